Background: an optimization exercise with open tools, aiming at small area and a short achievable clock period. Do not read the settings as production practice.
The RTL was checked by simulation tests, not by an equivalence proof against the original design.
Order is by start time. A run may have started before the one above it ended, and the first run may already hold edits.
Not every run is shown, and edits may drop behaviour that the tests do not exercise.
Power figures rest on the tool's default switching activity, not on a simulated workload.

$ cat constraint.sdc
create_clock -name core_clock -period 11.5 [get_ports {clock}]
set_input_delay 2.3000 -clock core_clock [delete_from_list [all_inputs] [get_ports {clock}]]
set_output_delay 2.3000 -clock core_clock [all_outputs]
set_load 0.01 [all_outputs]
$ cat standard.sh
#!/bin/bash
# synth_recipe.tcl (not shown) runs the flow's synth.tcl, then flattens the netlist and writes it again
# the make line also repeats each setting of config.mk as NAME=value (left out here)
make -C /OpenROAD-flow-scripts/flow DESIGN_CONFIG=/design/flow/config.mk WORK_HOME=/design/flow/orfs CLKGATE_MAP_FILE= SYNTH_SCRIPT=/design/flow/synth_recipe.tcl "${@:-finish}"
$ cat design.v
`timescale 1ns/1ps
module core_pipe (
    input  logic                  clock,
    input  logic                  reset,
    input  logic [31:0]           inst,
    input  logic [64-1:0] pc,
    input  logic                  hold,
    output logic                  wb_write_enable,
    output logic [4:0]            wb_regnum,
    output logic [64-1:0] wb_data,
    output logic                  redirect,
    output logic [64-1:0] redirect_pc,
    output logic                  reserved_inst,
    output logic                  overflow
);
    localparam int XL = 64;
    typedef struct packed {
        logic       we;         
        logic       rsv;        
        logic       ovf_chk;    
        logic       sub;        
        logic       sel_sum;
        logic       sel_lui;
        logic       sel_and;
        logic       sel_or;
        logic       sel_xor;
        logic       sel_slt;
        logic       sel_sltu;
        logic       sel_lt;     
        logic       sel_oth;    
        logic       beq;
        logic       bne;
        logic       bc;
        logic       rdb;        
        logic [4:0] dest;
    } dec_t;
    logic            f_valid;
    dec_t            f_dec;
    logic [25:0]     f_off;           
    logic [XL-1:0]   f_pc;
    logic [XL-1:0]   oa0, oa1, ob0, ob1;
    logic [XL-1:0]   op_a, op_b;
    logic            fwd_as, fwd_a0, fwd_bs, fwd_b0;
    logic [XL-1:0]   d_sum;
    logic [XL-1:0]   d_oth;           
    logic            d_sel_sum;
    logic            d_sel_lt;
    logic            d_ovf_f;         
    logic [4:0]      d_rd;
    logic            d_we_nz;         
    logic            d_we_any;        
    logic            d_rsv, d_ovf, d_taken;
    logic [XL-1:0]   d_res;
    logic            d_wr;            
    logic [XL-1:0]   w_res;
    logic [4:0]      w_rd;
    logic            w_we, w_rsv, w_ovf;
    logic [31:1][XL-1:0] rf;
    logic [31:1]     rf_valid;
    logic [XL-1:0]   lres;            
    logic [XL-1:0]   a, b;            
    logic            go;              
    logic            wr_nz;           
    always_comb begin
        d_res    = d_sel_sum ? d_sum : d_oth;
        d_res[0] = (d_sel_sum || d_sel_lt) ? d_sum[0] : d_oth[0];
    end
    assign d_wr  = d_we_nz && !d_ovf;
    dec_t          i_dec;
    logic [5:0]    i_op, i_fn;
    logic          i_sp;
    logic [XL-1:0] i_immval;
    logic [31:1]   sel_a, sel_b;
    logic          byp_a, byp_b;
    logic [XL-1:0] rf_a0, rf_a1, rf_b0, rf_b1;
    always_comb begin
        i_op = inst[31:26];
        i_fn = inst[5:0];
        i_sp = (i_op == 6'h00);
        i_dec.sel_sum  = (i_sp && (i_fn == 6'h2c || i_fn == 6'h2d || i_fn == 6'h2e || i_fn == 6'h2f)) ||
                         i_op == 6'h19;
        i_dec.sel_lui  = (i_op == 6'h0f);
        i_dec.sel_and  = (i_sp && i_fn == 6'h24) || i_op == 6'h0c;
        i_dec.sel_or   = (i_sp && i_fn == 6'h25) || i_op == 6'h0d;
        i_dec.sel_xor  = (i_sp && i_fn == 6'h26) || i_op == 6'h0e;
        i_dec.sel_slt  = (i_sp && i_fn == 6'h2a) || i_op == 6'h0a;
        i_dec.sel_sltu = (i_sp && i_fn == 6'h2b);
        i_dec.sel_lt   = i_dec.sel_slt || i_dec.sel_sltu;
        i_dec.sel_oth  = i_dec.sel_and || i_dec.sel_or || i_dec.sel_xor || i_dec.sel_lui;
        i_dec.beq      = (i_op == 6'h04);
        i_dec.bne      = (i_op == 6'h05);
        i_dec.bc       = (i_op == 6'h32);
        i_dec.we       = i_dec.sel_sum || i_dec.sel_lui || i_dec.sel_and || i_dec.sel_or || i_dec.sel_xor ||
                         i_dec.sel_slt || i_dec.sel_sltu;
        i_dec.rsv      = !(i_dec.we || i_dec.beq || i_dec.bne || i_dec.bc) && (inst != 32'h0);
        i_dec.ovf_chk  = i_sp && (i_fn == 6'h2c || i_fn == 6'h2e);
        i_dec.sub      = (i_sp && (i_fn == 6'h2e || i_fn == 6'h2f || i_fn == 6'h2a || i_fn == 6'h2b)) ||
                         i_op == 6'h0a || i_op == 6'h04 || i_op == 6'h05;
        i_dec.rdb      = i_sp || i_op == 6'h04 || i_op == 6'h05;
        i_dec.dest     = i_sp ? inst[15:11] : inst[20:16];
    end
    assign i_immval = (inst[31:26] == 6'h0f) ? {{(XL-32){inst[15]}}, inst[15:0], 16'h0000}
                    : (inst[31:26] == 6'h19 || inst[31:26] == 6'h0a) ? {{(XL-16){inst[15]}}, inst[15:0]}
                    : {{(XL-16){1'b0}}, inst[15:0]};
    assign byp_a = d_wr && (d_rd == inst[25:21]);
    assign byp_b = d_wr && (d_rd == inst[20:16]);
    always_comb begin
        for (int i = 1; i < 32; i++) begin
            sel_a[i] = (inst[25:21] == 5'(i)) && rf_valid[i];
            sel_b[i] = (inst[20:16] == 5'(i)) && rf_valid[i];
        end
    end
    always_comb begin
        rf_a0 = '0;
        rf_b0 = '0;
        rf_a1 = '0;
        rf_b1 = '0;
        for (int i = 1; i < 16; i++) begin
            rf_a0 = rf_a0 | (rf[i] & {XL{sel_a[i]}});
            rf_b0 = rf_b0 | (rf[i] & {XL{sel_b[i]}});
        end
        for (int i = 16; i < 32; i++) begin
            rf_a1 = rf_a1 | (rf[i] & {XL{sel_a[i]}});
            rf_b1 = rf_b1 | (rf[i] & {XL{sel_b[i]}});
        end
    end
    logic          fo_a, fo_b;
    assign fo_a = go && wr_nz && (f_dec.sel_oth || f_dec.sel_lt) && (f_dec.dest == inst[25:21]);
    assign fo_b = go && wr_nz && (f_dec.sel_oth || f_dec.sel_lt) && (f_dec.dest == inst[20:16]);
    logic          ra, rb;
    logic [XL-1:0] early_a, early_b;
    assign ra = !hold && !fo_a && !byp_a;
    assign rb = !hold && !fo_b && !byp_b && i_dec.rdb;
    assign early_a = ({XL{hold}} & a)
                   | ({XL{!hold && fo_a}} & lres)
                   | ({XL{!hold && !fo_a && byp_a}} & d_res);
    assign early_b = ({XL{hold}} & (b ^ {XL{f_dec.sub}}))
                   | ({XL{!hold && i_dec.rdb && fo_b}} & lres)
                   | ({XL{!hold && i_dec.rdb && !fo_b && byp_b}} & d_res)
                   | ({XL{!hold && !i_dec.rdb}} & i_immval);
    logic [XL-1:0] sum;
    logic          cout;
    logic          ovf_raw, eq, slt_s;
    logic [XL-1:0] br_off;
    logic          sa_s, sa_0, sb_s, sb_0;
    assign op_a = oa0 | oa1;
    assign op_b = (ob0 | ob1) ^ {XL{f_dec.sub}};
    assign sa_s = fwd_as && !d_ovf_f;
    assign sa_0 = fwd_a0 && !d_ovf_f;
    assign sb_s = fwd_bs && !d_ovf_f;
    assign sb_0 = fwd_b0 && !d_ovf_f;
    always_comb begin
        a    = sa_s ? d_sum : op_a;
        a[0] = sa_0 ? d_sum[0] : op_a[0];
        b    = sb_s ? (d_sum ^ {XL{f_dec.sub}}) : op_b;
        b[0] = sb_0 ? (d_sum[0] ^ f_dec.sub) : op_b[0];
    end
    logic [XL-1:0] g0, p0, x0;
    logic [XL+1:0] sum_x;
    assign g0 = a & b;
    assign p0 = a | b;
    assign x0 = a ^ b;
    assign sum_x = {1'b0, a, 1'b1} + {1'b0, b, f_dec.sub};
    assign sum  = sum_x[XL:1];
    assign cout = sum_x[XL+1];
    assign ovf_raw = (a[XL-1] == b[XL-1]) && (sum[XL-1] != a[XL-1]);
    assign slt_s   = (a[XL-1] == b[XL-1]) ? a[XL-1] : sum[XL-1];
    assign eq      = &x0;             
    assign br_off = f_dec.bc ? {{(XL-28){f_off[25]}}, f_off[25:0], 2'b00}
                             : {{(XL-18){f_off[15]}}, f_off[15:0], 2'b00};
    assign lres = ({XL{f_dec.sel_and}} & g0)
               | ({XL{f_dec.sel_or}}  & p0)
               | ({XL{f_dec.sel_xor}} & x0)
               | ({XL{f_dec.sel_lui}} & b);
    assign go    = f_valid && !hold && !redirect;
    assign wr_nz = f_dec.we && (f_dec.dest != 5'd0);
    always_ff @(posedge clock, posedge reset) begin
        if (reset) begin
            f_valid <= 1'b0;
        end else if (redirect) begin
            f_valid <= 1'b0;
        end else if (!hold) begin
            f_valid <= 1'b1;
        end
    end
    always_ff @(posedge clock) begin
        if (!hold) begin
            f_dec <= i_dec;
            f_off <= inst[25:0];
            f_pc  <= pc;
        end
        oa0    <= early_a | ({XL{ra}} & rf_a0);    
        oa1    <= {XL{ra}} & rf_a1;
        ob0    <= early_b | ({XL{rb}} & rf_b0);
        ob1    <= {XL{rb}} & rf_b1;
        fwd_as <= go && wr_nz && f_dec.sel_sum && (f_dec.dest == inst[25:21]);
        fwd_a0 <= go && wr_nz && (f_dec.sel_sum || f_dec.sel_lt) && (f_dec.dest == inst[25:21]);
        fwd_bs <= go && wr_nz && f_dec.sel_sum && (f_dec.dest == inst[20:16]) && i_dec.rdb;
        fwd_b0 <= go && wr_nz && (f_dec.sel_sum || f_dec.sel_lt) && (f_dec.dest == inst[20:16]) && i_dec.rdb;
    end
    always_ff @(posedge clock, posedge reset) begin
        if (reset) begin
            d_we_any <= 1'b0;
            d_we_nz  <= 1'b0;
            d_rsv    <= 1'b0;
            d_ovf    <= 1'b0;
            d_taken  <= 1'b0;
        end else begin
            d_we_any <= go && f_dec.we;
            d_we_nz  <= go && wr_nz;
            d_rsv    <= go && f_dec.rsv;
            d_ovf    <= go && f_dec.ovf_chk && ovf_raw;
            d_taken  <= go && (f_dec.bc || (f_dec.beq && eq) || (f_dec.bne && !eq));
        end
    end
    always_ff @(posedge clock) begin
        d_sum     <= sum;                
        d_oth     <= lres | ({XL{f_dec.beq || f_dec.bne || f_dec.bc}} & (f_pc + br_off));
        d_sel_sum <= f_dec.sel_sum;
        d_sum[0]  <= f_dec.sel_slt ? slt_s : f_dec.sel_sltu ? !cout : sum[0];
        d_sel_lt  <= f_dec.sel_lt;
        d_ovf_f   <= go && f_dec.ovf_chk && ovf_raw;
        d_rd      <= f_dec.dest;
    end
    always_ff @(posedge clock, posedge reset) begin
        if (reset) begin
            w_we  <= 1'b0;
            w_rsv <= 1'b0;
            w_ovf <= 1'b0;
        end else begin
            w_we  <= d_we_any && !d_ovf;
            w_rsv <= d_rsv;
            w_ovf <= d_ovf;
        end
    end
    always_ff @(posedge clock) begin
        w_res <= d_res;
        w_rd  <= d_rd;
    end
    always_ff @(posedge clock, posedge reset) begin
        if (reset) begin
            rf_valid <= '0;
        end else begin
            for (int i = 1; i < 32; i++) begin
                if (d_wr && d_rd == 5'(i)) rf_valid[i] <= 1'b1;
            end
        end
    end
    always_ff @(posedge clock) begin
        for (int i = 1; i < 32; i++) begin
            if (d_wr && d_rd == 5'(i)) rf[i] <= d_res;
        end
    end
    assign wb_write_enable = w_we;
    assign wb_regnum       = w_rd;
    assign wb_data         = w_res;
    assign reserved_inst   = w_rsv;
    assign overflow        = w_ovf;
    assign redirect        = d_taken;
    assign redirect_pc     = d_oth;
endmodule
$ cat config.mk
export PLATFORM = sky130hd
export DESIGN_NAME = core_pipe
export DESIGN_NICKNAME = core_pipe
export VERILOG_FILES = /design/flow/design.v
export SDC_FILE = /design/flow/constraint.sdc
export NUM_CORES = 8
export LEC_CHECK = 0
export CAP_MARGIN = 20
export CORE_MARGIN = 2
export CORE_UTILIZATION = 35
export SLEW_MARGIN = 20
export TNS_END_PERCENT = 10
$ cat flow/run.sh
#!/bin/bash
# The standard layout (standard.sh) with the standard synthesis, and these changes:
# - the clock tree uses clkbuf_8 and no dummy loads;
# - the port buffers are buf_2 (the repair resizes them where timing needs it).
# Each step's output goes to a log here; ORFS's own logs stay under orfs/logs.
set -euo pipefail
bash standard.sh synth > synth.log 2>&1
bash standard.sh SETUP_SLACK_MARGIN=7.5 \
  "CTS_ARGS=-sink_clustering_enable -repair_clock_nets -dont_use_dummy_load -buf_list sky130_fd_sc_hd__clkbuf_8" \
  "BUFFER_PORTS_ARGS=-buffer_cell sky130_fd_sc_hd__buf_2" \
  finish > layout.log 2>&1
==> results of run 1 <==
==> final cells by class <==
type	instances	area, sq um
Inverter	157	597
Clock buffer	424	5840
Fill cell	29600	192000
Sequential cell	2600	73200
Antenna cell	99	248
Multi-Input combinational cell	5204	38500
Timing Repair Buffer	597	5040
Tap cell	4305	5390
==> per-stage QoR <==
stage | power [W] | utilization
3_3_place_gp | 0.0149 | 0.370
2_1_floorplan | 0.0132 | -
6_report | 0.0221 | 0.402
4_1_cts | 0.0217 | 0.396
3_5_place_dp | 0.0150 | 0.370
5_1_grt | 0.0225 | 0.401
==> metal layers <==
metal	track usage	vias up	wire length, um
met2	0.437	10800	217000
met4	0.182	38	45100
met5	0.000882	-	713
met1	0.393	46600	190000
met3	0.160	2639	105000
li1	-	35700	-
==> final timing paths <==
| check | startpoint | end | slack, ns | cells after the start |
|---|---|---|---|---|
| worst min-delay path | d_rsv$_DFF_PP0_ | w_rsv$_DFF_PP0_ | 0.37 | 0 |
| max in group asynchronous | reset | rf_valid[8]$_DFFE_PP0P_ | 9.52 | 3 |
| worst min register to register | d_rsv$_DFF_PP0_ | w_rsv$_DFF_PP0_ | 0.37 | 0 |
| min in group asynchronous | reset | d_we_any$_DFF_PP0_ | 1.37 | 3 |
| worst max register to register | d_ovf$_DFF_PP0_ | rf[1588]$_DFFE_PP_ | 6.88 | 6 |
| worst max-delay path | inst[17] | ob0[54]$_DFF_P_ | 6.82 | 9 |
==> synth_stat cells (189+ instances only) <==
master,n,share of area
ha_1,189,0.021
edfxtp_1,2095,0.56
a21oi_1,192,0.0085
and3_1,208,0.012
clkbuf_1,487,0.016
nand2_1,295,0.0098
a221oi_1,532,0.041
a22o_1,417,0.032
nor2_1,476,0.016
a22oi_1,960,0.064
dfxtp_1,465,0.083
o21ai_0,409,0.018
==> registers in the layout (all words and copies together), names as in the netlist, 5 cells and up <==
| register | cells |
|---|---|
| f_off | 26 |
| rf | 1984 |
| oa0 | 64 |
| oa1 | 64 |
| d_rd | 5 |
| f_dec | 21 |
| rf_valid | 31 |
| ob1 | 64 |
| d_oth | 64 |
| d_sum | 64 |
| ob0 | 64 |
| f_pc | 64 |
| w_res | 64 |
| w_rd | 5 |
==> power by group <==
| part | internal, W | switching, W | leakage (nW) |
|---|---|---|---|
| registers | 0.0112 | 0.000489 | 23.1 |
| logic | 0.000931 | 0.00272 | 15.4 |
| clock network | 0.00322 | 0.00352 | 3.05 |
| total | 0.0154 | 0.00672 | 41.6 |
==> cell families (layout without fill, tap and decap cells) <==
group,Yosys count,after routing
compound gates,3128,3129
xor+xnor,195,195
fa+ha+maj,191,191
buf+inv,819,1178
flops,2600,2600
mux,75,75
other cells,0,99
simple gates,1561,1614
==> timing repair <==
item	CTS	global route
hold buffers	0	0
setup endpoints to repair	513	820
pin swaps	102	56
gates cloned	32	35
resized for setup	296	174
setup buffers	114	73
==> metrics.md, run 1 <==
| Metric | Value |
|---|---|
| Status | `complete, no violations` |
| Most common cell after layout, fill and taps aside | `edfxtp_1` |
| Slowest CP cell | `and3_4` |
| Post-layout min period | `4.68 ns` |
| Dpl cells | `12,600` |
| DP Area | `119,000 sq um` |
| Xor/xnor share of the synthesized area | `0.0152` |
| Final Cell Area | `129,000 sq um` |
| Clock transition at path regs | `0.06 ns` |
| DR pass1 iterations | `13` |
| Lkg Pwr | `41.6 nW` |
| Area grow syn2layout | `14.5%` |
| Clock Skew | `0.204 ns` |
| Compound-gate portion of the synthesized area | `0.210` |
| DRC | `0` |
| Detailed Route Iter0 Violations | `21,800` |
| Root buffer cell | `clkbuf_8` |
| Max Cap Viol | `0` |
| Max VDD drop | `0.0901 mV` |
| Largest family of logic cells by synthesized area | `compound AO/OA/AOI/OAI gates` |
| Largest stage delay, worst path | `0.82 ns` |
| Number of cell rows | `208` |
| YS warnings | `1` |
| CTS Sinks | `2,600` |
| Total vias in the final route | `95,800` |
| Critical path endpoint category | `flip-flop` |
| RSZ-0062 raised after global routing | `true` |
| Min Hold Slack | `0.366 ns` |
| CTS Buf Count | `424` |
| CTS tree | `done` |
| Final worst path period share | `0.407` |
| #FFs+latches synth | `2,600` |
| Setup TNS | `0 ns` |
| Async set or reset register ratio after synthesis | `0.0154` |
| Syn Std Cell Area | `113,000 sq um` |
| Die height | `571 um` |
| Worst slew pin tran | `1.33 ns` |
| Port Buf Inserts | `235` |
| # H-tree levels | `5` |
| Maximum clock path buffer count | `4` |
| Mean post-synth cell area | `13.1 sq um` |
| Startpoint Class | `input port` |
| Post-synthesis mux area share | `0.00746` |
| GRT overflow | `0` |
| Via/cell ratio | `7.16` |
| Num ports | `236` |
| Clk latency of the worst-skew pair | `1.21 ns` |
| Pre-CTS setup slack | `4.61 ns` |
| Worst path top cell family by delay | `simple AND/OR/NAND/NOR gates` |
| Fraction of layout cells with a size suffix above 1 | `0.169` |
| Adder-cell area share of the yosys netlist | `0.0214` |
| Routed Antenna Nets | `0` |
| Initial antenna violation count | `94` |
| First-pass GRT wire length | `719 mm` |
| Fraction of the mapped netlist area in simple logic gates | `0.0682` |
| Arrival @ worst endpoint | `5.69 ns` |
| Total Nets Final | `9,274` |
| Largest net degree at the start of global routing | `86` |
| # setup viols final | `0` |
| Gate Count Post-Synth | `8,569` |
| Seq/Total Area, Yosys | `0.651` |
| Synth unique cells | `94` |
| CP Cell Sequence | `buf_2 > nor2b_4 > and3_4 > buf_4 > a22oi_1 > and3_1 > a31oi_1 > a21oi_1 > o211ai_1` |
| CP max FO | `23` |
| Gr usage total | `0.316` |
| Starting Density | `0.351` |
| Vias in the first global route | `88,100` |
| Top FF cell, synth | `edfxtp_1` |
| Final hold vios | `0` |
| Setup Crit Path Kind | `in -> reg` |
| Post-Syn Nets | `8,859` |
| Final Max Tran Viols | `0` |
| WP buf/inv | `2` |
| WL per Instance | `41.6 um` |
| Final std cells w/o fill | `13,400` |
| Dpl hpwl | `290 mm` |
| PD cells | `171 nW/um^2` |
| Final WS setup | `6.82 ns` |
| CORE AREA | `321,000 sq um` |
| Tightest Hold Check Type | `reg -> reg` |
| Die area | `326,000 sq um` |
| Slew headroom | `0.110` |
| GP Congestion | `0.995` |
| Die width | `571 um` |
| WL final | `557 mm` |
| Number of synthesized flops with an enable pin | `2,095` |
| Required @ worst endpoint | `12.50 ns` |
| Commonest cells after routing, fill and taps aside | `edfxtp_1, a22oi_1, a221oi_1, dfxtp_1, nor2_1` |
| Fmax achieved | `214 MHz` |
==> run 2: changes to the inputs <==
--- a/design.v
+++ b/design.v
@@ -42,4 +42,5 @@
     logic [XL-1:0]   op_a, op_b;
     logic            fwd_as, fwd_a0, fwd_bs, fwd_b0;
+    logic            fwd_bsp, fwd_bsn, fwd_b0p, fwd_b0n;
     logic [XL-1:0]   d_sum;
     logic [XL-1:0]   d_oth;           
@@ -66,5 +67,5 @@
         d_res[0] = (d_sel_sum || d_sel_lt) ? d_sum[0] : d_oth[0];
     end
-    assign d_wr  = d_we_nz && !d_ovf;
+    assign d_wr  = d_we_nz && !d_ovf_f;
     dec_t          i_dec;
     logic [5:0]    i_op, i_fn;
@@ -135,24 +136,28 @@
                    | ({XL{!hold && fo_a}} & lres)
                    | ({XL{!hold && !fo_a && byp_a}} & d_res);
-    assign early_b = ({XL{hold}} & (b ^ {XL{f_dec.sub}}))
-                   | ({XL{!hold && i_dec.rdb && fo_b}} & lres)
-                   | ({XL{!hold && i_dec.rdb && !fo_b && byp_b}} & d_res)
-                   | ({XL{!hold && !i_dec.rdb}} & i_immval);
+    assign early_b = ({XL{hold}} & b)
+                   | ({XL{!hold && i_dec.rdb && fo_b}} & (lres ^ {XL{i_dec.sub}}))
+                   | ({XL{!hold && i_dec.rdb && !fo_b && byp_b}} & (d_res ^ {XL{i_dec.sub}}))
+                   | ({XL{!hold && !i_dec.rdb}} & (i_immval ^ {XL{i_dec.sub}}));
     logic [XL-1:0] sum;
     logic          cout;
     logic          ovf_raw, eq, slt_s;
     logic [XL-1:0] br_off;
-    logic          sa_s, sa_0, sb_s, sb_0;
+    logic          sa_s, sa_0, sb_o, sb_0o, sb_p, sb_n, sb_0p, sb_0n;
     assign op_a = oa0 | oa1;
-    assign op_b = (ob0 | ob1) ^ {XL{f_dec.sub}};
+    assign op_b = ob0 | ob1;
     assign sa_s = fwd_as && !d_ovf_f;
     assign sa_0 = fwd_a0 && !d_ovf_f;
-    assign sb_s = fwd_bs && !d_ovf_f;
-    assign sb_0 = fwd_b0 && !d_ovf_f;
+    assign sb_o  = !(fwd_bs && !d_ovf_f);
+    assign sb_0o = !(fwd_b0 && !d_ovf_f);
+    assign sb_p  = fwd_bsp && !d_ovf_f;
+    assign sb_n  = fwd_bsn && !d_ovf_f;
+    assign sb_0p = fwd_b0p && !d_ovf_f;
+    assign sb_0n = fwd_b0n && !d_ovf_f;
     always_comb begin
         a    = sa_s ? d_sum : op_a;
         a[0] = sa_0 ? d_sum[0] : op_a[0];
-        b    = sb_s ? (d_sum ^ {XL{f_dec.sub}}) : op_b;
-        b[0] = sb_0 ? (d_sum[0] ^ f_dec.sub) : op_b[0];
+        b    = ({XL{sb_p}} & d_sum) | ({XL{sb_n}} & ~d_sum) | ({XL{sb_o}} & op_b);
+        b[0] = (sb_0p & d_sum[0]) | (sb_0n & !d_sum[0]) | (sb_0o & op_b[0]);
     end
     logic [XL-1:0] g0, p0, x0;
@@ -192,10 +197,16 @@
         oa0    <= early_a | ({XL{ra}} & rf_a0);    
         oa1    <= {XL{ra}} & rf_a1;
-        ob0    <= early_b | ({XL{rb}} & rf_b0);
-        ob1    <= {XL{rb}} & rf_b1;
+        ob0    <= early_b | ({XL{rb && !inst[20]}} & (rf_b0 ^ {XL{i_dec.sub}}));
+        ob1    <= {XL{rb && inst[20]}} & (rf_b1 ^ {XL{i_dec.sub}});
         fwd_as <= go && wr_nz && f_dec.sel_sum && (f_dec.dest == inst[25:21]);
         fwd_a0 <= go && wr_nz && (f_dec.sel_sum || f_dec.sel_lt) && (f_dec.dest == inst[25:21]);
         fwd_bs <= go && wr_nz && f_dec.sel_sum && (f_dec.dest == inst[20:16]) && i_dec.rdb;
         fwd_b0 <= go && wr_nz && (f_dec.sel_sum || f_dec.sel_lt) && (f_dec.dest == inst[20:16]) && i_dec.rdb;
+        fwd_bsp <= go && wr_nz && f_dec.sel_sum && (f_dec.dest == inst[20:16]) && i_dec.rdb && !i_dec.sub;
+        fwd_bsn <= go && wr_nz && f_dec.sel_sum && (f_dec.dest == inst[20:16]) && i_dec.rdb && i_dec.sub;
+        fwd_b0p <= go && wr_nz && (f_dec.sel_sum || f_dec.sel_lt) && (f_dec.dest == inst[20:16]) && i_dec.rdb
+                   && !i_dec.sub;
+        fwd_b0n <= go && wr_nz && (f_dec.sel_sum || f_dec.sel_lt) && (f_dec.dest == inst[20:16]) && i_dec.rdb
+                   && i_dec.sub;
     end
     always_ff @(posedge clock, posedge reset) begin
==> flow/run.sh (replaced) <==
#!/bin/bash
# The standard layout (standard.sh) with the standard synthesis, and these changes:
# - the clock tree uses clkbuf_8, sink clusters of up to 12 within 60 um, and no dummy loads;
# - the port buffers are buf_4 (the repair resizes them where timing needs it).
# Each step's output goes to a log here; ORFS's own logs stay under orfs/logs.
set -euo pipefail
bash standard.sh synth > synth.log 2>&1
bash standard.sh SETUP_SLACK_MARGIN=7.3 \
  "CTS_ARGS=-sink_clustering_enable -repair_clock_nets -dont_use_dummy_load -buf_list sky130_fd_sc_hd__clkbuf_8 -sink_clustering_size 12 -sink_clustering_max_diameter 60" \
  "BUFFER_PORTS_ARGS=-buffer_cell sky130_fd_sc_hd__buf_4" \
  finish > layout.log 2>&1
--- a/config.mk
+++ b/config.mk
@@ -10,3 +10,3 @@
 export CORE_UTILIZATION = 35
 export SLEW_MARGIN = 20
-export TNS_END_PERCENT = 10
+export TNS_END_PERCENT = 100
==> run 2 against run 1 <==
Combinational power increased by 3%. Register-to-register slack improved by 0.20 ns. Core utilization decreased by 0.26 points. Global-route usage increased by 2.9 points. Via count increased by 4.7%. Maximum frequency increased by 3.8%. Critical endpoint is now ob0[10]$_DFF_P_. Still clean on timing, DRC and antenna. Die area increased by 1.7%. Cell count increased by 0.82%. Sequential share of layout area decreased by 0.28 points. Synthesized cell count increased by 2.9%. Non-clock buffer count increased by 35.
==> metrics.md, run 2 <==
| Metric | Value |
|---|---|
| Status | `complete, no violations` |
| Number of flip-flops in the largest register | `1,984` |
| Die height | `576 um` |
| Max VDD drop | `0.0892 mV` |
| Post-synth top cells | `edfxtp_1, a221oi_1, a22oi_1, a22o_1, nor2_1` |
| Dpl cells | `12,900` |
| CTS Buf Count | `278` |
| Area contributors post-synth | `edfxtp_1, dfxtp_1, a221oi_1, a22o_1, a22oi_1` |
| Clock transition at path regs | `0.08 ns` |
| Largest Register | `rf` |
| HP Start | `d_rsv$_DFF_PP0_` |
| Mean post-synth cell area | `13.0 sq um` |
| Final hold vios | `0` |
| Post-layout min period | `4.51 ns` |
| Largest net degree at the start of global routing | `107` |
| Critical path endpoint category | `flip-flop` |
| Gate Count Post-Synth | `8,820` |
| Gr usage total | `0.345` |
| PD cells | `161 nW/um^2` |
| R2r setup slk | `7.08 ns` |
| Async set or reset register ratio after synthesis | `0.0154` |
| Seq/Total Area, Yosys | `0.641` |
| Max Cap Viol | `0` |
| Tightest Hold Check Type | `reg -> reg` |
| Num ports | `236` |
| CP max FO | `34` |
| Area grow syn2layout | `13.3%` |
| Fraction of layout cells with a size suffix above 1 | `0.158` |
| Final std cells w/o fill | `13,500` |
| Starting Density | `0.352` |
| Worst slew pin tran | `1.34 ns` |
| DR pass1 iterations | `17` |
| Slew headroom | `0.107` |
| Top cell type's share of synthesized area | `0.550` |
| Root buffer cell | `clkbuf_8` |
| Syn Std Cell Area | `114,000 sq um` |
| Commonest cells after routing, fill and taps aside | `edfxtp_1, a221oi_1, a22oi_1, a22o_1, buf_4` |
| Min Hold Slack | `0.358 ns` |
| Clk latency of the worst-skew pair | `1.15 ns` |
| Hold path endpoint | `w_rsv$_DFF_PP0_` |
| Top FF cell, synth | `edfxtp_1` |
| Dpl hpwl | `325 mm` |
| Number of cell rows | `209` |
| Hold Buf Count CTS | `0` |
| Number of synthesized flops with an enable pin | `2,095` |
| Fmax achieved | `222 MHz` |
| DRC | `0` |
| Count leader, synth | `edfxtp_1` |
| Hold path depth | `0` |
| CTS tree | `done` |
| # H-tree levels | `5` |
| Reg2reg path depth | `17` |
| Vias in the first global route | `89,500` |
| Fill cell count | `30,100` |
| Most common cell after layout, fill and taps aside | `edfxtp_1` |
| Cell taking the most area after synthesis | `edfxtp_1` |
| Final worst path period share | `0.392` |
| Setup TNS | `0 ns` |
| Die width | `576 um` |
| Final Cell Area | `130,000 sq um` |
| Arrival @ worst endpoint | `5.48 ns` |
| Post-Syn Nets | `9,110` |
| Total vias in the final route | `100,000` |
| Port Buf Inserts | `235` |
| Via/cell ratio | `7.43` |
| RR Endpoint | `d_ovf$_DFF_PP0_` |
| Initial antenna violation count | `105` |
| Setup Crit Path Kind | `in -> reg` |
| CTS Sinks | `2,604` |
| Maximum clock path buffer count | `4` |
| Required @ worst endpoint | `12.47 ns` |
| # setup viols final | `0` |
| Clock Skew | `0.160 ns` |
| #FFs+latches synth | `2,604` |
| GP Congestion | `1.05` |
| FF-to-FF Start | `d_ovf_f$_DFF_P_` |
| Routed Antenna Nets | `0` |
| Lkg Pwr | `42.1 nW` |
| DP Area | `121,000 sq um` |
| RSZ-0062 raised after global routing | `true` |
| Startpoint Class | `input port` |
| First-pass GRT wire length | `787 mm` |
| CORE AREA | `325,000 sq um` |
| Die area | `331,000 sq um` |
| Final Max Tran Viols | `0` |
| Detailed Route Iter0 Violations | `24,300` |
| Total Nets Final | `9,356` |
| YS warnings | `1` |
| WL final | `604 mm` |
| WL per Instance | `44.8 um` |
| GRT overflow | `0` |
| Synth unique cells | `96` |
[run 2: metrics by stage]
step                power (W)  utilization  setup WS, ns
finish                 0.0209        0.399          6.99
global route           0.0212        0.399          7.13
CTS                    0.0204        0.392          7.25
detailed placement     0.0150        0.374          5.47
floorplan              0.0130            -          7.13
global placement       0.0150        0.373          5.17
[run 2: final cells by class]
class                   instances  area [sq um]  area share
repair buffers                632          5740      0.0442
clock buffers                 278          3830      0.0295
well taps                    4325          5410      0.0417
multi-input cells            5358         40300       0.311
repair inverters                2          17.5    0.000135
diodes                        107           268     0.00206
flip-flops and latches       2604         73300       0.566
inverters                     190           738     0.00569
[run 2: cell families (layout without fill, tap and decap cells)]
logic type / count (synthesis) / count (layout) / share of synthesized area
adders and majority gates: 191 / 191 / 0.0210
muxes: 71 / 71 / 0.00682
other: 0 / 107 / 0
and+or+nand+nor: 1654 / 1698 / 0.0688
buffers and inverters: 904 / 1102 / 0.0306
xor gates and xnor gates: 222 / 222 / 0.0170
DFF: 2604 / 2604 / 0.641
AOI/OAI and AO/OA: 3174 / 3176 / 0.215
[run 2: layer usage]
layer / vias to the layer above / global-route usage / wire [um]
li1: 36500 / - / -
met1: 48700 / 0.419 / 199000
met2: 11900 / 0.462 / 228000
met3: 3108 / 0.172 / 112000
met4: 50 / 0.263 / 64000
met5: - / 0.00818 / 775
[run 2: where the power goes]
part	switching, W	leakage [nW]	total (W)	internal [W]
combinational	0.00276	16.7	0.00375	0.000985
clock	0.00327	2.00	0.00542	0.00215
sequential	0.000651	23.4	0.0117	0.0111
total	0.00668	42.1	0.0209	0.0142
[run 2: how the worst max path moves through the flow]
| stage | start | to | slack [ns] |
|---|---|---|---|
| after floorplan | inst[18] | ob0[8]$_DFF_P_ | 7.13 |
| after global placement | inst[29] | ob0[5]$_DFF_P_ | 5.17 |
| after detailed placement | inst[27] | ob0[18]$_DFF_P_ | 5.47 |
| after CTS | inst[22] | oa1[17]$_DFF_P_ | 7.25 |
| after global routing | d_ovf_f$_DFF_P_ | d_sum[0]$_DFF_P_ | 7.13 |
| final | inst[19] | ob0[10]$_DFF_P_ | 6.99 |
[run 2: critical path, cell delays in order]
cell	delay, ns
buf_4	0.22
nor3b_4	0.39
and3_4	0.42
buf_6	0.53
a22oi_1	0.17
nand4_1	0.15
a211o_1	0.32
nor2_1	0.07
a2111oi_0	0.56
o21ai_0	0.27
[run 2: timing repair]
item                                    in CTS  in global routing
setup buffers                               79                105
cloned                                      46                 12
pin swaps                                   62                118
endpoints found under the setup margin     342                287
gates resized for setup                    232                261
==> run 3: changes to the inputs <==
--- a/design.v
+++ b/design.v
@@ -38,5 +38,6 @@
     dec_t            f_dec;
     logic [25:0]     f_off;           
-    logic [XL-1:0]   f_pc;
+    logic [XL-1:0]   f_pc;            
+    logic [26:0]     f_tlo;           
     logic [XL-1:0]   oa0, oa1, ob0, ob1;
     logic [XL-1:0]   op_a, op_b;
@@ -54,4 +55,5 @@
     logic [XL-1:0]   d_res;
     logic            d_wr;            
+    logic [31:1]     d_row;           
     logic [XL-1:0]   w_res;
     logic [4:0]      w_rd;
@@ -143,5 +145,5 @@
     logic          cout;
     logic          ovf_raw, eq, slt_s;
-    logic [XL-1:0] br_off;
+    logic [XL-1:0] br_off;            
     logic          sa_s, sa_0, sb_o, sb_0o, sb_p, sb_n, sb_0p, sb_0n;
     assign op_a = oa0 | oa1;
@@ -172,6 +174,34 @@
     assign slt_s   = (a[XL-1] == b[XL-1]) ? a[XL-1] : sum[XL-1];
     assign eq      = &x0;             
-    assign br_off = f_dec.bc ? {{(XL-28){f_off[25]}}, f_off[25:0], 2'b00}
-                             : {{(XL-18){f_off[15]}}, f_off[15:0], 2'b00};
+    logic          tg_sgn, tg_inc, tg_dec;
+    logic [XL-1:28] tg_hi, pc_ones, pc_zeros;
+    assign tg_sgn = f_dec.bc ? f_off[25] : f_off[15];
+    assign tg_inc = f_tlo[26] && !tg_sgn;
+    assign tg_dec = !f_tlo[26] && tg_sgn;
+    logic [XL-1:28] po [7];
+    logic [XL-1:28] pz [7];
+    always_comb begin
+        po[0][28] = 1'b1;
+        pz[0][28] = 1'b1;
+        for (int i = 29; i < XL; i++) begin
+            po[0][i] = f_pc[i-1];
+            pz[0][i] = !f_pc[i-1];
+        end
+        for (int l = 1; l < 7; l++) begin
+            for (int i = 28; i < XL; i++) begin
+                if (i - 28 >= (1 << (l - 1))) begin
+                    po[l][i] = po[l-1][i] && po[l-1][i - (1 << (l - 1))];
+                    pz[l][i] = pz[l-1][i] && pz[l-1][i - (1 << (l - 1))];
+                end else begin
+                    po[l][i] = po[l-1][i];
+                    pz[l][i] = pz[l-1][i];
+                end
+            end
+        end
+        pc_ones  = po[6];
+        pc_zeros = pz[6];
+        tg_hi = f_pc[XL-1:28] ^ (({(XL-28){tg_inc}} & pc_ones) | ({(XL-28){tg_dec}} & pc_zeros));
+    end
+    assign br_off = {tg_hi, f_tlo[25:0], f_pc[1:0]};    
     assign lres = ({XL{f_dec.sel_and}} & g0)
                | ({XL{f_dec.sel_or}}  & p0)
@@ -194,4 +224,6 @@
             f_off <= inst[25:0];
             f_pc  <= pc;
+            f_tlo <= {1'b0, pc[27:2]}
+                   + {1'b0, (inst[31:26] == 6'h32) ? inst[25:0] : {{10{inst[15]}}, inst[15:0]}};
         end
         oa0    <= early_a | ({XL{ra}} & rf_a0);    
@@ -227,5 +259,5 @@
     always_ff @(posedge clock) begin
         d_sum     <= sum;                
-        d_oth     <= lres | ({XL{f_dec.beq || f_dec.bne || f_dec.bc}} & (f_pc + br_off));
+        d_oth     <= lres | ({XL{f_dec.beq || f_dec.bne || f_dec.bc}} & br_off);
         d_sel_sum <= f_dec.sel_sum;
         d_sum[0]  <= f_dec.sel_slt ? slt_s : f_dec.sel_sltu ? !cout : sum[0];
@@ -233,4 +265,5 @@
         d_ovf_f   <= go && f_dec.ovf_chk && ovf_raw;
         d_rd      <= f_dec.dest;
+        for (int i = 1; i < 32; i++) d_row[i] <= (f_dec.dest == 5'(i));
     end
     always_ff @(posedge clock, posedge reset) begin
@@ -254,5 +287,5 @@
         end else begin
             for (int i = 1; i < 32; i++) begin
-                if (d_wr && d_rd == 5'(i)) rf_valid[i] <= 1'b1;
+                if (d_wr && d_row[i]) rf_valid[i] <= 1'b1;
             end
         end
@@ -260,5 +293,5 @@
     always_ff @(posedge clock) begin
         for (int i = 1; i < 32; i++) begin
-            if (d_wr && d_rd == 5'(i)) rf[i] <= d_res;
+            if (d_wr && d_row[i]) rf[i] <= d_res;
         end
     end
--- a/flow/run.sh
+++ b/flow/run.sh
@@ -6,5 +6,5 @@
 set -euo pipefail
 bash standard.sh synth > synth.log 2>&1
-bash standard.sh SETUP_SLACK_MARGIN=7.3 \
+bash standard.sh SETUP_SLACK_MARGIN=7.45 \
   "CTS_ARGS=-sink_clustering_enable -repair_clock_nets -dont_use_dummy_load -buf_list sky130_fd_sc_hd__clkbuf_8 -sink_clustering_size 12 -sink_clustering_max_diameter 60" \
   "BUFFER_PORTS_ARGS=-buffer_cell sky130_fd_sc_hd__buf_4" \
--- a/config.mk
+++ b/config.mk
@@ -8,5 +8,5 @@
 export CAP_MARGIN = 20
 export CORE_MARGIN = 2
-export CORE_UTILIZATION = 35
+export CORE_UTILIZATION = 45
 export SLEW_MARGIN = 20
 export TNS_END_PERCENT = 100
==> run 3 against run 2 <==
First-iteration DRC count decreased by 9.1%. Count of clock-buffer cells in the layout increased by 5. Clock skew down 0.059 ns. Core utilization increased by 11 points. Via count shrank 4.9%. Sequential power barely moved. Synthesized area decreased by 0.98%. Sequential share of layout area increased by 1.1 points. Routed wire length fell by 8.9%. Critical endpoint is now oa1[50]$_DFF_P_. Synthesized cell count fell by 1.2%. Global-route usage grew 6.2 points.
==> metrics.md, run 3 <==
| Metric | Value |
|---|---|
| Overall power | `0.0196 W` |
| Largest net degree at the start of global routing | `65` |
| Top FF cell, synth | `edfxtp_1` |
| Cell taking the most area after synthesis | `edfxtp_1` |
| Worst path most repeated cell | `buf_4` |
| Fin util | `0.507` |
| Gate Count Post-Synth | `8,717` |
| Fraction of layout cells with a size suffix above 1 | `0.163` |
| PD cells | `154 nW/um^2` |
| Detailed Route Iter0 Violations | `22,100` |
| CP Cell Sequence | `buf_4 > nor2b_1 > and2_1 > and3_4 > buf_4 > a22o_1 > a221oi_1 > a31oi_1` |
| Max Cap Viol | `0` |
| Final Max Tran Viols | `0` |
| Area grow syn2layout | `12.3%` |
| Root buffer cell | `clkbuf_8` |
| Number of cell rows | `184` |
| Final hold vios | `0` |
| First-pass GRT wire length | `725 mm` |
| Final worst path period share | `0.410` |
| Maximum clock path buffer count | `4` |
| Dpl cells | `11,800` |
| CORE AREA | `251,000 sq um` |
| CTS Buf Count | `283` |
| Commonest cells after routing, fill and taps aside | `edfxtp_1, a22oi_1, a22o_1, a221oi_1, buf_4` |
| Num ports | `236` |
| WL per Instance | `44.7 um` |
| Lkg Pwr | `41.1 nW` |
| Fmax achieved | `212 MHz` |
| Die area | `256,000 sq um` |
| Tightest Hold Check Type | `reg -> reg` |
| GP Congestion | `1.01` |
| CTS tree | `done` |
| Die width | `506 um` |
| Via/cell ratio | `7.74` |
| Starting Density | `0.451` |
| Initial antenna violation count | `70` |
| Gr usage total | `0.407` |
| Setup Crit Path Kind | `in -> reg` |
| Post-Syn Nets | `8,974` |
| Dpl hpwl | `299 mm` |
| Clk latency of the worst-skew pair | `1.14 ns` |
| Area contributors post-synth | `edfxtp_1, dfxtp_1, a22oi_1, a221oi_1, a22o_1` |
| R2r setup slk | `7.36 ns` |
| #FFs+latches synth | `2,612` |
| # setup viols final | `0` |
| Setup TNS | `0 ns` |
| Port Buf Inserts | `235` |
| Count leader, synth | `edfxtp_1` |
| DR pass1 iterations | `17` |
| Post-layout min period | `4.72 ns` |
| Arrival @ worst endpoint | `5.66 ns` |
| Required @ worst endpoint | `12.44 ns` |
| Worst slew pin tran | `1.24 ns` |
| Largest stage delay, worst path | `0.84 ns` |
| WL final | `550 mm` |
| Reg2reg path depth | `8` |
| Final std cells w/o fill | `12,300` |
| Top cell type's share of synthesized area | `0.549` |
| Startpoint Class | `input port` |
| GRT overflow | `0` |
| Hold Buf Count CTS | `0` |
| Critical path endpoint category | `flip-flop` |
| Most common cell after layout, fill and taps aside | `edfxtp_1` |
| Largest Register | `rf` |
| CTS Sinks | `2,612` |
| Hold path depth | `0` |
| Mean post-synth cell area | `13.0 sq um` |
| Number of synthesized flops with an enable pin | `2,072` |
| Vias in the first global route | `88,300` |
| Slew headroom | `0.173` |
| RSZ-0062 raised after global routing | `true` |
| Post-synth top cells | `edfxtp_1, a22oi_1, a221oi_1, clkbuf_1, a22o_1` |
| # H-tree levels | `5` |
| Total vias in the final route | `95,400` |
| Die height | `506 um` |
| Total Nets Final | `9,184` |
| Clock Skew | `0.101 ns` |
| Clock transition at path regs | `0.07 ns` |
| DRC | `0` |
| Slowest CP cell | `and3_4` |
| CP max FO | `37` |
| Max VDD drop | `0.143 mV` |
| Synth unique cells | `75` |
| Status | `complete, no violations` |
| Seq/Total Area, Yosys | `0.646` |
| Min Hold Slack | `0.358 ns` |
| Routed Antenna Nets | `0` |
| Number of flip-flops in the largest register | `1,984` |
| YS warnings | `3` |
| Syn Std Cell Area | `113,000 sq um` |
| Async set or reset register ratio after synthesis | `0.0153` |
-- run 3: area by class of cell --
cell class                 count  area, sq um
multi-input combinational   5192        39000
inverter                     235          915
clock buffer                 283         3890
timing repair inverter         1         8.76
timing repair buffer         602         5770
sequential                  2612        73400
antenna                       42          105
fill                       21300       124000
tap                         3348         4190
-- run 3: worst paths after layout --
path                                     from                  endpoint
max                                  inst[23]           oa1[50]$_DFF_P_
min                           d_rsv$_DFF_PP0_           w_rsv$_DFF_PP0_
max reg2reg                f_dec[3]$_DFFE_PN_           oa0[53]$_DFF_P_
min reg2reg                   d_rsv$_DFF_PP0_           w_rsv$_DFF_PP0_
max in group asynchronous               reset  rf_valid[22]$_DFFE_PP0P_
min in group asynchronous               reset       f_valid$_DFFE_PP0P_
-- run 3: timing repair --
action | CTS | global route
pin swaps | 49 | 63
cloned | 29 | 16
setup buffers | 82 | 80
gates resized for setup | 308 | 198
setup endpoints to repair | 368 | 251
-- run 3: logic make-up (layout without fill, tap and decap cells) --
family                   Yosys count  count (layout)  synth area share
XOR/XNOR                         217             217            0.0168
AO/OA/AOI/OAI                   3199            3200             0.214
AND/OR/NAND/NOR                 1514            1542            0.0670
multiplexers                      75              75           0.00675
buffers and inverters            942            1121            0.0314
other                              0              42                 0
adder cells (fa/ha/maj)          158             158            0.0176
flip-flops                      2612            2612             0.646
-- run 3: power breakdown --
group | total, W | leakage (nW) | internal [W] | switching (W)
clock | 0.00543 | 2.03 | 0.00220 | 0.00323
combinational | 0.00278 | 15.6 | 0.000782 | 0.00200
sequential | 0.0114 | 23.5 | 0.0109 | 0.000439
-- run 3: worst max-delay path, delay by kind of cell --
kind            cells  cell delay [ns]
buf+inv             2             0.89
simple gates        3             1.55
compound gates      3             0.81
-- run 3: metal layers --
layer,wire (um),GRT usage,up-vias
li1,-,-,35800
met1,182000,0.502,46500
met2,223000,0.579,10400
met3,99200,0.186,2618
met4,45200,0.252,32
met5,299,0.000926,-
-- run 3: per-stage QoR --
stage	setup slack (ns)	area, sq um
4_1_cts	7.08	125000
6_report	6.78	127000
5_1_grt	6.95	127000
3_3_place_gp	4.82	119000
3_5_place_dp	5.09	119000
2_1_floorplan	6.62	116000
==> run 4: changes to the inputs <==
--- a/design.v
+++ b/design.v
@@ -43,5 +43,5 @@
     logic [XL-1:0]   op_a, op_b;
     logic            fwd_as, fwd_a0, fwd_bs, fwd_b0;
-    logic            fwd_bsp, fwd_bsn, fwd_b0p, fwd_b0n;
+    logic            f_sub_fwd;
     logic [XL-1:0]   d_sum;
     logic [XL-1:0]   d_oth;           
@@ -146,20 +146,18 @@
     logic          ovf_raw, eq, slt_s;
     logic [XL-1:0] br_off;            
-    logic          sa_s, sa_0, sb_o, sb_0o, sb_p, sb_n, sb_0p, sb_0n;
+    logic          sa_s, sa_0, sb_s, sb_0;
+    logic [XL-1:0] d_sum_b;           
     assign op_a = oa0 | oa1;
     assign op_b = ob0 | ob1;
     assign sa_s = fwd_as && !d_ovf_f;
     assign sa_0 = fwd_a0 && !d_ovf_f;
-    assign sb_o  = !(fwd_bs && !d_ovf_f);
-    assign sb_0o = !(fwd_b0 && !d_ovf_f);
-    assign sb_p  = fwd_bsp && !d_ovf_f;
-    assign sb_n  = fwd_bsn && !d_ovf_f;
-    assign sb_0p = fwd_b0p && !d_ovf_f;
-    assign sb_0n = fwd_b0n && !d_ovf_f;
+    assign sb_s = fwd_bs && !d_ovf_f;
+    assign sb_0 = fwd_b0 && !d_ovf_f;
+    assign d_sum_b = d_sum ^ {XL{f_sub_fwd}};
     always_comb begin
         a    = sa_s ? d_sum : op_a;
         a[0] = sa_0 ? d_sum[0] : op_a[0];
-        b    = ({XL{sb_p}} & d_sum) | ({XL{sb_n}} & ~d_sum) | ({XL{sb_o}} & op_b);
-        b[0] = (sb_0p & d_sum[0]) | (sb_0n & !d_sum[0]) | (sb_0o & op_b[0]);
+        b    = sb_s ? d_sum_b : op_b;
+        b[0] = sb_0 ? d_sum_b[0] : op_b[0];
     end
     logic [XL-1:0] g0, p0, x0;
@@ -235,10 +233,5 @@
         fwd_bs <= go && wr_nz && f_dec.sel_sum && (f_dec.dest == inst[20:16]) && i_dec.rdb;
         fwd_b0 <= go && wr_nz && (f_dec.sel_sum || f_dec.sel_lt) && (f_dec.dest == inst[20:16]) && i_dec.rdb;
-        fwd_bsp <= go && wr_nz && f_dec.sel_sum && (f_dec.dest == inst[20:16]) && i_dec.rdb && !i_dec.sub;
-        fwd_bsn <= go && wr_nz && f_dec.sel_sum && (f_dec.dest == inst[20:16]) && i_dec.rdb && i_dec.sub;
-        fwd_b0p <= go && wr_nz && (f_dec.sel_sum || f_dec.sel_lt) && (f_dec.dest == inst[20:16]) && i_dec.rdb
-                   && !i_dec.sub;
-        fwd_b0n <= go && wr_nz && (f_dec.sel_sum || f_dec.sel_lt) && (f_dec.dest == inst[20:16]) && i_dec.rdb
-                   && i_dec.sub;
+        f_sub_fwd <= i_dec.sub;
     end
     always_ff @(posedge clock, posedge reset) begin
==> run 4 against run 3 <==
Still clean. Total power increased by 0.86%. Count of clock-buffer cells in the layout decreased by 2. Combinational power increased by 6%. Clock power about the same. Worst hold slack improved by 0.0011 ns. Register-to-register slack got worse by 0.02 ns. Sequential share of layout area decreased by 1.2 points. Worst setup slack improved by 0.44 ns. First-iteration DRC count decreased by 0.40%. Global-route usage increased by 1.5 points. Critical endpoint is now oa1[52]$_DFF_P_. Highest routed layer unchanged.
==> metrics.md, run 4 <==
| Metric | Value |
|---|---|
| First-pass GRT wire length | `744 mm` |
| Post-synth top cells | `edfxtp_1, a22oi_1, a221oi_1, clkbuf_1, a22o_1` |
| Starting Density | `0.452` |
| Worst path most repeated cell | `nor2_1` |
| Post-Syn Nets | `8,934` |
| Slew headroom | `0.106` |
| Fraction of layout cells with a size suffix above 1 | `0.196` |
| Uppermost routed layer | `met5` |
| Clock Skew | `0.125 ns` |
| Final worst path period share | `0.372` |
| CTS tree | `done` |
| PD cells | `152 nW/um^2` |
| CTS Buf Count | `281` |
| Arrival @ worst endpoint | `5.31 ns` |
| Synth unique cells | `82` |
| Hold Buf Count CTS | `0` |
| Async set or reset register ratio after synthesis | `0.0153` |
| Number of cell rows | `184` |
| Commonest cells after routing, fill and taps aside | `edfxtp_1, a22oi_1, a22o_1, buf_4, a221oi_1` |
| WL per Instance | `46.0 um` |
| Footprint of the multi-input gates | `40,500 sq um` |
| Initial antenna violation count | `61` |
| Port Buf Inserts | `235` |
| Die width | `506 um` |
| Overall power | `0.0198 W` |
| CP Cell Sequence | `buf_4 > nor2b_4 > and2_2 > and3_4 > buf_12 > a22oi_1 > nand4_1 > nor2_1 > nor2_1` |
| Register Area | `73,300 sq um` |
| Setup TNS | `0 ns` |
| Required @ worst endpoint | `12.53 ns` |
| Fill cell count | `21,200` |
| Gr usage total | `0.422` |
| Number of flip-flops in the largest register | `1,984` |
| Die area | `256,000 sq um` |
| Via/cell ratio | `7.78` |
| WL met2 | `231 mm` |
| Largest net degree at the start of global routing | `65` |
| Total vias in the final route | `96,500` |
| CORE AREA | `251,000 sq um` |
| Maximum clock path buffer count | `4` |
| WP buf/inv | `2` |
| Met3 wire len | `101 mm` |
| Routed Antenna Nets | `0` |
| Root buffer cell | `clkbuf_8` |
| Clock transition at path regs | `0.08 ns` |
| Vias in the first global route | `87,600` |
| Worst slew pin tran | `1.33 ns` |
| Startpoint Class | `input port` |
| Final Max Tran Viols | `0` |
| Total Nets Final | `9,260` |
| Max VDD drop | `0.144 mV` |
| Fmax achieved | `234 MHz` |
| Max Cap Viol | `0` |
| Final hold vios | `0` |
| Most common cell after layout, fill and taps aside | `edfxtp_1` |
| Detailed Route Iter0 Violations | `22,000` |
| CP max FO | `46` |
| #FFs+latches synth | `2,609` |
| Gate Count Post-Synth | `8,677` |
| CTS Sinks | `2,609` |
| Largest Register | `rf` |
| Area contributors post-synth | `edfxtp_1, dfxtp_1, a22oi_1, a221oi_1, a22o_1` |
| Top FF cell, synth | `edfxtp_1` |
| Mean post-synth cell area | `13.1 sq um` |
| Dpl hpwl | `301 mm` |
| Met1 Wirelength | `188 mm` |
| Die height | `506 um` |
| DRC | `0` |
| # setup viols final | `0` |
| Dpl cells | `11,700` |
| Area grow syn2layout | `14.5%` |
| Tightest Hold Check Type | `reg -> reg` |
| Seq/Total Area, Yosys | `0.646` |
| Final std cells w/o fill | `12,400` |
| Slowest CP cell | `and3_4` |
| Worst path top cell family by delay | `simple AND/OR/NAND/NOR gates` |
| Clk latency of the worst-skew pair | `1.15 ns` |
| Largest stage delay, worst path | `0.58 ns` |
| # H-tree levels | `5` |
| Number of synthesized flops with an enable pin | `2,072` |
| Cell taking the most area after synthesis | `edfxtp_1` |
| Post-layout min period | `4.28 ns` |
| GRT overflow | `0` |
| Setup Crit Path Kind | `in -> reg` |
| Status | `complete, no violations` |
| WL final | `571 mm` |
| RSZ-0062 raised after global routing | `true` |
| DR pass1 iterations | `12` |
| Num ports | `236` |
| Lkg Pwr | `42.2 nW` |
| Syn Std Cell Area | `113,000 sq um` |
| Critical path endpoint category | `flip-flop` |
| YS warnings | `3` |
| GP Congestion | `1.01` |
| Count leader, synth | `edfxtp_1` |
| Top cell type's share of synthesized area | `0.549` |
run 4: what timing repair did:
item,4_1_cts,5_1_grt
endpoints found under the setup margin,365,198
setup buffers,130,128
pin swaps,85,80
resized for setup,427,286
cloned,59,13
run 4: worst paths after layout:
| check | start | slack, ns | end | cells after the start |
|---|---|---|---|---|
| max reg2reg | d_sel_sum$_DFF_P_ | 7.34 | rf[1721]$_DFFE_PP_ | 3 |
| min in group asynchronous | reset | 1.39 | w_ovf$_DFF_PP0_ | 3 |
| min reg2reg | d_rsv$_DFF_PP0_ | 0.36 | w_rsv$_DFF_PP0_ | 0 |
| max | inst[24] | 7.22 | oa1[52]$_DFF_P_ | 9 |
| max in group asynchronous | reset | 9.58 | d_taken$_DFF_PP0_ | 3 |
| min | d_rsv$_DFF_PP0_ | 0.36 | w_rsv$_DFF_PP0_ | 0 |
run 4: area by class of cell:
cell class                      count  area share
Antenna cell                       45    0.000868
Clock buffer                      281      0.0298
Timing Repair inverter              2    0.000135
Inverter                          180     0.00545
Sequential cell                  2609       0.565
Timing Repair Buffer              696      0.0540
Multi-Input combinational cell   5233       0.312
Tap cell                         3348      0.0323
run 4: per-layer routing:
metal / vias up / GRT usage
li1: 35800 / -
met1: 47200 / 0.521
met2: 10700 / 0.593
met3: 2719 / 0.188
met4: 18 / 0.283
met5: - / 0.000926
run 4: cells by family (layout without fill, tap and decap cells):
| group | count (synthesis) | count (layout) | synth area share |
|---|---|---|---|
| fa+ha+maj | 158 | 158 | 0.0176 |
| flops | 2609 | 2609 | 0.646 |
| xor+xnor | 309 | 309 | 0.0239 |
| simple gates | 1615 | 1662 | 0.0707 |
| buf+inv | 882 | 1159 | 0.0292 |
| mux | 82 | 82 | 0.00782 |
| other cells | 0 | 45 | 0 |
| compound gates | 3022 | 3022 | 0.205 |
run 4: power breakdown:
part / internal, W / leakage, nW / total [W] / switching, W
Combinational: 0.000874 / 16.7 / 0.00296 / 0.00208
Clock: 0.00219 / 2.02 / 0.00542 / 0.00323
Sequential: 0.0109 / 23.4 / 0.0114 / 0.000470
run 4: through the flow:
stage | util | hold WS [ns] | area (sq um) | setup WS, ns
after detailed placement | 0.477 | 0.340 | 120000 | 4.90
after global placement | 0.476 | 0.335 | 120000 | 4.85
final | 0.517 | 0.359 | 130000 | 7.22
after CTS | 0.506 | 0.359 | 127000 | 7.30
after global routing | 0.517 | 0.376 | 130000 | 7.28
after floorplan | - | 0.331 | 116000 | 6.54
==> run 5: changes to the inputs <==
--- a/config.mk
+++ b/config.mk
@@ -8,5 +8,5 @@
 export CAP_MARGIN = 20
 export CORE_MARGIN = 2
-export CORE_UTILIZATION = 45
+export CORE_UTILIZATION = 40
 export SLEW_MARGIN = 20
 export TNS_END_PERCENT = 100
==> run 5 against run 4 <==
Still clean. Combinational power shrank 2%. Routed wire length increased by 2.2%. Sequential power hardly changed. Global-route usage decreased by 3.9 points. Cell count increased by 3.1%. Register-to-register slack lost 0.04 ns. Clock power shrank 2%. Highest routed layer unchanged.
==> metrics.md, run 5 <==
| Metric | Value |
|---|---|
| Status | `complete, no violations` |
| CP max FO | `19` |
| Clk latency of the worst-skew pair | `1.02 ns` |
| Total Nets Final | `9,222` |
| Gate power share | `0.148` |
| Die height | `536 um` |
| Slowest CP cell | `and3_2` |
| Hold path depth | `0` |
| Post-synth top cells | `edfxtp_1, a22oi_1, a221oi_1, clkbuf_1, a22o_1` |
| # setup viols final | `0` |
| CTS Buf Count | `268` |
| # H-tree levels | `5` |
| CTS tree | `done` |
| Critical path endpoint category | `flip-flop` |
| Fraction of layout cells with a size suffix above 1 | `0.186` |
| Gate Count Post-Synth | `8,677` |
| Detailed Route Iter0 Violations | `22,300` |
| Startpoint Class | `input port` |
| Vias in the first global route | `88,600` |
| DRC | `0` |
| Mean post-synth cell area | `13.1 sq um` |
| Number of flip-flops in the largest register | `1,984` |
| Routed Antenna Nets | `0` |
| Lkg Pwr | `41.9 nW` |
| Number of cell rows | `195` |
| WL per Instance | `45.6 um` |
| Final hold vios | `0` |
| CTS Sinks | `2,609` |
| CP Cell Sequence | `buf_4 > nor2b_4 > nor2b_4 > buf_4 > and3_2 > a222oi_1 > nand3_1 > nor2_1 > o21ai_0` |
| R2r setup slk | `7.30 ns` |
| Hold Buf Count CTS | `0` |
| Footprint of the multi-input gates | `40,400 sq um` |
| Largest Register | `rf` |
| Switching fraction of total power | `0.295` |
| DP Area | `120,000 sq um` |
| Async set or reset register ratio after synthesis | `0.0153` |
| Post-layout min period | `4.27 ns` |
| Die area | `288,000 sq um` |
| RSZ-0062 raised after global routing | `true` |
| Gr usage total | `0.382` |
| Max Cap Viol | `0` |
| Root buffer cell | `clkbuf_8` |
| Setup Crit Path Kind | `in -> reg` |
| Clock transition at path regs | `0.09 ns` |
| Number of synthesized flops with an enable pin | `2,072` |
| Largest stage delay, worst path | `0.97 ns` |
| Syn Std Cell Area | `113,000 sq um` |
| Fmax achieved | `234 MHz` |
| Arrival @ worst endpoint | `5.21 ns` |
| Total vias in the final route | `97,600` |
| CORE AREA | `282,000 sq um` |
| First-pass GRT wire length | `758 mm` |
| GP Congestion | `0.989` |
| Slew headroom | `0.124` |
| Reg2reg path depth | `20` |
| Setup TNS | `0 ns` |
| YS warnings | `3` |
| Port Buf Inserts | `235` |
| Required @ worst endpoint | `12.44 ns` |
| Via/cell ratio | `7.64` |
| Psw | `0.00580 W` |
| Top cell type's share of synthesized area | `0.549` |
| Final Cell Area | `129,000 sq um` |
| Clock power share | `0.271` |
| Maximum clock path buffer count | `4` |
| Area grow syn2layout | `14.2%` |
| Most common cell after layout, fill and taps aside | `edfxtp_1` |
| Final Max Tran Viols | `0` |
| Die width | `536 um` |
| Power share of the sequential group | `0.581` |
| Count leader, synth | `edfxtp_1` |
| Internal power | `0.0138 W` |
| Worst slew pin tran | `1.31 ns` |
| Num ports | `236` |
| Synth unique cells | `82` |
| Fill cell count | `24,900` |
| Cell taking the most area after synthesis | `edfxtp_1` |
| Post-Syn Nets | `8,934` |
| Overall power | `0.0196 W` |
| Dpl hpwl | `301 mm` |
| Top FF cell, synth | `edfxtp_1` |
| Min Hold Slack | `0.386 ns` |
| WL final | `583 mm` |
| #FFs+latches synth | `2,609` |
| Seq/Total Area, Yosys | `0.646` |
| Register Area | `73,200 sq um` |
| Initial antenna violation count | `93` |
| Tightest Hold Check Type | `reg -> reg` |
| Clock Skew | `0.114 ns` |
| Largest net degree at the start of global routing | `83` |
| Starting Density | `0.402` |
| Max VDD drop | `0.0966 mV` |
| GRT overflow | `0` |
| Final worst path period share | `0.372` |
| Commonest cells after routing, fill and taps aside | `edfxtp_1, a22oi_1, a22o_1, buf_4, a221oi_1` |
| PD cells | `152 nW/um^2` |
| DR pass1 iterations | `12` |
| Area contributors post-synth | `edfxtp_1, dfxtp_1, a22oi_1, a221oi_1, a22o_1` |
[run 5: cell types whose count changed in the layout (fill, tap and decap cells not counted), sizes merged]
| cell | delta |
|---|---|
| and3 | +10 |
| buf | -31 |
| bufbuf | -5 |
| clkbuf | -11 |
| clkinv | -6 |
| clkinvlp | +1 |
| diode | +29 |
| inv | +4 |
| nand2 | +1 |
| nor2 | -1 |
[run 5: routing by layer]
| layer | global-route usage | share of wire | vias to the layer above | wire, um |
|---|---|---|---|---|
| met5 | 0.00750 | 0.00063 | - | 365 |
| met4 | 0.285 | 0.10 | 50 | 58800 |
| met3 | 0.183 | 0.18 | 3292 | 106000 |
| met2 | 0.532 | 0.40 | 11100 | 231000 |
| met1 | 0.455 | 0.32 | 47400 | 187000 |
| li1 | - | - | 35800 | - |
[run 5: repair_timing]
item,in CTS,in global routing
pin swaps,118,67
gates cloned,63,16
endpoints found under the setup margin,349,208
gates resized for setup,404,215
setup buffers,165,70
[run 5: critical path: cells and delay by family]
kind	cells	cell delay, ns
and+or+nand+nor	5	1.80
buffers and inverters	2	0.64
AOI/OAI and AO/OA	2	0.43
[run 5: path summary, 6_finish.rpt]
path | from | end
min | d_rsv$_DFF_PP0_ | w_rsv$_DFF_PP0_
min reg2reg | d_rsv$_DFF_PP0_ | w_rsv$_DFF_PP0_
min in group asynchronous | reset | w_ovf$_DFF_PP0_
max reg2reg | fwd_bs$_DFF_P_ | d_ovf_f$_DFF_P_
max in group asynchronous | reset | rf_valid[13]$_DFFE_PP0P_
max | inst[21] | oa0[9]$_DFF_P_
[run 5: per-stage QoR]
step / setup WS (ns) / instances / util
floorplan: 6.54 / 8677 / -
detailed placement: 5.22 / 12100 / 0.426
finish: 7.23 / 12800 / 0.459
CTS: 7.38 / 12600 / 0.452
global route: 7.33 / 12700 / 0.458
global placement: 5.27 / 12100 / 0.426
[run 5: power by group through the flow]
| stage | sequential, W | combinational [W] | clock, W |
|---|---|---|---|
| floorplan | 0.0113 | 0.00132 | 0 |
| global placement | 0.0115 | 0.00242 | 0 |
| detailed placement | 0.0115 | 0.00247 | 0 |
| CTS | 0.0113 | 0.00266 | 0.00528 |
| global route | 0.0114 | 0.00297 | 0.00558 |
| finish | 0.0114 | 0.00291 | 0.00531 |
[run 5: cell families after synthesis]
kind of cell	count (synthesis)	synth area share
compound gates	3022	0.205
xor+xnor	309	0.0239
fa+ha+maj	158	0.0176
buf+inv	882	0.0292
flops	2609	0.646
mux	82	0.00782
simple gates	1615	0.0707
[run 5: cell type report]
type / count / share of cell area
sequential: 2609 / 0.566
multi-input combinational: 5243 / 0.312
tap: 3743 / 0.0362
clock buffer: 268 / 0.0285
antenna: 74 / 0.00143
timing repair inverter: 1 / 0.0000870
inverter: 180 / 0.00547
timing repair buffer: 662 / 0.0504
==> run 6: changes to the inputs <==
--- a/flow/run.sh
+++ b/flow/run.sh
@@ -6,5 +6,5 @@
 set -euo pipefail
 bash standard.sh synth > synth.log 2>&1
-bash standard.sh SETUP_SLACK_MARGIN=7.45 \
+bash standard.sh SETUP_SLACK_MARGIN=7.6 \
   "CTS_ARGS=-sink_clustering_enable -repair_clock_nets -dont_use_dummy_load -buf_list sky130_fd_sc_hd__clkbuf_8 -sink_clustering_size 12 -sink_clustering_max_diameter 60" \
   "BUFFER_PORTS_ARGS=-buffer_cell sky130_fd_sc_hd__buf_4" \
--- a/config.mk
+++ b/config.mk
@@ -8,5 +8,5 @@
 export CAP_MARGIN = 20
 export CORE_MARGIN = 2
-export CORE_UTILIZATION = 40
+export CORE_UTILIZATION = 45
 export SLEW_MARGIN = 20
 export TNS_END_PERCENT = 100
==> run 6 against run 5 <==
Still clean. Routed wire length down 0.72%. Clock skew down 0.017 ns. Synthesized area unchanged. Synthesized cell count unchanged. Core utilization up 6.6 points. Clock power up 2%. Via count about the same. Cell area up 1.7%. Critical path type is now reg -> out.
==> metrics.md, run 6 <==
| Metric | Value |
|---|---|
| Status | `complete, no violations` |
| Dpl hpwl | `300 mm` |
| WP buf/inv | `1` |
| Max VDD drop | `0.150 mV` |
| Switching fraction of total power | `0.296` |
| RR Endpoint | `d_ovf_f$_DFF_P_` |
| Seq/Total Area, Yosys | `0.646` |
| Clock Skew | `0.0978 ns` |
| Starting Density | `0.452` |
| Area grow syn2layout | `16.2%` |
| Vias in the first global route | `90,000` |
| Top FF cell, synth | `edfxtp_1` |
| Slew headroom | `0.179` |
| Power share of the sequential group | `0.571` |
| Post-synth top cells | `edfxtp_1, a22oi_1, a221oi_1, clkbuf_1, a22o_1` |
| Gr usage total | `0.433` |
| Clock power share | `0.271` |
| WL per Instance | `46.4 um` |
| Post-Syn Nets | `8,934` |
| Pre-CTS setup slack | `5.44 ns` |
| CP max FO | `1` |
| #FFs+latches synth | `2,609` |
| Overall power | `0.0200 W` |
| Reg2reg path depth | `19` |
| Post-layout min period | `4.07 ns` |
| Lkg Pwr | `42.8 nW` |
| # setup viols final | `0` |
| Largest Register | `rf` |
| Clk latency of the worst-skew pair | `1.11 ns` |
| CTS tree | `done` |
| Setup Crit Path Kind | `reg -> out` |
| Maximum clock path buffer count | `4` |
| Port Buf Inserts | `235` |
| YS warnings | `3` |
| Critical path endpoint category | `output port` |
| Number of synthesized flops with an enable pin | `2,072` |
| Final WS setup | `7.43 ns` |
| First-pass GRT wire length | `765 mm` |
| Cell taking the most area after synthesis | `edfxtp_1` |
| GRT overflow | `0` |
| CTS Buf Count | `279` |
| Tightest Hold Check Type | `reg -> reg` |
| FF-to-FF Start | `d_ovf_f$_DFF_P_` |
| Fraction of layout cells with a size suffix above 1 | `0.219` |
| Worst slew pin tran | `1.23 ns` |
| Setup TNS | `0 ns` |
| PD cells | `152 nW/um^2` |
| Top cell type's share of synthesized area | `0.549` |
| Total vias in the final route | `97,600` |
| Final hold vios | `0` |
| Fill cell count | `20,900` |
| Mean post-synth cell area | `13.1 sq um` |
| # H-tree levels | `5` |
| Final Max Tran Viols | `0` |
| Gate Count Post-Synth | `8,677` |
| Area contributors post-synth | `edfxtp_1, dfxtp_1, a22oi_1, a221oi_1, a22o_1` |
| Count leader, synth | `edfxtp_1` |
| Die height | `506 um` |
| Most common cell after layout, fill and taps aside | `edfxtp_1` |
| Slowest CP cell | `dfxtp_4` |
| Number of cell rows | `184` |
| Commonest cells after routing, fill and taps aside | `edfxtp_1, a22oi_1, a22o_1, buf_4, nor2_1` |
| Die width | `506 um` |
| R2r setup slk | `7.49 ns` |
| WL final | `579 mm` |
| Initial antenna violation count | `77` |
| CP Cell Sequence | `buf_6` |
| RSZ-0062 raised after global routing | `true` |
| Hold path depth | `0` |
| Hold path endpoint | `w_rsv$_DFF_PP0_` |
| DR pass1 iterations | `14` |
| GP Congestion | `1.02` |
| Largest stage delay, worst path | `0.51 ns` |
| Clock transition at path regs | `0.08 ns` |
| Fmax achieved | `246 MHz` |
| Root buffer cell | `clkbuf_8` |
| Psw | `0.00590 W` |
| DRC | `0` |
| Routed Antenna Nets | `0` |
| Final Cell Area | `132,000 sq um` |
| Gate power share | `0.158` |
| HP Start | `d_rsv$_DFF_PP0_` |
| Via/cell ratio | `7.82` |
| Die area | `256,000 sq um` |
| Arrival @ worst endpoint | `1.77 ns` |
| Startpoint Class | `flip-flop` |
| Final std cells w/o fill | `12,500` |
| Num ports | `236` |
| CORE AREA | `251,000 sq um` |
| Dpl cells | `11,700` |
| Syn Std Cell Area | `113,000 sq um` |
| Number of flip-flops in the largest register | `1,984` |
| CTS Sinks | `2,609` |
| Synth unique cells | `82` |
| Async set or reset register ratio after synthesis | `0.0153` |
| Largest net degree at the start of global routing | `88` |
| Worst path top cell family by delay | `flip-flops` |
| Internal power | `0.0141 W` |
| DP Area | `120,000 sq um` |
| Total Nets Final | `9,327` |
| Final worst path period share | `0.354` |
| Required @ worst endpoint | `9.20 ns` |
| Max Cap Viol | `0` |
| Detailed Route Iter0 Violations | `23,400` |
-- run 6: changes by cell type in the layout (fill, tap and decap cells not counted), sizes merged --
cell and change:
and3 -6, buf +104, bufbuf +3, clkbuf +5
clkinv +2, clkinvlp -1, diode -16, inv -1
nand2 -1, nand3 +1, nor2b -1
-- run 6: final cells by class --
cell class | count | area (sq um) | area share
repair buffers | 763 | 7900 | 0.0600
flip-flops and latches | 2609 | 73500 | 0.558
multi-input cells | 5236 | 41400 | 0.314
clock buffers | 279 | 3840 | 0.0292
well taps | 3348 | 4190 | 0.0318
repair inverters | 1 | 8.76 | 0.0000665
inverters | 180 | 708 | 0.00538
diodes | 58 | 145 | 0.00110
-- run 6: worst max path at each step --
| stage | from | to | cells after the start |
|---|---|---|---|
| 6_report | w_res[41]$_DFF_P_ | wb_data[41] | 1 |
| 3_3_place_gp | inst[5] | ob0[10]$_DFF_P_ | 12 |
| 5_1_grt | d_ovf_f$_DFF_P_ | d_ovf_f$_DFF_P_ | 19 |
| 4_1_cts | w_res[12]$_DFF_P_ | wb_data[12] | 1 |
| 3_5_place_dp | f_sub_fwd$_DFF_P_ | d_ovf$_DFF_PP0_ | 13 |
| 2_1_floorplan | inst[27] | f_tlo[24]$_DFFE_PN_ | 15 |
-- run 6: per-stage QoR --
| step | hold WS [ns] | util |
|---|---|---|
| after floorplan | 0.331 | - |
| after global placement | 0.347 | 0.479 |
| after detailed placement | 0.353 | 0.479 |
| after CTS | 0.353 | 0.516 |
| after global routing | 0.374 | 0.524 |
| final | 0.363 | 0.525 |
-- run 6: power by group through the flow --
| stage | combinational, W | clock [W] | sequential [W] |
|---|---|---|---|
| after detailed placement | 0.00251 | 0 | 0.0115 |
| after global routing | 0.00320 | 0.00570 | 0.0114 |
| after CTS | 0.00284 | 0.00537 | 0.0114 |
| final | 0.00315 | 0.00542 | 0.0114 |
| after global placement | 0.00247 | 0 | 0.0115 |
| after floorplan | 0.00135 | 0 | 0.0113 |
-- run 6: layer usage --
layer | wire length [um] | GRT usage | vias to the layer above
met3 | 104000 | 0.211 | 3118
met5 | 594 | 0.00130 | -
li1 | - | - | 36000
met2 | 232000 | 0.602 | 11000
met4 | 56600 | 0.330 | 40
met1 | 186000 | 0.514 | 47400
-- run 6: kinds of logic (layout without fill, tap and decap cells) --
kind of cell             after synthesis  after routing  share of synthesized area
AO/OA/AOI/OAI                       3022           3022                      0.205
multiplexers                          82             82                    0.00782
XOR/XNOR                             309            309                     0.0239
adder cells (fa/ha/maj)              158            158                     0.0176
buffers and inverters                882           1223                     0.0292
AND/OR/NAND/NOR                     1615           1665                     0.0707
other                                  0             58                          0
flip-flops                          2609           2609                      0.646
-- run 6: repair_timing --
action / 4_1_cts / 5_1_grt
hold buffers: 0 / 0
pin swaps: 137 / 107
setup endpoints to repair: 434 / 303
resized for setup: 753 / 186
cloned: 70 / 4
setup buffers: 223 / 106
==> run 7: changes to the inputs <==
--- a/flow/run.sh
+++ b/flow/run.sh
@@ -6,5 +6,5 @@
 set -euo pipefail
 bash standard.sh synth > synth.log 2>&1
-bash standard.sh SETUP_SLACK_MARGIN=7.6 \
+bash standard.sh SETUP_SLACK_MARGIN=7.45 \
   "CTS_ARGS=-sink_clustering_enable -repair_clock_nets -dont_use_dummy_load -buf_list sky130_fd_sc_hd__clkbuf_8 -sink_clustering_size 12 -sink_clustering_max_diameter 60" \
   "BUFFER_PORTS_ARGS=-buffer_cell sky130_fd_sc_hd__buf_4" \
--- a/config.mk
+++ b/config.mk
@@ -8,5 +8,5 @@
 export CAP_MARGIN = 20
 export CORE_MARGIN = 2
-export CORE_UTILIZATION = 45
+export CORE_UTILIZATION = 50
 export SLEW_MARGIN = 20
 export TNS_END_PERCENT = 100
==> run 7 against run 6 <==
Still clean. Routed wire length decreased by 1.1%. Clock power decreased by 0.7%. Worst setup slack got worse by 0.10 ns. First-iteration DRC count decreased by 9.7%. Sequential share of layout area increased by 1.3 points. Cell area decreased by 2.6%. Total power decreased by 1.9%. Flip-flop and latch count unchanged. Core utilization increased by 4.5 points. Via count decreased by 1.4%. Register-to-register slack got worse by 0.12 ns. Critical path type is now in -> reg.
==> metrics.md, run 7 <==
| Metric | Value |
|---|---|
| Status | `complete, no violations` |
| Number of cell rows | `174` |
| Fraction of layout cells with a size suffix above 1 | `0.185` |
| Area contributors post-synth | `edfxtp_1, dfxtp_1, a22oi_1, a221oi_1, a22o_1` |
| Final Max Tran Viols | `0` |
| Commonest cells after routing, fill and taps aside | `edfxtp_1, a22oi_1, a22o_1, a221oi_1, buf_4` |
| Tightest Hold Check Type | `reg -> reg` |
| Initial antenna violation count | `62` |
| Vias in the first global route | `88,000` |
| CORE AREA | `225,000 sq um` |
| Post-synth top cells | `edfxtp_1, a22oi_1, a221oi_1, clkbuf_1, a22o_1` |
| Arrival @ worst endpoint | `5.07 ns` |
| Die width | `480 um` |
| Required @ worst endpoint | `12.40 ns` |
| Critical path endpoint category | `flip-flop` |
| Fmax achieved | `240 MHz` |
| DRC | `0` |
| Async set or reset register ratio after synthesis | `0.0153` |
| Largest net degree at the start of global routing | `65` |
| Root buffer cell | `clkbuf_8` |
| DP Area | `119,000 sq um` |
| Max Cap Viol | `0` |
| Number of synthesized flops with an enable pin | `2,072` |
| Maximum clock path buffer count | `4` |
| Worst slew pin tran | `1.34 ns` |
| Total Nets Final | `9,191` |
| YS warnings | `3` |
| Final worst path period share | `0.362` |
| #FFs+latches synth | `2,609` |
| Clock Skew | `0.112 ns` |
| Lkg Pwr | `41.7 nW` |
| Detailed Route Iter0 Violations | `21,100` |
| CTS tree | `done` |
| Most common cell after layout, fill and taps aside | `edfxtp_1` |
| Fill cell count | `18,100` |
| Count leader, synth | `edfxtp_1` |
| Mean post-synth cell area | `13.1 sq um` |
| DR pass1 iterations | `14` |
| GP Congestion | `1.01` |
| CTS Sinks | `2,609` |
| Reg2reg path depth | `18` |
| Final hold vios | `0` |
| Min Hold Slack | `0.359 ns` |
| GRT overflow | `0` |
| Setup Crit Path Kind | `in -> reg` |
| CTS Buf Count | `279` |
| Top cell type's share of synthesized area | `0.549` |
| # setup viols final | `0` |
| Routed Antenna Nets | `0` |
| Total vias in the final route | `96,300` |
| WL per Instance | `47.8 um` |
| Gr usage total | `0.474` |
| PD cells | `153 nW/um^2` |
| Hold path depth | `0` |
| Setup TNS | `0 ns` |
| CP max FO | `17` |
| Largest Register | `rf` |
| Clock transition at path regs | `0.08 ns` |
| Via/cell ratio | `8.04` |
| Post-Syn Nets | `8,934` |
| Slew headroom | `0.104` |
| Seq/Total Area, Yosys | `0.646` |
| Clk latency of the worst-skew pair | `1.10 ns` |
| R2r setup slk | `7.37 ns` |
| Gate Count Post-Synth | `8,677` |
| Number of flip-flops in the largest register | `1,984` |
| Top FF cell, synth | `edfxtp_1` |
| Die area | `230,000 sq um` |
| Synth unique cells | `82` |
| # H-tree levels | `5` |
| Num ports | `236` |
| Port Buf Inserts | `235` |
| Final Cell Area | `128,000 sq um` |
| Syn Std Cell Area | `113,000 sq um` |
| Area grow syn2layout | `13.1%` |
| Starting Density | `0.503` |
| Post-layout min period | `4.17 ns` |
| Dpl hpwl | `295 mm` |
| Die height | `480 um` |
| WL final | `572 mm` |
| RSZ-0062 raised after global routing | `true` |
| Max VDD drop | `0.0992 mV` |
| Startpoint Class | `input port` |
| First-pass GRT wire length | `749 mm` |
| Cell taking the most area after synthesis | `edfxtp_1` |
| Hold Buf Count CTS | `0` |
run 7: repair_timing:
item,CTS,global route
setup endpoints to repair,373,220
resized for setup,389,224
pin swaps,77,70
cloned,57,12
setup buffers,105,94
run 7: worst paths after layout:
check                           startpoint                        to
min reg2reg                d_rsv$_DFF_PP0_           w_rsv$_DFF_PP0_
max in group asynchronous            reset  rf_valid[10]$_DFFE_PP0P_
max reg2reg                d_ovf_f$_DFF_P_           d_ovf_f$_DFF_P_
min                        d_rsv$_DFF_PP0_           w_rsv$_DFF_PP0_
max                               inst[20]            ob0[0]$_DFF_P_
min in group asynchronous            reset           w_rsv$_DFF_PP0_
run 7: cell type report:
cell class / count / area, sq um / area share
diodes: 49 / 123 / 0.000956
repair inverters: 2 / 17.5 / 0.000137
inverters: 180 / 704 / 0.00549
well taps: 2992 / 3740 / 0.0292
flip-flops and latches: 2609 / 73300 / 0.571
repair buffers: 629 / 6380 / 0.0497
clock buffers: 279 / 3840 / 0.0300
multi-input cells: 5233 / 40100 / 0.313
run 7: layer usage:
metal | wire [um] | part of all wire | global-route usage
met5 | 333 | 0.00058 | 0.00166
met4 | 55600 | 0.097 | 0.340
met3 | 101000 | 0.18 | 0.222
met2 | 229000 | 0.40 | 0.664
met1 | 186000 | 0.33 | 0.572
run 7: cells by family after synthesis:
group | Yosys count | share of synthesized area
AOI/OAI and AO/OA | 3022 | 0.205
DFF | 2609 | 0.646
and+or+nand+nor | 1615 | 0.0707
buffers and inverters | 882 | 0.0292
xor gates and xnor gates | 309 | 0.0239
adders and majority gates | 158 | 0.0176
muxes | 82 | 0.00782
run 7: worst max-delay path, cell delays in order:
cell	delay [ns]
buf_8	0.16
nand2b_4	0.18
nor2_4	0.18
buf_4	0.34
and3_2	0.98
a222oi_1	0.23
nand4_1	0.25
o221ai_1	0.19
nand2_1	0.12
o221ai_1	0.11
run 7: per-stage QoR:
stage | worst slack [ns] | power, W | utilization | cells
6_report | 7.33 | 0.0196 | 0.569 | 12000
5_1_grt | 7.27 | 0.0199 | 0.569 | 11900
4_1_cts | 7.38 | 0.0192 | 0.560 | 11800
3_5_place_dp | 4.79 | 0.0139 | 0.529 | 11400
3_3_place_gp | 4.94 | 0.0139 | 0.529 | 11400
2_1_floorplan | 6.54 | 0.0126 | - | 8677
run 7: where the power goes:
group / total, W / switching, W / internal [W]
Clock: 0.00538 / 0.00321 / 0.00217
Sequential: 0.0114 / 0.000457 / 0.0109
Combinational: 0.00284 / 0.00203 / 0.000814
Total: 0.0196 / 0.00570 / 0.0139
==> run 8: changes to the inputs <==
--- a/flow/run.sh
+++ b/flow/run.sh
@@ -6,5 +6,5 @@
 set -euo pipefail
 bash standard.sh synth > synth.log 2>&1
-bash standard.sh SETUP_SLACK_MARGIN=7.45 \
+bash standard.sh SETUP_SLACK_MARGIN=7.8 \
   "CTS_ARGS=-sink_clustering_enable -repair_clock_nets -dont_use_dummy_load -buf_list sky130_fd_sc_hd__clkbuf_8 -sink_clustering_size 12 -sink_clustering_max_diameter 60" \
   "BUFFER_PORTS_ARGS=-buffer_cell sky130_fd_sc_hd__buf_4" \
--- a/config.mk
+++ b/config.mk
@@ -8,5 +8,5 @@
 export CAP_MARGIN = 20
 export CORE_MARGIN = 2
-export CORE_UTILIZATION = 50
+export CORE_UTILIZATION = 45
 export SLEW_MARGIN = 20
 export TNS_END_PERCENT = 100
==> run 8 against run 7 <==
Clock power increased by 1%. Clock skew decreased by 0.034 ns. Total power increased by 2.6%. Synthesized cell count unchanged.
==> metrics.md, run 8 <==
| Metric | Value |
|---|---|
| Total Nets Final | `9,548` |
| Met1 Use GR | `0.505` |
| Fmax achieved | `245 MHz` |
| PD cells | `148 nW/um^2` |
| Count leader, synth | `edfxtp_1` |
| Number of synthesized flops with an enable pin | `2,072` |
| Xor/xnor share of the synthesized area | `0.0239` |
| Area grow syn2layout | `19.7%` |
| Clk latency of the worst-skew pair | `1.09 ns` |
| WL per Instance | `47.2 um` |
| Port Buf Inserts | `235` |
| Post-Syn Nets | `8,934` |
| Most common cell after layout, fill and taps aside | `edfxtp_1` |
| YS warnings | `3` |
| WP buf/inv | `3` |
| GP Congestion | `1.01` |
| Hold path depth | `0` |
| Pre-CTS setup slack | `5.46 ns` |
| Die width | `506 um` |
| Final hold vios | `0` |
| Die height | `506 um` |
| Routed Antenna Nets | `0` |
| Arrival @ worst endpoint | `5.08 ns` |
| Compound-gate portion of the synthesized area | `0.205` |
| Mean post-synth cell area | `13.1 sq um` |
| CP max FO | `6` |
| Tightest Hold Check Type | `reg -> reg` |
| Detailed Route Iter0 Violations | `22,900` |
| #FFs+latches synth | `2,609` |
| Fraction of layout cells with a size suffix above 1 | `0.251` |
| R2r setup slk | `7.42 ns` |
| Worst Setup SP | `oa1[28]$_DFF_P_` |
| Met3 Resource Use GR | `0.205` |
| Clock Skew | `0.0779 ns` |
| Dpl hpwl | `293 mm` |
| Starting Density | `0.452` |
| GRT overflow | `0` |
| Area contributors post-synth | `edfxtp_1, dfxtp_1, a22oi_1, a221oi_1, a22o_1` |
| Max Cap Viol | `0` |
| HP Start | `d_rsv$_DFF_PP0_` |
| WL final | `599 mm` |
| Synth unique cells | `82` |
| CORE AREA | `251,000 sq um` |
| Slew headroom | `0.0820` |
| Top cell type's share of synthesized area | `0.549` |
| CTS tree | `done` |
| Critical path endpoint category | `flip-flop` |
| Largest stage delay, worst path | `0.65 ns` |
| Slowest CP cell | `dfxtp_1` |
| Met2 usage | `0.601` |
| Dpl cells | `11,700` |
| RSZ-0062 raised after global routing | `true` |
| Seq/Total Area, Yosys | `0.646` |
| Final std cells w/o fill | `12,700` |
| # H-tree levels | `5` |
| First-pass GRT wire length | `755 mm` |
| Post-layout min period | `4.08 ns` |
| Clock transition at path regs | `0.08 ns` |
| Via/cell ratio | `7.86` |
| Gate Count Post-Synth | `8,677` |
| Reg2reg path depth | `16` |
| Post-synth top cells | `edfxtp_1, a22oi_1, a221oi_1, clkbuf_1, a22o_1` |
| Number of flip-flops in the largest register | `1,984` |
| Final Max Tran Viols | `0` |
| Required @ worst endpoint | `12.50 ns` |
| Vias in the first global route | `90,800` |
| Adder-cell area share of the yosys netlist | `0.0176` |
| Num ports | `236` |
| DR pass1 iterations | `17` |
| Worst slew pin tran | `1.38 ns` |
| Post-synthesis mux area share | `0.00782` |
| Hold Buf Count CTS | `0` |
| Number of cell rows | `184` |
| Lkg Pwr | `44.6 nW` |
| Setup TNS | `0 ns` |
| Gr usage total | `0.426` |
| Cell taking the most area after synthesis | `edfxtp_1` |
| Hold path endpoint | `w_rsv$_DFF_PP0_` |
| Commonest cells after routing, fill and taps aside | `edfxtp_1, a22oi_1, buf_4, a22o_1, nor2_1` |
| Status | `complete, no violations` |
| Root buffer cell | `clkbuf_8` |
| GRT busiest layer | `met2` |
| Worst path top cell family by delay | `compound AO/OA/AOI/OAI gates` |
| Die area | `256,000 sq um` |
| CTS Buf Count | `282` |
| Startpoint Class | `flip-flop` |
| Final WS setup | `7.42 ns` |
| Top FF cell, synth | `edfxtp_1` |
| Initial antenna violation count | `60` |
| Setup Crit Path Kind | `reg -> reg` |
| RR Endpoint | `d_ovf$_DFF_PP0_` |
| FF-to-FF Start | `oa1[28]$_DFF_P_` |
| Maximum clock path buffer count | `4` |
| Syn Std Cell Area | `113,000 sq um` |
| Async set or reset register ratio after synthesis | `0.0153` |
| CP Cell Sequence | `nor2_1 > o21ai_0 > ha_4 > buf_4 > a21oi_1 > o21ai_1 > a21oi_1 > o31a_1 > o221ai_4 > o21ai_4 > o211ai_1 > buf_4 > a31oi_4 > buf_12 > xnor2_4 > and4b_1` |
| Fraction of the mapped netlist area in simple logic gates | `0.0707` |
| DRC | `0` |
| Largest family of logic cells by synthesized area | `compound AO/OA/AOI/OAI gates` |
| Total vias in the final route | `99,800` |
| Largest net degree at the start of global routing | `85` |
| Overall power | `0.0201 W` |
| CTS Sinks | `2,609` |
| Final worst path period share | `0.355` |
| Max VDD drop | `0.142 mV` |
| # setup viols final | `0` |
| Largest Register | `rf` |
==> run 8: routing by layer <==
metal | vias to the layer above | wire, um
met1 | 48300 | 188000
li1 | 36400 | -
met4 | 50 | 61300
met2 | 11500 | 237000
met5 | - | 1010
met3 | 3471 | 112000
==> run 8: final cells by class <==
type	count	area, sq um
flip-flops and latches	2609	73500
repair inverters	3	25.0
multi-input cells	5243	42000
repair buffers	972	11200
inverters	180	722
well taps	3348	4190
diodes	55	138
clock buffers	282	3880
fillers	20500	115000
==> run 8: logic make-up (layout without fill, tap and decap cells) <==
| family | count (synthesis) | count (layout) |
|---|---|---|
| flops | 2609 | 2609 |
| other cells | 0 | 55 |
| compound gates | 3022 | 3022 |
| mux | 82 | 82 |
| xor+xnor | 309 | 309 |
| fa+ha+maj | 158 | 158 |
| simple gates | 1615 | 1672 |
| buf+inv | 882 | 1437 |
==> run 8: metrics by stage <==
step	hold slack (ns)	utilization	instance area, sq um
after floorplan	0.331	-	118000
after global placement	0.336	0.479	120000
after detailed placement	0.352	0.479	120000
after CTS	0.368	0.525	132000
after global routing	0.381	0.540	136000
final	0.371	0.540	136000
==> run 8: report_power, final <==
part / leakage, nW / internal (W) / switching, W / total (W)
clock network: 2.03 / 0.00219 / 0.00325 / 0.00544
logic: 19.1 / 0.00104 / 0.00222 / 0.00326
registers: 23.5 / 0.0109 / 0.000473 / 0.0114
==> run 8: worst max-delay path by stage <==
stage,slack (ns),cells past startpoint,end
6_report,7.42,16,d_ovf$_DFF_PP0_
5_1_grt,7.43,18,d_ovf_f$_DFF_P_
4_1_cts,7.41,10,oa0[62]$_DFF_P_
3_5_place_dp,5.46,11,ob0[7]$_DFF_P_
3_3_place_gp,5.46,12,ob0[18]$_DFF_P_
2_1_floorplan,6.54,15,f_tlo[24]$_DFFE_PN_
==> run 8: repair_timing <==
action	in CTS	in global routing
pin swaps	170	153
cloned	59	47
gates resized for setup	980	314
setup buffers	337	190
endpoints found under the setup margin	492	499
==> run 8: worst register-to-register path, cell delays in order (launching register included) <==
cell and delay [ns]:
dfxtp_1 0.65, nor2_1 0.10, o21ai_0 0.55, ha_4 0.32, buf_4 0.17, a21oi_1 0.19, o21ai_1 0.15, a21oi_1 0.24
o31a_1 0.23, o221ai_4 0.17, o21ai_4 0.23, o211ai_1 0.11, buf_4 0.17, a31oi_4 0.15, buf_12 0.17, xnor2_4 0.15
and4b_1 0.26
==> run 9: changes to the inputs <==
--- a/design.v
+++ b/design.v
@@ -41,6 +41,7 @@
     logic [26:0]     f_tlo;           
     logic [XL-1:0]   oa0, oa1, ob0, ob1;
+    logic            va, vb;          
     logic [XL-1:0]   op_a, op_b;
-    logic            fwd_as, fwd_a0, fwd_bs, fwd_b0;
+    logic            sa_s, sa_0, sb_s, sb_0;
     logic            f_sub_fwd;
     logic [XL-1:0]   d_sum;
@@ -65,4 +66,5 @@
     logic            go;              
     logic            wr_nz;           
+    logic            f_ovf;           
     always_comb begin
         d_res    = d_sel_sum ? d_sum : d_oth;
@@ -110,6 +112,6 @@
     always_comb begin
         for (int i = 1; i < 32; i++) begin
-            sel_a[i] = (inst[25:21] == 5'(i)) && rf_valid[i];
-            sel_b[i] = (inst[20:16] == 5'(i)) && rf_valid[i];
+            sel_a[i] = (inst[25:21] == 5'(i));
+            sel_b[i] = (inst[20:16] == 5'(i));
         end
     end
@@ -146,12 +148,7 @@
     logic          ovf_raw, eq, slt_s;
     logic [XL-1:0] br_off;            
-    logic          sa_s, sa_0, sb_s, sb_0;
     logic [XL-1:0] d_sum_b;           
-    assign op_a = oa0 | oa1;
-    assign op_b = ob0 | ob1;
-    assign sa_s = fwd_as && !d_ovf_f;
-    assign sa_0 = fwd_a0 && !d_ovf_f;
-    assign sb_s = fwd_bs && !d_ovf_f;
-    assign sb_0 = fwd_b0 && !d_ovf_f;
+    assign op_a = {XL{va}} & (oa0 | oa1);
+    assign op_b = vb ? (ob0 | ob1) : {XL{f_sub_fwd}};
     assign d_sum_b = d_sum ^ {XL{f_sub_fwd}};
     always_comb begin
@@ -207,4 +204,5 @@
                | ({XL{f_dec.sel_lui}} & b);
     assign go    = f_valid && !hold && !redirect;
+    assign f_ovf = f_dec.ovf_chk && ovf_raw;
     assign wr_nz = f_dec.we && (f_dec.dest != 5'd0);
     always_ff @(posedge clock, posedge reset) begin
@@ -229,9 +227,12 @@
         ob0    <= early_b | ({XL{rb && !inst[20]}} & (rf_b0 ^ {XL{i_dec.sub}}));
         ob1    <= {XL{rb && inst[20]}} & (rf_b1 ^ {XL{i_dec.sub}});
-        fwd_as <= go && wr_nz && f_dec.sel_sum && (f_dec.dest == inst[25:21]);
-        fwd_a0 <= go && wr_nz && (f_dec.sel_sum || f_dec.sel_lt) && (f_dec.dest == inst[25:21]);
-        fwd_bs <= go && wr_nz && f_dec.sel_sum && (f_dec.dest == inst[20:16]) && i_dec.rdb;
-        fwd_b0 <= go && wr_nz && (f_dec.sel_sum || f_dec.sel_lt) && (f_dec.dest == inst[20:16]) && i_dec.rdb;
+        sa_s <= go && wr_nz && f_dec.sel_sum && (f_dec.dest == inst[25:21]) && !f_ovf;
+        sa_0 <= go && wr_nz && (f_dec.sel_sum || f_dec.sel_lt) && (f_dec.dest == inst[25:21]) && !f_ovf;
+        sb_s <= go && wr_nz && f_dec.sel_sum && (f_dec.dest == inst[20:16]) && i_dec.rdb && !f_ovf;
+        sb_0 <= go && wr_nz && (f_dec.sel_sum || f_dec.sel_lt) && (f_dec.dest == inst[20:16]) && i_dec.rdb
+                && !f_ovf;
         f_sub_fwd <= i_dec.sub;
+        va <= hold || !ra || (|(sel_a & rf_valid));
+        vb <= hold || !rb || (|(sel_b & rf_valid));
     end
     always_ff @(posedge clock, posedge reset) begin
@@ -246,5 +247,5 @@
             d_we_nz  <= go && wr_nz;
             d_rsv    <= go && f_dec.rsv;
-            d_ovf    <= go && f_dec.ovf_chk && ovf_raw;
+            d_ovf    <= go && f_ovf;
             d_taken  <= go && (f_dec.bc || (f_dec.beq && eq) || (f_dec.bne && !eq));
         end
@@ -256,5 +257,5 @@
         d_sum[0]  <= f_dec.sel_slt ? slt_s : f_dec.sel_sltu ? !cout : sum[0];
         d_sel_lt  <= f_dec.sel_lt;
-        d_ovf_f   <= go && f_dec.ovf_chk && ovf_raw;
+        d_ovf_f   <= go && f_ovf;
         d_rd      <= f_dec.dest;
         for (int i = 1; i < 32; i++) d_row[i] <= (f_dec.dest == 5'(i));
--- a/flow/run.sh
+++ b/flow/run.sh
@@ -6,5 +6,5 @@
 set -euo pipefail
 bash standard.sh synth > synth.log 2>&1
-bash standard.sh SETUP_SLACK_MARGIN=7.8 \
+bash standard.sh SETUP_SLACK_MARGIN=7.6 \
   "CTS_ARGS=-sink_clustering_enable -repair_clock_nets -dont_use_dummy_load -buf_list sky130_fd_sc_hd__clkbuf_8 -sink_clustering_size 12 -sink_clustering_max_diameter 60" \
   "BUFFER_PORTS_ARGS=-buffer_cell sky130_fd_sc_hd__buf_4" \
==> run 9 against run 8 <==
Synthesized cell count rose by 1.3%. Total power up 0.56%. Cell count is 2.3% lower. Die area is 0.78% higher. Count of clock-buffer cells in the layout decreased by 1. Sequential power about the same. Clock power about the same. Synthesized area up 0.79%. Highest routed layer unchanged. Still clean on timing, DRC and antenna.
==> metrics.md, run 9 <==
| Metric | Value |
|---|---|
| Gate Count Post-Synth | `8,789` |
| Lkg Pwr | `42.2 nW` |
| Routed Antenna Nets | `0` |
| DRC | `0` |
| Clock Skew | `0.0936 ns` |
| Worst path top cell family by delay | `simple AND/OR/NAND/NOR gates` |
| Psw | `0.00591 W` |
| Final Max Tran Viols | `0` |
| CTS Sinks | `2,611` |
| DR pass1 iterations | `14` |
| Most common cell after layout, fill and taps aside | `edfxtp_1` |
| Root buffer cell | `clkbuf_8` |
| Port Buf Inserts | `235` |
| Dpl hpwl | `294 mm` |
| Worst Setup SP | `inst[17]` |
| #FFs+latches synth | `2,611` |
| Dpl cells | `11,800` |
| Min Hold Slack | `0.397 ns` |
| Vias in the first global route | `89,400` |
| GRT overflow | `0` |
| Number of flip-flops in the largest register | `1,984` |
| Gr usage total | `0.404` |
| Fraction of layout cells with a size suffix above 1 | `0.188` |
| Max VDD drop | `0.120 mV` |
| Slew headroom | `0.165` |
| YS warnings | `3` |
| Switching fraction of total power | `0.293` |
| CP max FO | `65` |
| Hold path endpoint | `d_oth[18]$_DFF_P_` |
| Pre-CTS setup slack | `4.83 ns` |
| Internal power | `0.0143 W` |
| RSZ-0062 raised after global routing | `true` |
| R2r setup slk | `7.45 ns` |
| Area contributors post-synth | `edfxtp_1, dfxtp_1, a221oi_1, a22oi_1, a22o_1` |
| Hold path depth | `1` |
| CP Cell Sequence | `buf_4 > nand3b_1 > buf_4 > buf_4 > nor2_4 > buf_12 > a22o_1 > a221oi_1 > nand4_1 > xnor2_2 > nor2_1` |
| Footprint of the multi-input gates | `41,000 sq um` |
| Max Cap Viol | `0` |
| Detailed Route Iter0 Violations | `20,800` |
| Seq/Total Area, Yosys | `0.641` |
| Count leader, synth | `edfxtp_1` |
| Total Nets Final | `9,278` |
| CORE AREA | `252,000 sq um` |
| # setup viols final | `0` |
| Reg2reg path depth | `13` |
| Post-Syn Nets | `9,046` |
| WL final | `545 mm` |
| PD cells | `155 nW/um^2` |
| FF-to-FF Start | `sb_s$_DFF_P_` |
| Startpoint Class | `input port` |
| Critical path endpoint category | `flip-flop` |
| # H-tree levels | `5` |
| Die width | `508 um` |
| Final WS setup | `7.44 ns` |
| Status | `complete, no violations` |
| Setup Crit Path Kind | `in -> reg` |
| RR Endpoint | `d_taken$_DFF_PP0_` |
| Maximum clock path buffer count | `4` |
| Final Cell Area | `131,000 sq um` |
| Via/cell ratio | `7.77` |
| Top FF cell, synth | `edfxtp_1` |
| Arrival @ worst endpoint | `5.00 ns` |
| Tightest Hold Check Type | `reg -> reg` |
| HP Start | `f_tlo[16]$_DFFE_PN_` |
| Register Area | `73,600 sq um` |
| Slowest CP cell | `nand4_1` |
| WP buf/inv | `4` |
| Worst path most repeated cell | `buf_4` |
| Synth unique cells | `85` |
| Clk latency of the worst-skew pair | `1.13 ns` |
| Total vias in the final route | `96,300` |
| Cell taking the most area after synthesis | `edfxtp_1` |
| Number of cell rows | `184` |
| Largest net degree at the start of global routing | `79` |
| Fmax achieved | `246 MHz` |
| Area grow syn2layout | `14.3%` |
| CTS Buf Count | `281` |
| Post-layout min period | `4.06 ns` |
| Clock power share | `0.268` |
| Final std cells w/o fill | `12,400` |
| Die area | `258,000 sq um` |
| First-pass GRT wire length | `725 mm` |
| Largest stage delay, worst path | `0.52 ns` |
| Setup TNS | `0 ns` |
| Mean post-synth cell area | `13.0 sq um` |
| Largest Register | `rf` |
| Number of synthesized flops with an enable pin | `2,072` |
| Gate power share | `0.161` |
| Fill cell count | `21,000` |
| Power share of the sequential group | `0.571` |
| Syn Std Cell Area | `114,000 sq um` |
| WL per Instance | `44.0 um` |
| GP Congestion | `1.02` |
| Commonest cells after routing, fill and taps aside | `edfxtp_1, a22oi_1, a221oi_1, a22o_1, nor2_1` |
| Clock transition at path regs | `0.08 ns` |
| Required @ worst endpoint | `12.43 ns` |
| Final worst path period share | `0.353` |
| Worst slew pin tran | `1.25 ns` |
| Final hold vios | `0` |
| Post-synth top cells | `edfxtp_1, a22oi_1, a221oi_1, a22o_1, clkbuf_1` |
| CTS tree | `done` |
| Initial antenna violation count | `35` |
| Top cell type's share of synthesized area | `0.545` |
| Die height | `508 um` |
| Num ports | `236` |
| DP Area | `121,000 sq um` |
| Async set or reset register ratio after synthesis | `0.0153` |
| Starting Density | `0.453` |
-- run 9: cell families after synthesis --
family,after synthesis,share of synthesized area
AOI/OAI and AO/OA,3209,0.217
xor gates and xnor gates,238,0.0183
and+or+nand+nor,1528,0.0657
DFF,2611,0.641
buffers and inverters,963,0.0327
adders and majority gates,158,0.0174
muxes,82,0.00784
-- run 9: repair_timing --
action / in CTS / in global routing
cloned: 18 / 9
setup endpoints to repair: 470 / 308
hold buffers: 0 / 0
pin swaps: 63 / 84
resized for setup: 678 / 257
setup buffers: 136 / 73
-- run 9: layout make-up --
cell class                 count  area share
antenna                       32    0.000614
multi-input combinational   5229       0.314
timing repair inverter         1   0.0000671
sequential                  2611       0.564
inverter                     236     0.00705
tap                         3348      0.0321
clock buffer                 281      0.0296
timing repair buffer         661      0.0526
-- run 9: how the worst max path moves through the flow --
stage,end,slack [ns],cells after the start
floorplan,f_tlo[26]$_DFFE_PN_,6.85,15
global placement,ob1[30]$_DFF_P_,4.92,10
detailed placement,ob1[27]$_DFF_P_,4.83,10
CTS,wb_data[46],7.43,1
global route,f_tlo[26]$_DFFE_PN_,7.43,15
finish,ob1[5]$_DFF_P_,7.44,11
-- run 9: layer usage --
metal	vias to the layer above	share of wire	GRT usage	wire, um
li1	36100	-	-	-
met1	47100	0.34	0.512	186000
met2	10500	0.41	0.565	221000
met3	2462	0.18	0.186	99300
met4	33	0.069	0.233	37900
met5	-	0.00096	0.00167	522
-- run 9: through the flow --
stage / utilization / total power [W]
global route: 0.518 / 0.0206
global placement: 0.479 / 0.0143
CTS: 0.509 / 0.0199
finish: 0.518 / 0.0202
detailed placement: 0.479 / 0.0144
floorplan: - / 0.0129
-- run 9: power by group through the flow --
stage	clock [W]	sequential (W)	combinational, W
floorplan	0	0.0114	0.00146
global placement	0	0.0117	0.00266
detailed placement	0	0.0117	0.00271
CTS	0.00540	0.0115	0.00297
global route	0.00575	0.0115	0.00334
finish	0.00542	0.0115	0.00325
==> run 10: changes to the inputs <==
--- a/config.mk
+++ b/config.mk
@@ -8,5 +8,5 @@
 export CAP_MARGIN = 20
 export CORE_MARGIN = 2
-export CORE_UTILIZATION = 45
+export CORE_UTILIZATION = 50
 export SLEW_MARGIN = 20
 export TNS_END_PERCENT = 100
==> run 10 against run 9 <==
Still clean on timing, DRC and antenna. Sequential power hardly changed. Via count hardly changed. Count of clock-buffer cells in the layout is 2 higher. Routed wire length is 0.96% higher. Global-route usage is 5.0 points higher. Clock skew is 0.00050 ns lower. Cell count is 1.9% lower. First-iteration DRC count is 3.1% higher. Highest routed layer unchanged.
==> metrics.md, run 10 <==
| Metric | Value |
|---|---|
| Post-layout min period | `4.10 ns` |
| DRC | `0` |
| Post-Syn Nets | `9,046` |
| Hold path depth | `0` |
| Clk latency of the worst-skew pair | `1.13 ns` |
| Internal power | `0.0143 W` |
| Dpl hpwl | `298 mm` |
| GRT overflow | `0` |
| Slowest CP cell | `dfxtp_4` |
| HP Start | `d_rsv$_DFF_PP0_` |
| CTS tree | `done` |
| # setup viols final | `0` |
| Via/cell ratio | `7.92` |
| Mean post-synth cell area | `13.0 sq um` |
| Total Nets Final | `9,367` |
| Psw | `0.00599 W` |
| Compound-gate portion of the synthesized area | `0.217` |
| Largest family of logic cells by synthesized area | `compound AO/OA/AOI/OAI gates` |
| CORE AREA | `227,000 sq um` |
| Top FF cell, synth | `edfxtp_1` |
| Largest net degree at the start of global routing | `70` |
| R2r setup slk | `7.42 ns` |
| Final Max Tran Viols | `0` |
| Critical path endpoint category | `output port` |
| Num ports | `236` |
| Most common cell after layout, fill and taps aside | `edfxtp_1` |
| First-pass GRT wire length | `728 mm` |
| Levels on crit path | `1` |
| Status | `complete, no violations` |
| Slew headroom | `0.0766` |
| Maximum clock path buffer count | `4` |
| Xor/xnor share of the synthesized area | `0.0183` |
| Clock power share | `0.267` |
| Final std cells w/o fill | `12,200` |
| Overall power | `0.0203 W` |
| Arrival @ worst endpoint | `1.80 ns` |
| Count leader, synth | `edfxtp_1` |
| Largest Register | `rf` |
| Fmax achieved | `244 MHz` |
| Synth unique cells | `85` |
| Root buffer cell | `clkbuf_8` |
| Power share of the sequential group | `0.567` |
| Number of flip-flops in the largest register | `1,984` |
| CTS Buf Count | `283` |
| Max VDD drop | `0.0884 mV` |
| Clock transition at path regs | `0.08 ns` |
| Adder-cell area share of the yosys netlist | `0.0174` |
| FF-to-FF Start | `sb_s$_DFF_P_` |
| Async set or reset register ratio after synthesis | `0.0153` |
| Clock Skew | `0.0931 ns` |
| Starting Density | `0.503` |
| Reg2reg path depth | `13` |
| Seq/Total Area, Yosys | `0.641` |
| Area grow syn2layout | `15.2%` |
| CP Cell Sequence | `buf_6` |
| # H-tree levels | `5` |
| PD cells | `155 nW/um^2` |
| Top cell type's share of synthesized area | `0.545` |
| Initial antenna violation count | `48` |
| CTS Sinks | `2,611` |
| Tightest Hold Check Type | `reg -> reg` |
| Port Buf Inserts | `235` |
| Area contributors post-synth | `edfxtp_1, dfxtp_1, a221oi_1, a22oi_1, a22o_1` |
| Die width | `482 um` |
| Hold Buf Count CTS | `0` |
| Required @ worst endpoint | `9.20 ns` |
| Switching fraction of total power | `0.295` |
| YS warnings | `3` |
| Setup TNS | `0 ns` |
| DR pass1 iterations | `14` |
| Detailed Route Iter0 Violations | `21,400` |
| RSZ-0062 raised after global routing | `true` |
| Worst path top cell family by delay | `flip-flops` |
| Total vias in the final route | `96,400` |
| WL per Instance | `45.2 um` |
| Gr usage total | `0.454` |
| #FFs+latches synth | `2,611` |
| Fill cell count | `17,900` |
| Startpoint Class | `flip-flop` |
| Largest stage delay, worst path | `0.53 ns` |
| Post-synthesis mux area share | `0.00784` |
| Number of cell rows | `175` |
| Lkg Pwr | `42.7 nW` |
| Syn Std Cell Area | `114,000 sq um` |
| Post-synth top cells | `edfxtp_1, a22oi_1, a221oi_1, a22o_1, clkbuf_1` |
| Dpl cells | `11,500` |
| Die height | `482 um` |
| CP max FO | `1` |
| Number of synthesized flops with an enable pin | `2,072` |
| Commonest cells after routing, fill and taps aside | `edfxtp_1, a22oi_1, a221oi_1, a22o_1, buf_4` |
| Setup Crit Path Kind | `reg -> out` |
| Hold path endpoint | `w_rsv$_DFF_PP0_` |
| RR Endpoint | `d_taken$_DFF_PP0_` |
| Cell taking the most area after synthesis | `edfxtp_1` |
| Die area | `232,000 sq um` |
| Worst slew pin tran | `1.38 ns` |
| Routed Antenna Nets | `0` |
| Final worst path period share | `0.357` |
| Fraction of the mapped netlist area in simple logic gates | `0.0657` |
| Max Cap Viol | `0` |
| WL final | `550 mm` |
| GP Congestion | `0.975` |
| Gate power share | `0.166` |
| WP buf/inv | `1` |
| Vias in the first global route | `89,500` |
| Final hold vios | `0` |
| Fraction of layout cells with a size suffix above 1 | `0.200` |
| Gate Count Post-Synth | `8,789` |
==> run 10: how the worst max path moves through the flow <==
stage | start | to | slack (ns)
after global routing | w_res[59]$_DFF_P_ | wb_data[59] | 7.39
final | w_res[59]$_DFF_P_ | wb_data[59] | 7.40
after CTS | w_res[54]$_DFF_P_ | wb_data[54] | 7.44
after floorplan | inst[27] | f_tlo[26]$_DFFE_PN_ | 6.85
after detailed placement | inst[19] | ob1[62]$_DFF_P_ | 5.18
after global placement | inst[19] | vb$_DFF_P_ | 5.12
==> run 10: repair_timing <==
item                       4_1_cts  5_1_grt
hold endpoints to repair         0        0
gates resized for setup        767      244
gates cloned                    35        8
pin swaps                      119      107
setup buffers                  201       94
setup endpoints to repair      456      311
==> run 10: per-stage QoR <==
stage / utilization / hold slack, ns / cell area [sq um] / setup slack (ns)
finish: 0.579 / 0.355 / 132000 / 7.40
global route: 0.578 / 0.362 / 131000 / 7.39
CTS: 0.569 / 0.362 / 129000 / 7.44
detailed placement: 0.529 / 0.341 / 120000 / 5.18
global placement: 0.529 / 0.337 / 120000 / 5.12
floorplan: - / 0.331 / 116000 / 6.85
==> run 10: cells by family (layout without fill, tap and decap cells) <==
family                     count (synthesis)  count (layout)
AOI/OAI and AO/OA                       3209            3209
xor gates and xnor gates                 238             238
adders and majority gates                158             158
buffers and inverters                    963            1262
DFF                                     2611            2611
muxes                                     82              82
other                                      0              51
and+or+nand+nor                         1528            1548
==> run 10: cell type report <==
cell class	instances	area, sq um	share of cell area
inverter	236	916	0.00696
timing repair buffer	740	7660	0.0582
antenna	51	128	0.000970
clock buffer	283	3890	0.0296
multi-input combinational	5235	41600	0.316
sequential	2611	73500	0.559
timing repair inverter	3	26.3	0.000200
tap	3009	3760	0.0286
==> run 10: per-layer routing <==
layer / global-route usage / wire [um]
met4: 0.267 / 43300
met5: 0.000204 / 399
met2: 0.635 / 220000
met3: 0.230 / 103000
met1: 0.562 / 183000
==> run 10: power groups by stage <==
| stage | clock network (W) | logic, W | registers (W) |
|---|---|---|---|
| floorplan | 0 | 0.00146 | 0.0114 |
| global placement | 0 | 0.00272 | 0.0117 |
| detailed placement | 0 | 0.00276 | 0.0117 |
| CTS | 0.00541 | 0.00308 | 0.0115 |
| global route | 0.00575 | 0.00345 | 0.0115 |
| finish | 0.00543 | 0.00338 | 0.0115 |
==> run 11: changes to the inputs <==
--- a/flow/run.sh
+++ b/flow/run.sh
@@ -6,5 +6,5 @@
 set -euo pipefail
 bash standard.sh synth > synth.log 2>&1
-bash standard.sh SETUP_SLACK_MARGIN=7.6 \
+bash standard.sh SETUP_SLACK_MARGIN=7.45 \
   "CTS_ARGS=-sink_clustering_enable -repair_clock_nets -dont_use_dummy_load -buf_list sky130_fd_sc_hd__clkbuf_8 -sink_clustering_size 12 -sink_clustering_max_diameter 60" \
   "BUFFER_PORTS_ARGS=-buffer_cell sky130_fd_sc_hd__buf_4" \
==> run 11 against run 10 <==
Clock skew decreased by 0.0084 ns. Worst setup slack got worse by 0.21 ns. Synthesized cell count unchanged. Maximum frequency decreased by 4.9%. Clock power decreased by 0.9%. Critical endpoint is now f_tlo[26]$_DFFE_PN_. Highest routed layer unchanged. Critical path depth increased by 11.
==> metrics.md, run 11 <==
| Metric | Value |
|---|---|
| YS warnings | `3` |
| Initial antenna violation count | `58` |
| WL final | `555 mm` |
| Async set or reset register ratio after synthesis | `0.0153` |
| Setup Crit Path Kind | `in -> reg` |
| Via/cell ratio | `8.09` |
| Lkg Pwr | `41.7 nW` |
| Max Cap Viol | `0` |
| CTS Buf Count | `281` |
| Final Max Tran Viols | `0` |
| Overall power | `0.0201 W` |
| Area contributors post-synth | `edfxtp_1, dfxtp_1, a221oi_1, a22oi_1, a22o_1` |
| Tightest Hold Check Type | `reg -> reg` |
| Number of cell rows | `175` |
| Dpl hpwl | `306 mm` |
| Fmax achieved | `232 MHz` |
| Clock Skew | `0.0847 ns` |
| Clock power share | `0.268` |
| Largest net degree at the start of global routing | `66` |
| Total Nets Final | `9,206` |
| Top FF cell, synth | `edfxtp_1` |
| First-pass GRT wire length | `734 mm` |
| RR Endpoint | `d_taken$_DFF_PP0_` |
| CTS Sinks | `2,611` |
| Syn Std Cell Area | `114,000 sq um` |
| RSZ-0062 raised after global routing | `true` |
| Switching fraction of total power | `0.295` |
| Post-synth top cells | `edfxtp_1, a22oi_1, a221oi_1, a22o_1, clkbuf_1` |
| PD cells | `156 nW/um^2` |
| FF-to-FF Start | `sb_s$_DFF_P_` |
| CORE AREA | `227,000 sq um` |
| Final worst path period share | `0.375` |
| HP Start | `d_rsv$_DFF_PP0_` |
| Top cell type's share of synthesized area | `0.545` |
| Largest family of logic cells by synthesized area | `compound AO/OA/AOI/OAI gates` |
| Adder-cell area share of the yosys netlist | `0.0174` |
| Power share of the sequential group | `0.575` |
| CTS tree | `done` |
| Commonest cells after routing, fill and taps aside | `edfxtp_1, a22oi_1, a221oi_1, a22o_1, buf_4` |
| Number of flip-flops in the largest register | `1,984` |
| Root buffer cell | `clkbuf_8` |
| # H-tree levels | `5` |
| Mean post-synth cell area | `13.0 sq um` |
| Post-layout min period | `4.32 ns` |
| Hold path endpoint | `w_rsv$_DFF_PP0_` |
| WL per Instance | `46.3 um` |
| Worst slew pin tran | `1.27 ns` |
| Number of synthesized flops with an enable pin | `2,072` |
| Setup TNS | `0 ns` |
| Die width | `482 um` |
| Compound-gate portion of the synthesized area | `0.217` |
| Xor/xnor share of the synthesized area | `0.0183` |
| Largest Register | `rf` |
| Post-synthesis mux area share | `0.00784` |
| Num ports | `236` |
| Starting Density | `0.503` |
| Required @ worst endpoint | `12.27 ns` |
| Gate power share | `0.157` |
| Psw | `0.00593 W` |
| Seq/Total Area, Yosys | `0.641` |
| Fraction of the mapped netlist area in simple logic gates | `0.0657` |
| # setup viols final | `0` |
| Die area | `232,000 sq um` |
| Hold Buf Count CTS | `0` |
| Maximum clock path buffer count | `4` |
| Footprint of the multi-input gates | `40,600 sq um` |
| #FFs+latches synth | `2,611` |
| Clk latency of the worst-skew pair | `1.09 ns` |
| Clock transition at path regs | `0.09 ns` |
| Reg2reg path depth | `15` |
| Vias in the first global route | `89,900` |
| Hold path depth | `0` |
| Internal power | `0.0142 W` |
| Routed Antenna Nets | `0` |
| Fill cell count | `18,300` |
| Slew headroom | `0.154` |
| Fin util | `0.565` |
| Cell taking the most area after synthesis | `edfxtp_1` |
| Detailed Route Iter0 Violations | `22,600` |
| Startpoint Class | `input port` |
| DRC | `0` |
| Port Buf Inserts | `235` |
| Critical path endpoint category | `flip-flop` |
| Register Area | `73,300 sq um` |
| Fraction of layout cells with a size suffix above 1 | `0.172` |
| GRT overflow | `0` |
| Gate Count Post-Synth | `8,789` |
| GP Congestion | `1.06` |
| Arrival @ worst endpoint | `5.09 ns` |
| Status | `complete, no violations` |
| Final hold vios | `0` |
| Most common cell after layout, fill and taps aside | `edfxtp_1` |
| Synth unique cells | `85` |
| Area grow syn2layout | `12.5%` |
| R2r setup slk | `7.42 ns` |
| DR pass1 iterations | `15` |
| Die height | `482 um` |
| Gr usage total | `0.458` |
| Total vias in the final route | `97,100` |
| Post-Syn Nets | `9,046` |
| Min Hold Slack | `0.349 ns` |
| CP max FO | `7` |
| Count leader, synth | `edfxtp_1` |
| Max VDD drop | `0.0861 mV` |
## run 11: per-stage QoR
step	setup slack, ns	cell area (sq um)	cells
after floorplan	6.85	116000	8789
after global placement	5.24	120000	11500
after detailed placement	5.27	120000	11500
after CTS	7.31	127000	11900
after global routing	7.17	128000	12000
final	7.18	129000	12000
## run 11: area by class of cell
| class | instances | share of cell area |
|---|---|---|
| timing repair inverter | 1 | 0.0000682 |
| tap | 3009 | 0.0293 |
| sequential | 2611 | 0.571 |
| multi-input combinational | 5221 | 0.316 |
| inverter | 236 | 0.00704 |
| antenna | 40 | 0.000779 |
| clock buffer | 281 | 0.0301 |
| timing repair buffer | 597 | 0.0457 |
## run 11: critical path, cell delays in order
cell and delay, ns:
buf_4 0.16, ha_4 0.26, nor2b_2 0.16, o31a_1 0.33, o41a_1 0.47, o31ai_4 0.35, a311oi_4 0.18, a41oi_2 0.28
a21oi_2 0.09, o21a_1 0.21, o21ai_2 0.19, nand2b_4 0.10
## run 11: routing by layer
metal  track usage  routed length (um)  vias to the layer above
li1              -                   -                    36000
met4         0.274               44700                       46
met5       0.00531                 652                        -
met2         0.648              224000                    11100
met1         0.573              182000                    47100
met3         0.210              104000                     2835
## run 11: worst max-delay path by stage
| stage | start | endpoint | slack [ns] | depth (start not counted) |
|---|---|---|---|---|
| CTS | sb_s$_DFF_P_ | d_sum[0]$_DFF_P_ | 7.31 | 17 |
| floorplan | inst[27] | f_tlo[26]$_DFFE_PN_ | 6.85 | 15 |
| detailed placement | inst[20] | ob0[7]$_DFF_P_ | 5.27 | 11 |
| global placement | inst[20] | ob0[7]$_DFF_P_ | 5.24 | 11 |
| global route | inst[0] | f_tlo[26]$_DFFE_PN_ | 7.17 | 14 |
| finish | inst[2] | f_tlo[26]$_DFFE_PN_ | 7.18 | 12 |
## run 11: timing repair
action,in CTS,in global routing
pin swaps,36,54
gates cloned,12,11
resized for setup,383,225
setup buffers,78,58
endpoints found under the setup margin,381,194
endpoints found under the hold margin,0,0
## run 11: cells by family (layout without fill, tap and decap cells)
| group | after synthesis | in the layout |
|---|---|---|
| AO/OA/AOI/OAI | 3209 | 3209 |
| XOR/XNOR | 238 | 238 |
| adder cells (fa/ha/maj) | 158 | 158 |
| buffers and inverters | 963 | 1115 |
| flip-flops | 2611 | 2611 |
| multiplexers | 82 | 82 |
| other | 0 | 40 |
| AND/OR/NAND/NOR | 1528 | 1534 |
## run 11: power by group through the flow
stage,registers (W),clock network [W],logic [W]
floorplan,0.0114,0,0.00145
global placement,0.0117,0,0.00275
detailed placement,0.0117,0,0.00279
CTS,0.0115,0.00535,0.00289
global route,0.0115,0.00569,0.00323
finish,0.0115,0.00538,0.00316
==> run 12: changes to the inputs <==
==> design.v: back to that of run 4 <==
--- a/flow/run.sh
+++ b/flow/run.sh
@@ -6,5 +6,5 @@
 set -euo pipefail
 bash standard.sh synth > synth.log 2>&1
-bash standard.sh SETUP_SLACK_MARGIN=7.45 \
+bash standard.sh SETUP_SLACK_MARGIN=7.6 \
   "CTS_ARGS=-sink_clustering_enable -repair_clock_nets -dont_use_dummy_load -buf_list sky130_fd_sc_hd__clkbuf_8 -sink_clustering_size 12 -sink_clustering_max_diameter 60" \
   "BUFFER_PORTS_ARGS=-buffer_cell sky130_fd_sc_hd__buf_4" \
==> run 12 against run 11 <==
First-iteration DRC count decreased by 8.1%. Via count decreased by 1.1%. Flip-flop and latch count decreased by 2. Count of clock-buffer cells in the layout increased by 1. Critical endpoint is now oa1[60]$_DFF_P_. Combinational power decreased by 4%. Highest routed layer unchanged. Routed wire length increased by 1.5%. Total power decreased by 1.6%. Cell count increased by 1.1%.
==> metrics.md, run 12 <==
| Metric | Value |
|---|---|
| Status | `complete, no violations` |
| R2r setup slk | `7.42 ns` |
| Psw | `0.00571 W` |
| Clock Skew | `0.124 ns` |
| Footprint of the multi-input gates | `41,200 sq um` |
| GP Congestion | `1.03` |
| Syn Std Cell Area | `113,000 sq um` |
| PD cells | `150 nW/um^2` |
| CP max FO | `41` |
| Max VDD drop | `0.107 mV` |
| Initial antenna violation count | `43` |
| Final hold vios | `0` |
| #FFs+latches synth | `2,609` |
| Gate power share | `0.153` |
| Clk latency of the worst-skew pair | `1.12 ns` |
| Clock power share | `0.274` |
| Setup TNS | `0 ns` |
| CTS tree | `done` |
| RR Endpoint | `d_ovf_f$_DFF_P_` |
| Area grow syn2layout | `16.1%` |
| First-pass GRT wire length | `734 mm` |
| CTS Buf Count | `282` |
| Maximum clock path buffer count | `4` |
| Area contributors post-synth | `edfxtp_1, dfxtp_1, a22oi_1, a221oi_1, a22o_1` |
| Critical path endpoint category | `flip-flop` |
| CTS Sinks | `2,609` |
| Register Area | `73,400 sq um` |
| Final worst path period share | `0.361` |
| Via/cell ratio | `7.92` |
| Total vias in the final route | `96,000` |
| Async set or reset register ratio after synthesis | `0.0153` |
| Most common cell after layout, fill and taps aside | `edfxtp_1` |
| Fill cell count | `17,900` |
| Fmax achieved | `241 MHz` |
| Fin util | `0.584` |
| Setup Crit Path Kind | `in -> reg` |
| Commonest cells after routing, fill and taps aside | `edfxtp_1, a22oi_1, buf_4, a22o_1, nor2_1` |
| Port Buf Inserts | `235` |
| Routed Antenna Nets | `0` |
| Number of flip-flops in the largest register | `1,984` |
| WL per Instance | `46.5 um` |
| Gate Count Post-Synth | `8,677` |
| Number of cell rows | `174` |
| Vias in the first global route | `88,600` |
| Dpl hpwl | `300 mm` |
| # setup viols final | `0` |
| RSZ-0062 raised after global routing | `true` |
| Reg2reg path depth | `19` |
| Slew headroom | `0.117` |
| Worst slew pin tran | `1.32 ns` |
| Die height | `480 um` |
| Power share of the sequential group | `0.573` |
| Max Cap Viol | `0` |
| Starting Density | `0.503` |
| DRC | `0` |
| Post-synth top cells | `edfxtp_1, a22oi_1, a221oi_1, clkbuf_1, a22o_1` |
| Final Max Tran Viols | `0` |
| DR pass1 iterations | `13` |
| WL final | `563 mm` |
| Die width | `480 um` |
| Switching fraction of total power | `0.289` |
| Arrival @ worst endpoint | `5.12 ns` |
| Mean post-synth cell area | `13.1 sq um` |
| Largest Register | `rf` |
| FF-to-FF Start | `d_ovf_f$_DFF_P_` |
| Tightest Hold Check Type | `reg -> reg` |
| CORE AREA | `225,000 sq um` |
| Startpoint Class | `input port` |
| Lkg Pwr | `43.1 nW` |
| Synth unique cells | `82` |
| Total Nets Final | `9,353` |
| Detailed Route Iter0 Violations | `20,800` |
| Largest net degree at the start of global routing | `65` |
| Top cell type's share of synthesized area | `0.549` |
| Required @ worst endpoint | `12.48 ns` |
| Post-Syn Nets | `8,934` |
| Post-layout min period | `4.15 ns` |
| Internal power | `0.0141 W` |
| Gr usage total | `0.462` |
| Root buffer cell | `clkbuf_8` |
| Count leader, synth | `edfxtp_1` |
| Num ports | `236` |
| Clock transition at path regs | `0.08 ns` |
| Seq/Total Area, Yosys | `0.646` |
| Cell taking the most area after synthesis | `edfxtp_1` |
| Die area | `230,000 sq um` |
| Top FF cell, synth | `edfxtp_1` |
| Hold path depth | `0` |
| Fraction of layout cells with a size suffix above 1 | `0.221` |
| GRT overflow | `0` |
| HP Start | `d_rsv$_DFF_PP0_` |
| YS warnings | `3` |
| # H-tree levels | `5` |
| Number of synthesized flops with an enable pin | `2,072` |
| Hold path endpoint | `w_rsv$_DFF_PP0_` |
run 12: power by group through the flow:
stage,clock (W),combinational (W),sequential [W]
5_1_grt,0.00572,0.00310,0.0113
3_5_place_dp,0,0.00248,0.0114
2_1_floorplan,0,0.00135,0.0113
6_report,0.00541,0.00303,0.0113
4_1_cts,0.00538,0.00273,0.0113
3_3_place_gp,0,0.00244,0.0115
run 12: worst max-delay path by stage:
stage	start	to
after global placement	d_ovf_f$_DFF_P_	d_sum[0]$_DFF_P_
after detailed placement	d_ovf_f$_DFF_P_	d_sum[0]$_DFF_P_
after CTS	d_ovf_f$_DFF_P_	d_ovf_f$_DFF_P_
after global routing	d_ovf_f$_DFF_P_	d_ovf_f$_DFF_P_
after floorplan	inst[27]	f_tlo[24]$_DFFE_PN_
final	inst[22]	oa1[60]$_DFF_P_
run 12: critical path, stage by stage:
cell and delay [ns]:
buf_4 0.18, nor2_2 0.62, and3_4 0.67, buf_8 0.54, a22o_1 0.23, a221oi_1 0.05, and3_1 0.19, a31oi_1 0.31
run 12: final cells by class:
type | count | share of cell area
sequential | 2609 | 0.558
multi-input combinational | 5222 | 0.314
timing repair buffer | 799 | 0.0636
clock buffer | 282 | 0.0295
tap | 2992 | 0.0285
inverter | 180 | 0.00547
antenna | 42 | 0.000799
timing repair inverter | 2 | 0.000133
run 12: stage by stage:
| step | total power, W | cells | cell area, sq um | worst slack (ns) | hold WS (ns) |
|---|---|---|---|---|---|
| 2_1_floorplan | 0.0126 | 8677 | 117000 | 6.54 | 0.331 |
| 3_3_place_gp | 0.0139 | 11400 | 120000 | 4.66 | 0.341 |
| 3_5_place_dp | 0.0139 | 11400 | 120000 | 5.24 | 0.341 |
| 4_1_cts | 0.0194 | 11900 | 128000 | 7.37 | 0.358 |
| 5_1_grt | 0.0202 | 12100 | 131000 | 7.37 | 0.372 |
| 6_report | 0.0198 | 12100 | 132000 | 7.35 | 0.355 |
run 12: kinds of logic (layout without fill, tap and decap cells):
family          after synthesis  in the layout  synth area share
compound gates             3022           3022             0.205
xor+xnor                    309            309            0.0239
fa+ha+maj                   158            158            0.0176
buf+inv                     882           1263            0.0292
flops                      2609           2609             0.646
mux                          82             82           0.00782
other cells                   0             42                 0
simple gates               1615           1651            0.0707
run 12: timing repair:
action | CTS | global route
setup buffers | 198 | 137
setup endpoints to repair | 431 | 260
cloned | 43 | 28
pin swaps | 104 | 110
resized for setup | 631 | 334
hold buffers | 0 | 0
run 12: per-layer routing:
layer,global-route usage,routed length [um]
met1,0.570,186000
met2,0.659,229000
met3,0.196,94100
met4,0.315,52900
met5,0,493
==> run 13: changes to the inputs <==
--- a/flow/run.sh
+++ b/flow/run.sh
@@ -6,5 +6,5 @@
 set -euo pipefail
 bash standard.sh synth > synth.log 2>&1
-bash standard.sh SETUP_SLACK_MARGIN=7.6 \
+bash standard.sh SETUP_SLACK_MARGIN=7.45 \
   "CTS_ARGS=-sink_clustering_enable -repair_clock_nets -dont_use_dummy_load -buf_list sky130_fd_sc_hd__clkbuf_8 -sink_clustering_size 12 -sink_clustering_max_diameter 60" \
   "BUFFER_PORTS_ARGS=-buffer_cell sky130_fd_sc_hd__buf_4" \
--- a/config.mk
+++ b/config.mk
@@ -8,5 +8,5 @@
 export CAP_MARGIN = 20
 export CORE_MARGIN = 2
-export CORE_UTILIZATION = 50
+export CORE_UTILIZATION = 55
 export SLEW_MARGIN = 20
 export TNS_END_PERCENT = 100
==> run 13 against run 12 <==
Still clean. Cell area is 2.8% lower. Non-clock buffer count is 144 lower. Die area is 9.0% lower. First-iteration DRC count is 5.3% higher. Flip-flop and latch count stayed put. Combinational power is 6% lower. Critical path type unchanged. Largest power group unchanged.
==> metrics.md, run 13 <==
| Metric | Value |
|---|---|
| Tightest Hold Check Type | `reg -> reg` |
| Synth unique cells | `82` |
| Clock power share | `0.275` |
| Number of cell rows | `166` |
| Count leader, synth | `edfxtp_1` |
| Largest Register | `rf` |
| Setup TNS | `0 ns` |
| R2r setup slk | `7.39 ns` |
| Fmax achieved | `235 MHz` |
| Async set or reset register ratio after synthesis | `0.0153` |
| Seq/Total Area, Yosys | `0.646` |
| Max Cap Viol | `0` |
| Slew headroom | `0.107` |
| Required @ worst endpoint | `12.44 ns` |
| Commonest cells after routing, fill and taps aside | `edfxtp_1, a22oi_1, a22o_1, buf_4, a221oi_1` |
| Routed Antenna Nets | `0` |
| Syn Std Cell Area | `113,000 sq um` |
| Power share of the sequential group | `0.580` |
| Number of synthesized flops with an enable pin | `2,072` |
| Overall power | `0.0196 W` |
| CTS tree | `done` |
| Starting Density | `0.553` |
| #FFs+latches synth | `2,609` |
| Post-Syn Nets | `8,934` |
| Max VDD drop | `0.132 mV` |
| # H-tree levels | `5` |
| Post-synth top cells | `edfxtp_1, a22oi_1, a221oi_1, clkbuf_1, a22o_1` |
| Total Nets Final | `9,217` |
| DR pass1 iterations | `15` |
| Arrival @ worst endpoint | `5.19 ns` |
| CTS Buf Count | `279` |
| Final hold vios | `0` |
| Via/cell ratio | `8.26` |
| Die area | `210,000 sq um` |
| DP Area | `119,000 sq um` |
| Area contributors post-synth | `edfxtp_1, dfxtp_1, a22oi_1, a221oi_1, a22o_1` |
| PD cells | `153 nW/um^2` |
| Lkg Pwr | `41.9 nW` |
| Maximum clock path buffer count | `4` |
| Psw | `0.00568 W` |
| Top cell type's share of synthesized area | `0.549` |
| Detailed Route Iter0 Violations | `21,900` |
| Num ports | `236` |
| Final Max Tran Viols | `0` |
| Startpoint Class | `input port` |
| WL per Instance | `48.3 um` |
| Status | `complete, no violations` |
| First-pass GRT wire length | `722 mm` |
| Switching fraction of total power | `0.290` |
| Gate Count Post-Synth | `8,677` |
| Setup Crit Path Kind | `in -> reg` |
| Die height | `458 um` |
| Area grow syn2layout | `12.8%` |
| Number of flip-flops in the largest register | `1,984` |
| Total vias in the final route | `96,600` |
| CTS Sinks | `2,609` |
| # setup viols final | `0` |
| Internal power | `0.0139 W` |
| Top FF cell, synth | `edfxtp_1` |
| Mean post-synth cell area | `13.1 sq um` |
| Fill cell count | `15,600` |
| Critical path endpoint category | `flip-flop` |
| Initial antenna violation count | `63` |
| Clock transition at path regs | `0.08 ns` |
| Final worst path period share | `0.370` |
| Gr usage total | `0.500` |
| GP Congestion | `1.01` |
| Dpl hpwl | `299 mm` |
| CORE AREA | `205,000 sq um` |
| CP Cell Sequence | `buf_4 > and3_2 > and3_4 > buf_6 > a22o_1 > a221oi_1 > and3_1 > a31oi_1` |
| Gate power share | `0.145` |
| RSZ-0062 raised after global routing | `true` |
| YS warnings | `3` |
| Largest net degree at the start of global routing | `72` |
| Post-layout min period | `4.26 ns` |
| Hold Buf Count CTS | `0` |
| Largest stage delay, worst path | `0.69 ns` |
| Root buffer cell | `clkbuf_8` |
| Port Buf Inserts | `235` |
| Final Cell Area | `128,000 sq um` |
| CP max FO | `46` |
| Fraction of layout cells with a size suffix above 1 | `0.181` |
| WL final | `565 mm` |
| Clk latency of the worst-skew pair | `1.09 ns` |
| Cell taking the most area after synthesis | `edfxtp_1` |
| Vias in the first global route | `87,800` |
| Die width | `458 um` |
| GRT overflow | `0` |
| Clock Skew | `0.0980 ns` |
| DRC | `0` |
| Slowest CP cell | `buf_6` |
| Fin util | `0.624` |
| Worst slew pin tran | `1.34 ns` |
| Most common cell after layout, fill and taps aside | `edfxtp_1` |
run 13: final cells by class:
type | instances | area [sq um] | share of cell area
Antenna cell | 45 | 113 | 0.000881
Clock buffer | 279 | 3840 | 0.0300
Inverter | 180 | 709 | 0.00555
Multi-Input combinational cell | 5234 | 40100 | 0.314
Sequential cell | 2609 | 73200 | 0.573
Tap cell | 2688 | 3360 | 0.0263
Timing Repair Buffer | 655 | 6480 | 0.0507
Timing Repair inverter | 1 | 8.76 | 0.0000685
run 13: timing repair:
action,4_1_cts,5_1_grt
pin swaps,66,86
cloned,31,36
endpoints found under the setup margin,355,240
gates resized for setup,325,251
setup buffers,109,117
run 13: power by group through the flow:
stage               Clock [W]  Sequential [W]  Combinational [W]
finish                0.00538          0.0113            0.00285
global route          0.00563          0.0113            0.00290
CTS                   0.00531          0.0113            0.00257
global placement            0          0.0114            0.00240
detailed placement          0          0.0114            0.00245
floorplan                   0          0.0113            0.00132
run 13: per-layer routing:
metal	part of all wire	global-route usage	wire [um]	vias up
met2	0.40	0.701	226000	10700
li1	-	-	-	35700
met5	0.00066	0	370	-
met4	0.099	0.362	56100	32
met1	0.32	0.612	180000	47100
met3	0.18	0.219	102000	2953
run 13: final timing paths:
kind                            cells after the start              start                       end
worst max-delay path                                8           inst[25]           oa1[60]$_DFF_P_
worst min-delay path                                0    d_rd[3]$_DFF_P_           w_rd[3]$_DFF_P_
worst max register to register                      3  d_sel_sum$_DFF_P_        rf[1825]$_DFFE_PP_
worst min register to register                      0    d_rd[3]$_DFF_P_           w_rd[3]$_DFF_P_
max in group asynchronous                           3              reset  rf_valid[19]$_DFFE_PP0P_
min in group asynchronous                           3              reset           d_rsv$_DFF_PP0_
run 13: logic make-up after synthesis:
logic type               synth area share
AO/OA/AOI/OAI                       0.205
XOR/XNOR                           0.0239
adder cells (fa/ha/maj)            0.0176
buffers and inverters              0.0292
flip-flops                          0.646
multiplexers                      0.00782
AND/OR/NAND/NOR                    0.0707
run 13: critical path: cells and delay by family:
family,cells,cell delay (ns)
buf+inv,2,0.98
compound gates,3,0.48
simple gates,3,1.34
run 13: metrics by stage:
stage	std cells	hold WS (ns)	worst slack, ns
2_1_floorplan	8677	0.331	6.54
3_3_place_gp	11100	0.357	4.95
3_5_place_dp	11100	0.360	4.93
4_1_cts	11500	0.383	7.03
5_1_grt	11700	0.386	7.31
6_report	11700	0.382	7.24
==> run 14: changes to the inputs <==
==> design.v: back to that of run 9 <==
--- a/config.mk
+++ b/config.mk
@@ -8,5 +8,5 @@
 export CAP_MARGIN = 20
 export CORE_MARGIN = 2
-export CORE_UTILIZATION = 55
+export CORE_UTILIZATION = 45
 export SLEW_MARGIN = 20
 export TNS_END_PERCENT = 100
==> run 14 against run 13 <==
Die area up 23%. Clock power up 0.9%. Combinational power is 7% higher. Via count fell by 0.87%. Cell count grew 5.8%. Synthesized area up 0.79%. Worst hold slack barely moved. Non-clock buffer count is 31 lower. Total power is 2.3% higher. Clock skew down 0.0096 ns. Highest routed layer unchanged. Synthesized cell count increased by 1.3%.
==> metrics.md, run 14 <==
| Metric | Value |
|---|---|
| Largest net degree at the start of global routing | `82` |
| DR pass1 iterations | `13` |
| Post-Syn Nets | `9,046` |
| Startpoint Class | `input port` |
| Slowest CP cell | `buf_4` |
| Critical path endpoint category | `flip-flop` |
| CTS Buf Count | `283` |
| WL per Instance | `43.9 um` |
| Die area | `258,000 sq um` |
| Lkg Pwr | `41.7 nW` |
| Clock transition at path regs | `0.08 ns` |
| YS warnings | `3` |
| Starting Density | `0.453` |
| Fraction of layout cells with a size suffix above 1 | `0.178` |
| Routed Antenna Nets | `0` |
| Hold Buf Count CTS | `0` |
| RSZ-0062 raised after global routing | `true` |
| Worst path top cell family by delay | `buffers and inverters` |
| Dpl hpwl | `298 mm` |
| Commonest cells after routing, fill and taps aside | `edfxtp_1, a22oi_1, a221oi_1, a22o_1, buf_4` |
| Met1 Use GR | `0.507` |
| Gate Count Post-Synth | `8,789` |
| Count leader, synth | `edfxtp_1` |
| Detailed Route Iter0 Violations | `20,600` |
| Fin util | `0.512` |
| Largest Register | `rf` |
| Arrival @ worst endpoint | `5.19 ns` |
| Final hold vios | `0` |
| Slew headroom | `0.0949` |
| Final worst path period share | `0.366` |
| Die width | `508 um` |
| Area contributors post-synth | `edfxtp_1, dfxtp_1, a221oi_1, a22oi_1, a22o_1` |
| Critical Path End | `ob1[47]$_DFF_P_` |
| Root buffer cell | `clkbuf_8` |
| CTS tree | `done` |
| Met3 Resource Use GR | `0.189` |
| Final WS setup | `7.29 ns` |
| CORE AREA | `252,000 sq um` |
| CP max FO | `28` |
| # H-tree levels | `5` |
| Tightest Hold Check Type | `reg -> reg` |
| Seq/Total Area, Yosys | `0.641` |
| Max Cap Viol | `0` |
| Final Max Tran Viols | `0` |
| First-pass GRT wire length | `722 mm` |
| Post-layout min period | `4.21 ns` |
| Vias in the first global route | `89,100` |
| Fill cell count | `21,300` |
| Largest stage delay, worst path | `0.61 ns` |
| Worst slew pin tran | `1.36 ns` |
| Most common cell after layout, fill and taps aside | `edfxtp_1` |
| GRT busiest layer | `met2` |
| Clk latency of the worst-skew pair | `1.12 ns` |
| Reg2reg path depth | `13` |
| Area grow syn2layout | `12.9%` |
| Worst path most repeated cell | `buf_4` |
| GP Congestion | `1.01` |
| Met2 usage | `0.564` |
| Cell taking the most area after synthesis | `edfxtp_1` |
| Synth unique cells | `85` |
| Setup TNS | `0 ns` |
| GRT overflow | `0` |
| Die height | `508 um` |
| Syn Std Cell Area | `114,000 sq um` |
| Number of flip-flops in the largest register | `1,984` |
| WL final | `543 mm` |
| Num ports | `236` |
| Maximum clock path buffer count | `4` |
| Levels on crit path | `11` |
| Required @ worst endpoint | `12.48 ns` |
| CTS Sinks | `2,611` |
| Total vias in the final route | `95,800` |
| Number of synthesized flops with an enable pin | `2,072` |
| Number of cell rows | `184` |
| Setup Crit Path Kind | `in -> reg` |
| Gr usage total | `0.402` |
| Top cell type's share of synthesized area | `0.545` |
| Clock Skew | `0.0883 ns` |
| R2r setup slk | `7.43 ns` |
| #FFs+latches synth | `2,611` |
| PD cells | `155 nW/um^2` |
| Pre-CTS setup slack | `4.91 ns` |
| Async set or reset register ratio after synthesis | `0.0153` |
| FF-to-FF Start | `va$_DFF_P_` |
| Worst Setup SP | `inst[17]` |
| # setup viols final | `0` |
| Top FF cell, synth | `edfxtp_1` |
| Max VDD drop | `0.139 mV` |
| WP buf/inv | `4` |
| Initial antenna violation count | `35` |
| DRC | `0` |
| Fmax achieved | `238 MHz` |
| RR Endpoint | `d_sum[55]$_DFF_P_` |
| CP Cell Sequence | `buf_4 > nand3b_1 > buf_4 > nor2_4 > buf_4 > buf_6 > a22o_1 > a221oi_1 > nand4_1 > xnor2_2 > nor2_1` |
| Via/cell ratio | `7.74` |
| Port Buf Inserts | `235` |
| Total Nets Final | `9,246` |
| Mean post-synth cell area | `13.0 sq um` |
| Post-synth top cells | `edfxtp_1, a22oi_1, a221oi_1, a22o_1, clkbuf_1` |
| Status | `complete, no violations` |
## run 14: worst min path at each step
stage | startpoint | end | slack, ns | cells after the start
final | d_rd[1]$_DFF_P_ | w_rd[1]$_DFF_P_ | 0.38 | 0
after global routing | d_rsv$_DFF_PP0_ | w_rsv$_DFF_PP0_ | 0.39 | 0
after CTS | d_rd[1]$_DFF_P_ | w_rd[1]$_DFF_P_ | 0.37 | 0
after detailed placement | d_rsv$_DFF_PP0_ | w_rsv$_DFF_PP0_ | 0.35 | 0
after global placement | d_rsv$_DFF_PP0_ | w_rsv$_DFF_PP0_ | 0.34 | 0
after floorplan | d_rsv$_DFF_PP0_ | w_rsv$_DFF_PP0_ | 0.33 | 0
## run 14: logic make-up (layout without fill, tap and decap cells)
family	count (synthesis)	in the layout	synth area share
AOI/OAI and AO/OA	3209	3209	0.217
DFF	2611	2611	0.641
and+or+nand+nor	1528	1544	0.0657
buffers and inverters	963	1145	0.0327
xor gates and xnor gates	238	238	0.0183
adders and majority gates	158	158	0.0174
muxes	82	82	0.00784
other	0	32	0
## run 14: cell type report
| type | instances | area [sq um] | area share |
|---|---|---|---|
| Sequential cell | 2611 | 73400 | 0.569 |
| Inverter | 236 | 907 | 0.00703 |
| Tap cell | 3348 | 4190 | 0.0325 |
| Antenna cell | 32 | 80.1 | 0.000621 |
| Timing Repair inverter | 2 | 17.5 | 0.000136 |
| Multi-Input combinational cell | 5231 | 40600 | 0.315 |
| Timing Repair Buffer | 624 | 5890 | 0.0457 |
| Clock buffer | 283 | 3890 | 0.0302 |
## run 14: timing repair
item                       CTS  global route
cloned                      21             8
pin swaps                   66            51
setup buffers              118            70
resized for setup          419           204
setup endpoints to repair  423           238
hold endpoints to repair     0             0
## run 14: metal layers
layer | vias to the layer above | wire length (um) | share of wire
li1 | 36100 | - | -
met1 | 46900 | 185000 | 0.34
met2 | 10300 | 219000 | 0.40
met3 | 2462 | 98300 | 0.18
met4 | 20 | 40000 | 0.074
met5 | - | 491 | 0.00090
## run 14: power breakdown
part           internal, W  leakage [nW]  switching, W
Combinational     0.000904          16.3       0.00214
Sequential          0.0111          23.4      0.000484
Clock              0.00220          2.03       0.00323
Total               0.0142          41.7       0.00585
## run 14: worst register-to-register path, delay by kind of cell, from the launching register on
| kind | cells | cell delay, ns |
|---|---|---|
| compound gates | 8 | 1.83 |
| simple gates | 2 | 0.68 |
| flops | 1 | 0.55 |
| buf+inv | 1 | 0.36 |
| fa+ha+maj | 1 | 0.31 |
| xor+xnor | 1 | 0.16 |
## run 14: through the flow
stage | instance area [sq um] | total power (W) | hold WS (ns) | std cells
CTS | 127000 | 0.0198 | 0.372 | 12300
global route | 129000 | 0.0205 | 0.391 | 12300
finish | 129000 | 0.0200 | 0.382 | 12400
global placement | 120000 | 0.0144 | 0.339 | 11800
floorplan | 116000 | 0.0129 | 0.331 | 8789
detailed placement | 120000 | 0.0144 | 0.347 | 11800

-- separate check: timing with driven ports --
In the flow no input, the clock included, has a driving cell. The finished layouts below were timed again as built, in two steps.
Step 1 assumes that a clkbuf_16 drives the clock port and a buf_2 every other input.
Step 2, shift: input delay + t, output delay - t, t = (earliest + latest rising clock arrival at the registers) / 2. This alone moves slack from input paths to output paths.
a / b / c = no drivers / after step 1 / after step 2; a / b = the first two.
run	t (ns)	slack for setup (ns)	worst slew at a driven data input, ns
run 1	1.222	6.816 / 6.883 / 5.679	0.09
run 2	1.173	6.990 / 7.052 / 5.878	0.07
run 3	1.178	6.784 / 6.856 / 5.679	0.08
run 4	1.178	7.220 / 7.296 / 6.118	0.10
run 5	1.067	7.226 / 7.286 / 6.219	0.14
run 6	1.160	7.434 / 7.335 / 6.361	0.09
run 7	1.143	7.333 / 7.353 / 6.245	0.08
run 8	1.159	7.423 / 7.421 / 6.489	0.15
run 9	1.180	7.436 / 7.400 / 6.323	0.10
run 10	1.181	7.397 / 7.296 / 6.316	0.15
run 11	1.151	7.185 / 7.235 / 6.084	0.09
run 12	1.163	7.353 / 7.424 / 6.265	0.08
run 13	1.147	7.245 / 7.316 / 6.169	0.07
run 14	1.172	7.293 / 7.357 / 6.185	0.13
After both steps setup and hold are still met in every run listed. The setup slack of run 1, which loses most, moves by +0.067 ns with the drivers and by -1.137 ns with both steps.
